From an optimization exercise on the open Yosys and OpenROAD flow, aimed at small area; shortcuts taken in it are not production practice. Only simulation tests tie the RTL to the original design; equivalence was not proved. Runs are listed by start time; runs that overlapped did not see each other's results, and the first one shown may already differ from the original design. The series may have gaps, and a smaller design here may also do less where the tests do not look.

==> flow/design.v <==
package prbs_pkg;
   typedef logic [8-1:0] prbs_word_t;
   typedef logic [7-1:0] prbs_state_t;
   typedef struct packed {
      logic       valid;
      prbs_word_t data;
   } lane_word_t;
   typedef lane_word_t [28-1:0] lane_bus_t;
   function automatic prbs_word_t prbs_next_word(input prbs_state_t state);
      prbs_state_t lfsr;
      prbs_word_t  word;
      logic        fb;
      int          i;
      lfsr = state;
      for (i = 0; i < 8; i++) begin
         fb      = lfsr[6-1] ^ lfsr[7-1];
         word[i] = fb;
         lfsr    = {lfsr[7-2:0], fb};
      end
      prbs_next_word = word;
   endfunction
   function automatic prbs_state_t prbs_tail_state(input prbs_word_t word);
      prbs_state_t state;
      int          i;
      for (i = 0; i < 7; i++) begin
         state[i] = word[8-1-i];
      end
      prbs_tail_state = state;
   endfunction
endpackage
package link_pkg;
   typedef enum logic [0:0] {
      LINK_DOWN = 1'b0,
      LINK_UP   = 1'b1
   } link_state_t;
   typedef enum logic [1:0] {
      BKT_HOLD  = 2'd0,
      BKT_CLEAR = 2'd1,
      BKT_INC   = 2'd2,
      BKT_DROP  = 2'd3
   } bucket_cmd_t;
   typedef struct packed {
      logic link_up;
      logic link_down_latched;
   } link_status_t;
endpackage
`timescale 1ns/1ps
module prbs_gen (
   input  logic                   clkout1,
   input  logic                   link_down_latched_reset_sync,
   input  logic                   i_force_error,
   output logic [8:0]   o_word
);
   prbs_pkg::prbs_state_t state_q;
   logic                  force_dly;
   logic                  inject;
   logic                  valid_q;
   prbs_pkg::prbs_word_t  clean_word;
   prbs_pkg::prbs_word_t  data_q;
   assign clean_word = prbs_pkg::prbs_next_word(state_q);
   assign inject = i_force_error & ~force_dly;
   always_ff @(posedge clkout1) begin
      if (link_down_latched_reset_sync) begin
         state_q   <= '1;
         force_dly <= 1'b0;
         valid_q   <= 1'b0;
      end else begin
         state_q   <= prbs_pkg::prbs_tail_state(clean_word);
         force_dly <= i_force_error;
         valid_q   <= 1'b1;
      end
   end
   always_ff @(posedge clkout1) begin
      if (link_down_latched_reset_sync) begin
         data_q <= '0;
      end else begin
         data_q <= clean_word ^ {{(8-1){1'b0}}, inject};
      end
   end
   assign o_word = {valid_q, data_q};
endmodule
`timescale 1ns/1ps
module lane_delay_line (
   input  logic                  clkout1,
   input  logic                  link_down_latched_reset_sync,
   input  logic [8:0]  i_word,
   output logic [28*(8+1)-1:0] o_lanes
);
   logic [28-1:0]                      valid_q;
   logic [28-1:0][8-1:0]    data_q;
   always_ff @(posedge clkout1) begin
      if (link_down_latched_reset_sync) begin
         valid_q <= '0;
      end else begin
         valid_q <= {valid_q[28-2:0], i_word[8]};
      end
   end
   always_ff @(posedge clkout1) begin
      if (link_down_latched_reset_sync) begin
         data_q <= '0;
      end else begin
         data_q <= {data_q[28-2:0], i_word[8-1:0]};
      end
   end
   for (genvar k = 0; k < 28; k++) begin : g_lane
      assign o_lanes[k*(8+1) +: (8+1)] = {valid_q[k], data_q[k]};
   end
endmodule
`timescale 1ns/1ps
module prbs_checker (
   input  logic                  clkout1,
   input  logic                  link_down_latched_reset_sync,
   input  logic [8:0]  i_rx,
   output logic                  o_match
);
   logic                  prev_valid;
   prbs_pkg::prbs_word_t  prev_data;
   prbs_pkg::prbs_word_t  predicted;
   logic                  match_q;
   assign predicted = prbs_pkg::prbs_next_word(prbs_pkg::prbs_tail_state(prev_data));
   always_ff @(posedge clkout1) begin
      if (link_down_latched_reset_sync) begin
         prev_valid <= 1'b0;
         match_q    <= 1'b1;
      end else begin
         prev_valid <= i_rx[8];
         if (i_rx[8] && prev_valid) begin
            match_q <= (predicted == i_rx[8-1:0]);
         end else begin
            match_q <= 1'b1;
         end
      end
   end
   always_ff @(posedge clkout1) begin
      if (link_down_latched_reset_sync) begin
         prev_data <= '0;
      end else begin
         prev_data <= i_rx[8-1:0];
      end
   end
   assign o_match = match_q;
endmodule
`timescale 1ns/1ps
module link_bucket_counter (
   input  logic                   clkout1,
   input  logic                   link_down_latched_reset_sync,
   input  link_pkg::bucket_cmd_t  i_cmd,
   output logic                   o_at_max,
   output logic                   o_drop_empties
);
   localparam logic [7-1:0] CTR_MAX  = 7'(67);
   localparam logic [7-1:0] CTR_DROP = 7'(34);
   logic [7-1:0] count_q;
   always_ff @(posedge clkout1) begin
      if (link_down_latched_reset_sync) begin
         count_q <= '0;
      end else begin
         case (i_cmd)
            link_pkg::BKT_CLEAR: count_q <= '0;
            link_pkg::BKT_INC: begin
               if (count_q < CTR_MAX) begin
                  count_q <= count_q + 1'b1;
               end
            end
            link_pkg::BKT_DROP: begin
               if (count_q > CTR_DROP) begin
                  count_q <= count_q - CTR_DROP;
               end else begin
                  count_q <= '0;
               end
            end
            default: count_q <= count_q;
         endcase
      end
   end
   assign o_at_max       = (count_q == CTR_MAX);
   assign o_drop_empties = (count_q <= CTR_DROP);
endmodule
`timescale 1ns/1ps
module link_fsm (
   input  logic                    clkout1,
   input  logic                    link_down_latched_reset_sync,
   input  logic [28-1:0]     i_lane_match,
   input  logic                    i_at_max,
   input  logic                    i_drop_empties,
   output link_pkg::bucket_cmd_t   o_cmd,
   output logic [1:0]              o_status
);
   link_pkg::link_state_t state_q;
   link_pkg::link_state_t state_d;
   logic                  any_err;
   logic                  latched_q;
   assign any_err = ~(&i_lane_match);
   always_comb begin
      state_d = state_q;
      o_cmd   = link_pkg::BKT_HOLD;
      case (state_q)
         link_pkg::LINK_DOWN: begin
            if (any_err) begin
               o_cmd = link_pkg::BKT_CLEAR;
            end else if (!i_at_max) begin
               o_cmd = link_pkg::BKT_INC;
            end else begin
               state_d = link_pkg::LINK_UP;
            end
         end
         link_pkg::LINK_UP: begin
            if (any_err) begin
               o_cmd = link_pkg::BKT_DROP;
               if (i_drop_empties) begin
                  state_d = link_pkg::LINK_DOWN;
               end
            end else begin
               o_cmd = link_pkg::BKT_INC;
            end
         end
      endcase
   end
   always_ff @(posedge clkout1) begin
      if (link_down_latched_reset_sync) begin
         state_q   <= link_pkg::LINK_DOWN;
         latched_q <= 1'b0;
      end else begin
         state_q <= state_d;
         if (state_q == link_pkg::LINK_DOWN) begin
            latched_q <= 1'b1;
         end
      end
   end
   assign o_status = {(state_q == link_pkg::LINK_UP), latched_q};
endmodule
`timescale 1ns/1ps
module prbs_link_top (
   input  logic                    clkout1,
   input  logic                    link_down_latched_reset_sync,
   input  logic                    i_force_error,
   output logic [28*(8+1)-1:0] o_tx_lanes,
   input  logic [28*(8+1)-1:0] i_rx_lanes,
   output logic [1:0]              o_status
);
   logic [8:0]  gen_word;
   logic [28-1:0]    lane_match;
   link_pkg::bucket_cmd_t  bucket_cmd;
   logic                   at_max;
   logic                   drop_empties;
   prbs_gen prbs_gen_inst (
      .clkout1                      (clkout1),
      .link_down_latched_reset_sync (link_down_latched_reset_sync),
      .i_force_error                (i_force_error),
      .o_word                       (gen_word)
   );
   lane_delay_line lane_delay_line_inst (
      .clkout1                      (clkout1),
      .link_down_latched_reset_sync (link_down_latched_reset_sync),
      .i_word                       (gen_word),
      .o_lanes                      (o_tx_lanes)
   );
   for (genvar g = 0; g < 28; g++) begin : g_chk
      prbs_checker prbs_checker_inst (
         .clkout1                      (clkout1),
         .link_down_latched_reset_sync (link_down_latched_reset_sync),
         .i_rx                         (i_rx_lanes[g*(8+1) +: (8+1)]),
         .o_match                      (lane_match[g])
      );
   end
   link_bucket_counter link_bucket_counter_inst (
      .clkout1                      (clkout1),
      .link_down_latched_reset_sync (link_down_latched_reset_sync),
      .i_cmd                        (bucket_cmd),
      .o_at_max                     (at_max),
      .o_drop_empties               (drop_empties)
   );
   link_fsm link_fsm_inst (
      .clkout1                      (clkout1),
      .link_down_latched_reset_sync (link_down_latched_reset_sync),
      .i_lane_match                 (lane_match),
      .i_at_max                     (at_max),
      .i_drop_empties               (drop_empties),
      .o_cmd                        (bucket_cmd),
      .o_status                     (o_status)
   );
endmodule
==> flow/run.sh <==
#!/bin/bash
# synth_recipe.tcl (not shown) runs the flow's synth.tcl, then flattens the netlist and writes it again
# the make line also repeats each setting of config.mk as NAME=value (left out here)
make -C /OpenROAD-flow-scripts/flow DESIGN_CONFIG=/design/flow/config.mk WORK_HOME=/design/flow/orfs CLKGATE_MAP_FILE= SYNTH_SCRIPT=/design/flow/synth_recipe.tcl finish
==> flow/config.mk <==
export PLATFORM = sky130hd
export DESIGN_NAME = prbs_link_top
export DESIGN_NICKNAME = prbs_link_top
export VERILOG_FILES = /design/flow/design.v
export SDC_FILE = /design/flow/constraint.sdc
export NUM_CORES = 4
export LEC_CHECK = 0
export CAP_MARGIN = 20
export CORE_MARGIN = 2
export CORE_UTILIZATION = 40
export PLACE_DENSITY = 0.6
export SLEW_MARGIN = 20
==> flow/constraint.sdc <==
create_clock -name core_clock -period 4.0 [get_ports {clkout1}]
set_input_delay 0.8000 -clock core_clock [delete_from_list [all_inputs] [get_ports {clkout1}]]
set_output_delay 0.8000 -clock core_clock [all_outputs]
set_load 0.01 [all_outputs]
==> reports/summary.txt, run 1 <==
Worst path slowest cell - clkdlybuf4s50_1
Commonest cells post-synth - dfxtp_1, nor2b_1, xor2_1
Crit-path max FO - 7
Buf/Inv on CP - 1
Die width - 220 um
Count leader, synth - dfxtp_1
Share of the synthesized area in the top cell type - 57.0%
Starting Density - 40.3%
Initial antenna violation count - 17
Die area - 0.0483 mm2
Post-route minimum period - 2.48 ns
Final WL - 50.9 mm
Hold Fails Final Rpt - 0
Root Buffer - clkbuf_16
Antenna-violating nets left - 0
Overflow after GRT - 0
CTS tree - built
Cts hold-fix bufs - 0
Number of global-route vias before repair - 13460
Post-DP HPWL - 38.3 mm
Slew headroom - 60.7%
Htree depth - 2
Clk pin slew, worst setup/hold paths - 0.06 ns
Synth area leaders - dfxtp_1, nor2b_1, xor2_1
Post-Syn Instances - 1759
Layout cell share with drive strength beyond 1 - 4.24%
Port Buffers - 508
Setup TNS - 0 ns
Gpl congestion - 0.833
Seq/Total Area, Yosys - 57.0%
Number of synthesized flops with an enable pin - 0
Worst hold path type - flop to flop
Clock Sinks - 530
First drt pass iteration count - 6
Top_reg_cell synth - dfxtp_1
DR top layer - met5
1st-iter DRT viols - 567
Met1 WL - 20.9 mm
Max-Cap Viols - 0
Cell Area, Synth - 0.0186 mm2
Vias per inst - 4.69
Skew final - 0.00912 ns
Pin count of the biggest net entering global routing - 135
Final net count - 2528
CTS Buf Count - 55
Synth area leader - dfxtp_1
Chain of cells forming the critical path - clkdlybuf4s50_1
# IOs - 509
Met3 WL - 4.26 mm
WP data required - 3.20 ns
GRT Overall Usage - 20.4%
Setup bufs post-CTS - 0
Max-slew violation count - 0
Fmax - 403 MHz
Status - no timing/DRC/antenna violations
Yosys warnings - 5
Clk buf depth - 3
RSZ-0062 raised after global routing - no
Drt drc - 0
Worst-Skew Late Latency - 0.61 ns
Average size of a mapped cell - 10.6 um2
Post-CTS sizing - 0
Synth-to-layout area growth - 40.5%
Tcrit/Tclk final - 62.0%
Critical path class - flop to primary output
WP data arrival - 1.68 ns
Register bit count reported by yosys - 530
CP max stage delay - 0.60 ns
DR vias - 13706
Die H - 220 um
CP Capture Type - primary output
Num rows - 79
First-pass GRT wire length - 75.7 mm
Worst-Margin Slew - 0.590 ns
WL/cell - 17.4 um
Core box area - 0.0463 mm2
Top Family by Delay on Critical Path - buffers and inverters
Count of different cell masters after synthesis - 51
WL met2 - 24.2 mm
Endpoints failing setup - 0
Asr flop ratio synth - 0%
Worst setup SP type - flop
-- flip-flops by register name, summed over array words and instances, names as in the netlist, 7 cells and up --
name / flops
link_bucket_counter_inst.count_q: 7
g_chk.prbs_checker_inst.prev_data: 196
g_chk.prbs_checker_inst.prev_valid: 28
lane_delay_line_inst.data_q: 224
g_chk.prbs_checker_inst.match_q: 28
prbs_gen_inst.state_q: 7
lane_delay_line_inst.valid_q: 28
prbs_gen_inst.data_q: 8
-- layout make-up --
| type | count | area, um2 |
|---|---|---|
| repair buffers | 513 | 5180 |
| flip-flops and latches | 530 | 10600 |
| fillers | 4093 | 20100 |
| inverters | 10 | 37.5 |
| diodes | 7 | 17.5 |
| multi-input cells | 1158 | 7730 |
| clock buffers | 81 | 1600 |
| well taps | 607 | 759 |
| clock inverters | 17 | 224 |
-- stage by stage --
| stage | instance area [um2] | cells | utilization [%] | setup WS, ns | hold WS [ns] |
|---|---|---|---|---|---|
| global placement | 24300 | 2818 | 52.6 | 1.60 | 0.360 |
| global route | 26200 | 2919 | 56.5 | 1.45 | 0.389 |
| CTS | 26100 | 2916 | 56.5 | 1.46 | 0.377 |
| floorplan | 18600 | 1759 | - | 2.11 | 0.353 |
| detailed placement | 24300 | 2818 | 52.6 | 1.53 | 0.363 |
| finish | 26200 | 2923 | 56.6 | 1.52 | 0.374 |
-- cell families after synthesis --
kind of cell	after synthesis	share of synthesized area, %
DFF	530	57.0
muxes	7	0.383
adders and majority gates	5	0.336
buffers and inverters	71	1.50
xor gates and xnor gates	233	11.0
AOI/OAI and AO/OA	136	5.01
and+or+nand+nor	777	24.8
-- final timing paths --
path / end / start / slack (ns) / cells past startpoint
worst max-delay path: o_status[1] / link_fsm_inst.state_q / 1.52 / 1
worst min-delay path: g_chk[4].prbs_checker_inst.match_q / g_chk[4].prbs_checker_inst.prev_valid / 0.37 / 1
worst max register to register: link_bucket_counter_inst.count_q[4] / link_bucket_counter_inst.count_q[2] / 2.06 / 6
worst min register to register: g_chk[4].prbs_checker_inst.match_q / g_chk[4].prbs_checker_inst.prev_valid / 0.37 / 1
-- layer usage --
metal,vias to the layer above,global-route usage [%]
met2,374,34.3
met5,-,0
met1,6370,24.0
met3,105,7.56
li1,6833,-
met4,24,6.87
-- cells in the final DEF (no fill, tap or decap), types with 4 or more instances in the layout --
cell / instances
nand2_1: 37
nand3b_1: 5
dfxtp_1: 530
o22ai_1: 38
clkbuf_16: 55
diode_2: 7
nand2b_1: 7
clkdlybuf4s50_1: 507
nor3_1: 91
buf_12: 4
a211oi_1: 12
nor3b_1: 6
clkbuf_1: 13
bufinv_16: 4
a31oi_1: 11
nand3_1: 15
a21oi_1: 11
clkinv_2: 8
and2_1: 14
o21bai_1: 5
nand4_1: 9
and3_1: 73
nor2_1: 24
o311ai_1: 4
o211ai_1: 19
xnor2_1: 38
mux2i_1: 6
o21ai_0: 8
inv_1: 9
clkbuf_8: 13
or3_1: 7
xor2_1: 195
ha_1: 5
a21o_1: 13
nor2b_1: 480
Power of run 1 is not shown: the default activity estimate is doubtful for this run.
==> inputs of run 2 (changes only) <==
==> flow/design.v (replaced) <==
package prbs_pkg;
   typedef logic [8-1:0] prbs_word_t;
   typedef logic [7-1:0] prbs_state_t;
   typedef struct packed {
      logic       valid;
      prbs_word_t data;
   } lane_word_t;
   typedef lane_word_t [28-1:0] lane_bus_t;
   function automatic prbs_word_t prbs_next_word(input prbs_state_t state);
      prbs_state_t lfsr;
      prbs_word_t  word;
      logic        fb;
      int          i;
      lfsr = state;
      for (i = 0; i < 8; i++) begin
         fb      = lfsr[6-1] ^ lfsr[7-1];
         word[i] = fb;
         lfsr    = {lfsr[7-2:0], fb};
      end
      prbs_next_word = word;
   endfunction
   function automatic prbs_state_t prbs_tail_state(input prbs_word_t word);
      prbs_state_t state;
      int          i;
      for (i = 0; i < 7; i++) begin
         state[i] = word[8-1-i];
      end
      prbs_tail_state = state;
   endfunction
endpackage
package link_pkg;
   typedef enum logic [0:0] {
      LINK_DOWN = 1'b0,
      LINK_UP   = 1'b1
   } link_state_t;
   typedef enum logic [1:0] {
      BKT_HOLD  = 2'd0,
      BKT_CLEAR = 2'd1,
      BKT_INC   = 2'd2,
      BKT_DROP  = 2'd3
   } bucket_cmd_t;
   typedef struct packed {
      logic link_up;
      logic link_down_latched;
   } link_status_t;
endpackage
`timescale 1ns/1ps
module prbs_gen (
   input  logic                   clkout1,
   input  logic                   link_down_latched_reset_sync,
   input  logic                   i_force_error,
   output logic                   o_bit0,
   output logic [28*7-1:0]  o_lane_hi
);
   logic [6:0] r_q;
   logic       force_dly;
   logic       bit0_q;
   logic f005;
   logic f006;
   logic f009;
   logic f012;
   logic f017;
   logic f018;
   logic f020;
   logic f024;
   logic f033;
   logic f034;
   logic f036;
   logic f040;
   logic f048;
   logic f066;
   logic f068;
   logic f072;
   logic f080;
   logic f096;
   logic f007;
   logic f011;
   logic f013;
   logic f014;
   logic f019;
   logic f021;
   logic f022;
   logic f025;
   logic f026;
   logic f028;
   logic f035;
   logic f037;
   logic f038;
   logic f041;
   logic f042;
   logic f044;
   logic f049;
   logic f050;
   logic f052;
   logic f056;
   logic f067;
   logic f069;
   logic f070;
   logic f073;
   logic f074;
   logic f076;
   logic f081;
   logic f082;
   logic f084;
   logic f088;
   logic f097;
   logic f098;
   logic f100;
   logic f104;
   logic f112;
   logic f015;
   logic f023;
   logic f027;
   logic f029;
   logic f030;
   logic f039;
   logic f043;
   logic f045;
   logic f046;
   logic f051;
   logic f053;
   logic f054;
   logic f057;
   logic f058;
   logic f060;
   logic f071;
   logic f075;
   logic f077;
   logic f078;
   logic f083;
   logic f085;
   logic f086;
   logic f089;
   logic f090;
   logic f092;
   logic f099;
   logic f101;
   logic f102;
   logic f105;
   logic f106;
   logic f108;
   logic f113;
   logic f114;
   logic f116;
   logic f120;
   logic f031;
   logic f047;
   logic f055;
   logic f059;
   logic f061;
   logic f062;
   logic f079;
   logic f087;
   logic f091;
   logic f093;
   logic f094;
   logic f103;
   logic f107;
   logic f109;
   logic f110;
   logic f115;
   logic f117;
   logic f118;
   logic f121;
   logic f122;
   logic f124;
   logic f063;
   logic f095;
   logic f111;
   logic f119;
   logic f123;
   logic f125;
   logic f126;
   logic f127;
   assign f005 = r_q[0] ^ r_q[2];
   assign f006 = r_q[1] ^ r_q[2];
   assign f009 = r_q[0] ^ r_q[3];
   assign f012 = r_q[2] ^ r_q[3];
   assign f017 = r_q[0] ^ r_q[4];
   assign f018 = r_q[1] ^ r_q[4];
   assign f020 = r_q[2] ^ r_q[4];
   assign f024 = r_q[3] ^ r_q[4];
   assign f033 = r_q[0] ^ r_q[5];
   assign f034 = r_q[1] ^ r_q[5];
   assign f036 = r_q[2] ^ r_q[5];
   assign f040 = r_q[3] ^ r_q[5];
   assign f048 = r_q[4] ^ r_q[5];
   assign f066 = r_q[1] ^ r_q[6];
   assign f068 = r_q[2] ^ r_q[6];
   assign f072 = r_q[3] ^ r_q[6];
   assign f080 = r_q[4] ^ r_q[6];
   assign f096 = r_q[5] ^ r_q[6];
   assign f007 = r_q[0] ^ f006;
   assign f011 = r_q[1] ^ f009;
   assign f013 = r_q[0] ^ f012;
   assign f014 = r_q[1] ^ f012;
   assign f019 = r_q[0] ^ f018;
   assign f021 = r_q[0] ^ f020;
   assign f022 = r_q[1] ^ f020;
   assign f025 = r_q[0] ^ f024;
   assign f026 = r_q[1] ^ f024;
   assign f028 = r_q[2] ^ f024;
   assign f035 = r_q[0] ^ f034;
   assign f037 = r_q[0] ^ f036;
   assign f038 = r_q[1] ^ f036;
   assign f041 = r_q[0] ^ f040;
   assign f042 = r_q[1] ^ f040;
   assign f044 = r_q[2] ^ f040;
   assign f049 = r_q[0] ^ f048;
   assign f050 = r_q[1] ^ f048;
   assign f052 = r_q[2] ^ f048;
   assign f056 = r_q[3] ^ f048;
   assign f067 = r_q[0] ^ f066;
   assign f069 = r_q[0] ^ f068;
   assign f070 = r_q[1] ^ f068;
   assign f073 = r_q[0] ^ f072;
   assign f074 = r_q[1] ^ f072;
   assign f076 = r_q[2] ^ f072;
   assign f081 = r_q[0] ^ f080;
   assign f082 = r_q[1] ^ f080;
   assign f084 = r_q[2] ^ f080;
   assign f088 = r_q[3] ^ f080;
   assign f097 = r_q[0] ^ f096;
   assign f098 = r_q[1] ^ f096;
   assign f100 = r_q[2] ^ f096;
   assign f104 = r_q[3] ^ f096;
   assign f112 = r_q[4] ^ f096;
   assign f015 = f006 ^ f009;
   assign f023 = f005 ^ f018;
   assign f027 = f009 ^ f018;
   assign f029 = f005 ^ f024;
   assign f030 = f006 ^ f024;
   assign f039 = f005 ^ f034;
   assign f043 = f009 ^ f034;
   assign f045 = f005 ^ f040;
   assign f046 = f006 ^ f040;
   assign f051 = f017 ^ f034;
   assign f053 = f005 ^ f048;
   assign f054 = f006 ^ f048;
   assign f057 = f009 ^ f048;
   assign f058 = f018 ^ f040;
   assign f060 = f012 ^ f048;
   assign f071 = f005 ^ f066;
   assign f075 = f009 ^ f066;
   assign f077 = f005 ^ f072;
   assign f078 = f006 ^ f072;
   assign f083 = f017 ^ f066;
   assign f085 = f005 ^ f080;
   assign f086 = f006 ^ f080;
   assign f089 = f009 ^ f080;
   assign f090 = f018 ^ f072;
   assign f092 = f012 ^ f080;
   assign f099 = f033 ^ f066;
   assign f101 = f005 ^ f096;
   assign f102 = f006 ^ f096;
   assign f105 = f009 ^ f096;
   assign f106 = f034 ^ f072;
   assign f108 = f012 ^ f096;
   assign f113 = f017 ^ f096;
   assign f114 = f018 ^ f096;
   assign f116 = f020 ^ f096;
   assign f120 = f024 ^ f096;
   assign f031 = r_q[0] ^ f030;
   assign f047 = r_q[0] ^ f046;
   assign f055 = r_q[0] ^ f054;
   assign f059 = r_q[0] ^ f058;
   assign f061 = r_q[0] ^ f060;
   assign f062 = r_q[1] ^ f060;
   assign f079 = r_q[0] ^ f078;
   assign f087 = r_q[0] ^ f086;
   assign f091 = r_q[0] ^ f090;
   assign f093 = r_q[0] ^ f092;
   assign f094 = r_q[1] ^ f092;
   assign f103 = r_q[0] ^ f102;
   assign f107 = r_q[0] ^ f106;
   assign f109 = r_q[0] ^ f108;
   assign f110 = r_q[1] ^ f108;
   assign f115 = r_q[0] ^ f114;
   assign f117 = r_q[0] ^ f116;
   assign f118 = r_q[1] ^ f116;
   assign f121 = r_q[0] ^ f120;
   assign f122 = r_q[1] ^ f120;
   assign f124 = r_q[2] ^ f120;
   assign f063 = f005 ^ f058;
   assign f095 = f005 ^ f090;
   assign f111 = f005 ^ f106;
   assign f119 = f005 ^ f114;
   assign f123 = f009 ^ f114;
   assign f125 = f005 ^ f120;
   assign f126 = f006 ^ f120;
   assign f127 = f007 ^ f120;
   always_ff @(posedge clkout1) begin
      if (link_down_latched_reset_sync) begin
         r_q       <= 7'h40;
         force_dly <= 1'b0;
      end else begin
         r_q       <= {f005, f067, f096, f048, f024, f012, f006};
         force_dly <= i_force_error;
      end
   end
   always_ff @(posedge clkout1) begin
      bit0_q <= r_q[0] ^ (i_force_error & ~force_dly);
   end
   assign o_bit0 = bit0_q;
   assign o_lane_hi[0*7 +: 7] = {f094, f047, f086, f043, f084, f042, f021};
   assign o_lane_hi[1*7 +: 7] = {f100, f050, f025, f077, f103, f114, f057};
   assign o_lane_hi[2*7 +: 7] = {f111, f118, f059, f092, f046, f023, f074};
   assign o_lane_hi[3*7 +: 7] = {f083, f104, f052, f026, f013, f071, f098};
   assign o_lane_hi[4*7 +: 7] = {f089, f109, f119, f122, f061, f095, f110};
   assign o_lane_hi[5*7 +: 7] = {f090, f045, f087, f106, f053, f091, f108};
   assign o_lane_hi[6*7 +: 7] = {f027, f076, f038, f019, f072, f036, f018};
   assign o_lane_hi[7*7 +: 7] = {f069, f099, f112, f056, f028, f014, f007};
   assign o_lane_hi[8*7 +: 7] = {f033, f081, f105, f117, f123, f124, f062};
   assign o_lane_hi[9*7 +: 7] = {f078, f039, f082, f041, f085, f107, f116};
   assign o_lane_hi[10*7 +: 7] = {f029, f079, f102, f051, f088, f044, f022};
   assign o_lane_hi[11*7 +: 7] = {f068, f034, f017, f073, f101, f115, f120};
   assign o_lane_hi[12*7 +: 7] = {f030, f015, f070, f035, f080, f040, f020};
   assign o_lane_hi[13*7 +: 7] = {f005, f067, f096, f048, f024, f012, f006};
   assign o_lane_hi[14*7 +: 7] = {r_q[6], r_q[5], r_q[4], r_q[3], r_q[2], r_q[1], r_q[0]};
   assign o_lane_hi[15*7 +: 7] = {f097, f113, f121, f125, f127, f126, f063};
   assign o_lane_hi[16*7 +: 7] = {f047, f086, f043, f084, f042, f021, f075};
   assign o_lane_hi[17*7 +: 7] = {f050, f025, f077, f103, f114, f057, f093};
   assign o_lane_hi[18*7 +: 7] = {f118, f059, f092, f046, f023, f074, f037};
   assign o_lane_hi[19*7 +: 7] = {f104, f052, f026, f013, f071, f098, f049};
   assign o_lane_hi[20*7 +: 7] = {f109, f119, f122, f061, f095, f110, f055};
   assign o_lane_hi[21*7 +: 7] = {f045, f087, f106, f053, f091, f108, f054};
   assign o_lane_hi[22*7 +: 7] = {f076, f038, f019, f072, f036, f018, f009};
   assign o_lane_hi[23*7 +: 7] = {f099, f112, f056, f028, f014, f007, f066};
   assign o_lane_hi[24*7 +: 7] = {f081, f105, f117, f123, f124, f062, f031};
   assign o_lane_hi[25*7 +: 7] = {f039, f082, f041, f085, f107, f116, f058};
   assign o_lane_hi[26*7 +: 7] = {f079, f102, f051, f088, f044, f022, f011};
   assign o_lane_hi[27*7 +: 7] = {f034, f017, f073, f101, f115, f120, f060};
endmodule
`timescale 1ns/1ps
module lane_delay_line (
   input  logic                  clkout1,
   input  logic                  link_down_latched_reset_sync,
   input  logic                  i_bit0,
   input  logic [28*7-1:0] i_lane_hi,
   output logic [28*(8+1)-1:0] o_lanes
);
   logic [4:0]              age_q;
   logic [28-1:0]     bit0_q;
   always_ff @(posedge clkout1) begin
      if (link_down_latched_reset_sync) begin
         age_q <= '0;
      end else if (age_q != 5'd31) begin
         age_q <= age_q + 1'b1;
      end
   end
   always_ff @(posedge clkout1) begin
      bit0_q <= {bit0_q[28-2:0], i_bit0};
   end
   for (genvar k = 0; k < 28; k++) begin : g_lane
      assign o_lanes[k*(8+1) +: (8+1)] =
         {(age_q >= 5'(k + 2)), i_lane_hi[k*7 +: 7], bit0_q[k]};
   end
endmodule
`timescale 1ns/1ps
module prbs_checker (
   input  logic                  clkout1,
   input  logic [8:0] i_rx,
   output logic                  o_err
);
   logic       prev_valid;
   logic [7:1] p;
   logic [7:0] c;
   logic [7:0] e;
   always_ff @(posedge clkout1) begin
      prev_valid <= i_rx[8];
      p          <= i_rx[7:1];
   end
   assign c = i_rx[7:0];
   assign e[0] = c[0] ^ (p[1] ^ p[2]);
   assign e[1] = c[1] ^ (p[2] ^ p[3]);
   assign e[2] = c[2] ^ (p[3] ^ p[4]);
   assign e[3] = c[3] ^ (p[4] ^ p[5]);
   assign e[4] = c[4] ^ (p[5] ^ p[6]);
   assign e[5] = c[5] ^ (p[6] ^ p[7]);
   assign e[6] = c[6] ^ (c[0] ^ p[7]);
   assign e[7] = c[7] ^ (c[0] ^ c[1]);
   assign o_err = i_rx[8] & prev_valid & (|e);
endmodule
`timescale 1ns/1ps
module link_bucket_counter (
   input  logic                   clkout1,
   input  logic                   link_down_latched_reset_sync,
   input  logic                   i_err,
   output logic                   o_up
);
   localparam logic [7-1:0] CTR_MAX  = 7'(67);
   localparam logic [7-1:0] CTR_DROP = 7'(34);
   logic                   up_q;
   logic [7-1:0] count_q;
   always_ff @(posedge clkout1) begin
      if (link_down_latched_reset_sync) begin
         up_q    <= 1'b0;
         count_q <= '0;
      end else if (!up_q) begin
         if (i_err) begin
            count_q <= '0;
         end else if (count_q != CTR_MAX) begin
            count_q <= count_q + 1'b1;
         end else begin
            up_q <= 1'b1;
         end
      end else begin
         if (i_err) begin
            if (count_q > CTR_DROP) begin
               count_q <= count_q - CTR_DROP;
            end else begin
               count_q <= '0;
               up_q    <= 1'b0;
            end
         end else if (count_q != CTR_MAX) begin
            count_q <= count_q + 1'b1;
         end
      end
   end
   assign o_up = up_q;
endmodule
`timescale 1ns/1ps
module link_fsm (
   input  logic                    clkout1,
   input  logic                    link_down_latched_reset_sync,
   input  logic [28-1:0]     i_lane_err,
   output logic [1:0]              o_status
);
   logic                   rst_q;
   logic                   err_q;
   logic                   up_q;
   always_ff @(posedge clkout1) begin
      rst_q <= link_down_latched_reset_sync;
   end
   always_ff @(posedge clkout1) begin
      if (link_down_latched_reset_sync) begin
         err_q <= 1'b0;
      end else begin
         err_q <= ~rst_q & (|i_lane_err);
      end
   end
   link_bucket_counter link_bucket_counter_inst (
      .clkout1                      (clkout1),
      .link_down_latched_reset_sync (link_down_latched_reset_sync),
      .i_err                        (err_q),
      .o_up                         (up_q)
   );
   assign o_status = {up_q, ~rst_q};
endmodule
`timescale 1ns/1ps
module prbs_link_top (
   input  logic                    clkout1,
   input  logic                    link_down_latched_reset_sync,
   input  logic                    i_force_error,
   output logic [28*(8+1)-1:0] o_tx_lanes,
   input  logic [28*(8+1)-1:0] i_rx_lanes,
   output logic [1:0]              o_status
);
   logic                   bit0;
   logic [28*7-1:0]  lane_hi;
   logic [28-1:0]    lane_err;
   prbs_gen prbs_gen_inst (
      .clkout1                      (clkout1),
      .link_down_latched_reset_sync (link_down_latched_reset_sync),
      .i_force_error                (i_force_error),
      .o_bit0                       (bit0),
      .o_lane_hi                    (lane_hi)
   );
   lane_delay_line lane_delay_line_inst (
      .clkout1                      (clkout1),
      .link_down_latched_reset_sync (link_down_latched_reset_sync),
      .i_bit0                       (bit0),
      .i_lane_hi                    (lane_hi),
      .o_lanes                      (o_tx_lanes)
   );
   for (genvar g = 0; g < 28; g++) begin : g_chk
      prbs_checker prbs_checker_inst (
         .clkout1 (clkout1),
         .i_rx    (i_rx_lanes[g*(8+1) +: (8+1)]),
         .o_err   (lane_err[g])
      );
   end
   link_fsm link_fsm_inst (
      .clkout1                      (clkout1),
      .link_down_latched_reset_sync (link_down_latched_reset_sync),
      .i_lane_err                   (lane_err),
      .o_status                     (o_status)
   );
endmodule
--- a/flow/config.mk
+++ b/flow/config.mk
@@ -6,4 +6,5 @@
 export NUM_CORES = 4
 export LEC_CHECK = 0
+export ABC_AREA = 1
 export CAP_MARGIN = 20
 export CORE_MARGIN = 2
==> run 2 against run 1 <==
  * First-iteration DRC count fell by 16%
  * Critical endpoint is now o_tx_lanes[6]
  * Still clean on timing, DRC and antenna
  * Sequential cell count fell by 254
  * Worst setup slack got worse by 1.3 ns
  * Clock skew rose by 0.017 ns
  * Highest routed layer unchanged
  * Die area fell by 14%
  * Via count fell by 0.94%
  * Sequential share of layout area fell by 15 points
  * Global-route usage fell by 0.10 points
==> reports/summary.txt, run 2 <==
Overflow after GRT - 0 (unchanged)
Slew headroom - 45.3% (-15 points)
Count leader, synth - nand2_1
Count of different cell masters after synthesis - 31 (-39%)
Non-Filler Instances - 3144 (+7.6%)
Routing usage on met2 - 35.9% (+1.6 points)
Cts hold-fix bufs - 0 (unchanged)
Hold Fails Final Rpt - 0 (unchanged)
Endpoints failing setup - 0 (unchanged)
Tcrit/Tclk final - 94.3% (+32 points)
Port Buffers - 508 (unchanged)
Fmax - 265 MHz (-34%)
Pin count of the biggest net entering global routing - 18 (-87%)
First drt pass iteration count - 5 (-1)
Commonest non-fill, non-tap cell in the layout - nand2_1
Number of synthesized flops with an enable pin - 0 (unchanged)
Clk buf depth - 3 (unchanged)
Starting Density - 40.3% (+0.063 points)
Num rows - 73 (-7.6%)
Placed insts - 3075 (+9.1%)
Die H - 204 um (-7.3%)
GRT busiest layer - met2
First-pass GRT wire length - 67.1 mm (-11%)
Die area - 0.0415 mm2 (-14%)
Hold path cells - 0 (-1)
Worst hold path type - flop to flop
WP data required - 3.20 ns (about the same)
Top_reg_cell synth - dfxtp_1
Worst-Skew Late Latency - 0.54 ns (-0.07 ns)
Worst R2R End - link_fsm_inst.err_q
Largest Register - g_chk.prbs_checker_inst.p
Post-CTS sizing - 1 (+1)
Mux cell area share after synthesis - 0% (-0.38 points)
Post-synthesis simple-gate area fraction - 28.1% (+3.3 points)
DR vias - 13577 (-0.94%)
Layout cell share with drive strength beyond 1 - 4.48% (+0.23 points)
WP data arrival - 2.97 ns (+1.29 ns)
Root Buffer - clkbuf_16
RSZ-0062 raised after global routing - no
Clock Sinks - 276 (-48%)
Drt drc - 0 (unchanged)
Setup TNS - 0 ns (unchanged)
Share of the synthesized area in the top cell type - 34.6% (-22 points)
Synth area leader - dfxtp_1
Worst r2r path cells - 11 (+5)
Fraction of the mapped netlist area in adder cells - 0.706% (+0.37 points)
Antenna-violating nets left - 0 (unchanged)
Number of flip-flops under the largest register name - 196 (-13%)
Biggest regs - g_chk.prbs_checker_inst.p x196, g_chk.prbs_checker_inst.prev_valid x28, lane_delay_line_inst.bit0_q x28
CP Capture Type - primary output
Reg2reg start - g_chk[23].prbs_checker_inst.p[3]
Htree depth - 2 (unchanged)
Core box area - 0.0395 mm2 (-15%)
Most frequent cells in the layout - nand2_1, clkdlybuf4s50_1, inv_1, dfxtp_1, nor2_1
M1 GR Usage - 24.2% (+0.24 points)
Max-slew violation count - 0 (unchanged)
Number of global-route vias before repair - 13228 (-1.7%)
XOR/XNOR Fraction of Synth Area - 17.7% (+6.7 points)
Asr flop ratio synth - 0% (unchanged)
Worst setup SP type - flop
Cell Area, Synth - 0.0159 mm2 (-14%)
Synth-to-layout area growth - 34.1%
Met3 usage - 5.40% (-2.2 points)
Gpl congestion - 0.864 (+3.8%)
# IOs - 509 (unchanged)
Status - no timing/DRC/antenna violations
Clk pin slew, worst setup/hold paths - 0.05 ns (about the same)
Hold path start - prbs_gen_inst.bit0_q
Register bit count reported by yosys - 276 (-48%)
Crit-path max FO - 11 (+4)
Seq/Total Area, Yosys - 34.6% (-22 points)
Skew final - 0.0264 ns (+0.0172 ns)
CTS Buf Count - 35 (-36%)
Largest family of logic cells by synthesized area - simple AND/OR/NAND/NOR gates
Hold EP - lane_delay_line_inst.bit0_q[0]
Worst-Margin Slew - 0.821 ns (+0.231 ns)
Setup bufs post-CTS - 0 (unchanged)
Vias per inst - 4.32 (-7.9%)
Post-Syn Instances - 2243 (+28%)
Synth area leaders - dfxtp_1, nand2_1, buf_4
Post-DP HPWL - 34.8 mm (-9.2%)
Final net count - 2851 (+13%)
Critical path class - flop to primary output
Initial antenna violation count - 8 (-9)
Commonest cells post-synth - nand2_1, inv_1, dfxtp_1
Yosys warnings - 5 (unchanged)
Max-Cap Viols - 0 (unchanged)
GRT Overall Usage - 20.3% (-0.10 points)
WL/cell - 13.6 um (-22%)
Post-route minimum period - 3.77 ns (+1.29 ns)
Final WL - 42.9 mm (-16%)
Average size of a mapped cell - 7.11 um2 (-33%)
R2r setup slk - 2.21 ns (+0.15 ns)
Complex-gate fraction of the synthesized area - 1.44% (-3.6 points)
Die width - 204 um (-7.3%)
CTS tree - built
1st-iter DRT viols - 479 (-16%)
-- run 2: worst max path at each step --
stage	startpoint	endpoint	cells past startpoint
3_5_place_dp	prbs_gen_inst.r_q[6]	o_tx_lanes[38]	4
6_report	prbs_gen_inst.r_q[1]	o_tx_lanes[6]	7
5_1_grt	prbs_gen_inst.r_q[5]	o_tx_lanes[220]	4
2_1_floorplan	prbs_gen_inst.r_q[2]	o_tx_lanes[218]	8
4_1_cts	prbs_gen_inst.r_q[6]	o_tx_lanes[38]	4
3_3_place_gp	prbs_gen_inst.r_q[6]	o_tx_lanes[38]	4
-- run 2: cell families (layout without fill, tap and decap cells) --
logic type	Yosys count	after routing
AND/OR/NAND/NOR	1092	1092
buffers and inverters	529	899
XOR/XNOR	296	296
flip-flops	276	276
AO/OA/AOI/OAI	41	41
adder cells (fa/ha/maj)	9	9
other	0	6
-- run 2: layout make-up --
cell class | instances | area, um2
flip-flops and latches | 276 | 5530
repair buffers | 519 | 5170
inverters | 317 | 1190
diodes | 6 | 15.0
multi-input cells | 1438 | 7660
clock inverters | 14 | 141
well taps | 525 | 657
fillers | 3741 | 18200
clock buffers | 49 | 1020
-- run 2: through the flow --
stage	utilization, %	worst slack [ns]	hold slack [ns]	cell area [um2]
2_1_floorplan	-	1.64	0.310	15900
3_3_place_gp	51.1	0.477	0.318	20200
3_5_place_dp	51.1	0.384	0.313	20200
4_1_cts	54.0	0.0186	0.325	21400
5_1_grt	54.1	0.115	0.328	21400
6_report	54.1	0.228	0.326	21400
-- run 2: metal layers --
metal | up-vias | wire length [um]
met2 | 299 | 21100
li1 | 7213 | -
met3 | 47 | 2760
met1 | 6014 | 18300
met4 | 4 | 704
met5 | - | 23
-- run 2: worst max-delay path, stage by stage, from the launching register on --
cell and delay [ns]:
dfxtp_1 0.33, buf_4 0.22, inv_4 0.08, nand2_1 0.08, nand2_2 0.25, xor2_1 0.33, xor2_1 0.51, clkdlybuf4s50_1 0.65
Power of run 2 is not shown: the default activity estimate is doubtful for this run.
==> inputs of run 3 (changes only) <==
==> flow/flow/run.sh (new file) <==
#!/bin/bash
# The standard layout, with the port buffers made from the smallest buffer
# cell instead of the delay buffer buffer_ports picks by default.
set -euo pipefail
bash standard.sh \
  "BUFFER_PORTS_ARGS=-buffer_cell sky130_fd_sc_hd__buf_1" \
  finish > flow_make.log 2>&1
==> flow/standard.sh (new file) <==
#!/bin/bash
# synth_recipe.tcl (not shown) runs the flow's synth.tcl, then flattens the netlist and writes it again
# the make line also repeats each setting of config.mk as NAME=value (left out here)
make -C /OpenROAD-flow-scripts/flow DESIGN_CONFIG=/design/flow/config.mk WORK_HOME=/design/flow/orfs CLKGATE_MAP_FILE= SYNTH_SCRIPT=/design/flow/synth_recipe.tcl "${@:-finish}"
--- a/flow/config.mk
+++ b/flow/config.mk
@@ -6,5 +6,4 @@
 export NUM_CORES = 4
 export LEC_CHECK = 0
-export ABC_AREA = 1
 export CAP_MARGIN = 20
 export CORE_MARGIN = 2
removed: flow/run.sh
==> run 3 against run 2 <==
  * Maximum frequency increased by 6.9%
  * Register-to-register slack worse by 1.0 ns
  * Global-route usage decreased by 1.4 points
  * Core utilization down 6.7 points
  * First-iteration DRC count is 12% lower
  * Die area fell by 19%
  * Still clean on timing, DRC and antenna
==> reports/summary.txt, run 3 <==
Antenna-violating nets left - 0 (unchanged)
DR vias - 9894 (-27%)
Final WL - 34.1 mm (-21%)
Reg2reg start - g_chk[19].prbs_checker_inst.p[7]
Cts hold-fix bufs - 0 (unchanged)
CTS tree - built
Num rows - 65 (-11%)
WP data required - 3.20 ns (about the same)
Seq/Total Area, Yosys - 42.9% (+8.2 points)
Worst R2R End - link_fsm_inst.err_q
Commonest cells post-synth - dfxtp_1, xor2_1, buf_4
Htree depth - 1 (-1)
Post-DP HPWL - 27.7 mm (-20%)
Die area - 0.0337 mm2 (-19%)
Hold Fails Final Rpt - 0 (unchanged)
Worst Setup SP - prbs_gen_inst.r_q[6]
Cell Area, Synth - 0.0129 mm2 (-19%)
Synth area leaders - dfxtp_1, xor2_1, buf_4
Count leader, synth - dfxtp_1
Biggest regs - g_chk.prbs_checker_inst.p x196, g_chk.prbs_checker_inst.prev_valid x28, lane_delay_line_inst.bit0_q x28
Layout cell share with drive strength beyond 1 - 4.00% (-0.48 points)
Worst setup SP type - flop
Core box area - 0.0316 mm2 (-20%)
Drt drc - 0 (unchanged)
Tcrit/Tclk final - 88.2% (-6.1 points)
Slew headroom - 33.0% (-12 points)
Number of global-route vias before repair - 9650 (-27%)
1st-iter DRT viols - 422 (-12%)
Number of flip-flops under the largest register name - 196 (unchanged)
Worst-Skew Late Latency - 0.55 ns (about the same)
RSZ-0062 raised after global routing - no
Die width - 184 um (-9.9%)
Post-Syn Instances - 1313 (-41%)
Commonest non-fill, non-tap cell in the layout - buf_1
Status - no timing/DRC/antenna violations
Worst r2r path cells - 7 (-4)
Die H - 184 um (-9.9%)
Max-Cap Viols - 0 (unchanged)
Share of the synthesized area in the top cell type - 42.9% (+8.2 points)
First drt pass iteration count - 5 (unchanged)
Post-route minimum period - 3.53 ns (-0.243 ns)
Clk buf depth - 3 (unchanged)
Vias per inst - 4.75 (+9.9%)
Starting Density - 40.7% (+0.43 points)
WP data arrival - 2.73 ns (-0.24 ns)
Fmax - 283 MHz (+6.9%)
Largest Register - g_chk.prbs_checker_inst.p
Top_reg_cell synth - dfxtp_1
Crit-path max FO - 10 (-1)
Initial antenna violation count - 6 (-2)
CTS Buf Count - 30 (-14%)
Synth area leader - dfxtp_1
Clk pin slew, worst setup/hold paths - 0.06 ns (about the same)
Worst hold path type - flop to flop
Average size of a mapped cell - 9.82 um2 (+38%)
Critical path class - flop to primary output
Yosys warnings - 5 (unchanged)
Gpl congestion - 0.874 (+1.1%)
Most frequent cells in the layout - buf_1, dfxtp_1, xor2_1, xnor2_1, nor3_1
Number of synthesized flops with an enable pin - 0 (unchanged)
Synth-to-layout area growth - 16.2%
Overflow after GRT - 0 (unchanged)
Post-CTS sizing - 0 (-1)
Final net count - 1921 (-33%)
Port Buffers - 508 (unchanged)
CP Capture Type - primary output
CP endpoint - o_tx_lanes[192]
# IOs - 509 (unchanged)
Skew final - 0.00778 ns (-0.0186 ns)
Count of different cell masters after synthesis - 47 (+52%)
Setup bufs post-CTS - 0 (unchanged)
Worst-Margin Slew - 0.999 ns (+0.178 ns)
WL/cell - 16.3 um (+20%)
Max-slew violation count - 0 (unchanged)
Register bit count reported by yosys - 276 (unchanged)
Asr flop ratio synth - 0% (unchanged)
R2r setup slk - 1.21 ns (-1.00 ns)
Pin count of the biggest net entering global routing - 16 (-2)
Setup TNS - 0 ns (unchanged)
Endpoints failing setup - 0 (unchanged)
Root Buffer - clkbuf_16
GRT Overall Usage - 18.9% (-1.4 points)
Clock Sinks - 276 (unchanged)
First-pass GRT wire length - 50.4 mm (-25%)
[run 3: cell count changes in the layout (fill, tap and decap cells not counted), moves of 35 or more]
cell | before | now
and3_1 | 0 | 91
buf_1 | 0 | 508
clkdlybuf4s50_1 | 508 | 0
inv_1 | 310 | 40
nand2_1 | 648 | 16
nand3_1 | 155 | 11
nor2_1 | 221 | 51
nor3_1 | 10 | 100
o22ai_1 | 0 | 35
xor2_1 | 162 | 225
[run 3: worst min-delay path by stage]
stage | from | end | slack [ns] | cells after the start
floorplan | prbs_gen_inst.bit0_q | lane_delay_line_inst.bit0_q[0] | 0.31 | 0
global placement | prbs_gen_inst.bit0_q | lane_delay_line_inst.bit0_q[0] | 0.32 | 0
detailed placement | prbs_gen_inst.bit0_q | lane_delay_line_inst.bit0_q[0] | 0.32 | 0
CTS | i_rx_lanes[98] | g_chk[10].prbs_checker_inst.prev_valid | 0.33 | 1
global route | i_rx_lanes[98] | g_chk[10].prbs_checker_inst.prev_valid | 0.33 | 1
finish | prbs_gen_inst.bit0_q | lane_delay_line_inst.bit0_q[0] | 0.33 | 0
[run 3: cell families after synthesis]
logic type | after synthesis | synth area share, %
XOR/XNOR | 354 | 24.2
AO/OA/AOI/OAI | 108 | 5.78
multiplexers | 13 | 1.04
adder cells (fa/ha/maj) | 9 | 0.874
buffers and inverters | 251 | 12.9
flip-flops | 276 | 42.9
AND/OR/NAND/NOR | 302 | 12.3
[run 3: area by class of cell]
type                            instances  area (um2)
Timing Repair Buffer                  523        2020
Tap cell                              402         503
Clock inverter                          6         134
Multi-Input combinational cell        786        5720
Antenna cell                            5        12.5
Sequential cell                       276        5530
Fill cell                            3063       16700
Inverter                               40         150
Clock buffer                           46         912
[run 3: worst max-delay path, cell delays in order (launching register included)]
cell and delay (ns):
dfxtp_1 0.51, xnor2_1 0.88, xor2_1 0.32, xnor2_1 0.28, buf_1 0.19
[run 3: per-layer routing]
layer / global-route usage (%) / share of wire, % / up-vias / routed length (um)
li1: - / - / 4907 / -
met1: 23.9 / 43 / 4572 / 14600
met2: 30.1 / 44 / 349 / 15200
met3: 6.56 / 9.7 / 62 / 3320
met4: 6.34 / 2.8 / 4 / 959
met5: 0 / 0.079 / - / 27
[run 3: through the flow]
step / area [um2] / setup slack [ns] / cells / hold WS (ns) / util, %
floorplan: 12900 / 1.29 / 1313 / 0.310 / -
global placement: 13900 / 0.669 / 2027 / 0.316 / 44.0
detailed placement: 13900 / 0.644 / 2027 / 0.319 / 44.0
CTS: 15000 / 0.460 / 2079 / 0.329 / 47.3
global route: 15000 / 0.293 / 2082 / 0.334 / 47.3
finish: 15000 / 0.470 / 2084 / 0.326 / 47.3
Power of run 3 is not shown: the default activity estimate is doubtful for this run.
==> inputs of run 4 (changes only) <==
==> flow/flow/run.sh (replaced) <==
#!/bin/bash
# The standard layout, with the port buffers made from the smallest buffer
# cell instead of the delay buffer buffer_ports picks by default, and a clock
# tree of smaller buffers without dummy loads.
set -euo pipefail
bash standard.sh \
  "BUFFER_PORTS_ARGS=-buffer_cell sky130_fd_sc_hd__buf_1" \
  "CTS_ARGS=-sink_clustering_enable -repair_clock_nets -dont_use_dummy_load -buf_list {sky130_fd_sc_hd__clkbuf_4 sky130_fd_sc_hd__clkbuf_8} -sink_clustering_size 25 -sink_clustering_max_diameter 60" \
  finish > flow_make.log 2>&1
==> run 4 against run 3 <==
  * Register-to-register slack hardly changed
  * Synthesized cell count stayed put
  * First-iteration DRC count is 10% lower
  * Routed wire length is 1.2% lower
  * Via count is 0.52% lower
  * Area after synthesis stayed put
  * Clock skew is 0.027 ns higher
  * Non-clock buffer count stayed put
  * Critical endpoint unchanged
  * Critical path type unchanged
  * Sequential cell count stayed put
==> reports/summary.txt, run 4 <==
Post-route minimum period - 3.53 ns (-0.00104 ns)
WL met2 - 14.9 mm (-1.5%)
CP Capture Type - primary output
Count of different cell masters after synthesis - 47 (unchanged)
Buf/Inv on CP - 1 (unchanged)
Average size of a mapped cell - 9.82 um2 (unchanged)
Worst-Skew Late Latency - 0.57 ns (+0.02 ns)
Die width - 184 um (unchanged)
Hold Fails Final Rpt - 0 (unchanged)
Count leader, synth - dfxtp_1
CP most frequent cell - xnor2_1
Largest Register - g_chk.prbs_checker_inst.p
Share of the synthesized area in the top cell type - 42.9% (unchanged)
Top_reg_cell synth - dfxtp_1
RSZ-0062 raised after global routing - no
Cell Area, Synth - 0.0129 mm2 (unchanged)
Reg2reg start - g_chk[19].prbs_checker_inst.p[7]
Hold path start - prbs_gen_inst.bit0_q
1st-iter DRT viols - 380 (-10%)
Post-DP HPWL - 27.7 mm (unchanged)
Post-Syn Instances - 1313 (unchanged)
Worst-Margin Slew - 1.02 ns (+0.0211 ns)
WL/cell - 16.4 um (+0.17%)
Endpoints failing setup - 0 (unchanged)
Die H - 184 um (unchanged)
Setup TNS - 0 ns (unchanged)
Die area - 0.0337 mm2 (unchanged)
CTS tree - built
Core box area - 0.0316 mm2 (unchanged)
Met3 WL - 3.21 mm (-3.1%)
Worst hold path type - flop to flop
Synth-to-layout area growth - 10.8%
Synth area leaders - dfxtp_1, xor2_1, buf_4
Max-Cap Viols - 0 (unchanged)
Fmax - 283 MHz (about the same)
CTS Buf Count - 26 (-13%)
Chain of cells forming the critical path - xnor2_1 > xor2_1 > xnor2_1 > buf_1
Final WL - 33.7 mm (-1.2%)
Setup bufs post-CTS - 0 (unchanged)
DR top layer - met5
Final net count - 1917 (-0.21%)
Overflow after GRT - 0 (unchanged)
Max-slew violation count - 0 (unchanged)
Most frequent cells in the layout - buf_1, dfxtp_1, xor2_1, xnor2_1, nor3_1
Root Buffer - clkbuf_8
Cts hold-fix bufs - 0 (unchanged)
CP max stage delay - 0.89 ns (about the same)
Register bit count reported by yosys - 276 (unchanged)
Gpl congestion - 0.874 (unchanged)
R2r setup slk - 1.20 ns (about the same)
Critical path class - flop to primary output
Worst Setup SP - prbs_gen_inst.r_q[6]
Synth area leader - dfxtp_1
GRT Overall Usage - 18.5% (-0.38 points)
Clk buf depth - 3 (unchanged)
Clock Sinks - 276 (unchanged)
Port Buffers - 508 (unchanged)
Number of synthesized flops with an enable pin - 0 (unchanged)
Antenna-violating nets left - 0 (unchanged)
Crit-path max FO - 10 (unchanged)
Met1 WL - 14.5 mm (-0.75%)
Yosys warnings - 5 (unchanged)
First-pass GRT wire length - 49.5 mm (-1.7%)
Worst setup SP type - flop
Post-CTS sizing - 0 (unchanged)
Drt drc - 0 (unchanged)
Number of flip-flops under the largest register name - 196 (unchanged)
Num rows - 65 (unchanged)
Commonest non-fill, non-tap cell in the layout - buf_1
Layout cell share with drive strength beyond 1 - 2.91% (-1.1 points)
Starting Density - 40.7% (unchanged)
WP data required - 3.20 ns (about the same)
WP data arrival - 2.73 ns (about the same)
Worst path slowest cell - xnor2_1
Commonest cells post-synth - dfxtp_1, xor2_1, buf_4
Slew headroom - 31.5% (-1.4 points)
Top Family by Delay on Critical Path - XOR/XNOR gates
Fillers - 3132 (+2.3%)
Pin count of the biggest net entering global routing - 21 (+5)
Worst R2R End - link_fsm_inst.err_q
Initial antenna violation count - 8 (+2)
Seq/Total Area, Yosys - 42.9% (unchanged)
Pre-CTS setup slack - 0.644 ns (unchanged)
Biggest regs - g_chk.prbs_checker_inst.p x196, g_chk.prbs_checker_inst.prev_valid x28, lane_delay_line_inst.bit0_q x28
Htree depth - 1 (unchanged)
Number of global-route vias before repair - 9533 (-1.2%)
Status - no timing/DRC/antenna violations
Clk pin slew, worst setup/hold paths - 0.08 ns (+0.02 ns)
CP endpoint - o_tx_lanes[192]
First drt pass iteration count - 5 (unchanged)
# IOs - 509 (unchanged)
Asr flop ratio synth - 0% (unchanged)
Vias per inst - 4.79 (+0.84%)
DR vias - 9843 (-0.52%)
Worst setup margin - 0.472 ns (+0.00104 ns)
Skew final - 0.0352 ns (+0.0274 ns)
Tcrit/Tclk final - 88.2% (about the same)
CP Depth - 4 (unchanged)
Worst r2r path cells - 7 (unchanged)
-- run 4: cells by family (layout without fill, tap and decap cells) --
group	Yosys count	in the layout	share of synthesized area, %
AND/OR/NAND/NOR	302	302	12.3
flip-flops	276	276	42.9
multiplexers	13	13	1.04
XOR/XNOR	354	354	24.2
adder cells (fa/ha/maj)	9	9	0.874
buffers and inverters	251	589	12.9
AO/OA/AOI/OAI	108	108	5.78
other	0	3	0
-- run 4: area by class of cell --
class / count / area, um2 / area share, %
multi-input cells: 786 / 5720 / 40.0
flip-flops and latches: 276 / 5530 / 38.7
repair buffers: 523 / 2020 / 14.1
well taps: 402 / 503 / 3.52
clock buffers: 26 / 358 / 2.51
inverters: 40 / 150 / 1.05
diodes: 3 / 7.51 / 0.0526
-- run 4: how the worst min path moves through the flow --
stage                     slack, ns                                     end  depth (start not counted)
after floorplan                0.31          lane_delay_line_inst.bit0_q[0]                          0
after global placement         0.32          lane_delay_line_inst.bit0_q[0]                          0
after detailed placement       0.32          lane_delay_line_inst.bit0_q[0]                          0
after CTS                      0.30  g_chk[23].prbs_checker_inst.prev_valid                          1
after global routing           0.31  g_chk[23].prbs_checker_inst.prev_valid                          1
final                          0.33          lane_delay_line_inst.bit0_q[0]                          0
-- run 4: through the flow --
| step | hold WS, ns | util, % | instances | area, um2 |
|---|---|---|---|---|
| 2_1_floorplan | 0.310 | - | 1313 | 12900 |
| 3_3_place_gp | 0.316 | 44.0 | 2027 | 13900 |
| 3_5_place_dp | 0.319 | 44.0 | 2027 | 13900 |
| 4_1_cts | 0.298 | 45.1 | 2053 | 14300 |
| 5_1_grt | 0.307 | 45.1 | 2056 | 14300 |
| 6_report | 0.332 | 45.1 | 2056 | 14300 |
-- run 4: routing by layer --
| layer | track usage (%) | up-vias |
|---|---|---|
| met5 | 0 | - |
| met4 | 5.76 | 10 |
| met1 | 23.5 | 4562 |
| met2 | 29.6 | 334 |
| li1 | - | 4875 |
| met3 | 6.42 | 62 |
-- run 4: worst reg2reg max path: cells and delay by family (launching register included) --
| family | cells | cell delay (ns) |
|---|---|---|
| AOI/OAI and AO/OA | 3 | 1.07 |
| and+or+nand+nor | 2 | 0.82 |
| DFF | 1 | 0.39 |
| muxes | 1 | 0.21 |
| xor gates and xnor gates | 1 | 0.18 |
Power of run 4 is not shown: the default activity estimate is doubtful for this run.
==> inputs of run 5 (changes only) <==
--- a/flow/design.v
+++ b/flow/design.v
@@ -389,31 +389,31 @@
    output logic                   o_up
 );
-   localparam logic [7-1:0] CTR_MAX  = 7'(67);
-   localparam logic [7-1:0] CTR_DROP = 7'(34);
-   logic                   up_q;
-   logic [7-1:0] count_q;
+   localparam logic [5:0] L0  = 6'h01;
+   localparam logic [5:0] L33 = 6'h12;
+   logic       up_q;
+   logic       h_q;
+   logic [5:0] l_q;
+   logic       l_end;
+   logic       l_zero;
+   assign l_end  = (l_q == L33);
+   assign l_zero = (l_q == L0);
    always_ff @(posedge clkout1) begin
       if (link_down_latched_reset_sync) begin
-         up_q    <= 1'b0;
-         count_q <= '0;
-      end else if (!up_q) begin
-         if (i_err) begin
-            count_q <= '0;
-         end else if (count_q != CTR_MAX) begin
-            count_q <= count_q + 1'b1;
-         end else begin
-            up_q <= 1'b1;
+         up_q <= 1'b0;
+         h_q  <= 1'b0;
+         l_q  <= L0;
+      end else if (i_err) begin
+         h_q <= 1'b0;
+         if (!(up_q && h_q && !l_zero)) begin
+            l_q  <= L0;
+            up_q <= 1'b0;
          end
+      end else if (h_q && l_end) begin
+         up_q <= 1'b1;
+      end else if (l_end) begin
+         h_q <= 1'b1;
+         l_q <= L0;
       end else begin
-         if (i_err) begin
-            if (count_q > CTR_DROP) begin
-               count_q <= count_q - CTR_DROP;
-            end else begin
-               count_q <= '0;
-               up_q    <= 1'b0;
-            end
-         end else if (count_q != CTR_MAX) begin
-            count_q <= count_q + 1'b1;
-         end
+         l_q <= {l_q[4:0], l_q[5] ^ l_q[4]};
       end
    end
==> flow/flow/run.sh (replaced) <==
#!/bin/bash
# The standard layout, with the port buffers made from the smallest buffer
# cell instead of the delay buffer buffer_ports picks by default, and a clock
# tree of smaller buffers without dummy loads.
set -euo pipefail
bash standard.sh \
  "BUFFER_PORTS_ARGS=-buffer_cell sky130_fd_sc_hd__buf_1" \
  "CTS_ARGS=-sink_clustering_enable -repair_clock_nets -dont_use_dummy_load -buf_list {sky130_fd_sc_hd__clkbuf_4 sky130_fd_sc_hd__clkbuf_8} -sink_clustering_size 20 -sink_clustering_max_diameter 60" \
  finish > flow_make.log 2>&1
--- a/flow/config.mk
+++ b/flow/config.mk
@@ -8,5 +8,5 @@
 export CAP_MARGIN = 20
 export CORE_MARGIN = 2
-export CORE_UTILIZATION = 40
-export PLACE_DENSITY = 0.6
+export CORE_UTILIZATION = 60
+export PLACE_DENSITY = 0.8
 export SLEW_MARGIN = 20
==> run 5 against run 4 <==
  * Still clean
  * Final cell count is 6.6% lower
  * Worst setup slack got worse by 0.012 ns
  * Global-route usage grew 12 points
  * Largest cell class unchanged
==> reports/summary.txt, run 5 <==
Tcrit/Tclk final - 88.5% (+0.31 points)
Number of flip-flops under the largest register name - 196 (unchanged)
First-pass GRT wire length - 52.2 mm (+5.4%)
Final net count - 1905 (-0.63%)
Share of the synthesized area in the top cell type - 42.8% (-0.095 points)
Fmax - 282 MHz (-0.35%)
First drt pass iteration count - 5 (unchanged)
Overflow after GRT - 0 (unchanged)
Port Buffers - 508 (unchanged)
Die H - 151 um (-18%)
Synth area leader - dfxtp_1
Hold Fails Final Rpt - 0 (unchanged)
Placed insts - 1894 (-6.6%)
CP max stage delay - 0.62 ns (-0.27 ns)
Worst-Margin Slew - 0.858 ns (-0.162 ns)
Setup bufs post-CTS - 0 (unchanged)
Non-Filler Instances - 1920 (-6.6%)
Drt drc - 0 (unchanged)
Count leader, synth - dfxtp_1
Commonest cells post-synth - dfxtp_1, xor2_1, buf_4
RSZ-0062 raised after global routing - no
Yosys warnings - 5 (unchanged)
Layout cell share with drive strength beyond 1 - 3.05% (+0.14 points)
Post-route cell area - 0.0140 mm2 (-1.7%)
Vias per inst - 5.18 (+8.1%)
Die width - 151 um (-18%)
Num rows - 53 (-18%)
Post-CTS sizing - 0 (unchanged)
Clock Sinks - 276 (unchanged)
Final WL - 36.4 mm (+8.1%)
Die area - 0.0227 mm2 (-33%)
Htree depth - 1 (unchanged)
Post-DP HPWL - 30.7 mm (+11%)
Post-place instance area - 0.0137 mm2 (-1.3%)
Worst-Skew Late Latency - 0.55 ns (-0.02 ns)
Most frequent cells in the layout - buf_1, dfxtp_1, xor2_1, xnor2_1, nor3_1
CP Capture Type - primary output
DR vias - 9938 (+0.97%)
GRT Overall Usage - 30.5% (+12 points)
Worst Setup SP - prbs_gen_inst.r_q[5]
1st-iter DRT viols - 429 (+13%)
Worst setup SP type - flop
Root Buffer - clkbuf_8
Endpoints failing setup - 0 (unchanged)
Clk pin slew, worst setup/hold paths - 0.11 ns (+0.03 ns)
Top_reg_cell synth - dfxtp_1
Max-slew violation count - 0 (unchanged)
Reg2reg start - g_chk[8].prbs_checker_inst.p[7]
Skew final - 0.0476 ns (+0.0124 ns)
Asr flop ratio synth - 0% (unchanged)
Crit-path max FO - 9 (-1)
Setup TNS - 0 ns (unchanged)
Average size of a mapped cell - 9.86 um2 (+0.45%)
Synth area leaders - dfxtp_1, xor2_1, buf_4
Clk buf depth - 3 (unchanged)
WP data required - 3.20 ns (about the same)
Status - no timing/DRC/antenna violations
Synth-to-layout area growth - 8.68%
Chain of cells forming the critical path - xnor2_2 > xor2_1 > xnor2_1 > buf_1
Max-Cap Viols - 0 (unchanged)
WL/cell - 19.0 um (+16%)
Initial antenna violation count - 4 (-4)
Biggest regs - g_chk.prbs_checker_inst.p x196, g_chk.prbs_checker_inst.prev_valid x28, lane_delay_line_inst.bit0_q x28
Antenna-violating nets left - 0 (unchanged)
Register bit count reported by yosys - 276 (unchanged)
Largest Register - g_chk.prbs_checker_inst.p
Hold path start - i_rx_lanes[116]
CTS Buf Count - 22 (-15%)
Cts hold-fix bufs - 0 (unchanged)
Seq/Total Area, Yosys - 42.8% (-0.095 points)
Pre-CTS setup slack - 0.992 ns (+0.348 ns)
# IOs - 509 (unchanged)
WP data arrival - 2.74 ns (about the same)
Post-Syn Instances - 1310 (-0.23%)
Count of different cell masters after synthesis - 49 (+4.3%)
Worst hold path type - input pin to flop
Starting Density - 61.3% (+21 points)
Core box area - 0.0211 mm2 (-33%)
Number of global-route vias before repair - 9914 (+4.0%)
Critical path class - flop to primary output
Number of synthesized flops with an enable pin - 0 (unchanged)
Slew headroom - 42.4% (+11 points)
Pin count of the biggest net entering global routing - 24 (+14%)
Gpl congestion - 0.885 (+1.3%)
Worst path slowest cell - xnor2_2
Cell Area, Synth - 0.0129 mm2 (+0.22%)
CTS tree - built
Post-route minimum period - 3.54 ns (+0.0123 ns)
Commonest non-fill, non-tap cell in the layout - buf_1
Worst setup margin - 0.459 ns (-0.0123 ns)
==> run 5: changes by cell type after synthesis, sizes merged, moves of 5 or more <==
cell   before  now
nor2b       9   16
a21o        4    9
nor3      100  107
and2        2    7
xor2      228  219
==> run 5: cell families (layout without fill, tap and decap cells) <==
logic type / count (synthesis) / in the layout / share of synthesized area, %
compound gates: 97 / 97 / 5.23
xor+xnor: 345 / 345 / 24.2
fa+ha+maj: 7 / 7 / 0.678
buf+inv: 254 / 585 / 13.2
flops: 276 / 276 / 42.8
mux: 10 / 10 / 0.804
other cells: 0 / 4 / 0
simple gates: 321 / 321 / 13.2
==> run 5: cell type report <==
type                    instances  area, um2
multi-input cells             780       5690
inverters                      41        154
repair buffers                522       2010
clock buffers                  22        303
flip-flops and latches        276       5530
well taps                     275        344
fillers                      1792       7050
diodes                          4       10.0
==> run 5: worst paths after layout <==
| check | slack [ns] | to | cells after the start |
|---|---|---|---|
| max | 0.46 | o_tx_lanes[76] | 4 |
| min | 0.34 | g_chk[12].prbs_checker_inst.prev_valid | 1 |
| max reg2reg | 1.67 | link_fsm_inst.err_q | 7 |
| min reg2reg | 0.34 | lane_delay_line_inst.bit0_q[0] | 0 |
==> run 5: layer usage <==
layer	vias up	routed length, um	part of all wire, %	track usage, %
li1	4821	-	-	-
met1	4578	12900	35	32.0
met2	437	16900	47	50.9
met3	100	3500	9.6	9.48
met4	2	3080	8.5	23.4
met5	-	11	0.030	0
==> run 5: critical path: cells and delay by family (launching register included) <==
kind,cells,cell delay [ns]
flip-flops,1,0.48
buffers and inverters,1,0.34
XOR/XNOR,3,1.41
==> run 5: stage by stage <==
stage	utilization (%)	hold slack [ns]
after detailed placement	65.1	0.317
after global routing	66.6	0.304
after global placement	65.1	0.310
after floorplan	-	0.310
final	66.6	0.335
after CTS	66.5	0.309
Power of run 5 is not shown: the default activity estimate is doubtful for this run.
==> inputs of run 6 (changes only) <==
==> flow/flow/run.sh (replaced) <==
#!/bin/bash
# The standard layout, with the port buffers made from the smallest buffer
# cell instead of the delay buffer buffer_ports picks by default, and a clock
# tree of smaller buffers without dummy loads.
set -euo pipefail
bash standard.sh \
  "BUFFER_PORTS_ARGS=-buffer_cell sky130_fd_sc_hd__buf_1" \
  "CTS_ARGS=-sink_clustering_enable -repair_clock_nets -dont_use_dummy_load -buf_list {sky130_fd_sc_hd__clkbuf_4 sky130_fd_sc_hd__clkbuf_8} -sink_clustering_size 25 -sink_clustering_max_diameter 60" \
  finish > flow_make.log 2>&1
--- a/flow/config.mk
+++ b/flow/config.mk
@@ -8,5 +8,5 @@
 export CAP_MARGIN = 20
 export CORE_MARGIN = 2
-export CORE_UTILIZATION = 60
-export PLACE_DENSITY = 0.8
+export CORE_UTILIZATION = 40
+export PLACE_DENSITY = 0.6
 export SLEW_MARGIN = 20
==> run 6 against run 5 <==
  * Maximum frequency shrank 4.6%
  * Area after synthesis is the same
  * First-iteration DRC count shrank 18%
  * Count of clock-buffer cells in the layout grew 1
  * Final cell count grew 6.3%
  * Critical path depth is the same
  * Design area grew 0.88%
  * Critical path type unchanged
  * Critical endpoint is now o_tx_lanes[227]
==> reports/summary.txt, run 6 <==
Hold path start - prbs_gen_inst.bit0_q
Initial antenna violation count - 4 (unchanged)
Max-Cap Viols - 0 (unchanged)
Status - no timing/DRC/antenna violations
CP Capture Type - primary output
RSZ-0062 raised after global routing - no
Final WL - 31.2 mm (-14%)
Worst R2R End - link_fsm_inst.err_q
Hold EP - lane_delay_line_inst.bit0_q[0]
Synth area leaders - dfxtp_1, xor2_1, buf_4
Count leader, synth - dfxtp_1
Met3 usage - 5.19% (-4.3 points)
Reg2reg start - g_chk[8].prbs_checker_inst.p[7]
Final net count - 1900 (-0.26%)
Number of synthesized flops with an enable pin - 0 (unchanged)
Critical path class - flop to primary output
Worst path slowest cell - xnor2_2
Clock Sinks - 276 (unchanged)
Worst r2r path cells - 7 (unchanged)
Top Family by Delay on Critical Path - XOR/XNOR gates
Slew headroom - 32.4% (-10 points)
Max-slew violation count - 0 (unchanged)
Antenna-violating nets left - 0 (unchanged)
Overflow after GRT - 0 (unchanged)
Number of flip-flops under the largest register name - 196 (unchanged)
Fillers - 3198 (+78%)
Largest Register - g_chk.prbs_checker_inst.p
Num rows - 65 (+23%)
Clk pin slew, worst setup/hold paths - 0.06 ns (-0.05 ns)
GRT Overall Usage - 17.6% (-13 points)
Vias per inst - 4.68 (-9.5%)
Post-route cell area - 0.0142 mm2 (+0.88%)
Hold path cells - 0 (-1)
Cts hold-fix bufs - 0 (unchanged)
Core box area - 0.0317 mm2 (+50%)
Crit-path max FO - 13 (+4)
Htree depth - 1 (unchanged)
Top_reg_cell synth - dfxtp_1
DR vias - 9560 (-3.8%)
Clk buf depth - 3 (unchanged)
1st-iter DRT viols - 352 (-18%)
Die width - 184 um (+22%)
Post-Syn Instances - 1310 (unchanged)
Biggest regs - g_chk.prbs_checker_inst.p x196, g_chk.prbs_checker_inst.prev_valid x28, lane_delay_line_inst.bit0_q x28
Cell Area, Synth - 0.0129 mm2 (unchanged)
Yosys warnings - 5 (unchanged)
Fmax - 269 MHz (-4.6%)
M1 GR Usage - 20.9% (-11 points)
Share of the synthesized area in the top cell type - 42.8% (unchanged)
Post-route minimum period - 3.71 ns (+0.170 ns)
WP data arrival - 2.91 ns (+0.17 ns)
WP data required - 3.20 ns (about the same)
Seq/Total Area, Yosys - 42.8% (unchanged)
Die area - 0.0338 mm2 (+49%)
Commonest cells post-synth - dfxtp_1, xor2_1, buf_4
Chain of cells forming the critical path - xnor2_2 > xor2_1 > xnor2_1 > buf_1
Average size of a mapped cell - 9.86 um2 (unchanged)
Pin count of the biggest net entering global routing - 25 (+4.2%)
GRT busiest layer - met2
CP max stage delay - 0.88 ns (+0.26 ns)
First-pass GRT wire length - 47.7 mm (-8.7%)
Worst setup SP type - flop
First drt pass iteration count - 4 (-1)
Skew final - 0.0634 ns (+0.0158 ns)
Area of the multi-input gates - 0.00569 mm2 (unchanged)
Post-DP HPWL - 26.1 mm (-15%)
Worst-Margin Slew - 1.01 ns (+0.151 ns)
Commonest non-fill, non-tap cell in the layout - buf_1
Worst hold path type - flop to flop
Layout cell share with drive strength beyond 1 - 2.69% (-0.36 points)
R2r setup slk - 1.45 ns (-0.22 ns)
Drt drc - 0 (unchanged)
Setup bufs post-CTS - 0 (unchanged)
Worst-Skew Late Latency - 0.54 ns (about the same)
Number of global-route vias before repair - 9242 (-6.8%)
FF+latch area - 0.00553 mm2 (unchanged)
Final core occ - 44.7% (-22 points)
Synth-to-layout area growth - 9.64%
CTS Buf Count - 23 (+4.5%)
# IOs - 509 (unchanged)
Port Buffers - 508 (unchanged)
Buf/Inv on CP - 1 (unchanged)
Endpoints failing setup - 0 (unchanged)
Starting Density - 40.7% (-21 points)
Die H - 184 um (+22%)
Hold Fails Final Rpt - 0 (unchanged)
Root Buffer - clkbuf_8
Most frequent cells in the layout - buf_1, dfxtp_1, xor2_1, xnor2_1, nor3_1
Setup TNS - 0 ns (unchanged)
Synth area leader - dfxtp_1
CTS tree - built
Register bit count reported by yosys - 276 (unchanged)
Post-CTS sizing - 0 (unchanged)
Asr flop ratio synth - 0% (unchanged)
Tcrit/Tclk final - 92.8% (+4.3 points)
Post-place instance area - 0.0138 mm2 (+0.83%)
Gpl congestion - 0.839 (-5.2%)
Count of different cell masters after synthesis - 49 (unchanged)
Routing usage on met2 - 30.6% (-20 points)
WL/cell - 15.3 um (-19%)
-- run 6: cell counts after synthesis --
No cell type changed its count.
-- run 6: kinds of logic (layout without fill, tap and decap cells) --
logic type                 count (synthesis)  after routing  synth area share [%]
AOI/OAI and AO/OA                         97             97                  5.23
xor gates and xnor gates                 345            345                  24.2
DFF                                      276            276                  42.8
other                                      0              3                     0
buffers and inverters                    254            580                  13.2
and+or+nand+nor                          321            321                  13.2
muxes                                     10             10                 0.804
adders and majority gates                  7              7                 0.678
-- run 6: worst max-delay path by stage --
stage | end | depth (start not counted) | from | slack, ns
6_report | o_tx_lanes[227] | 4 | prbs_gen_inst.r_q[5] | 0.29
3_5_place_dp | link_fsm_inst.err_q | 8 | i_rx_lanes[72] | 0.64
5_1_grt | o_tx_lanes[227] | 4 | prbs_gen_inst.r_q[5] | 0.11
4_1_cts | o_tx_lanes[227] | 4 | prbs_gen_inst.r_q[5] | 0.24
2_1_floorplan | o_tx_lanes[139] | 6 | prbs_gen_inst.r_q[6] | 1.51
3_3_place_gp | link_fsm_inst.err_q | 8 | i_rx_lanes[72] | 0.65
-- run 6: stage by stage --
step / setup slack [ns] / hold slack [ns] / cells
2_1_floorplan: 1.51 / 0.310 / 1310
3_3_place_gp: 0.653 / 0.325 / 2015
3_5_place_dp: 0.641 / 0.327 / 2015
4_1_cts: 0.242 / 0.277 / 2038
5_1_grt: 0.110 / 0.295 / 2039
6_report: 0.289 / 0.336 / 2041
-- run 6: layer usage --
metal,routed length (um),vias up
li1,-,4820
met1,12800,4357
met2,14700,334
met3,2650,47
met4,940,2
met5,18,-
-- run 6: final cells by class --
cell class	count	share of cell area, %
multi-input combinational	780	40.2
timing repair buffer	516	13.9
clock buffer	23	2.23
antenna	3	0.0530
tap	402	3.55
sequential	276	39.0
inverter	41	1.09
Power of run 6 is not shown: the default activity estimate is doubtful for this run.
==> inputs of run 7 (changes only) <==
==> flow/flow/run.sh (replaced) <==
#!/bin/bash
# The standard layout, with the port buffers made from the smallest buffer
# cell instead of the delay buffer buffer_ports picks by default, and a clock
# tree of smaller buffers without dummy loads.
set -euo pipefail
bash standard.sh \
  "BUFFER_PORTS_ARGS=-buffer_cell sky130_fd_sc_hd__buf_1" \
  "CTS_ARGS=-sink_clustering_enable -repair_clock_nets -dont_use_dummy_load -buf_list {sky130_fd_sc_hd__clkbuf_16} -sink_clustering_size 30 -sink_clustering_max_diameter 60" \
  finish > flow_make.log 2>&1
==> run 7 against run 6 <==
  * Synthesized cell count is the same
  * Via count grew 0.15%
  * Sequential share of layout area shrank 0.70 points
  * Critical path depth is the same
  * Maximum frequency grew 1.2%
  * Global-route usage is essentially flat
  * Design area grew 1.8%
  * Routed wire length is essentially flat
  * Core utilization grew 0.82 points
  * Die area is the same
  * Area after synthesis is the same
==> reports/summary.txt, run 7 <==
Post-route minimum period - 3.67 ns (-0.0437 ns)
Share of the synthesized area in the top cell type - 42.8% (unchanged)
Cts hold-fix bufs - 0 (unchanged)
Area of the multi-input gates - 0.00569 mm2 (unchanged)
Antenna-violating nets left - 0 (unchanged)
Layout cell share with drive strength beyond 1 - 2.69% (unchanged)
Asr flop ratio synth - 0% (unchanged)
Number of flip-flops under the largest register name - 196 (unchanged)
Final WL - 31.2 mm (about the same)
Post-DP HPWL - 26.1 mm (unchanged)
Number of global-route vias before repair - 9233 (-0.097%)
Worst R2R End - link_fsm_inst.err_q
Post-Syn Instances - 1310 (unchanged)
Num rows - 65 (unchanged)
Commonest non-fill, non-tap cell in the layout - buf_1
Pre-CTS setup slack - 0.641 ns (unchanged)
Count of different cell masters after synthesis - 49 (unchanged)
DR vias - 9574 (+0.15%)
Largest family of logic cells by synthesized area - XOR/XNOR gates
Fmax - 273 MHz (+1.2%)
Cell Area, Synth - 0.0129 mm2 (unchanged)
Die width - 184 um (unchanged)
Worst r2r path cells - 7 (unchanged)
Tcrit/Tclk final - 91.7% (-1.1 points)
Mux cell area share after synthesis - 0.804% (unchanged)
Hold path start - prbs_gen_inst.bit0_q
Count leader, synth - dfxtp_1
WP data arrival - 2.87 ns (-0.04 ns)
FF+latch area - 0.00553 mm2 (unchanged)
Crit-path max FO - 13 (unchanged)
Largest Register - g_chk.prbs_checker_inst.p
Skew final - 0.0402 ns (-0.0232 ns)
Commonest cells post-synth - dfxtp_1, xor2_1, buf_4
XOR/XNOR Fraction of Synth Area - 24.2% (unchanged)
Fillers - 3173 (-0.78%)
Met3 WL - 2.70 mm (+1.8%)
Worst path slowest cell - xnor2_2
Worst-Margin Slew - 0.987 ns (-0.0219 ns)
Yosys warnings - 5 (unchanged)
Number of synthesized flops with an enable pin - 0 (unchanged)
Worst setup margin - 0.333 ns (+0.0437 ns)
Top_reg_cell synth - dfxtp_1
Most frequent cells in the layout - buf_1, dfxtp_1, xor2_1, xnor2_1, nor3_1
Max-Cap Viols - 0 (unchanged)
Worst hold path type - flop to flop
Synth-to-layout area growth - 11.6%
Root Buffer - clkbuf_16
CP Capture Type - primary output
Core box area - 0.0317 mm2 (unchanged)
Fraction of the mapped netlist area in adder cells - 0.678% (unchanged)
Post-synthesis simple-gate area fraction - 13.2% (unchanged)
Port Buffers - 508 (unchanged)
Chain of cells forming the critical path - xnor2_2 > xor2_1 > xnor2_1 > buf_1
Complex-gate fraction of the synthesized area - 5.23% (unchanged)
Overflow after GRT - 0 (unchanged)
Post-route cell area - 0.0144 mm2 (+1.8%)
RSZ-0062 raised after global routing - no
Synth area leaders - dfxtp_1, xor2_1, buf_4
Setup TNS - 0 ns (unchanged)
Critical path class - flop to primary output
Synth area leader - dfxtp_1
Post-CTS sizing - 0 (unchanged)
Htree depth - 1 (unchanged)
Setup bufs post-CTS - 0 (unchanged)
Met1 WL - 12.8 mm (about the same)
Drt drc - 0 (unchanged)
First drt pass iteration count - 4 (unchanged)
Die area - 0.0338 mm2 (unchanged)
Post-place instance area - 0.0138 mm2 (unchanged)
DR top layer - met5
CP max stage delay - 0.86 ns (-0.02 ns)
Average size of a mapped cell - 9.86 um2 (unchanged)
GRT Overall Usage - 17.6% (+0.024 points)
Final net count - 1900 (unchanged)
# IOs - 509 (unchanged)
CTS Buf Count - 23 (unchanged)
Seq/Total Area, Yosys - 42.8% (unchanged)
WP data required - 3.20 ns (about the same)
First-pass GRT wire length - 47.7 mm (about the same)
Die H - 184 um (unchanged)
Clk pin slew, worst setup/hold paths - 0.05 ns (about the same)
Starting Density - 40.7% (unchanged)
CTS tree - built
1st-iter DRT viols - 379 (+7.7%)
Worst-Skew Late Latency - 0.50 ns (-0.04 ns)
Max-slew violation count - 0 (unchanged)
Biggest regs - g_chk.prbs_checker_inst.p x196, g_chk.prbs_checker_inst.prev_valid x28, lane_delay_line_inst.bit0_q x28
Gpl congestion - 0.839 (unchanged)
R2r setup slk - 1.50 ns (+0.05 ns)
Pin count of the biggest net entering global routing - 25 (unchanged)
Worst setup SP type - flop
Endpoints failing setup - 0 (unchanged)
Clk buf depth - 3 (unchanged)
WL/cell - 15.3 um (about the same)
Reg2reg start - g_chk[8].prbs_checker_inst.p[7]
Clock Sinks - 276 (unchanged)
Hold EP - lane_delay_line_inst.bit0_q[0]
Status - no timing/DRC/antenna violations
Register bit count reported by yosys - 276 (unchanged)
Hold path cells - 0 (unchanged)
Slew headroom - 33.9% (+1.5 points)
Initial antenna violation count - 4 (unchanged)
Hold Fails Final Rpt - 0 (unchanged)
Vias per inst - 4.69 (+0.15%)
WL met2 - 14.8 mm (+0.47%)
run 7: cell counts after synthesis:
No cell type changed its count.
run 7: final cells by class:
| class | count | share of cell area [%] |
|---|---|---|
| Antenna cell | 3 | 0.0520 |
| Tap cell | 402 | 3.49 |
| Multi-Input combinational cell | 780 | 39.5 |
| Sequential cell | 276 | 38.3 |
| Timing Repair Buffer | 516 | 13.6 |
| Inverter | 41 | 1.07 |
| Clock buffer | 23 | 3.99 |
run 7: per-layer routing:
layer  global-route usage (%)  up-vias
li1                         -     4833
met1                     20.9     4362
met2                     30.9      329
met3                     5.25       48
met4                     4.77        2
met5                        0        -
run 7: cell families after synthesis:
group                      after synthesis
xor gates and xnor gates               345
muxes                                   10
AOI/OAI and AO/OA                       97
buffers and inverters                  254
adders and majority gates                7
DFF                                    276
and+or+nand+nor                        321
run 7: through the flow:
stage | hold WS [ns] | utilization (%) | cells
2_1_floorplan | 0.310 | - | 1310
3_3_place_gp | 0.325 | 43.6 | 2015
3_5_place_dp | 0.327 | 43.6 | 2015
4_1_cts | 0.338 | 45.5 | 2038
5_1_grt | 0.347 | 45.5 | 2039
6_report | 0.334 | 45.5 | 2041
run 7: worst max path at each step:
stage	cells past startpoint	to	from
2_1_floorplan	6	o_tx_lanes[139]	prbs_gen_inst.r_q[6]
3_3_place_gp	8	link_fsm_inst.err_q	i_rx_lanes[72]
3_5_place_dp	8	link_fsm_inst.err_q	i_rx_lanes[72]
4_1_cts	4	o_tx_lanes[227]	prbs_gen_inst.r_q[5]
5_1_grt	4	o_tx_lanes[227]	prbs_gen_inst.r_q[5]
6_report	4	o_tx_lanes[227]	prbs_gen_inst.r_q[5]
run 7: worst max-delay path, delay by kind of cell, from the launching register on:
kind | cells | cell delay (ns)
DFF | 1 | 0.48
buffers and inverters | 1 | 0.22
xor gates and xnor gates | 3 | 1.69
Power of run 7 is not shown: the default activity estimate is doubtful for this run.
==> inputs of run 8 (changes only) <==
==> flow/flow/run.sh (replaced) <==
#!/bin/bash
# The standard layout, with the port buffers made from the smallest buffer
# cell instead of the delay buffer buffer_ports picks by default, and a clock
# tree of smaller buffers without dummy loads.
set -euo pipefail
bash standard.sh \
  "BUFFER_PORTS_ARGS=-buffer_cell sky130_fd_sc_hd__buf_1" \
  "CTS_ARGS=-sink_clustering_enable -repair_clock_nets -dont_use_dummy_load -buf_list {sky130_fd_sc_hd__clkbuf_8} -sink_clustering_size 16 -sink_clustering_max_diameter 50" \
  finish > flow_make.log 2>&1
==> run 8 against run 7 <==
  * Critical path depth unchanged
  * Hold slack worse by 0.0059 ns
  * Design area down 1.1%
  * Critical path type unchanged
  * Die area unchanged
  * Synthesized cell count unchanged
  * Routed wire length up 0.10%
  * Sequential share of layout area up 0.42 points
  * Register-to-register slack worse by 0.07 ns
==> reports/summary.txt, run 8 <==
Crit-path max FO - 13 (unchanged)
Tcrit/Tclk final - 93.3% (+1.6 points)
Status - no timing/DRC/antenna violations
RSZ-0062 raised after global routing - no
CTS tree - built
Critical path class - flop to primary output
Setup TNS - 0 ns (unchanged)
Number of synthesized flops with an enable pin - 0 (unchanged)
Chain of cells forming the critical path - xnor2_2 > xor2_1 > xnor2_1 > buf_1
Count leader, synth - dfxtp_1
Seq/Total Area, Yosys - 42.8% (unchanged)
FF+latch area - 0.00553 mm2 (unchanged)
Setup bufs post-CTS - 0 (unchanged)
Share of the synthesized area in the top cell type - 42.8% (unchanged)
1st-iter DRT viols - 348 (-8.2%)
Synth area leader - dfxtp_1
# IOs - 509 (unchanged)
Max-Cap Viols - 0 (unchanged)
First-pass GRT wire length - 47.6 mm (-0.25%)
Clk pin slew, worst setup/hold paths - 0.09 ns (+0.04 ns)
Hold path start - i_rx_lanes[8]
Drt drc - 0 (unchanged)
Slew headroom - 33.6% (-0.23 points)
First drt pass iteration count - 4 (unchanged)
Die H - 184 um (unchanged)
Post-DP HPWL - 26.1 mm (unchanged)
Count of different cell masters after synthesis - 49 (unchanged)
Vias per inst - 4.69 (about the same)
Overflow after GRT - 0 (unchanged)
CP max stage delay - 0.86 ns (about the same)
Cts hold-fix bufs - 0 (unchanged)
Worst-Margin Slew - 0.991 ns (+0.00343 ns)
Die width - 184 um (unchanged)
R2r setup slk - 1.43 ns (-0.07 ns)
Initial antenna violation count - 6 (+2)
Clk buf depth - 3 (unchanged)
Num rows - 65 (unchanged)
GRT Overall Usage - 17.6% (about the same)
Clock Sinks - 276 (unchanged)
Largest Register - g_chk.prbs_checker_inst.p
Post-route minimum period - 3.73 ns (+0.0642 ns)
Worst path slowest cell - xnor2_2
Hold Fails Final Rpt - 0 (unchanged)
Core box area - 0.0317 mm2 (unchanged)
Final WL - 31.3 mm (+0.10%)
Synth area leaders - dfxtp_1, xor2_1, buf_4
Pin count of the biggest net entering global routing - 24 (-4.0%)
CTS Buf Count - 30 (+30%)
Register bit count reported by yosys - 276 (unchanged)
Max-slew violation count - 0 (unchanged)
CP Capture Type - primary output
Asr flop ratio synth - 0% (unchanged)
Hold path cells - 1 (+1)
WP data required - 3.20 ns (about the same)
DR vias - 9621 (+0.49%)
Final net count - 1907 (+0.37%)
Worst setup SP type - flop
Worst-Skew Late Latency - 0.57 ns (+0.07 ns)
WL/cell - 15.2 um (-0.39%)
Starting Density - 40.7% (unchanged)
Antenna-violating nets left - 0 (unchanged)
Gpl congestion - 0.839 (unchanged)
Synth-to-layout area growth - 10.4%
Worst hold path type - input pin to flop
Yosys warnings - 5 (unchanged)
Root Buffer - clkbuf_8
Reg2reg start - g_chk[8].prbs_checker_inst.p[7]
Top Family by Delay on Critical Path - XOR/XNOR gates
Area of the multi-input gates - 0.00569 mm2 (unchanged)
Commonest cells post-synth - dfxtp_1, xor2_1, buf_4
Number of global-route vias before repair - 9269 (+0.39%)
Buf/Inv on CP - 1 (unchanged)
Skew final - 0.0590 ns (+0.0188 ns)
Post-Syn Instances - 1310 (unchanged)
Top_reg_cell synth - dfxtp_1
Htree depth - 1 (unchanged)
Average size of a mapped cell - 9.86 um2 (unchanged)
Fillers - 3178 (+0.16%)
Most frequent cells in the layout - buf_1, dfxtp_1, xor2_1, xnor2_1, nor3_1
Commonest non-fill, non-tap cell in the layout - buf_1
Worst r2r path cells - 7 (unchanged)
Layout cell share with drive strength beyond 1 - 3.10% (+0.41 points)
Endpoints failing setup - 0 (unchanged)
Number of flip-flops under the largest register name - 196 (unchanged)
Cell Area, Synth - 0.0129 mm2 (unchanged)
Worst R2R End - link_fsm_inst.err_q
Hold EP - g_chk[0].prbs_checker_inst.prev_valid
Port Buffers - 508 (unchanged)
Die area - 0.0338 mm2 (unchanged)
Fmax - 268 MHz (-1.7%)
WP data arrival - 2.93 ns (+0.06 ns)
Biggest regs - g_chk.prbs_checker_inst.p x196, g_chk.prbs_checker_inst.prev_valid x28, lane_delay_line_inst.bit0_q x28
Post-CTS sizing - 0 (unchanged)
-- run 8: changes by cell type in the layout (fill, tap and decap cells not counted) --
cell | previous run | this run
clkbuf_8 | 0 | 30
diode_2 | 3 | 6
clkbuf_16 | 23 | 0
-- run 8: how the worst max path moves through the flow --
stage	from	endpoint	slack, ns	depth (start not counted)
floorplan	prbs_gen_inst.r_q[6]	o_tx_lanes[139]	1.51	6
finish	prbs_gen_inst.r_q[5]	o_tx_lanes[227]	0.27	4
CTS	prbs_gen_inst.r_q[5]	o_tx_lanes[227]	0.20	4
global route	prbs_gen_inst.r_q[5]	o_tx_lanes[227]	0.07	4
detailed placement	i_rx_lanes[72]	link_fsm_inst.err_q	0.64	8
global placement	i_rx_lanes[72]	link_fsm_inst.err_q	0.65	8
-- run 8: worst register-to-register path, stage by stage, from the launching register on --
cell	delay, ns
dfxtp_1	0.35
xor2_1	0.19
mux2i_1	0.21
o2111ai_1	0.13
o311ai_0	0.44
nand4_1	0.28
nor4_1	0.68
a311oi_1	0.17
-- run 8: per-stage QoR --
| stage | area (um2) | std cells | hold slack [ns] | setup slack (ns) | utilization [%] |
|---|---|---|---|---|---|
| 6_report | 14300 | 2051 | 0.328 | 0.269 | 45.0 |
| 5_1_grt | 14300 | 2047 | 0.283 | 0.0707 | 45.0 |
| 4_1_cts | 14300 | 2045 | 0.267 | 0.201 | 44.9 |
| 3_5_place_dp | 13800 | 2015 | 0.327 | 0.641 | 43.6 |
| 3_3_place_gp | 13800 | 2015 | 0.325 | 0.653 | 43.6 |
| 2_1_floorplan | 12900 | 1310 | 0.310 | 1.51 | - |
-- run 8: layout make-up --
cell class | count | share of cell area, %
inverters | 41 | 1.08
well taps | 402 | 3.53
multi-input cells | 780 | 39.9
diodes | 6 | 0.105
flip-flops and latches | 276 | 38.7
repair buffers | 516 | 13.8
clock buffers | 30 | 2.89
-- run 8: cells by family (layout without fill, tap and decap cells) --
logic type	Yosys count	count (layout)	share of synthesized area (%)
AO/OA/AOI/OAI	97	97	5.23
XOR/XNOR	345	345	24.2
adder cells (fa/ha/maj)	7	7	0.678
buffers and inverters	254	587	13.2
flip-flops	276	276	42.8
multiplexers	10	10	0.804
other	0	6	0
AND/OR/NAND/NOR	321	321	13.2
-- run 8: layer usage --
layer	track usage [%]	vias up	part of all wire (%)
met1	20.6	4407	41
met3	5.37	43	8.5
met2	31.1	335	48
met5	0	-	0.058
li1	-	4834	-
met4	4.96	2	2.7
Power of run 8 is not shown: the default activity estimate is doubtful for this run.
==> inputs of run 9 (changes only) <==
--- a/flow/design.v
+++ b/flow/design.v
@@ -345,5 +345,5 @@
       if (link_down_latched_reset_sync) begin
          age_q <= '0;
-      end else if (age_q != 5'd31) begin
+      end else if (age_q != 5'd29) begin
          age_q <= age_q + 1'b1;
       end
==> flow/flow/run.sh (replaced) <==
#!/bin/bash
# The standard layout with three changes:
#  - synthesis is the standard flow's own script (synth_recipe.tcl) with ABC run on an
#    area-recovering script (flow/abc_area.script) instead of ORFS's speed
#    script; flip-flops are mapped before ABC, so the registers are unchanged;
#  - the port buffers use the smallest buffer cell instead of the delay buffer
#    buffer_ports picks by default;
#  - the clock tree uses smaller buffers and no dummy loads.
set -euo pipefail
here=$(pwd)
{
  echo "proc abc {args} {"
  echo "  set i [lsearch \$args -script]"
  echo "  if {\$i >= 0} { lset args [expr {\$i + 1}] $here/flow/abc_area.script }"
  echo "  yosys abc {*}\$args"
  echo "}"
  cat synth_recipe.tcl
} > own_synth.tcl
bash standard.sh \
  "SYNTH_SCRIPT=$here/own_synth.tcl" \
  "BUFFER_PORTS_ARGS=-buffer_cell sky130_fd_sc_hd__buf_1" \
  "CTS_ARGS=-sink_clustering_enable -repair_clock_nets -dont_use_dummy_load -buf_list {sky130_fd_sc_hd__clkbuf_4 sky130_fd_sc_hd__clkbuf_8} -sink_clustering_size 16 -sink_clustering_max_diameter 45" \
  finish > flow_make.log 2>&1
==> flow/flow/abc_area.script (new file) <==
&get -n
&st
&dch
&nf -R 1000
&st
&syn2
&if -g -K 6
&synch2
&nf -R 1000
&st
&syn2
&if -g -K 6
&synch2
&nf -R 1000
&st
&dch -f
&nf -R 1000
&put
topo
stime -c
==> run 9 against run 8 <==
  * Via count is 1.3% lower
  * Critical path depth is 1 higher
  * Die area is 2.2% lower
  * Design area hardly changed
  * First-iteration DRC count is 17% lower
  * Hold slack worse by 0.0078 ns
  * Count of clock-buffer cells in the layout is 8 higher
  * Sequential share of layout area hardly changed
  * Register-to-register slack worse by 0.17 ns
  * Area after synthesis is 2.2% lower
  * Clock skew is 0.0017 ns higher
  * Synthesized cell count is 4.0% lower
  * Critical path type unchanged
  * Highest routed layer unchanged
==> reports/summary.txt, run 9 <==
Largest family of logic cells by synthesized area - XOR/XNOR gates
Complex-gate fraction of the synthesized area - 7.19% (+2.0 points)
Final net count - 1890 (-0.89%)
Drt drc - 0 (unchanged)
Die area - 0.0330 mm2 (-2.2%)
Seq/Total Area, Yosys - 43.7% (+0.98 points)
Largest Register - g_chk.prbs_checker_inst.p
Commonest non-fill, non-tap cell in the layout - buf_1
Biggest regs - g_chk.prbs_checker_inst.p x196, g_chk.prbs_checker_inst.prev_valid x28, lane_delay_line_inst.bit0_q x28
Die width - 182 um (-1.1%)
Number of synthesized flops with an enable pin - 0 (unchanged)
CTS tree - built
Tcrit/Tclk final - 87.7% (-5.6 points)
Port Buffers - 508 (unchanged)
Gpl congestion - 0.910 (+8.5%)
Buf/Inv on CP - 3 (+2)
1st-iter DRT viols - 290 (-17%)
Max-Cap Viols - 0 (unchanged)
Placed insts - 1991 (-1.2%)
CTS Buf Count - 38 (+27%)
Worst hold path type - flop to flop
Average size of a mapped cell - 10.0 um2 (+1.9%)
Status - no timing/DRC/antenna violations
Final WL - 32.9 mm (+5.1%)
Commonest cells post-synth - dfxtp_1, xnor2_1, buf_4
Mux cell area share after synthesis - 4.79% (+4.0 points)
WP data required - 3.20 ns (about the same)
Hold Fails Final Rpt - 0 (unchanged)
Crit-path max FO - 11 (-2)
Overflow after GRT - 0 (unchanged)
Die H - 182 um (-1.1%)
Starting Density - 40.3% (-0.40 points)
Number of global-route vias before repair - 9327 (+0.63%)
Max-slew violation count - 0 (unchanged)
WL/cell - 16.2 um (+6.2%)
Synth area leader - dfxtp_1
# IOs - 509 (unchanged)
Share of the synthesized area in the top cell type - 43.7% (+0.98 points)
Clk buf depth - 3 (unchanged)
Number of flip-flops under the largest register name - 196 (unchanged)
Post-DP HPWL - 26.9 mm (+3.3%)
DR vias - 9499 (-1.3%)
Chain of cells forming the critical path - buf_4 > xnor2_1 > clkinv_1 > xnor2_1 > buf_1
Setup TNS - 0 ns (unchanged)
Synth area leaders - dfxtp_1, xnor2_1, buf_4
Post-route cell area - 0.0143 mm2 (about the same)
Post-route minimum period - 3.51 ns (-0.224 ns)
Root Buffer - clkbuf_8
Worst-Skew Late Latency - 0.51 ns (-0.06 ns)
Post-Syn Instances - 1257 (-4.0%)
GRT Overall Usage - 19.2% (+1.6 points)
Asr flop ratio synth - 0% (unchanged)
Cell Area, Synth - 0.0126 mm2 (-2.2%)
Worst setup margin - 0.493 ns (+0.224 ns)
First-pass GRT wire length - 49.9 mm (+4.9%)
Post-place instance area - 0.0137 mm2 (-0.70%)
Post-synthesis simple-gate area fraction - 7.62% (-5.6 points)
Worst-Margin Slew - 0.847 ns (-0.144 ns)
Fraction of the mapped netlist area in adder cells - 0.594% (-0.083 points)
Setup bufs post-CTS - 0 (unchanged)
Slew headroom - 43.2% (+9.5 points)
Worst path slowest cell - xnor2_1
Clock Sinks - 276 (unchanged)
Worst setup SP type - flop
Cts hold-fix bufs - 0 (unchanged)
Synth-to-layout area growth - 13.0%
Fmax - 285 MHz (+6.4%)
Antenna-violating nets left - 0 (unchanged)
Most frequent cells in the layout - buf_1, dfxtp_1, xnor2_1, xor2_1, nand2_1
Count leader, synth - dfxtp_1
Pin count of the biggest net entering global routing - 24 (unchanged)
CP max stage delay - 0.57 ns (-0.29 ns)
Pre-CTS setup slack - 0.610 ns (-0.0307 ns)
RSZ-0062 raised after global routing - no
Layout cell share with drive strength beyond 1 - 3.44% (+0.34 points)
First drt pass iteration count - 4 (unchanged)
Critical path class - flop to primary output
WP data arrival - 2.71 ns (-0.22 ns)
Endpoints failing setup - 0 (unchanged)
Non-Filler Instances - 2030 (-1.0%)
Initial antenna violation count - 3 (-3)
XOR/XNOR Fraction of Synth Area - 23.9% (-0.25 points)
Skew final - 0.0607 ns (+0.00167 ns)
Top_reg_cell synth - dfxtp_1
Post-CTS sizing - 0 (unchanged)
Vias per inst - 4.68 (-0.25%)
CP most frequent cell - xnor2_1
Num rows - 65 (unchanged)
Clk pin slew, worst setup/hold paths - 0.09 ns (about the same)
Htree depth - 2 (+1)
Register bit count reported by yosys - 276 (unchanged)
Yosys warnings - 5 (unchanged)
Count of different cell masters after synthesis - 39 (-20%)
Core box area - 0.0313 mm2 (-1.3%)
Top Family by Delay on Critical Path - XOR/XNOR gates
CP Capture Type - primary output
==> run 9: kinds of logic after synthesis <==
group / after synthesis
AOI/OAI and AO/OA: 142
xor gates and xnor gates: 345
adders and majority gates: 6
buffers and inverters: 218
DFF: 276
muxes: 60
and+or+nand+nor: 210
==> run 9: metrics by stage <==
stage / hold slack (ns) / utilization (%)
5_1_grt: 0.322 / 45.6
3_5_place_dp: 0.314 / 43.9
6_report: 0.320 / 45.6
3_3_place_gp: 0.313 / 43.9
2_1_floorplan: 0.310 / -
4_1_cts: 0.319 / 45.6
==> run 9: cell type report <==
class | instances | area [um2]
clock buffers | 38 | 523
well taps | 402 | 503
diodes | 1 | 2.50
multi-input cells | 763 | 5600
fillers | 3060 | 17000
flip-flops and latches | 276 | 5530
repair buffers | 523 | 2020
inverters | 27 | 101
==> run 9: per-layer routing <==
layer	vias to the layer above	global-route usage, %	share of wire [%]
met5	-	0	0.12
met1	4356	24.0	42
li1	4724	-	-
met2	363	31.6	46
met3	50	6.78	9.9
met4	6	4.81	1.7
==> run 9: final timing paths <==
| kind | start | to | slack [ns] | cells past startpoint |
|---|---|---|---|---|
| hold / removal | lane_delay_line_inst.bit0_q[24] | lane_delay_line_inst.bit0_q[25] | 0.32 | 0 |
| hold reg to reg | lane_delay_line_inst.bit0_q[24] | lane_delay_line_inst.bit0_q[25] | 0.32 | 0 |
| setup / recovery | prbs_gen_inst.r_q[2] | o_tx_lanes[74] | 0.49 | 5 |
| setup reg to reg | g_chk[25].prbs_checker_inst.p[3] | link_fsm_inst.err_q | 1.26 | 7 |
==> run 9: worst register-to-register path: cells and delay by family (launching register included) <==
family,cells,cell delay [ns]
muxes,1,0.21
DFF,1,0.36
AOI/OAI and AO/OA,3,0.79
xor gates and xnor gates,1,0.19
and+or+nand+nor,2,1.04
Power of run 9 is not shown: the default activity estimate is doubtful for this run.
==> inputs of run 10 (changes only) <==
--- a/flow/flow/run.sh
+++ b/flow/flow/run.sh
@@ -19,5 +19,6 @@
 bash standard.sh \
   "SYNTH_SCRIPT=$here/own_synth.tcl" \
+  "REMOVE_ABC_BUFFERS=1" \
   "BUFFER_PORTS_ARGS=-buffer_cell sky130_fd_sc_hd__buf_1" \
-  "CTS_ARGS=-sink_clustering_enable -repair_clock_nets -dont_use_dummy_load -buf_list {sky130_fd_sc_hd__clkbuf_4 sky130_fd_sc_hd__clkbuf_8} -sink_clustering_size 16 -sink_clustering_max_diameter 45" \
+  "CTS_ARGS=-sink_clustering_enable -repair_clock_nets -dont_use_dummy_load -buf_list {sky130_fd_sc_hd__clkbuf_8} -sink_clustering_size 20 -sink_clustering_max_diameter 60" \
   finish > flow_make.log 2>&1
--- a/flow/config.mk
+++ b/flow/config.mk
@@ -9,4 +9,5 @@
 export CORE_MARGIN = 2
 export CORE_UTILIZATION = 40
+export GPL_TIMING_DRIVEN = 0
 export PLACE_DENSITY = 0.6
 export SLEW_MARGIN = 20
==> run 10 against run 9 <==
  * Non-clock buffer count shrank 9
  * Synthesized cell count is the same
  * Worst setup slack lost 0.41 ns
  * Hold slack lost 0.0071 ns
  * Critical path type unchanged
  * Highest routed layer unchanged
==> reports/summary.txt, run 10 <==
Status - no timing/DRC/antenna violations
Worst Setup SP - prbs_gen_inst.r_q[3]
# IOs - 509 (unchanged)
CTS Buf Count - 27 (-29%)
Drt drc - 0 (unchanged)
Setup bufs post-CTS - 0 (unchanged)
Synth area leader - dfxtp_1
Tcrit/Tclk final - 98.1% (+10 points)
Pre-CTS setup slack - 0.420 ns (-0.190 ns)
Number of global-route vias before repair - 9046 (-3.0%)
Max-slew violation count - 0 (unchanged)
Initial antenna violation count - 3 (unchanged)
RSZ-0062 raised after global routing - no
Vias per inst - 4.68 (about the same)
Die area - 0.0330 mm2 (unchanged)
Root Buffer - clkbuf_8
Core box area - 0.0313 mm2 (unchanged)
Worst R2R End - link_fsm_inst.err_q
Count of different cell masters after synthesis - 39 (unchanged)
Hold path start - i_rx_lanes[170]
1st-iter DRT viols - 429 (+48%)
Overflow after GRT - 0 (unchanged)
First-pass GRT wire length - 50.5 mm (+1.2%)
Number of synthesized flops with an enable pin - 0 (unchanged)
Commonest non-fill, non-tap cell in the layout - buf_1
Clk buf depth - 3 (unchanged)
Crit-path max FO - 13 (+2)
Port Buffers - 508 (unchanged)
Synth area leaders - dfxtp_1, xnor2_1, buf_4
Count leader, synth - dfxtp_1
Reg2reg start - g_chk[17].prbs_checker_inst.p[3]
Skew final - 0.0486 ns (-0.0120 ns)
CTS tree - built
Critical path class - flop to primary output
First drt pass iteration count - 5 (+1)
Layout cell share with drive strength beyond 1 - 2.86% (-0.58 points)
Final net count - 1870 (-1.1%)
Biggest regs - g_chk.prbs_checker_inst.p x196, g_chk.prbs_checker_inst.prev_valid x28, lane_delay_line_inst.bit0_q x28
FF+latch area - 0.00553 mm2 (about the same)
Worst r2r path cells - 7 (unchanged)
Register bit count reported by yosys - 276 (unchanged)
Worst hold path type - input pin to flop
Pin count of the biggest net entering global routing - 24 (unchanged)
Post-DP HPWL - 28.3 mm (+5.1%)
Area of the multi-input gates - 0.00566 mm2 (+1.1%)
Share of the synthesized area in the top cell type - 43.7% (unchanged)
Largest Register - g_chk.prbs_checker_inst.p
WHS - 0.313 ns (-0.00712 ns)
Setup TNS - 0 ns (unchanged)
Hold Fails Final Rpt - 0 (unchanged)
Seq/Total Area, Yosys - 43.7% (unchanged)
Commonest cells post-synth - dfxtp_1, xnor2_1, buf_4
Starting Density - 40.3% (unchanged)
DR vias - 9406 (-0.98%)
Clk pin slew, worst setup/hold paths - 0.12 ns (+0.03 ns)
Fillers - 3097 (+1.2%)
GRT Overall Usage - 19.7% (+0.47 points)
Yosys warnings - 5 (unchanged)
Endpoints failing setup - 0 (unchanged)
Most frequent cells in the layout - buf_1, dfxtp_1, xnor2_1, xor2_1, nand2_1
Htree depth - 1 (-1)
Number of flip-flops under the largest register name - 196 (unchanged)
Worst-Margin Slew - 1.02 ns (+0.171 ns)
CP Capture Type - primary output
Gpl congestion - 0.916 (+0.60%)
Antenna-violating nets left - 0 (unchanged)
Post-route minimum period - 3.92 ns (+0.415 ns)
Worst setup margin - 0.0776 ns (-0.415 ns)
CP endpoint - o_tx_lanes[192]
Diodes inserted - 0 (-1)
Cell Area, Synth - 0.0126 mm2 (unchanged)
WP data required - 3.20 ns (about the same)
Average size of a mapped cell - 10.0 um2 (unchanged)
Num rows - 65 (unchanged)
Post-Syn Instances - 1257 (unchanged)
Die width - 182 um (unchanged)
Max-Cap Viols - 0 (unchanged)
Worst-Skew Late Latency - 0.59 ns (+0.08 ns)
WL/cell - 17.0 um (+4.7%)
Clock Sinks - 276 (unchanged)
Top_reg_cell synth - dfxtp_1
Slew headroom - 31.9% (-11 points)
Asr flop ratio synth - 0% (unchanged)
Worst setup SP type - flop
R2r setup slk - 1.57 ns (+0.31 ns)
WP data arrival - 3.12 ns (+0.41 ns)
Fmax - 255 MHz (-11%)
Final WL - 34.1 mm (+3.6%)
Synth-to-layout area growth - 12.0%
Die H - 182 um (unchanged)
==> run 10: changes by cell type in the layout (fill, tap and decap cells not counted), sizes merged <==
cell and change:
clkbuf -11, buf -9, diode -1
==> run 10: critical path, cell delays in order (launching register included) <==
cell and delay, ns:
dfxtp_1 0.94, xnor2_2 0.30, buf_6 0.22, clkinv_1 0.26
xnor2_1 0.62, buf_1 0.23
==> run 10: how the worst min path moves through the flow <==
stage | cells past startpoint | end
floorplan | 0 | lane_delay_line_inst.bit0_q[0]
global placement | 0 | lane_delay_line_inst.bit0_q[0]
detailed placement | 0 | lane_delay_line_inst.bit0_q[0]
CTS | 1 | g_chk[18].prbs_checker_inst.prev_valid
global route | 1 | g_chk[18].prbs_checker_inst.prev_valid
finish | 1 | g_chk[18].prbs_checker_inst.prev_valid
==> run 10: cells by family (layout without fill, tap and decap cells) <==
group,count (synthesis),after routing,share of synthesized area [%]
buffers and inverters,218,568,12.1
flip-flops,276,276,43.7
multiplexers,60,60,4.79
AND/OR/NAND/NOR,210,210,7.62
XOR/XNOR,345,345,23.9
adder cells (fa/ha/maj),6,6,0.594
AO/OA/AOI/OAI,142,142,7.19
==> run 10: repair_timing <==
action	CTS	global route
gates cloned	0	0
endpoints found under the setup margin	6	4
hold buffers	0	0
resized for setup	1	2
==> run 10: cell type report <==
class / count / share of cell area, %
timing repair buffer: 514 / 14.0
sequential: 276 / 39.1
multi-input combinational: 763 / 40.0
inverter: 27 / 0.717
tap: 402 / 3.56
clock buffer: 27 / 2.63
==> run 10: metrics by stage <==
step / std cells / util, % / area (um2)
final: 2009 / 45.2 / 14100
after global routing: 2009 / 45.2 / 14100
after floorplan: 1066 / - / 11200
after CTS: 2009 / 45.1 / 14100
after global placement: 1976 / 43.5 / 13600
after detailed placement: 1982 / 43.9 / 13700
==> run 10: layer usage <==
layer  up-vias  wire length [um]  GRT usage [%]  part of all wire [%]
met1      4304             14600           25.2                    43
met4         2              1060           6.05                   3.1
met5         -                13              0                 0.038
li1       4686                 -              -                     -
met3        56              2990           5.56                   8.8
met2       358             15300           32.2                    45
Power of run 10 is not shown: the default activity estimate is doubtful for this run.
==> inputs of run 11 (changes only) <==
--- a/flow/flow/run.sh
+++ b/flow/flow/run.sh
@@ -19,5 +19,4 @@
 bash standard.sh \
   "SYNTH_SCRIPT=$here/own_synth.tcl" \
-  "REMOVE_ABC_BUFFERS=1" \
   "BUFFER_PORTS_ARGS=-buffer_cell sky130_fd_sc_hd__buf_1" \
   "CTS_ARGS=-sink_clustering_enable -repair_clock_nets -dont_use_dummy_load -buf_list {sky130_fd_sc_hd__clkbuf_8} -sink_clustering_size 20 -sink_clustering_max_diameter 60" \
--- a/flow/config.mk
+++ b/flow/config.mk
@@ -9,5 +9,4 @@
 export CORE_MARGIN = 2
 export CORE_UTILIZATION = 40
-export GPL_TIMING_DRIVEN = 0
 export PLACE_DENSITY = 0.6
 export SLEW_MARGIN = 20
==> run 11 against run 10 <==
  * Still clean on timing, DRC and antenna
  * Final cell count is 0.50% higher
  * Global-route usage is 0.68 points lower
  * Via count is 0.37% higher
  * Critical path depth is 1 lower
  * Core utilization is 0.11 points lower
  * Area after synthesis stayed put
==> reports/summary.txt, run 11 <==
Status - no timing/DRC/antenna violations
Setup TNS - 0 ns (unchanged)
CTS tree - built
Final WL - 32.5 mm (-4.4%)
Cts hold-fix bufs - 0 (unchanged)
Number of flip-flops under the largest register name - 196 (unchanged)
Drt drc - 0 (unchanged)
GRT Overall Usage - 19.0% (-0.68 points)
WP data required - 3.20 ns (about the same)
Overflow after GRT - 0 (unchanged)
1st-iter DRT viols - 323 (-25%)
Worst-Skew Late Latency - 0.59 ns (about the same)
CTS Buf Count - 26 (-3.7%)
Skew final - 0.0573 ns (+0.00862 ns)
Number of global-route vias before repair - 9195 (+1.6%)
Num rows - 65 (unchanged)
Max-Cap Viols - 0 (unchanged)
RSZ-0062 raised after global routing - no
First drt pass iteration count - 4 (-1)
Layout cell share with drive strength beyond 1 - 2.72% (-0.14 points)
Initial antenna violation count - 4 (+1)
WL/cell - 16.1 um (-4.9%)
Worst setup SP type - flop
Count leader, synth - dfxtp_1
Share of the synthesized area in the top cell type - 43.7% (unchanged)
Vias per inst - 4.68 (-0.13%)
Tcrit/Tclk final - 87.8% (-10 points)
Endpoints failing setup - 0 (unchanged)
Fmax - 285 MHz (+12%)
Starting Density - 40.3% (unchanged)
Slew headroom - 42.1% (+10 points)
Asr flop ratio synth - 0% (unchanged)
Critical path class - flop to primary output
Pin count of the biggest net entering global routing - 24 (unchanged)
# IOs - 509 (unchanged)
Largest Register - g_chk.prbs_checker_inst.p
Core box area - 0.0313 mm2 (unchanged)
Crit-path max FO - 9 (-4)
Commonest cells post-synth - dfxtp_1, xnor2_1, buf_4
Htree depth - 1 (unchanged)
Die width - 182 um (unchanged)
Die area - 0.0330 mm2 (unchanged)
Antenna-violating nets left - 0 (unchanged)
Port Buffers - 508 (unchanged)
Biggest regs - g_chk.prbs_checker_inst.p x196, g_chk.prbs_checker_inst.prev_valid x28, lane_delay_line_inst.bit0_q x28
WP data arrival - 2.71 ns (-0.41 ns)
Clk pin slew, worst setup/hold paths - 0.12 ns (about the same)
CP Capture Type - primary output
Register bit count reported by yosys - 276 (unchanged)
Synth-to-layout area growth - 11.7%
Worst-Margin Slew - 0.862 ns (-0.156 ns)
DR vias - 9441 (+0.37%)
Cell Area, Synth - 0.0126 mm2 (unchanged)
Clock Sinks - 276 (unchanged)
Post-Syn Instances - 1257 (unchanged)
Worst setup margin - 0.490 ns (+0.412 ns)
Most frequent cells in the layout - buf_1, dfxtp_1, xnor2_1, xor2_1, nand2_1
Post-DP HPWL - 26.9 mm (-4.8%)
First-pass GRT wire length - 49.4 mm (-2.2%)
Commonest non-fill, non-tap cell in the layout - buf_1
Synth area leader - dfxtp_1
Max-slew violation count - 0 (unchanged)
Number of synthesized flops with an enable pin - 0 (unchanged)
Setup bufs post-CTS - 0 (unchanged)
Top_reg_cell synth - dfxtp_1
Synth area leaders - dfxtp_1, xnor2_1, buf_4
Die H - 182 um (unchanged)
Worst hold path type - input pin to flop
Hold Fails Final Rpt - 0 (unchanged)
Seq/Total Area, Yosys - 43.7% (unchanged)
Clk buf depth - 3 (unchanged)
Average size of a mapped cell - 10.0 um2 (unchanged)
Gpl congestion - 0.910 (-0.60%)
Pre-CTS setup slack - 0.610 ns (+0.190 ns)
Post-CTS sizing - 0 (-1)
Yosys warnings - 5 (unchanged)
Final net count - 1878 (+0.43%)
Root Buffer - clkbuf_8
Count of different cell masters after synthesis - 39 (unchanged)
Post-route minimum period - 3.51 ns (-0.412 ns)
R2r setup slk - 1.25 ns (-0.32 ns)
## run 11: logic make-up (layout without fill, tap and decap cells)
| kind of cell | after synthesis | in the layout | share of synthesized area (%) |
|---|---|---|---|
| fa+ha+maj | 6 | 6 | 0.594 |
| compound gates | 142 | 142 | 7.19 |
| mux | 60 | 60 | 4.79 |
| flops | 276 | 276 | 43.7 |
| other cells | 0 | 2 | 0 |
| xor+xnor | 345 | 345 | 23.9 |
| buf+inv | 218 | 576 | 12.1 |
| simple gates | 210 | 210 | 7.62 |
## run 11: area by class of cell
| type | instances | area, um2 |
|---|---|---|
| multi-input combinational | 763 | 5600 |
| fill | 3054 | 17200 |
| antenna | 2 | 5.00 |
| tap | 402 | 503 |
| timing repair buffer | 523 | 2020 |
| sequential | 276 | 5530 |
| clock buffer | 26 | 358 |
| inverter | 27 | 101 |
## run 11: path summary, 6_finish.rpt
check,from,cells past startpoint,end
worst max-delay path,prbs_gen_inst.r_q[5],4,o_tx_lanes[28]
worst min-delay path,i_rx_lanes[197],1,g_chk[21].prbs_checker_inst.prev_valid
worst max register to register,g_chk[25].prbs_checker_inst.p[3],7,link_fsm_inst.err_q
worst min register to register,prbs_gen_inst.bit0_q,0,lane_delay_line_inst.bit0_q[0]
## run 11: per-stage QoR
step,utilization [%],hold slack [ns],instances,cell area (um2)
2_1_floorplan,-,0.310,1257,12600
3_3_place_gp,43.9,0.313,1991,13700
3_5_place_dp,43.9,0.314,1991,13700
4_1_cts,45.0,0.268,2017,14100
5_1_grt,45.0,0.270,2018,14100
6_report,45.1,0.326,2019,14100
## run 11: routing by layer
layer	wire length, um	track usage [%]
met1	13700	23.6
met2	14700	31.0
met3	3430	7.52
met4	705	4.52
met5	22	0
## run 11: worst max-delay path, cell delays in order (launching register included)
cell,delay [ns]
dfxtp_1,0.71
xor2_2,0.16
xnor2_1,0.71
clkinv_1,0.39
buf_1,0.22
Power of run 11 is not shown: the default activity estimate is doubtful for this run.
==> inputs of run 12 (changes only) <==
--- a/flow/config.mk
+++ b/flow/config.mk
@@ -8,5 +8,5 @@
 export CAP_MARGIN = 20
 export CORE_MARGIN = 2
-export CORE_UTILIZATION = 40
-export PLACE_DENSITY = 0.6
+export CORE_UTILIZATION = 50
+export PLACE_DENSITY = 0.7
 export SLEW_MARGIN = 20
==> run 12 against run 11 <==
  * Count of clock-buffer cells in the layout shrank 1
  * Non-clock buffer count stayed put
  * Maximum frequency up 1.7%
  * Largest cell class unchanged
  * Area after synthesis unchanged
  * Critical path depth increased by 1
  * Hold slack lost 0.015 ns
  * Die area is 20% lower
  * Synthesized cell count is the same
  * Still clean on timing, DRC and antenna
==> reports/summary.txt, run 12 <==
Status - no timing/DRC/antenna violations
Overflow after GRT - 0 (unchanged)
Synth-to-layout area growth - 10.9%
Port Buffers - 508 (unchanged)
Synth area leaders - dfxtp_1, xnor2_1, buf_4
Antenna-violating nets left - 0 (unchanged)
First drt pass iteration count - 4 (unchanged)
DR vias - 9521 (+0.85%)
WHS - 0.311 ns (-0.0149 ns)
Starting Density - 50.6% (+10 points)
Fraction of the mapped netlist area in adder cells - 0.594% (unchanged)
Placed insts - 1919 (-3.6%)
Largest Register - g_chk.prbs_checker_inst.p
Initial antenna violation count - 2 (-2)
Post-route minimum period - 3.45 ns (-0.0591 ns)
Skew final - 0.0898 ns (+0.0325 ns)
Post-DP HPWL - 27.7 mm (+2.8%)
1st-iter DRT viols - 482 (+49%)
Max-slew violation count - 0 (unchanged)
Synth area leader - dfxtp_1
CP most frequent cell - xor2_1
Complex-gate fraction of the synthesized area - 7.19% (unchanged)
Final WL - 33.5 mm (+3.0%)
Top Family by Delay on Critical Path - XOR/XNOR gates
Gpl congestion - 0.882 (-3.1%)
Worst setup SP type - flop
Non-Filler Instances - 1945 (-3.7%)
Post-CTS sizing - 0 (unchanged)
Post-synthesis simple-gate area fraction - 7.62% (unchanged)
WP data arrival - 2.65 ns (-0.06 ns)
Count leader, synth - dfxtp_1
Worst path slowest cell - xor2_1
Die area - 0.0265 mm2 (-20%)
Max-Cap Viols - 0 (unchanged)
Average size of a mapped cell - 10.0 um2 (unchanged)
Number of global-route vias before repair - 9052 (-1.6%)
Number of flip-flops under the largest register name - 196 (unchanged)
Number of synthesized flops with an enable pin - 0 (unchanged)
Endpoints failing setup - 0 (unchanged)
Share of the synthesized area in the top cell type - 43.7% (unchanged)
XOR/XNOR Fraction of Synth Area - 23.9% (unchanged)
CTS tree - built
WP data required - 3.20 ns (about the same)
Chain of cells forming the critical path - buf_4 > xor2_1 > xor2_1 > xnor2_1 > buf_1
Commonest cells post-synth - dfxtp_1, xnor2_1, buf_4
CTS Buf Count - 25 (-3.8%)
Yosys warnings - 5 (unchanged)
Cts hold-fix bufs - 0 (unchanged)
Final net count - 1877 (-0.053%)
Worst-Skew Late Latency - 0.60 ns (about the same)
Biggest regs - g_chk.prbs_checker_inst.p x196, g_chk.prbs_checker_inst.prev_valid x28, lane_delay_line_inst.bit0_q x28
Worst-Margin Slew - 0.841 ns (-0.0209 ns)
Register bit count reported by yosys - 276 (unchanged)
Core box area - 0.0250 mm2 (-20%)
Setup bufs post-CTS - 0 (unchanged)
Root Buffer - clkbuf_8
Top_reg_cell synth - dfxtp_1
Seq/Total Area, Yosys - 43.7% (unchanged)
Critical path class - flop to primary output
# IOs - 509 (unchanged)
Cell Area, Synth - 0.0126 mm2 (unchanged)
WL/cell - 17.2 um (+6.9%)
Crit-path max FO - 9 (unchanged)
RSZ-0062 raised after global routing - no
First-pass GRT wire length - 49.2 mm (-0.41%)
Clk buf depth - 3 (unchanged)
Largest family of logic cells by synthesized area - XOR/XNOR gates
Post-Syn Instances - 1257 (unchanged)
Vias per inst - 4.90 (+4.7%)
Slew headroom - 43.6% (+1.5 points)
Clock Sinks - 276 (unchanged)
Setup TNS - 0 ns (unchanged)
Clk pin slew, worst setup/hold paths - 0.12 ns (about the same)
Mux cell area share after synthesis - 4.79% (unchanged)
Most frequent cells in the layout - buf_1, dfxtp_1, xnor2_1, xor2_1, nand2_1
Htree depth - 1 (unchanged)
Fillers - 2303 (-25%)
Layout cell share with drive strength beyond 1 - 2.79% (+0.064 points)
Commonest non-fill, non-tap cell in the layout - buf_1
Hold Fails Final Rpt - 0 (unchanged)
Tcrit/Tclk final - 86.3% (-1.5 points)
Drt drc - 0 (unchanged)
CP Capture Type - primary output
Count of different cell masters after synthesis - 39 (unchanged)
Final core occ - 56.1% (+11 points)
Pin count of the biggest net entering global routing - 21 (-13%)
Buf/Inv on CP - 2 (unchanged)
CP max stage delay - 0.62 ns (-0.09 ns)
Num rows - 58 (-11%)
Fmax - 290 MHz (+1.7%)
GRT Overall Usage - 24.0% (+5.0 points)
Die H - 163 um (-10%)
Worst hold path type - flop to flop
Asr flop ratio synth - 0% (unchanged)
Die width - 163 um (-10%)
-- run 12: cell counts after synthesis --
No cell type changed its count.
-- run 12: metal layers --
layer  part of all wire, %  GRT usage (%)  wire length (um)
met1                    39           27.7             12900
met2                    49           42.8             16600
met3                   8.7           6.60              2910
met4                   3.3           8.05              1100
met5                 0.039              0                13
-- run 12: layout make-up --
type / count / area [um2] / share of cell area (%)
Tap cell: 330 / 413 / 2.95
Multi-Input combinational cell: 763 / 5600 / 40.0
Timing Repair Buffer: 523 / 2020 / 14.4
Clock buffer: 25 / 344 / 2.46
Sequential cell: 276 / 5530 / 39.4
Antenna cell: 1 / 2.50 / 0.0179
Inverter: 27 / 101 / 0.723
-- run 12: worst paths after layout --
path	start	end	slack (ns)	depth (start not counted)
worst min-delay path	lane_delay_line_inst.bit0_q[2]	lane_delay_line_inst.bit0_q[3]	0.31	0
worst max register to register	g_chk[10].prbs_checker_inst.p[3]	link_fsm_inst.err_q	1.58	7
worst min register to register	lane_delay_line_inst.bit0_q[2]	lane_delay_line_inst.bit0_q[3]	0.31	0
worst max-delay path	prbs_gen_inst.r_q[1]	o_tx_lanes[220]	0.55	5
-- run 12: cells by family (layout without fill, tap and decap cells) --
logic type	count (synthesis)	count (layout)
buffers and inverters	218	575
other	0	1
multiplexers	60	60
adder cells (fa/ha/maj)	6	6
AO/OA/AOI/OAI	142	142
AND/OR/NAND/NOR	210	210
flip-flops	276	276
XOR/XNOR	345	345
-- run 12: worst register-to-register path, stage by stage (launching register included) --
cell and delay, ns:
dfxtp_1 0.38, xor2_1 0.18, mux2i_1 0.18, o21ai_0 0.09, o311ai_0 0.61, nand4_1 0.18
nor4_1 0.47, a211oi_1 0.13
-- run 12: per-stage QoR --
step | setup WS, ns | cell area, um2
detailed placement | 0.951 | 13700
floorplan | 0.540 | 12600
finish | 0.549 | 14000
CTS | 0.527 | 14000
global placement | 0.999 | 13700
global route | 0.376 | 14000
Power of run 12 is not shown: the default activity estimate is doubtful for this run.
==> inputs of run 13 (changes only) <==
--- a/flow/flow/run.sh
+++ b/flow/flow/run.sh
@@ -19,4 +19,5 @@
 bash standard.sh \
   "SYNTH_SCRIPT=$here/own_synth.tcl" \
+  "GPL_KEEP_OVERFLOW=0" \
   "BUFFER_PORTS_ARGS=-buffer_cell sky130_fd_sc_hd__buf_1" \
   "CTS_ARGS=-sink_clustering_enable -repair_clock_nets -dont_use_dummy_load -buf_list {sky130_fd_sc_hd__clkbuf_8} -sink_clustering_size 20 -sink_clustering_max_diameter 60" \
--- a/flow/config.mk
+++ b/flow/config.mk
@@ -8,5 +8,5 @@
 export CAP_MARGIN = 20
 export CORE_MARGIN = 2
-export CORE_UTILIZATION = 50
-export PLACE_DENSITY = 0.7
+export CORE_UTILIZATION = 40
+export PLACE_DENSITY = 0.6
 export SLEW_MARGIN = 20
==> run 13 against run 12 <==
  * Global-route usage fell by 5.6 points
  * Die area up 24%
  * Routed wire length fell by 4.6%
  * Design area rose by 0.71%
  * Count of clock-buffer cells in the layout up 2
  * Final cell count grew 3.2%
  * Register-to-register slack got worse by 0.21 ns
  * Worst setup slack got worse by 0.47 ns
  * First-iteration DRC count is 32% lower
  * Critical path depth fell by 1
  * Area after synthesis unchanged
  * Highest routed layer unchanged
==> reports/summary.txt, run 13 <==
Status - no timing/DRC/antenna violations
GRT Overall Usage - 18.4% (-5.6 points)
Buf/Inv on CP - 1 (-1)
Core box area - 0.0313 mm2 (+25%)
Layout cell share with drive strength beyond 1 - 2.56% (-0.23 points)
First drt pass iteration count - 5 (+1)
Starting Density - 40.3% (-10 points)
Top Family by Delay on Critical Path - XOR/XNOR gates
Die width - 182 um (+12%)
Worst-Margin Slew - 1.06 ns (+0.220 ns)
Commonest non-fill, non-tap cell in the layout - buf_1
Hold EP - lane_delay_line_inst.bit0_q[8]
Routing usage on met2 - 30.8% (-12 points)
Register bit count reported by yosys - 276 (unchanged)
Gpl congestion - 0.953 (+8.1%)
Slew headroom - 29.0% (-15 points)
Post-synthesis simple-gate area fraction - 7.62% (unchanged)
CTS tree - built
Worst r2r path cells - 8 (+1)
M1 GR Usage - 23.1% (-4.6 points)
Pre-CTS setup slack - 0.569 ns (-0.382 ns)
Average size of a mapped cell - 10.0 um2 (unchanged)
Initial antenna violation count - 5 (+3)
Met3 usage - 6.12% (-0.48 points)
Port Buffers - 508 (unchanged)
Post-DP HPWL - 26.2 mm (-5.5%)
Reg2reg start - g_chk[25].prbs_checker_inst.p[3]
Worst hold path type - flop to flop
Number of synthesized flops with an enable pin - 0 (unchanged)
Count leader, synth - dfxtp_1
Skew final - 0.0944 ns (+0.00458 ns)
Synth-to-layout area growth - 11.7%
Hold Fails Final Rpt - 0 (unchanged)
Worst setup SP type - flop
Clock Sinks - 276 (unchanged)
Max-Cap Viols - 0 (unchanged)
Complex-gate fraction of the synthesized area - 7.19% (unchanged)
Post-Syn Instances - 1257 (unchanged)
Post-route minimum period - 3.92 ns (+0.471 ns)
Most frequent cells in the layout - buf_1, dfxtp_1, xnor2_1, xor2_1, nand2_1
WP data arrival - 3.12 ns (+0.47 ns)
DR vias - 9391 (-1.4%)
Pin count of the biggest net entering global routing - 24 (+14%)
Largest Register - g_chk.prbs_checker_inst.p
Root Buffer - clkbuf_8
Die H - 182 um (+12%)
Seq/Total Area, Yosys - 43.7% (unchanged)
Antenna-violating nets left - 0 (unchanged)
Clk pin slew, worst setup/hold paths - 0.06 ns (-0.06 ns)
Yosys warnings - 5 (unchanged)
Critical path class - flop to primary output
1st-iter DRT viols - 326 (-32%)
XOR/XNOR Fraction of Synth Area - 23.9% (unchanged)
Asr flop ratio synth - 0% (unchanged)
Fraction of the mapped netlist area in adder cells - 0.594% (unchanged)
Mux cell area share after synthesis - 4.79% (unchanged)
Crit-path max FO - 12 (+3)
First-pass GRT wire length - 48.4 mm (-1.5%)
Cts hold-fix bufs - 0 (unchanged)
Overflow after GRT - 0 (unchanged)
Number of flip-flops under the largest register name - 196 (unchanged)
Synth area leader - dfxtp_1
Fmax - 255 MHz (-12%)
GRT busiest layer - met2
Share of the synthesized area in the top cell type - 43.7% (unchanged)
Setup bufs post-CTS - 0 (unchanged)
R2r setup slk - 1.37 ns (-0.21 ns)
Max-slew violation count - 0 (unchanged)
Num rows - 65 (+12%)
Vias per inst - 4.68 (-4.5%)
Die area - 0.0330 mm2 (+24%)
Top_reg_cell synth - dfxtp_1
Worst setup margin - 0.0778 ns (-0.471 ns)
Worst-Skew Late Latency - 0.59 ns (about the same)
Final WL - 32.0 mm (-4.6%)
Worst path slowest cell - dfxtp_1
Chain of cells forming the critical path - xor2_4 > xnor2_1 > xnor2_1 > buf_1
Cell Area, Synth - 0.0126 mm2 (unchanged)
WL/cell - 15.9 um (-7.6%)
CP Capture Type - primary output
CTS Buf Count - 27 (+8.0%)
Hold path cells - 0 (unchanged)
Commonest cells post-synth - dfxtp_1, xnor2_1, buf_4
Synth area leaders - dfxtp_1, xnor2_1, buf_4
Endpoints failing setup - 0 (unchanged)
Htree depth - 1 (unchanged)
Largest family of logic cells by synthesized area - XOR/XNOR gates
Hold path start - lane_delay_line_inst.bit0_q[7]
Worst R2R End - link_fsm_inst.err_q
RSZ-0062 raised after global routing - no
CP max stage delay - 0.94 ns (+0.32 ns)
Clk buf depth - 3 (unchanged)
Final net count - 1867 (-0.53%)
Tcrit/Tclk final - 98.1% (+12 points)
WP data required - 3.20 ns (about the same)
Drt drc - 0 (unchanged)
Number of global-route vias before repair - 9139 (+0.96%)
Biggest regs - g_chk.prbs_checker_inst.p x196, g_chk.prbs_checker_inst.prev_valid x28, lane_delay_line_inst.bit0_q x28
# IOs - 509 (unchanged)
Post-CTS sizing - 2 (+2)
CP most frequent cell - xnor2_1
Count of different cell masters after synthesis - 39 (unchanged)
[run 13: changes by cell type in the layout (fill, tap and decap cells not counted), sizes merged]
cell	change
clkbuf	+2
diode	+1
buf	-12
[run 13: kinds of logic after synthesis]
kind of cell               Yosys count
adders and majority gates            6
xor gates and xnor gates           345
AOI/OAI and AO/OA                  142
buffers and inverters              218
and+or+nand+nor                    210
muxes                               60
DFF                                276
[run 13: area by class of cell]
cell class | count | area (um2)
Fill cell | 3098 | 17200
Multi-Input combinational cell | 763 | 5660
Sequential cell | 276 | 5530
Timing Repair Buffer | 511 | 1940
Tap cell | 402 | 503
Clock buffer | 27 | 372
Inverter | 27 | 101
Antenna cell | 2 | 5.00
[run 13: per-stage QoR]
| step | area [um2] | cells | TNS (ns) | utilization (%) | hold slack [ns] |
|---|---|---|---|---|---|
| after global placement | 13600 | 1976 | -0.408 | 43.5 | 0.318 |
| after floorplan | 12600 | 1257 | 0 | - | 0.310 |
| after CTS | 14100 | 2006 | 0 | 45.0 | 0.264 |
| after global routing | 14100 | 2007 | 0 | 45.1 | 0.276 |
| final | 14100 | 2008 | 0 | 45.1 | 0.308 |
| after detailed placement | 13700 | 1979 | 0 | 43.8 | 0.320 |
[run 13: worst max path at each step]
stage	from	endpoint	slack [ns]	depth (start not counted)
finish	prbs_gen_inst.r_q[1]	o_tx_lanes[47]	0.08	4
global route	prbs_gen_inst.r_q[1]	o_tx_lanes[192]	0.03	4
CTS	prbs_gen_inst.r_q[0]	o_tx_lanes[47]	0.006	4
detailed placement	prbs_gen_inst.r_q[1]	o_tx_lanes[47]	0.57	4
global placement	prbs_gen_inst.r_q[2]	o_tx_lanes[12]	-0.13	4
floorplan	prbs_gen_inst.r_q[2]	o_tx_lanes[12]	0.54	4
[run 13: per-layer routing]
layer,part of all wire (%),vias to the layer above
met4,1.9,4
li1,-,4669
met5,0.072,-
met3,9.5,45
met1,43,4308
met2,45,365
Power of run 13 is not shown: the default activity estimate is doubtful for this run.
==> inputs of run 14 (changes only) <==
--- a/flow/flow/run.sh
+++ b/flow/flow/run.sh
@@ -19,6 +19,5 @@
 bash standard.sh \
   "SYNTH_SCRIPT=$here/own_synth.tcl" \
-  "GPL_KEEP_OVERFLOW=0" \
   "BUFFER_PORTS_ARGS=-buffer_cell sky130_fd_sc_hd__buf_1" \
-  "CTS_ARGS=-sink_clustering_enable -repair_clock_nets -dont_use_dummy_load -buf_list {sky130_fd_sc_hd__clkbuf_8} -sink_clustering_size 20 -sink_clustering_max_diameter 60" \
+  "CTS_ARGS=-sink_clustering_enable -repair_clock_nets -dont_use_dummy_load -buf_list {sky130_fd_sc_hd__clkbuf_16} -sink_clustering_size 30 -sink_clustering_max_diameter 80" \
   finish > flow_make.log 2>&1
==> run 14 against run 13 <==
  * Still clean on timing, DRC and antenna
  * Core utilization increased by 0.28 points
  * Clock skew decreased by 0.027 ns
  * Critical path depth increased by 1
  * Sequential cell count unchanged
  * Critical endpoint is now o_tx_lanes[74]
==> reports/summary.txt, run 14 <==
Max-Cap Viols - 0 (unchanged)
Worst hold path type - flop to flop
Mux cell area share after synthesis - 4.79% (unchanged)
Number of synthesized flops with an enable pin - 0 (unchanged)
Register bit count reported by yosys - 276 (unchanged)
Most frequent cells in the layout - buf_1, dfxtp_1, xnor2_1, xor2_1, nand2_1
Largest family of logic cells by synthesized area - XOR/XNOR gates
Critical path class - flop to primary output
Number of flip-flops under the largest register name - 196 (unchanged)
First drt pass iteration count - 4 (-1)
Cell Area, Synth - 0.0126 mm2 (unchanged)
Fmax - 287 MHz (+13%)
Drt drc - 0 (unchanged)
Max-slew violation count - 0 (unchanged)
1st-iter DRT viols - 359 (+10%)
Post-CTS sizing - 0 (-2)
Post-Syn Instances - 1257 (unchanged)
Crit-path max FO - 11 (-1)
Tcrit/Tclk final - 87.0% (-11 points)
Root Buffer - clkbuf_16
WP data arrival - 2.68 ns (-0.44 ns)
Top_reg_cell synth - dfxtp_1
CTS Buf Count - 18 (-33%)
CP max stage delay - 0.59 ns (-0.35 ns)
Die H - 182 um (unchanged)
Final net count - 1870 (+0.16%)
WL/cell - 16.2 um (+1.7%)
Gpl congestion - 0.910 (-4.5%)
Worst-Margin Slew - 0.800 ns (-0.261 ns)
Count leader, synth - dfxtp_1
Worst r2r path cells - 7 (-1)
Commonest cells post-synth - dfxtp_1, xnor2_1, buf_4
Post-route minimum period - 3.48 ns (-0.443 ns)
Post-synthesis simple-gate area fraction - 7.62% (unchanged)
Worst setup margin - 0.521 ns (+0.443 ns)
Clk buf depth - 3 (unchanged)
Clock Sinks - 276 (unchanged)
Post-place instance area - 0.0137 mm2 (+0.29%)
Synth area leader - dfxtp_1
Worst-Skew Late Latency - 0.54 ns (-0.05 ns)
Fillers - 3043 (-1.8%)
Number of global-route vias before repair - 9110 (-0.32%)
CP most frequent cell - xnor2_1
Setup TNS - 0 ns (unchanged)
CTS tree - built
Antenna-violating nets left - 0 (unchanged)
Synth area leaders - dfxtp_1, xnor2_1, buf_4
Post-DP HPWL - 26.9 mm (+2.9%)
Seq/Total Area, Yosys - 43.7% (unchanged)
Slew headroom - 46.3% (+17 points)
Post-route cell area - 0.0142 mm2 (+0.62%)
Complex-gate fraction of the synthesized area - 7.19% (unchanged)
Hold Fails Final Rpt - 0 (unchanged)
Endpoints failing setup - 0 (unchanged)
Average size of a mapped cell - 10.0 um2 (unchanged)
Largest Register - g_chk.prbs_checker_inst.p
Clk pin slew, worst setup/hold paths - 0.10 ns (+0.04 ns)
Die width - 182 um (unchanged)
Port Buffers - 508 (unchanged)
DR vias - 9365 (-0.28%)
Die area - 0.0330 mm2 (unchanged)
Synth-to-layout area growth - 12.4%
Status - no timing/DRC/antenna violations
CP Capture Type - primary output
Pre-CTS setup slack - 0.610 ns (+0.0407 ns)
Final core occ - 45.4% (+0.28 points)
Worst setup SP type - flop
Hold path cells - 0 (unchanged)
Commonest non-fill, non-tap cell in the layout - buf_1
Biggest regs - g_chk.prbs_checker_inst.p x196, g_chk.prbs_checker_inst.prev_valid x28, lane_delay_line_inst.bit0_q x28
Setup bufs post-CTS - 0 (unchanged)
GRT Overall Usage - 18.9% (+0.47 points)
Share of the synthesized area in the top cell type - 43.7% (unchanged)
Final WL - 32.6 mm (+1.8%)
WP data required - 3.20 ns (about the same)
Core box area - 0.0313 mm2 (unchanged)
Pin count of the biggest net entering global routing - 31 (+29%)
Overflow after GRT - 0 (unchanged)
Layout cell share with drive strength beyond 1 - 2.24% (-0.32 points)
Htree depth - 1 (unchanged)
XOR/XNOR Fraction of Synth Area - 23.9% (unchanged)
Yosys warnings - 5 (unchanged)
Cts hold-fix bufs - 0 (unchanged)
Vias per inst - 4.66 (-0.43%)
Starting Density - 40.3% (unchanged)
Num rows - 65 (unchanged)
Chain of cells forming the critical path - buf_4 > xnor2_1 > clkinv_1 > xnor2_1 > buf_1
Initial antenna violation count - 4 (-1)
Worst path slowest cell - xnor2_1
Skew final - 0.0671 ns (-0.0272 ns)
# IOs - 509 (unchanged)
Fraction of the mapped netlist area in adder cells - 0.594% (unchanged)
RSZ-0062 raised after global routing - no
First-pass GRT wire length - 49.1 mm (+1.5%)
Asr flop ratio synth - 0% (unchanged)
Count of different cell masters after synthesis - 39 (unchanged)
run 14: worst paths after layout:
| check | slack (ns) | end | from |
|---|---|---|---|
| worst max register to register | 1.18 | link_fsm_inst.err_q | g_chk[25].prbs_checker_inst.p[3] |
| worst min register to register | 0.31 | lane_delay_line_inst.bit0_q[18] | lane_delay_line_inst.bit0_q[17] |
| worst min-delay path | 0.31 | lane_delay_line_inst.bit0_q[18] | lane_delay_line_inst.bit0_q[17] |
| worst max-delay path | 0.52 | o_tx_lanes[74] | prbs_gen_inst.r_q[2] |
run 14: final cells by class:
cell class / instances / area (um2) / share of cell area (%)
repair buffers: 523 / 2020 / 14.2
multi-input cells: 763 / 5600 / 39.4
well taps: 402 / 503 / 3.54
inverters: 27 / 101 / 0.714
clock buffers: 18 / 450 / 3.17
diodes: 2 / 5.00 / 0.0352
flip-flops and latches: 276 / 5530 / 38.9
run 14: metal layers:
metal	track usage, %	up-vias	part of all wire (%)
li1	-	4688	-
met1	23.7	4277	42
met2	31.0	352	45
met3	6.88	44	10
met4	4.39	4	1.9
met5	0	-	0.080
run 14: metrics by stage:
| step | cells | hold WS, ns |
|---|---|---|
| 2_1_floorplan | 1257 | 0.310 |
| 3_3_place_gp | 1991 | 0.313 |
| 3_5_place_dp | 1991 | 0.314 |
| 4_1_cts | 2009 | 0.306 |
| 5_1_grt | 2010 | 0.312 |
| 6_report | 2011 | 0.312 |
run 14: critical path, delay by kind of cell, from the launching register on:
family	cells	cell delay, ns
xor+xnor	2	1.00
flops	1	0.47
buf+inv	3	0.74
run 14: cells by family (layout without fill, tap and decap cells):
kind of cell,after synthesis,in the layout
other,0,2
muxes,60,60
AOI/OAI and AO/OA,142,142
buffers and inverters,218,568
and+or+nand+nor,210,210
DFF,276,276
xor gates and xnor gates,345,345
adders and majority gates,6,6
Power of run 14 is not shown: the default activity estimate is doubtful for this run.
==> inputs of run 15 (changes only) <==
--- a/flow/flow/run.sh
+++ b/flow/flow/run.sh
@@ -20,4 +20,4 @@
   "SYNTH_SCRIPT=$here/own_synth.tcl" \
   "BUFFER_PORTS_ARGS=-buffer_cell sky130_fd_sc_hd__buf_1" \
-  "CTS_ARGS=-sink_clustering_enable -repair_clock_nets -dont_use_dummy_load -buf_list {sky130_fd_sc_hd__clkbuf_16} -sink_clustering_size 30 -sink_clustering_max_diameter 80" \
+  "CTS_ARGS=-sink_clustering_enable -repair_clock_nets -dont_use_dummy_load -buf_list {sky130_fd_sc_hd__clkbuf_8} -sink_clustering_size 18 -sink_clustering_max_diameter 80" \
   finish > flow_make.log 2>&1
--- a/flow/config.mk
+++ b/flow/config.mk
@@ -6,7 +6,7 @@
 export NUM_CORES = 4
 export LEC_CHECK = 0
-export CAP_MARGIN = 20
+export CAP_MARGIN = 5
 export CORE_MARGIN = 2
 export CORE_UTILIZATION = 40
 export PLACE_DENSITY = 0.6
-export SLEW_MARGIN = 20
+export SLEW_MARGIN = 5
==> run 15 against run 14 <==
  * Still clean
  * Non-clock buffer count unchanged
  * Sequential cell count is the same
  * Worst setup slack got worse by 0.11 ns
  * Maximum frequency down 3.1%
  * Count of clock-buffer cells in the layout grew 3
  * Synthesized cell count did not move
  * Core utilization fell by 0.52 points
  * First-iteration DRC count down 6.1%
  * Sequential share of layout area grew 0.45 points
  * Critical path type unchanged
==> reports/summary.txt, run 15 <==
Count leader, synth - dfxtp_1
Fillers - 3067 (+0.79%)
1st-iter DRT viols - 337 (-6.1%)
Worst path slowest cell - xnor2_1
First drt pass iteration count - 5 (+1)
Pin count of the biggest net entering global routing - 24 (-23%)
Tcrit/Tclk final - 89.8% (+2.8 points)
Yosys warnings - 5 (unchanged)
Drt drc - 0 (unchanged)
Endpoints failing setup - 0 (unchanged)
WP data required - 3.20 ns (about the same)
Post-route minimum period - 3.59 ns (+0.112 ns)
Final net count - 1873 (+0.16%)
Max-slew violation count - 0 (unchanged)
Post-Syn Instances - 1257 (unchanged)
Clk pin slew, worst setup/hold paths - 0.08 ns (-0.02 ns)
CTS tree - built
Hold path start - prbs_gen_inst.bit0_q
CP most frequent cell - xnor2_1
# IOs - 509 (unchanged)
Die H - 182 um (unchanged)
Seq/Total Area, Yosys - 43.7% (unchanged)
Die width - 182 um (unchanged)
Slew headroom - 45.1% (-1.2 points)
Crit-path max FO - 11 (unchanged)
Starting Density - 40.3% (unchanged)
First-pass GRT wire length - 49.7 mm (+1.2%)
Setup TNS - 0 ns (unchanged)
Most frequent cells in the layout - buf_1, dfxtp_1, xnor2_1, xor2_1, nand2_1
Setup bufs post-CTS - 0 (unchanged)
Final WL - 32.8 mm (+0.57%)
Commonest non-fill, non-tap cell in the layout - buf_1
WL/cell - 16.3 um (+0.47%)
Clk buf depth - 3 (unchanged)
Die area - 0.0330 mm2 (unchanged)
Post-DP HPWL - 26.9 mm (unchanged)
Synth-to-layout area growth - 11.1%
Status - no timing/DRC/antenna violations
CP Capture Type - primary output
Worst-Skew Late Latency - 0.57 ns (+0.03 ns)
DR vias - 9447 (+0.88%)
CP max stage delay - 0.58 ns (about the same)
CTS Buf Count - 21 (+3)
Skew final - 0.0653 ns (-0.00185 ns)
Antenna-violating nets left - 0 (unchanged)
Synth area leaders - dfxtp_1, xnor2_1, buf_4
Register bit count reported by yosys - 276 (unchanged)
Synth area leader - dfxtp_1
Worst-Margin Slew - 0.818 ns (+0.0179 ns)
Number of global-route vias before repair - 9178 (+0.75%)
Worst setup SP type - flop
GRT Overall Usage - 19.1% (+0.16 points)
Gpl congestion - 0.910 (unchanged)
Top_reg_cell synth - dfxtp_1
Share of the synthesized area in the top cell type - 43.7% (unchanged)
WP data arrival - 2.79 ns (+0.11 ns)
Chain of cells forming the critical path - buf_4 > xnor2_1 > clkinv_1 > xnor2_1 > buf_1
Max-Cap Viols - 0 (unchanged)
Cell Area, Synth - 0.0126 mm2 (unchanged)
Number of synthesized flops with an enable pin - 0 (unchanged)
Critical path class - flop to primary output
Layout cell share with drive strength beyond 1 - 2.42% (+0.18 points)
Asr flop ratio synth - 0% (unchanged)
Commonest cells post-synth - dfxtp_1, xnor2_1, buf_4
Average size of a mapped cell - 10.0 um2 (unchanged)
Largest Register - g_chk.prbs_checker_inst.p
Worst Setup SP - prbs_gen_inst.r_q[2]
Cts hold-fix bufs - 0 (unchanged)
Initial antenna violation count - 2 (-2)
Vias per inst - 4.69 (+0.78%)
Number of flip-flops under the largest register name - 196 (unchanged)
Reg2reg start - g_chk[25].prbs_checker_inst.p[3]
Fmax - 278 MHz (-3.1%)
Worst hold path type - flop to flop
Count of different cell masters after synthesis - 39 (unchanged)
Post-CTS sizing - 0 (unchanged)
Htree depth - 1 (unchanged)
Root Buffer - clkbuf_8
Port Buffers - 508 (unchanged)
Biggest regs - g_chk.prbs_checker_inst.p x196, g_chk.prbs_checker_inst.prev_valid x28, lane_delay_line_inst.bit0_q x28
Clock Sinks - 276 (unchanged)
Num rows - 65 (unchanged)
RSZ-0062 raised after global routing - no
Hold Fails Final Rpt - 0 (unchanged)
Core box area - 0.0313 mm2 (unchanged)
Overflow after GRT - 0 (unchanged)
run 15: cell counts after synthesis:
No cell type changed its count.
run 15: worst paths after layout:
check             cells after the start  slack, ns                              to
setup / recovery                      5       0.41                  o_tx_lanes[74]
hold / removal                        0       0.33  lane_delay_line_inst.bit0_q[0]
setup reg to reg                      7       1.21             link_fsm_inst.err_q
hold reg to reg                       0       0.33  lane_delay_line_inst.bit0_q[0]
run 15: logic make-up after synthesis:
logic type,count (synthesis),share of synthesized area [%]
buf+inv,218,12.1
xor+xnor,345,23.9
flops,276,43.7
compound gates,142,7.19
mux,60,4.79
simple gates,210,7.62
fa+ha+maj,6,0.594
run 15: worst max-delay path, delay by kind of cell, from the launching register on:
family,cells,cell delay (ns)
flip-flops,1,0.48
buffers and inverters,3,0.75
XOR/XNOR,2,1.04
run 15: stage by stage:
step                      utilization, %  cell area [um2]  hold slack, ns  setup WS, ns  cells
after floorplan                        -            12600           0.310         0.540   1257
after global placement              43.9            13700           0.313         0.676   1991
after detailed placement            43.9            13700           0.314         0.610   1991
after CTS                           44.8            14000           0.304         0.473   2012
after global routing                44.8            14000           0.301         0.309   2012
final                               44.8            14000           0.331         0.408   2013
run 15: area by class of cell:
type                       instances  area, um2  share of cell area (%)
tap                              402        503                    3.58
inverter                          27        101                   0.722
timing repair buffer             523       2020                    14.4
multi-input combinational        763       5600                    39.9
antenna                            1       2.50                  0.0178
sequential                       276       5530                    39.4
clock buffer                      21        289                    2.06
run 15: routing by layer:
layer,vias up,track usage (%),part of all wire (%)
met2,355,31.8,46
met4,4,3.84,1.4
li1,4684,-,-
met1,4367,24.6,43
met5,-,0,0.095
met3,37,5.58,8.8
Power of run 15 is not shown: the default activity estimate is doubtful for this run.
==> inputs of run 16 (changes only) <==
--- a/flow/config.mk
+++ b/flow/config.mk
@@ -6,7 +6,7 @@
 export NUM_CORES = 4
 export LEC_CHECK = 0
-export CAP_MARGIN = 5
+export CAP_MARGIN = 20
 export CORE_MARGIN = 2
 export CORE_UTILIZATION = 40
 export PLACE_DENSITY = 0.6
-export SLEW_MARGIN = 5
+export SLEW_MARGIN = 20
==> run 16 against run 15 <==
  * Via count stayed put
  * Critical path depth did not move
  * Critical path type unchanged
  * Synthesized cell count unchanged
  * First-iteration DRC count unchanged
  * Still clean on timing, DRC and antenna
  * Clock skew is the same
  * Hold slack did not move
  * Highest routed layer unchanged
  * Die area unchanged
  * Area after synthesis unchanged
==> reports/summary.txt, run 16 <==
Status - no timing/DRC/antenna violations
First-pass GRT wire length - 49.7 mm (unchanged)
Most frequent cells in the layout - buf_1, dfxtp_1, xnor2_1, xor2_1, nand2_1
Overflow after GRT - 0 (unchanged)
Cts hold-fix bufs - 0 (unchanged)
Number of synthesized flops with an enable pin - 0 (unchanged)
Max-Cap Viols - 0 (unchanged)
Synth-to-layout area growth - 11.1% (unchanged)
Worst-Skew Late Latency - 0.57 ns (about the same)
Endpoints failing setup - 0 (unchanged)
Setup bufs post-CTS - 0 (unchanged)
Htree depth - 1 (unchanged)
Port Buffers - 508 (unchanged)
Worst setup SP type - flop
WP data arrival - 2.79 ns (about the same)
Vias per inst - 4.69 (unchanged)
Skew final - 0.0653 ns (unchanged)
Initial antenna violation count - 2 (unchanged)
Area of the multi-input gates - 0.00560 mm2 (unchanged)
Critical path class - flop to primary output
Worst Setup SP - prbs_gen_inst.r_q[2]
Pin count of the biggest net entering global routing - 24 (unchanged)
Largest Register - g_chk.prbs_checker_inst.p
Drt drc - 0 (unchanged)
Clock Sinks - 276 (unchanged)
Count leader, synth - dfxtp_1
WP data required - 3.20 ns (about the same)
Die H - 182 um (unchanged)
Count of different cell masters after synthesis - 39 (unchanged)
GRT Overall Usage - 19.1% (unchanged)
Gpl congestion - 0.910 (unchanged)
Synth area leaders - dfxtp_1, xnor2_1, buf_4
RSZ-0062 raised after global routing - no
Num rows - 65 (unchanged)
WL/cell - 16.3 um (unchanged)
1st-iter DRT viols - 337 (unchanged)
Seq/Total Area, Yosys - 43.7% (unchanged)
CTS tree - built
Number of global-route vias before repair - 9178 (unchanged)
Biggest regs - g_chk.prbs_checker_inst.p x196, g_chk.prbs_checker_inst.prev_valid x28, lane_delay_line_inst.bit0_q x28
Number of flip-flops under the largest register name - 196 (unchanged)
Final net count - 1873 (unchanged)
Root Buffer - clkbuf_8
Final WL - 32.8 mm (unchanged)
DR vias - 9447 (unchanged)
Starting Density - 40.3% (unchanged)
CTS Buf Count - 21 (unchanged)
Setup TNS - 0 ns (unchanged)
Tcrit/Tclk final - 89.8% (unchanged)
Layout cell share with drive strength beyond 1 - 2.42% (unchanged)
Average size of a mapped cell - 10.0 um2 (unchanged)
Placed insts - 1991 (unchanged)
FF+latch area - 0.00553 mm2 (unchanged)
Fmax - 278 MHz (unchanged)
Register bit count reported by yosys - 276 (unchanged)
Fillers - 3067 (unchanged)
CP most frequent cell - xnor2_1
Post-DP HPWL - 26.9 mm (unchanged)
CP Capture Type - primary output
Hold Fails Final Rpt - 0 (unchanged)
Commonest cells post-synth - dfxtp_1, xnor2_1, buf_4
Crit-path max FO - 11 (unchanged)
Clk pin slew, worst setup/hold paths - 0.08 ns (about the same)
Chain of cells forming the critical path - buf_4 > xnor2_1 > clkinv_1 > xnor2_1 > buf_1
Antenna-violating nets left - 0 (unchanged)
Hold path start - prbs_gen_inst.bit0_q
Post-place instance area - 0.0137 mm2 (unchanged)
Reg2reg start - g_chk[25].prbs_checker_inst.p[3]
First drt pass iteration count - 5 (unchanged)
# IOs - 509 (unchanged)
Yosys warnings - 5 (unchanged)
Asr flop ratio synth - 0% (unchanged)
Share of the synthesized area in the top cell type - 43.7% (unchanged)
Post-route minimum period - 3.59 ns (unchanged)
Post-Syn Instances - 1257 (unchanged)
Die area - 0.0330 mm2 (unchanged)
Worst-Margin Slew - 0.818 ns (unchanged)
Max-slew violation count - 0 (unchanged)
Core box area - 0.0313 mm2 (unchanged)
Cell Area, Synth - 0.0126 mm2 (unchanged)
Non-Filler Instances - 2013 (unchanged)
Commonest non-fill, non-tap cell in the layout - buf_1
Slew headroom - 45.1% (unchanged)
Worst path slowest cell - xnor2_1
Synth area leader - dfxtp_1
Post-CTS sizing - 0 (unchanged)
Clk buf depth - 3 (unchanged)
Worst hold path type - flop to flop
Top_reg_cell synth - dfxtp_1
CP max stage delay - 0.58 ns (about the same)
Post-route cell area - 0.0140 mm2 (unchanged)
Die width - 182 um (unchanged)
[run 16: cell counts after synthesis]
No cell type changed its count.
[run 16: path summary, 6_finish.rpt]
check	end	slack [ns]	depth (start not counted)
setup / recovery	o_tx_lanes[74]	0.41	5
hold / removal	lane_delay_line_inst.bit0_q[0]	0.33	0
setup reg to reg	link_fsm_inst.err_q	1.21	7
hold reg to reg	lane_delay_line_inst.bit0_q[0]	0.33	0
[run 16: cell families after synthesis]
| group | synth area share (%) |
|---|---|
| AO/OA/AOI/OAI | 7.19 |
| XOR/XNOR | 23.9 |
| adder cells (fa/ha/maj) | 0.594 |
| buffers and inverters | 12.1 |
| flip-flops | 43.7 |
| multiplexers | 4.79 |
| AND/OR/NAND/NOR | 7.62 |
[run 16: area by class of cell]
| type | instances | area share [%] |
|---|---|---|
| clock buffer | 21 | 2.06 |
| antenna | 1 | 0.0178 |
| inverter | 27 | 0.722 |
| sequential | 276 | 39.4 |
| tap | 402 | 3.58 |
| timing repair buffer | 523 | 14.4 |
| multi-input combinational | 763 | 39.9 |
[run 16: worst max-delay path, delay by kind of cell, from the launching register on]
| kind | cells | cell delay [ns] |
|---|---|---|
| xor+xnor | 2 | 1.04 |
| buf+inv | 3 | 0.75 |
| flops | 1 | 0.48 |
[run 16: through the flow]
step,util (%),hold WS [ns],setup slack [ns]
after global placement,43.9,0.313,0.676
final,44.8,0.331,0.408
after detailed placement,43.9,0.314,0.610
after CTS,44.8,0.304,0.473
after global routing,44.8,0.301,0.309
after floorplan,-,0.310,0.540
[run 16: per-layer routing]
layer	up-vias	GRT usage (%)	wire length [um]
li1	4684	-	-
met4	4	3.84	470
met3	37	5.58	2880
met5	-	0	31
met2	355	31.8	15200
met1	4367	24.6	14200
Power of run 16 is not shown: the default activity estimate is doubtful for this run.
==> inputs of run 17 (changes only) <==
--- a/flow/config.mk
+++ b/flow/config.mk
@@ -8,5 +8,5 @@
 export CAP_MARGIN = 20
 export CORE_MARGIN = 2
-export CORE_UTILIZATION = 40
-export PLACE_DENSITY = 0.6
+export CORE_UTILIZATION = 50
+export PLACE_DENSITY = 0.7
 export SLEW_MARGIN = 20
==> run 17 against run 16 <==
  * Global-route usage is 4.7 points higher
  * First-iteration DRC count is 62% higher
  * Non-clock buffer count stayed put
  * Via count is 0.32% higher
  * Sequential cell count stayed put
  * Worst setup slack better by 0.18 ns
  * Critical path type unchanged
  * Register-to-register slack better by 0.40 ns
  * Maximum frequency is 5.3% higher
  * Area after synthesis stayed put
==> reports/summary.txt, run 17 <==
Worst-Margin Slew - 0.857 ns (+0.0392 ns)
Initial antenna violation count - 2 (unchanged)
Share of the synthesized area in the top cell type - 43.7% (unchanged)
Die area - 0.0265 mm2 (-20%)
Largest Register - g_chk.prbs_checker_inst.p
Worst setup margin - 0.588 ns (+0.180 ns)
Core box area - 0.0250 mm2 (-20%)
Seq/Total Area, Yosys - 43.7% (unchanged)
Pre-CTS setup slack - 0.951 ns (+0.341 ns)
RSZ-0062 raised after global routing - no
Count of different cell masters after synthesis - 39 (unchanged)
1st-iter DRT viols - 546 (+62%)
# IOs - 509 (unchanged)
Commonest non-fill, non-tap cell in the layout - buf_1
Worst R2R End - link_fsm_inst.err_q
Clk pin slew, worst setup/hold paths - 0.11 ns (+0.03 ns)
Number of flip-flops under the largest register name - 196 (unchanged)
Root Buffer - clkbuf_8
Post-Syn Instances - 1257 (unchanged)
CTS Buf Count - 20 (-4.8%)
Hold EP - lane_delay_line_inst.bit0_q[0]
First-pass GRT wire length - 48.8 mm (-1.8%)
Die width - 163 um (-10%)
Antenna-violating nets left - 0 (unchanged)
Final net count - 1872 (-0.053%)
Top_reg_cell synth - dfxtp_1
Slew headroom - 42.6% (-2.5 points)
Cell Area, Synth - 0.0126 mm2 (unchanged)
Commonest cells post-synth - dfxtp_1, xnor2_1, buf_4
Biggest regs - g_chk.prbs_checker_inst.p x196, g_chk.prbs_checker_inst.prev_valid x28, lane_delay_line_inst.bit0_q x28
Fmax - 293 MHz (+5.3%)
Worst-Skew Late Latency - 0.54 ns (-0.03 ns)
Num rows - 58 (-11%)
Max-slew violation count - 0 (unchanged)
Vias per inst - 4.89 (+4.1%)
GRT Overall Usage - 23.8% (+4.7 points)
Drt drc - 0 (unchanged)
Register bit count reported by yosys - 276 (unchanged)
Post-DP HPWL - 27.7 mm (+2.8%)
Clk buf depth - 3 (unchanged)
Average size of a mapped cell - 10.0 um2 (unchanged)
Post-route minimum period - 3.41 ns (-0.180 ns)
Setup bufs post-CTS - 0 (unchanged)
Die H - 163 um (-10%)
CP Capture Type - primary output
Placed insts - 1919 (-3.6%)
Crit-path max FO - 9 (-2)
Count leader, synth - dfxtp_1
R2r setup slk - 1.61 ns (+0.40 ns)
Pin count of the biggest net entering global routing - 19 (-21%)
Endpoints failing setup - 0 (unchanged)
First drt pass iteration count - 4 (-1)
Yosys warnings - 5 (unchanged)
Clock Sinks - 276 (unchanged)
Synth area leader - dfxtp_1
Setup TNS - 0 ns (unchanged)
Asr flop ratio synth - 0% (unchanged)
Hold path cells - 0 (unchanged)
Hold Fails Final Rpt - 0 (unchanged)
Overflow after GRT - 0 (unchanged)
Hold path start - prbs_gen_inst.bit0_q
Most frequent cells in the layout - buf_1, dfxtp_1, xnor2_1, xor2_1, nand2_1
Tcrit/Tclk final - 85.3% (-4.5 points)
Post-CTS sizing - 0 (unchanged)
Final WL - 33.3 mm (+1.7%)
Non-Filler Instances - 1940 (-3.6%)
Worst hold path type - flop to flop
Layout cell share with drive strength beyond 1 - 2.49% (+0.064 points)
Starting Density - 50.6% (+10 points)
CTS tree - built
Status - no timing/DRC/antenna violations
WP data arrival - 2.61 ns (-0.18 ns)
DR vias - 9477 (+0.32%)
Critical path class - flop to primary output
Worst r2r path cells - 7 (unchanged)
Number of global-route vias before repair - 8996 (-2.0%)
Gpl congestion - 0.882 (-3.1%)
Synth-to-layout area growth - 10.4%
Max-Cap Viols - 0 (unchanged)
Cts hold-fix bufs - 0 (unchanged)
Port Buffers - 508 (unchanged)
Reg2reg start - g_chk[10].prbs_checker_inst.p[3]
WL/cell - 17.2 um (+5.5%)
Synth area leaders - dfxtp_1, xnor2_1, buf_4
WP data required - 3.20 ns (about the same)
Htree depth - 1 (unchanged)
Number of synthesized flops with an enable pin - 0 (unchanged)
Worst setup SP type - flop
Skew final - 0.0610 ns (-0.00427 ns)
## run 17: cell counts after synthesis
No cell type changed its count.
## run 17: how the worst max path moves through the flow
stage | start | endpoint | slack [ns] | depth (start not counted)
floorplan | prbs_gen_inst.r_q[2] | o_tx_lanes[12] | 0.54 | 4
global placement | i_rx_lanes[92] | link_fsm_inst.err_q | 1.0 | 8
detailed placement | i_rx_lanes[92] | link_fsm_inst.err_q | 0.95 | 8
CTS | prbs_gen_inst.r_q[1] | o_tx_lanes[220] | 0.57 | 5
global route | prbs_gen_inst.r_q[6] | o_tx_lanes[220] | 0.40 | 5
finish | prbs_gen_inst.r_q[1] | o_tx_lanes[220] | 0.59 | 5
## run 17: layout make-up
class,count,area (um2)
well taps,330,413
fillers,2299,11000
inverters,27,101
flip-flops and latches,276,5530
diodes,1,2.50
multi-input cells,763,5600
repair buffers,523,2020
clock buffers,20,275
## run 17: critical path, cell delays in order (launching register included)
cell     delay [ns]
dfxtp_1        0.44
buf_4          0.26
xor2_1         0.61
xor2_1         0.40
xnor2_1        0.23
buf_1          0.20
## run 17: kinds of logic after synthesis
logic type	after synthesis	synth area share (%)
xor gates and xnor gates	345	23.9
DFF	276	43.7
buffers and inverters	218	12.1
and+or+nand+nor	210	7.62
AOI/OAI and AO/OA	142	7.19
muxes	60	4.79
adders and majority gates	6	0.594
## run 17: through the flow
step / instance area, um2 / utilization, % / hold slack (ns)
floorplan: 12600 / - / 0.310
global placement: 13700 / 54.7 / 0.311
global route: 13900 / 55.8 / 0.327
CTS: 13900 / 55.8 / 0.325
detailed placement: 13700 / 54.7 / 0.314
finish: 13900 / 55.9 / 0.340
## run 17: routing by layer
metal	up-vias	share of wire (%)	GRT usage (%)
li1	4690	-	-
met1	4400	38	27.7
met2	335	50	42.9
met3	50	9.3	6.29
met5	-	0.039	0
met4	2	2.8	6.76
Power of run 17 is not shown: the default activity estimate is doubtful for this run.
==> inputs of run 18 (changes only) <==
--- a/flow/config.mk
+++ b/flow/config.mk
@@ -8,5 +8,5 @@
 export CAP_MARGIN = 20
 export CORE_MARGIN = 2
-export CORE_UTILIZATION = 50
-export PLACE_DENSITY = 0.7
+export CORE_UTILIZATION = 55
+export PLACE_DENSITY = 0.75
 export SLEW_MARGIN = 20
==> run 18 against run 17 <==
  * Hold slack got worse by 0.059 ns
  * Area after synthesis did not move
  * Worst setup slack worse by 0.25 ns
==> reports/summary.txt, run 18 <==
Worst-Margin Slew - 0.716 ns (-0.141 ns)
Count of different cell masters after synthesis - 39 (unchanged)
Worst hold path type - flop to flop
Root Buffer - clkbuf_8
# IOs - 509 (unchanged)
Clk buf depth - 3 (unchanged)
Setup bufs post-CTS - 0 (unchanged)
Critical path class - flop to primary output
Max-slew violation count - 0 (unchanged)
Final WL - 34.4 mm (+3.4%)
CTS Buf Count - 19 (-5.0%)
Synth area leaders - dfxtp_1, xnor2_1, buf_4
Biggest regs - g_chk.prbs_checker_inst.p x196, g_chk.prbs_checker_inst.prev_valid x28, lane_delay_line_inst.bit0_q x28
Max-Cap Viols - 0 (unchanged)
Initial antenna violation count - 4 (+2)
Setup TNS - 0 ns (unchanged)
Die area - 0.0242 mm2 (-8.9%)
Yosys warnings - 5 (unchanged)
First-pass GRT wire length - 50.2 mm (+2.9%)
Die H - 156 um (-4.5%)
Fillers - 1942 (-16%)
Seq/Total Area, Yosys - 43.7% (unchanged)
Asr flop ratio synth - 0% (unchanged)
WP data required - 3.20 ns (about the same)
Crit-path max FO - 12 (+3)
Antenna-violating nets left - 0 (unchanged)
Average size of a mapped cell - 10.0 um2 (unchanged)
Post-route minimum period - 3.66 ns (+0.248 ns)
WL/cell - 18.2 um (+5.7%)
Die width - 156 um (-4.5%)
Fmax - 273 MHz (-6.8%)
1st-iter DRT viols - 579 (+6.0%)
Clock Sinks - 276 (unchanged)
Overflow after GRT - 0 (unchanged)
Core box area - 0.0226 mm2 (-9.6%)
Skew final - 0.0723 ns (+0.0113 ns)
Register bit count reported by yosys - 276 (unchanged)
RSZ-0062 raised after global routing - no
Endpoints failing setup - 0 (unchanged)
Hold Fails Final Rpt - 0 (unchanged)
DR vias - 9533 (+0.59%)
Port Buffers - 508 (unchanged)
Cts hold-fix bufs - 0 (unchanged)
Top_reg_cell synth - dfxtp_1
Vias per inst - 5.03 (+2.9%)
Post-DP HPWL - 28.8 mm (+4.1%)
Layout cell share with drive strength beyond 1 - 2.55% (+0.062 points)
Htree depth - 1 (unchanged)
WP data arrival - 2.86 ns (+0.25 ns)
Clk pin slew, worst setup/hold paths - 0.12 ns (about the same)
Largest Register - g_chk.prbs_checker_inst.p
CP Capture Type - primary output
Most frequent cells in the layout - buf_1, dfxtp_1, xnor2_1, xor2_1, nand2_1
GRT Overall Usage - 27.0% (+3.2 points)
Num rows - 55 (-5.2%)
Synth area leader - dfxtp_1
Post-CTS sizing - 0 (unchanged)
Pin count of the biggest net entering global routing - 19 (unchanged)
Share of the synthesized area in the top cell type - 43.7% (unchanged)
Commonest non-fill, non-tap cell in the layout - buf_1
Commonest cells post-synth - dfxtp_1, xnor2_1, buf_4
Number of synthesized flops with an enable pin - 0 (unchanged)
Number of flip-flops under the largest register name - 196 (unchanged)
Worst-Skew Late Latency - 0.55 ns (about the same)
Synth-to-layout area growth - 10.0%
Post-Syn Instances - 1257 (unchanged)
Worst setup SP type - flop
Cell Area, Synth - 0.0126 mm2 (unchanged)
Gpl congestion - 0.941 (+6.7%)
Slew headroom - 52.0% (+9.5 points)
Number of global-route vias before repair - 9381 (+4.3%)
First drt pass iteration count - 6 (+2)
Drt drc - 0 (unchanged)
Tcrit/Tclk final - 91.5% (+6.2 points)
CTS tree - built
Final net count - 1872 (unchanged)
Count leader, synth - dfxtp_1
Status - no timing/DRC/antenna violations
Starting Density - 56.0% (+5.4 points)
run 18: cell counts after synthesis:
Identical to the previous run, type by type.
run 18: through the flow:
stage	setup slack, ns	area, um2	util (%)	std cells	hold WS [ns]
floorplan	0.540	12600	-	1257	0.310
global placement	0.790	13600	60.4	1875	0.311
detailed placement	0.772	13600	60.4	1875	0.319
CTS	0.308	13900	61.5	1894	0.276
global route	0.182	13900	61.5	1895	0.284
finish	0.340	13900	61.6	1897	0.282
run 18: final cells by class:
cell class | count | area [um2] | area share (%)
clock buffers | 19 | 262 | 1.88
flip-flops and latches | 276 | 5530 | 39.8
multi-input cells | 763 | 5610 | 40.4
well taps | 285 | 357 | 2.57
diodes | 3 | 7.51 | 0.0540
inverters | 27 | 101 | 0.729
repair buffers | 524 | 2030 | 14.6
run 18: cell families (layout without fill, tap and decap cells):
group	Yosys count	after routing	share of synthesized area (%)
XOR/XNOR	345	345	23.9
AND/OR/NAND/NOR	210	210	7.62
AO/OA/AOI/OAI	142	142	7.19
adder cells (fa/ha/maj)	6	6	0.594
multiplexers	60	60	4.79
flip-flops	276	276	43.7
buffers and inverters	218	570	12.1
other	0	3	0
run 18: layer usage:
metal | routed length (um) | vias to the layer above | global-route usage, % | share of wire [%]
li1 | - | 4687 | - | -
met1 | 13000 | 4399 | 29.1 | 38
met2 | 16100 | 366 | 46.4 | 47
met3 | 2660 | 77 | 6.83 | 7.7
met4 | 2590 | 4 | 19.0 | 7.5
met5 | 23 | - | 0 | 0.067
run 18: path summary, 6_finish.rpt:
check,start,to,slack [ns],cells after the start
setup / recovery,prbs_gen_inst.r_q[2],o_tx_lanes[137],0.34,6
hold / removal,prbs_gen_inst.bit0_q,lane_delay_line_inst.bit0_q[0],0.28,0
setup reg to reg,g_chk[25].prbs_checker_inst.p[3],link_fsm_inst.err_q,1.47,8
hold reg to reg,prbs_gen_inst.bit0_q,lane_delay_line_inst.bit0_q[0],0.28,0
run 18: critical path: stages (launching register included):
cell     delay [ns]
dfxtp_1        0.75
buf_4          0.28
xnor2_2        0.19
buf_4          0.24
xor2_1         0.41
xnor2_1        0.29
buf_1          0.22
Power of run 18 is not shown: the default activity estimate is doubtful for this run.

re-timing with driven ports:
How much do the figures lean on ideal ports? The routed layouts below were timed once more, with nothing changed but the port constraints.
Step 1 assumes that a clkbuf_16 drives the clock port and a buf_2 every other input.
Step 2 times the ports against the registers' clock, not the clock port: input delays grow and output delays shrink by t, the midpoint of the rising clock arrivals with the driver on.
Three values: no drivers, after step 1, after step 2; two values: the first two.
run	t, ns	setup WS [ns]	worst hold slack (ns)
run 1	0.665	1.520 / 1.464 / 1.483	0.374 / 0.374 / 0.374
run 2	0.575	0.228 / 0.177 / 0.752	0.326 / 0.326 / 0.326
run 3	0.597	0.470 / 0.421 / 0.655	0.326 / 0.326 / 0.326
run 4	0.585	0.472 / 0.428 / 0.673	0.332 / 0.332 / 0.332
run 5	0.575	0.459 / 0.412 / 0.987	0.335 / 0.320 / 0.337
run 6	0.571	0.289 / 0.243 / 0.810	0.336 / 0.331 / 0.336
run 7	0.540	0.333 / 0.283 / 0.824	0.334 / 0.334 / 0.334
run 8	0.596	0.269 / 0.223 / 0.780	0.328 / 0.314 / 0.354
run 9	0.544	0.493 / 0.446 / 0.668	0.320 / 0.320 / 0.320
run 10	0.606	0.078 / 0.034 / 0.640	0.313 / 0.306 / 0.330
run 11	0.594	0.490 / 0.442 / 0.654	0.326 / 0.312 / 0.326
run 12	0.595	0.549 / 0.505 / 0.995	0.311 / 0.311 / 0.311
run 13	0.593	0.078 / 0.031 / 0.623	0.308 / 0.308 / 0.308
run 14	0.546	0.521 / 0.470 / 0.610	0.312 / 0.312 / 0.312
run 15	0.583	0.408 / 0.362 / 0.611	0.331 / 0.331 / 0.331
run 16	0.583	0.408 / 0.362 / 0.611	0.331 / 0.331 / 0.331
run 17	0.561	0.588 / 0.544 / 0.989	0.340 / 0.340 / 0.340
run 18	0.554	0.340 / 0.302 / 0.857	0.282 / 0.282 / 0.282
After both steps setup and hold are still met in every run listed. The setup slack of run 1, which loses most, moves by -0.056 ns with the drivers and by -0.037 ns with both steps.
